Context: an optimization exercise on an open-source flow, tuned for small area. The choices shown serve that exercise and are no tape-out recipe. Function was checked by simulation only, so behaviour that the tests miss may differ from the original. Order is by start time. A run may have started before the one above it ended, and the first run may already hold edits. Not every run is shown, and edits may drop behaviour that the tests do not exercise.

[flow/config.mk]
export PLATFORM = sky130hd
export DESIGN_NAME = fft_dit_top
export DESIGN_NICKNAME = fft_dit_top
export VERILOG_FILES = /design/flow/design.v
export SDC_FILE = /design/flow/constraint.sdc
export NUM_CORES = 4
export LEC_CHECK = 0
export CAP_MARGIN = 20
export CORE_MARGIN = 2
export CORE_UTILIZATION = 40
export SLEW_MARGIN = 20
[flow/constraint.sdc]
create_clock -name core_clock -period 10.0 [get_ports {clk}]
set_input_delay 2.0000 -clock core_clock [delete_from_list [all_inputs] [get_ports {clk}]]
set_output_delay 2.0000 -clock core_clock [all_outputs]
set_load 0.01 [all_outputs]
[flow/design.v]
`timescale 1ns/1ps
module fft_input_buffer (
   input  logic                clk,
   input  logic                rst_n,
   input  logic [15:0]         in_x,
   input  logic                in_nd,
   input  logic                frame_release,
   input  logic [3:0]          rd_addr0,
   input  logic [3:0]          rd_addr1,
   output logic [15:0]         in_rd0,
   output logic [15:0]         in_rd1,
   output logic                frame_ready,
   output logic                overflow
);
   localparam int FFT_N    = 16;
   localparam int FFT_LOG2 = 4;
   logic [15:0]         mem [2][FFT_N];
   logic [3:0]          wr_addr;
   logic                wr_bank;
   logic                rd_bank;
   logic [1:0]          full;
   always_ff @(posedge clk) begin
      if (in_nd)
      begin
         mem[wr_bank][wr_addr] <= in_x;
      end
   end
   always_ff @(posedge clk or negedge rst_n) begin
      if (!rst_n)
      begin
         wr_addr  <= '0;
         wr_bank  <= 1'b0;
         rd_bank  <= 1'b0;
         full     <= '0;
         overflow <= 1'b0;
      end
      else
      begin
         if (in_nd)
         begin
            if (full[wr_bank])
            begin
               overflow <= 1'b1;
            end
            wr_addr <= wr_addr + FFT_LOG2'(1);
            if (&wr_addr)
            begin
               full[wr_bank] <= 1'b1;
               wr_bank       <= ~wr_bank;
            end
         end
         if (frame_release)
         begin
            full[rd_bank] <= 1'b0;
            rd_bank       <= ~rd_bank;
         end
      end
   end
   assign frame_ready = full[rd_bank];
   assign in_rd0      = mem[rd_bank][rd_addr0];
   assign in_rd1      = mem[rd_bank][rd_addr1];
endmodule
`timescale 1ns/1ps
module fft_stage_control (
   input  logic                clk,
   input  logic                rst_n,
   input  logic                frame_ready,
   input  logic                operands_ready,
   output logic [2:0]          tf_addr,
   output logic                tf_addr_nd,
   output logic                x_nd,
   output logic                stage_advance,
   output logic                frame_release,
   output logic                first_stage,
   output logic                last_stage,
   output logic                last_pair,
   output logic                rd_bank,
   output logic [3:0]          rd_addr0,
   output logic [3:0]          rd_addr1,
   output logic [3:0]          out0_addr,
   output logic [3:0]          out1_addr
);
   localparam int FFT_LOG2 = 4;
   localparam logic [1:0] ST_INIT = 2'd0;
   localparam logic [1:0] ST_IDLE = 2'd1;
   localparam logic [1:0] ST_CALC = 2'd2;
   localparam logic [1:0] ST_SEND = 2'd3;
   logic [1:0]          state;
   logic [3:0]          s_cnt;
   logic [3:0]          series_mask;
   logic [3:0]          k_part;
   logic                last_pos;
   assign out1_addr   = {1'b1, out0_addr[FFT_LOG2-2:0]};
   assign k_part      = out0_addr & ~series_mask;
   assign rd_addr0    = (out0_addr & series_mask) | (k_part << 1);
   assign rd_addr1    = rd_addr0 + s_cnt;
   assign tf_addr     = k_part[2:0];
   assign first_stage = s_cnt[FFT_LOG2-1];
   assign last_stage  = s_cnt[0];
   assign last_pos    = &out1_addr;
   assign last_pair   = last_stage & last_pos;
   always_ff @(posedge clk or negedge rst_n) begin
      if (!rst_n)
      begin
         state         <= ST_INIT;
         s_cnt         <= '0;
         series_mask   <= '0;
         out0_addr     <= '0;
         rd_bank       <= 1'b0;
         x_nd          <= 1'b0;
         tf_addr_nd    <= 1'b0;
         stage_advance <= 1'b0;
         frame_release <= 1'b0;
      end
      else
      begin
         x_nd          <= 1'b0;
         tf_addr_nd    <= 1'b0;
         stage_advance <= 1'b0;
         frame_release <= 1'b0;
         case (state)
            ST_INIT:
            begin
               out0_addr   <= '0;
               series_mask <= {1'b0, {(FFT_LOG2-1){1'b1}}};
               s_cnt       <= {1'b1, {(FFT_LOG2-1){1'b0}}};
               tf_addr_nd  <= 1'b1;
               state       <= ST_IDLE;
            end
            ST_IDLE:
            begin
               if (frame_ready)
               begin
                  x_nd  <= 1'b1;
                  state <= ST_CALC;
               end
            end
            ST_CALC:
            begin
               tf_addr_nd <= 1'b1;
               state      <= ST_SEND;
               if (last_pos)
               begin
                  series_mask   <= series_mask >> 1;
                  s_cnt         <= s_cnt >> 1;
                  out0_addr     <= '0;
                  rd_bank       <= ~rd_bank;
                  stage_advance <= 1'b1;
                  frame_release <= first_stage;
               end
               else
               begin
                  out0_addr <= out0_addr + FFT_LOG2'(1);
               end
            end
            ST_SEND:
            begin
               if (operands_ready)
               begin
                  x_nd  <= 1'b1;
                  state <= last_pair ? ST_INIT : ST_CALC;
               end
            end
         endcase
      end
   end
endmodule
`timescale 1ns/1ps
module twiddle_rom (
   input  logic       clk,
   input  logic       rst_n,
   input  logic [2:0] tf_addr,
   input  logic       tf_addr_nd,
   output logic [15:0]         tf
);
   localparam int X_WDTH = 8;
   localparam logic [8*X_WDTH-1:0] TW_RE = {
      -8'sd59, -8'sd45, -8'sd24, 8'sd0, 8'sd24, 8'sd45, 8'sd59, 8'sd64};
   localparam logic [8*X_WDTH-1:0] TW_IM = {
      -8'sd24, -8'sd45, -8'sd59, -8'sd64, -8'sd59, -8'sd45, -8'sd24, 8'sd0};
   always_ff @(posedge clk or negedge rst_n) begin
      if (!rst_n)
      begin
         tf <= '0;
      end
      else if (tf_addr_nd)
      begin
         tf <= {TW_IM[tf_addr*X_WDTH +: X_WDTH], TW_RE[tf_addr*X_WDTH +: X_WDTH]};
      end
   end
endmodule
`timescale 1ns/1ps
module butterfly (
   input  logic                clk,
   input  logic                rst_n,
   input  logic                x_nd,
   input  logic                last_stage,
   input  logic                last_pair,
   input  logic                rd_bank,
   input  logic [15:0]         xa,
   input  logic [15:0]         xb,
   input  logic [15:0]         w,
   input  logic [3:0]          out0_addr,
   input  logic [3:0]          out1_addr,
   output logic [15:0]         y,
   output logic [3:0]          y_addr,
   output logic                y_nd,
   output logic                y_last_stage,
   output logic                y_last_pair,
   output logic                y_rd_bank
);
   localparam int X_WDTH  = 8;
   localparam int TF_FRAC = 6;
   logic signed [2*X_WDTH:0]         prod_re;
   logic signed [2*X_WDTH:0]         prod_im;
   logic signed [2*X_WDTH-TF_FRAC:0] p_re;
   logic signed [2*X_WDTH-TF_FRAC:0] p_im;
   logic signed [2*X_WDTH-TF_FRAC+1:0] sum_re;
   logic signed [2*X_WDTH-TF_FRAC+1:0] sum_im;
   logic signed [2*X_WDTH-TF_FRAC+1:0] dif_re;
   logic signed [2*X_WDTH-TF_FRAC+1:0] dif_im;
   logic [15:0]         a_q;
   logic [15:0]         za;
   logic [15:0]         zb;
   logic [15:0]         zb_hold;
   logic [3:0]          addr0_q;
   logic [3:0]          addr1_q;
   logic [3:0]          addr1_hold;
   logic                last_stage_q;
   logic                last_pair_q;
   logic                rd_bank_q;
   logic                v1;
   logic                v2;
   logic signed [X_WDTH-1:0] w_re;
   logic signed [X_WDTH-1:0] w_im;
   logic signed [X_WDTH-1:0] xb_re;
   logic signed [X_WDTH-1:0] xb_im;
   logic signed [X_WDTH-1:0] a_re;
   logic signed [X_WDTH-1:0] a_im;
   assign w_re  = w[X_WDTH-1:0];
   assign w_im  = w[2*X_WDTH-1:X_WDTH];
   assign xb_re = xb[X_WDTH-1:0];
   assign xb_im = xb[2*X_WDTH-1:X_WDTH];
   assign a_re  = a_q[X_WDTH-1:0];
   assign a_im  = a_q[2*X_WDTH-1:X_WDTH];
   assign prod_re = w_re * xb_re - w_im * xb_im;
   assign prod_im = w_re * xb_im + w_im * xb_re;
   always_ff @(posedge clk) begin
      if (x_nd)
      begin
         p_re         <= prod_re[2*X_WDTH:TF_FRAC];
         p_im         <= prod_im[2*X_WDTH:TF_FRAC];
         a_q          <= xa;
         addr0_q      <= out0_addr;
         addr1_q      <= out1_addr;
         last_stage_q <= last_stage;
         last_pair_q  <= last_pair;
         rd_bank_q    <= rd_bank;
      end
   end
   assign sum_re = a_re + p_re;
   assign sum_im = a_im + p_im;
   assign dif_re = a_re - p_re;
   assign dif_im = a_im - p_im;
   always_comb begin
      za = {sum_im[X_WDTH:1], sum_re[X_WDTH:1]};
      zb = {dif_im[X_WDTH:1], dif_re[X_WDTH:1]};
   end
   always_ff @(posedge clk or negedge rst_n) begin
      if (!rst_n)
      begin
         v1   <= 1'b0;
         v2   <= 1'b0;
         y_nd <= 1'b0;
      end
      else
      begin
         v1   <= x_nd;
         v2   <= v1;
         y_nd <= v1 | v2;
      end
   end
   always_ff @(posedge clk) begin
      if (v1)
      begin
         y            <= za;
         y_addr       <= addr0_q;
         zb_hold      <= zb;
         addr1_hold   <= addr1_q;
         y_last_stage <= last_stage_q;
         y_last_pair  <= last_pair_q;
         y_rd_bank    <= rd_bank_q;
      end
      else if (v2)
      begin
         y      <= zb_hold;
         y_addr <= addr1_hold;
      end
   end
endmodule
`timescale 1ns/1ps
module fft_work_memory (
   input  logic                clk,
   input  logic                rst_n,
   input  logic                first_stage,
   input  logic                rd_bank,
   input  logic                stage_advance,
   input  logic [3:0]          rd_addr0,
   input  logic [3:0]          rd_addr1,
   input  logic [15:0]         in_rd0,
   input  logic [15:0]         in_rd1,
   input  logic [15:0]         y,
   input  logic [3:0]          y_addr,
   input  logic                y_nd,
   input  logic                y_last_stage,
   input  logic                y_last_pair,
   input  logic                y_rd_bank,
   output logic [15:0]         xa,
   output logic [15:0]         xb,
   output logic                operands_ready,
   output logic                out_we,
   output logic                frame_done,
   output logic [3:0]          out_addr,
   output logic [15:0]         out_data
);
   localparam int FFT_N = 16;
   logic [15:0]         mem [2][FFT_N];
   logic [FFT_N-1:0] updated [2];
   logic             bank_we;
   logic             wr_sel;
   logic             zb_phase;
   assign xa = first_stage ? in_rd0 : mem[rd_bank][rd_addr0];
   assign xb = first_stage ? in_rd1 : mem[rd_bank][rd_addr1];
   assign operands_ready = first_stage |
                           (updated[rd_bank][rd_addr0] & updated[rd_bank][rd_addr1]);
   assign bank_we  = y_nd & ~y_last_stage;
   assign wr_sel   = ~y_rd_bank;
   assign out_we   = y_nd & y_last_stage;
   assign out_addr = y_addr;
   assign out_data = y;
   always_ff @(posedge clk) begin
      if (bank_we)
      begin
         mem[wr_sel][y_addr] <= y;
      end
   end
   always_ff @(posedge clk or negedge rst_n) begin
      if (!rst_n)
      begin
         updated[0] <= '0;
         updated[1] <= '0;
         zb_phase   <= 1'b0;
         frame_done <= 1'b0;
      end
      else
      begin
         zb_phase   <= zb_phase ^ y_nd;
         frame_done <= y_nd & zb_phase & y_last_pair;
         if (stage_advance)
         begin
            updated[~rd_bank] <= '0;
         end
         if (bank_we)
         begin
            updated[wr_sel][y_addr] <= 1'b1;
         end
      end
   end
endmodule
`timescale 1ns/1ps
module fft_output_buffer (
   input  logic                clk,
   input  logic                rst_n,
   input  logic                out_we,
   input  logic                frame_done,
   input  logic [3:0]          out_addr,
   input  logic [15:0]         out_data,
   output logic [15:0]         out_x,
   output logic                out_nd
);
   localparam int FFT_N    = 16;
   localparam int FFT_LOG2 = 4;
   logic [15:0]         mem [FFT_N];
   logic                emitting;
   logic [3:0]          rd_cnt;
   always_ff @(posedge clk) begin
      if (out_we)
      begin
         mem[out_addr] <= out_data;
      end
      if (emitting)
      begin
         out_x <= mem[rd_cnt];
      end
   end
   always_ff @(posedge clk or negedge rst_n) begin
      if (!rst_n)
      begin
         emitting <= 1'b0;
         rd_cnt   <= '0;
         out_nd   <= 1'b0;
      end
      else
      begin
         out_nd <= emitting;
         if (frame_done)
         begin
            emitting <= 1'b1;
         end
         if (emitting)
         begin
            rd_cnt <= rd_cnt + FFT_LOG2'(1);
            if (&rd_cnt)
            begin
               emitting <= 1'b0;
            end
         end
      end
   end
endmodule
`timescale 1ns/1ps
module fft_dit_top (
   input  logic        clk,
   input  logic        rst_n,
   input  logic [15:0] in_x,
   input  logic        in_nd,
   output logic [15:0] out_x,
   output logic        out_nd,
   output logic        overflow
);
   logic                frame_ready;
   logic                frame_release;
   logic [3:0]          rd_addr0;
   logic [3:0]          rd_addr1;
   logic [15:0]         in_rd0;
   logic [15:0]         in_rd1;
   logic                operands_ready;
   logic [2:0]          tf_addr;
   logic                tf_addr_nd;
   logic [15:0]         tf;
   logic                x_nd;
   logic                stage_advance;
   logic                first_stage;
   logic                last_stage;
   logic                last_pair;
   logic                rd_bank;
   logic [3:0]          out0_addr;
   logic [3:0]          out1_addr;
   logic [15:0]         xa;
   logic [15:0]         xb;
   logic [15:0]         y;
   logic [3:0]          y_addr;
   logic                y_nd;
   logic                y_last_stage;
   logic                y_last_pair;
   logic                y_rd_bank;
   logic                out_we;
   logic                frame_done;
   logic [3:0]          out_addr;
   logic [15:0]         out_data;
   fft_input_buffer u_input (
      .clk(clk), .rst_n(rst_n), .in_x(in_x), .in_nd(in_nd),
      .frame_release(frame_release), .rd_addr0(rd_addr0), .rd_addr1(rd_addr1),
      .in_rd0(in_rd0), .in_rd1(in_rd1), .frame_ready(frame_ready), .overflow(overflow)
   );
   fft_stage_control u_ctrl (
      .clk(clk), .rst_n(rst_n), .frame_ready(frame_ready),
      .operands_ready(operands_ready), .tf_addr(tf_addr), .tf_addr_nd(tf_addr_nd),
      .x_nd(x_nd), .stage_advance(stage_advance), .frame_release(frame_release),
      .first_stage(first_stage), .last_stage(last_stage), .last_pair(last_pair),
      .rd_bank(rd_bank), .rd_addr0(rd_addr0), .rd_addr1(rd_addr1),
      .out0_addr(out0_addr), .out1_addr(out1_addr)
   );
   twiddle_rom u_twiddle (
      .clk(clk), .rst_n(rst_n), .tf_addr(tf_addr), .tf_addr_nd(tf_addr_nd), .tf(tf)
   );
   butterfly u_bf (
      .clk(clk), .rst_n(rst_n), .x_nd(x_nd), .last_stage(last_stage),
      .last_pair(last_pair), .rd_bank(rd_bank), .xa(xa), .xb(xb), .w(tf),
      .out0_addr(out0_addr), .out1_addr(out1_addr), .y(y), .y_addr(y_addr),
      .y_nd(y_nd), .y_last_stage(y_last_stage), .y_last_pair(y_last_pair),
      .y_rd_bank(y_rd_bank)
   );
   fft_work_memory u_work (
      .clk(clk), .rst_n(rst_n), .first_stage(first_stage), .rd_bank(rd_bank),
      .stage_advance(stage_advance), .rd_addr0(rd_addr0), .rd_addr1(rd_addr1),
      .in_rd0(in_rd0), .in_rd1(in_rd1), .y(y), .y_addr(y_addr), .y_nd(y_nd),
      .y_last_stage(y_last_stage), .y_last_pair(y_last_pair), .y_rd_bank(y_rd_bank),
      .xa(xa), .xb(xb), .operands_ready(operands_ready), .out_we(out_we),
      .frame_done(frame_done), .out_addr(out_addr), .out_data(out_data)
   );
   fft_output_buffer u_output (
      .clk(clk), .rst_n(rst_n), .out_we(out_we), .frame_done(frame_done),
      .out_addr(out_addr), .out_data(out_data), .out_x(out_x), .out_nd(out_nd)
   );
endmodule
[flow/run.sh]
#!/bin/bash
# synth_recipe.tcl (not shown) runs the flow's synth.tcl, then flattens the netlist and writes it again
# the make line also repeats each setting of config.mk as NAME=value (left out here)
make -C /OpenROAD-flow-scripts/flow DESIGN_CONFIG=/design/flow/config.mk WORK_HOME=/design/flow/orfs CLKGATE_MAP_FILE= SYNTH_SCRIPT=/design/flow/synth_recipe.tcl finish
==> impl_metrics.json, run 1 <==
{
  "synth_ff_type": "edfxtp_1",
  "drt-pass1-iter-count": 9,
  "crit_path_frequent_cell": "fa_1",
  "ys_top_cells_by_count": "1,379 x edfxtp_1, 938 x nand2_1, 409 x mux4_2",
  "post-route-min-period_ps": 9550,
  "max_slew_margin_pct": 14.7,
  "syn_avg_cell_area_sq_um": 14.3,
  "hold_violations": 0,
  "netlist_area_sq_mm": 0.0737,
  "coreArea_sq_mm": 0.183,
  "finalWirelength_mm": 202,
  "yosys-top-cells-area": "edfxtp_1 56%, mux4_2 12%, fa_1 6.7%",
  "die_area_sq_mm": 0.188,
  "synthDistinctLibCells": 57,
  "cts_root_buffer": "clkbuf_16",
  "slowest_delay_ps": 910,
  "worstMarginPinSlew_ps": 1270,
  "finalMaxSlewViolations": 0,
  "start_util_pct": 40.3,
  "antenna_found_initial": 7,
  "overflow": 0,
  "required_ps": 10560,
  "synth-async-reset-ratio_pct": 5.61,
  "gp_congestion": 0.836,
  "synth_edf_count": 1379,
  "ant_nets": 0,
  "maxCapViolations": 0,
  "drive_above_1_share_pct": 17.6,
  "cts_tree": "done",
  "setup_viol": 0,
  "max_freq_ghz": 0.105,
  "syn-num-nets": 5559,
  "fp.dieW_um": 433,
  "fin_worst_skew_ps": 53.8,
  "ys_ff_latch": 1461,
  "slowest_stage": "fa_4",
  "cp_max_fo": 15,
  "clk_path_buf_depth": 3,
  "grt_max_degree": 153,
  "synth_most_common_cell": "edfxtp_1",
  "via_count": 44400,
  "cts_buffers": 156,
  "cp-start-kind": "flop",
  "cts_num_sinks": 1461,
  "nets": 5599,
  "drc": 0,
  "arrival_ps": 10110,
  "min_path_type": "flop to flop",
  "critPathKind": "flop to flop",
  "yosysWarnings": 7,
  "drtIter0Drc": 4994,
  "grt_setup_unrepaired": "false",
  "cts_max_level": 4,
  "grt_pass1_vias": 44700,
  "postSynthCellCount": 5148,
  "cp_top_family": "adder cells",
  "synth_top_area_share_pct": 56.1,
  "dieHeight_um": 433,
  "insertion_delay_ps": 830,
  "rows": 157,
  "hpwl_mm": 121,
  "grt_pass1_wl_mm": 297,
  "grtUsageTotal_pct": 21.6,
  "finalCritPeriodShare_pct": 95.5,
  "path_clk_slew_ps": 60,
  "timing.rr.start": "u_ctrl.out0_addr[0]",
  "vias_per_cell": 5.71,
  "ys_seq_area_share_pct": 58.9,
  "crit_buf_inv": 7,
  "post-synth-top-area-cell": "edfxtp_1",
  "wl_per_cell_um": 26.0,
  "ctsHoldBuffers": 0,
  "setup_tns_ps": 0,
  "crit_path_start": "u_ctrl.out0_addr[0]",
  "status": "timing/DRC/antenna clean",
  "io_pins": 37,
  "end_kind": "flop",
  "io_buffers": 36,
  "hold_start": "u_bf.last_pair_q",
  "area_growth_pct": 12.5
}
## flip-flops by register name, summed over array words and instances, names as in the netlist, 3 cells and up
| signal | count |
|---|---|
| u_input.mem | 512 |
| u_work.mem | 512 |
| u_output.mem | 256 |
| u_work.updated | 32 |
| u_bf.a_q | 16 |
| u_bf.y | 16 |
| u_bf.zb_hold | 16 |
| u_output.out_x | 16 |
| u_twiddle.tf | 13 |
| u_bf.p_im | 9 |
| u_bf.p_re | 9 |
| u_bf.addr0_q | 4 |
| u_bf.y_addr | 4 |
| u_ctrl.out0_addr | 4 |
| u_ctrl.s_cnt | 4 |
| u_input.wr_addr | 4 |
| u_output.rd_cnt | 4 |
| u_bf.addr1_hold | 3 |
## routing by layer
metal	share of wire, %	wire length, um	global-route usage (%)	vias up
met2	48	96500	34.6	1871
li1	-	-	-	19100
met1	41	83600	29.7	23000
met4	3.5	7040	7.58	6
met5	0.017	34	0	-
met3	7.4	15000	3.57	377
## layout make-up
cell class / instances / area, sq um
Multi-Input combinational cell: 2994 / 28100
Sequential cell: 1461 / 43500
Clock buffer: 198 / 4080
Fill cell: 16100 / 100000
Inverter: 369 / 1400
Timing Repair Buffer: 206 / 1880
Clock inverter: 85 / 980
Tap cell: 2464 / 3080
Antenna cell: 3 / 7.51
## cell families after synthesis
kind of cell    after synthesis  share of synthesized area (%)
compound gates              458                           4.41
xor+xnor                     92                           1.10
fa+ha+maj                   392                           9.15
buf+inv                     693                           3.68
flops                      1461                           58.9
mux                         451                           13.2
simple gates               1601                           9.51
## path summary, 6_finish.rpt
| path | depth (start not counted) | slack, ps | to |
|---|---|---|---|
| worst max-delay path | 30 | 450 | u_bf.p_im[6] |
| worst max register to register | 30 | 450 | u_bf.p_im[6] |
| worst min register to register | 0 | 430 | u_bf.y_last_pair |
| max in group asynchronous | 2 | 7580 | u_output.rd_cnt[0] |
| min in group asynchronous | 1 | 1110 | u_twiddle.tf[5] |
| worst min-delay path | 0 | 430 | u_bf.y_last_pair |
## timing repair
item                       CTS  global route
resized for setup            0             8
setup endpoints to repair    0            10
setup buffers                0             3
## stage by stage
step                      hold slack, ps  cells  area (sq um)  setup WS, ps  utilization (%)
after floorplan                      400   5148         73800           102                -
after global placement               402   7491         77900           198             42.5
after detailed placement             416   7491         77900          39.2             42.5
after CTS                            436   7774         82900          19.8             45.3
after global routing                 436   7778         83000          31.2             45.3
final                                432   7780         83000           447             45.3
## cell usage in the layout, fill, tap and decap left out, types with 26 or more instances in the layout
cell             count
edfxtp_1          1379
nand2_1            935
mux4_2             409
inv_1              365
fa_1               245
nand3_1            210
clkbuf_16          156
buf_4              147
ha_1               145
a311oi_1           144
and2_1             117
and3_1             105
a21oi_1            102
nor2_1              83
xnor2_1             77
dfrtp_1             73
a31oi_1             61
nor2_2              42
o21ai_0             41
clkbuf_1            40
nor2_4              30
clkinv_1            29
clkdlybuf4s50_1     26
Power of run 1 is not shown: default switching activity piles up to over one toggle a cycle in this logic, so the estimate is an artifact.
==> run 2: changes to the inputs <==
==> flow/design.v (replaced) <==
`timescale 1ns/1ps
module fft_input_buffer (
   input  logic                clk,
   input  logic                rst_n,
   input  logic [15:0]         in_x,
   input  logic                in_nd,
   input  logic                load_go,     
   input  logic                loading,     
   input  logic [3:0]          ld_idx,      
   input  logic                ovf_ring,    
   output logic [15:0]         rd_data,     
   output logic                full,        
   output logic                overflow
);
   logic [15:0]         mem [16];
   logic [3:0]          wr_cnt;
   logic                wr_par;
   logic                rd_par;
   logic [3:0]          wr_addr;
   logic [3:0]          rd_addr;
   assign wr_addr = wr_par ? {wr_cnt[0], wr_cnt[1], wr_cnt[2], wr_cnt[3]} : wr_cnt;
   assign rd_addr = rd_par ? ld_idx : {ld_idx[0], ld_idx[1], ld_idx[2], ld_idx[3]};
   assign rd_data = mem[rd_addr];
   always_ff @(posedge clk) begin
      if (in_nd)
      begin
         mem[wr_addr] <= in_x;
      end
   end
   always_ff @(posedge clk or negedge rst_n) begin
      if (!rst_n)
      begin
         wr_cnt   <= '0;
         wr_par   <= 1'b0;
         rd_par   <= 1'b0;
         full     <= 1'b0;
         overflow <= 1'b0;
      end
      else
      begin
         if (in_nd)
         begin
            wr_cnt <= wr_cnt + 4'd1;
            if (ovf_ring | (full & ~load_go))
            begin
               overflow <= 1'b1;
            end
         end
         if (load_go)
         begin
            full <= 1'b0;
         end
         if (in_nd & (&wr_cnt))
         begin
            full   <= 1'b1;
            wr_par <= ~wr_par;
         end
         if (loading & (&ld_idx))
         begin
            rd_par <= ~rd_par;
         end
      end
   end
endmodule
`timescale 1ns/1ps
module fft_stage_control (
   input  logic                clk,
   input  logic                rst_n,
   input  logic                full,        
   output logic                load_go,
   output logic                loading,
   output logic [3:0]          ld_idx,
   output logic [1:0]          stage,
   output logic                wb,
   output logic                use_acc,
   output logic                w4_sel,
   output logic                m_act,
   output logic [2:0]          mstep_eff,
   output logic [2:0]          n_eff,
   output logic                out_start
);
   localparam logic [1:0] ST_IDLE = 2'd0;
   localparam logic [1:0] ST_LOAD = 2'd1;
   localparam logic [1:0] ST_COMP = 2'd2;
   logic [1:0]          st;
   logic [3:0]          phase;
   logic [2:0]          rot;
   logic                mbusy;
   logic [2:0]          mstep;
   logic [2:0]          nreg;
   logic                comp;
   logic                w4;
   logic                triv;
   logic                cap;
   logic                wbn;
   logic [3:0]          cap_ph;
   logic [3:0]          wb_ph;
   logic                cap_ok;
   logic [2:0]          last_rot;
   logic [2:0]          n_cap;
   assign comp    = (st == ST_COMP);
   assign load_go = full & (st == ST_IDLE);
   assign loading = load_go | (st == ST_LOAD);
   assign ld_idx  = (st == ST_LOAD) ? phase : 4'd0;
   function automatic logic [3:0] cap_phase(input logic s3, input logic [2:0] r);
      if (!s3)
      begin
         case (r[1:0])
            2'd0:    cap_phase = 4'd1;
            2'd1:    cap_phase = 4'd3;
            2'd2:    cap_phase = 4'd9;
            default: cap_phase = 4'd11;
         endcase
      end
      else
      begin
         case (r)
            3'd0:    cap_phase = 4'd1;
            3'd1:    cap_phase = 4'd2;
            3'd2:    cap_phase = 4'd3;
            3'd3:    cap_phase = 4'd5;
            3'd4:    cap_phase = 4'd6;
            default: cap_phase = 4'd7;
         endcase
      end
   endfunction
   assign cap_ph   = cap_phase(stage[0], rot);
   assign wb_ph    = cap_phase(stage[0], rot - 3'd1);
   assign last_rot = stage[1] ? (stage[0] ? 3'd6 : 3'd4) : 3'd0;
   assign cap_ok   = stage[1] & (rot != last_rot);
   assign cap      = comp & cap_ok & (phase == cap_ph);
   assign wbn      = comp & stage[1] & (rot != 3'd0) & (phase == wb_ph);
   assign n_cap    = stage[0] ? phase[2:0] : {phase[1:0], 1'b0};
   always_comb begin
      case (stage)
         2'd0:
         begin
            triv = ~phase[0];
            w4   = 1'b0;
         end
         2'd1:
         begin
            triv = ~phase[1];
            w4   = phase[0];
         end
         2'd2:
         begin
            triv = ~phase[2] & ~phase[0];
            w4   = phase[1];
         end
         default:
         begin
            triv = ~phase[3] & ~phase[1] & ~phase[0];
            w4   = phase[2];
         end
      endcase
   end
   assign wb        = comp & (((rot == 3'd0) & triv) | wbn);
   assign use_acc   = wbn;
   assign w4_sel    = w4 & ~wbn;
   assign m_act     = cap | mbusy;
   assign mstep_eff = cap ? 3'd0 : mstep;
   assign n_eff     = cap ? n_cap : nreg;
   assign out_start = comp & (&phase) & (&stage) & (rot == last_rot);
   always_ff @(posedge clk or negedge rst_n) begin
      if (!rst_n)
      begin
         st    <= ST_IDLE;
         phase <= '0;
         stage <= '0;
         rot   <= '0;
         mbusy <= 1'b0;
         mstep <= '0;
         nreg  <= '0;
      end
      else
      begin
         phase <= phase + 4'd1;
         case (st)
            ST_IDLE:
            begin
               if (load_go)
               begin
                  st    <= ST_LOAD;
                  phase <= 4'd1;
               end
            end
            ST_LOAD:
            begin
               if (&phase)
               begin
                  st    <= ST_COMP;
                  stage <= 2'd0;
                  rot   <= 3'd0;
               end
            end
            default:
            begin
               if (&phase)
               begin
                  if (rot == last_rot)
                  begin
                     rot   <= 3'd0;
                     stage <= stage + 2'd1;
                     if (&stage)
                     begin
                        st <= ST_IDLE;
                     end
                  end
                  else
                  begin
                     rot <= rot + 3'd1;
                  end
               end
            end
         endcase
         if (cap)
         begin
            mbusy <= 1'b1;
            mstep <= 3'd1;
            nreg  <= n_cap;
         end
         else if (mbusy)
         begin
            mstep <= mstep + 3'd1;
            if (&mstep)
            begin
               mbusy <= 1'b0;
            end
         end
      end
   end
endmodule
`timescale 1ns/1ps
module twiddle_rom (
   input  logic [2:0]          n,
   input  logic                b_re_bit,
   input  logic                b_im_bit,
   input  logic                last,
   output logic [8:0]          t_re,
   output logic [8:0]          t_im
);
   always_comb begin
      case ({n, last, b_im_bit, b_re_bit})
         6'b001001: begin t_re = 9'h03b; t_im = 9'h1e8; end
         6'b001010: begin t_re = 9'h018; t_im = 9'h03b; end
         6'b001011: begin t_re = 9'h053; t_im = 9'h023; end
         6'b001101: begin t_re = 9'h18a; t_im = 9'h030; end
         6'b001110: begin t_re = 9'h1d0; t_im = 9'h18a; end
         6'b001111: begin t_re = 9'h15a; t_im = 9'h1ba; end
         6'b010001: begin t_re = 9'h02d; t_im = 9'h1d3; end
         6'b010010: begin t_re = 9'h02d; t_im = 9'h02d; end
         6'b010011: begin t_re = 9'h05a; t_im = 9'h000; end
         6'b010101: begin t_re = 9'h1a6; t_im = 9'h05a; end
         6'b010110: begin t_re = 9'h1a6; t_im = 9'h1a6; end
         6'b010111: begin t_re = 9'h14c; t_im = 9'h000; end
         6'b011001: begin t_re = 9'h018; t_im = 9'h1c5; end
         6'b011010: begin t_re = 9'h03b; t_im = 9'h018; end
         6'b011011: begin t_re = 9'h053; t_im = 9'h1dd; end
         6'b011101: begin t_re = 9'h1d0; t_im = 9'h076; end
         6'b011110: begin t_re = 9'h18a; t_im = 9'h1d0; end
         6'b011111: begin t_re = 9'h15a; t_im = 9'h046; end
         6'b101001: begin t_re = 9'h1e8; t_im = 9'h1c5; end
         6'b101010: begin t_re = 9'h03b; t_im = 9'h1e8; end
         6'b101011: begin t_re = 9'h023; t_im = 9'h1ad; end
         6'b101101: begin t_re = 9'h030; t_im = 9'h076; end
         6'b101110: begin t_re = 9'h18a; t_im = 9'h030; end
         6'b101111: begin t_re = 9'h1ba; t_im = 9'h0a6; end
         6'b110001: begin t_re = 9'h1d3; t_im = 9'h1d3; end
         6'b110010: begin t_re = 9'h02d; t_im = 9'h1d3; end
         6'b110011: begin t_re = 9'h000; t_im = 9'h1a6; end
         6'b110101: begin t_re = 9'h05a; t_im = 9'h05a; end
         6'b110110: begin t_re = 9'h1a6; t_im = 9'h05a; end
         6'b110111: begin t_re = 9'h000; t_im = 9'h0b4; end
         6'b111001: begin t_re = 9'h1c5; t_im = 9'h1e8; end
         6'b111010: begin t_re = 9'h018; t_im = 9'h1c5; end
         6'b111011: begin t_re = 9'h1dd; t_im = 9'h1ad; end
         6'b111101: begin t_re = 9'h076; t_im = 9'h030; end
         6'b111110: begin t_re = 9'h1d0; t_im = 9'h076; end
         6'b111111: begin t_re = 9'h046; t_im = 9'h0a6; end
         default: begin t_re = 9'h000; t_im = 9'h000; end
      endcase
   end
endmodule
`timescale 1ns/1ps
module butterfly (
   input  logic                clk,
   input  logic [15:0]         a,
   input  logic [15:0]         b,
   input  logic                use_acc,     
   input  logic                w4,          
   input  logic                m_act,       
   input  logic [2:0]          mstep,
   input  logic [2:0]          n,           
   input  logic                b_re_bit,
   input  logic                b_im_bit,
   output logic [15:0]         sum,
   output logic [15:0]         dif
);
   logic [8:0]          t_re;
   logic [8:0]          t_im;
   logic signed [8:0]   acc_re;
   logic signed [8:0]   acc_im;
   logic signed [8:0]   acc_re_in;
   logic signed [8:0]   acc_im_in;
   logic signed [9:0]   nx_re;
   logic signed [9:0]   nx_im;
   twiddle_rom u_tw (
      .n(n), .b_re_bit(b_re_bit), .b_im_bit(b_im_bit), .last(&mstep),
      .t_re(t_re), .t_im(t_im)
   );
   assign acc_re_in = (mstep == 3'd0) ? 9'sd0 : acc_re;
   assign acc_im_in = (mstep == 3'd0) ? 9'sd0 : acc_im;
   assign nx_re = {acc_re_in[8], acc_re_in} + {t_re[8], t_re};
   assign nx_im = {acc_im_in[8], acc_im_in} + {t_im[8], t_im};
   always_ff @(posedge clk) begin
      if (m_act)
      begin
         if (mstep[2] & mstep[1])
         begin
            acc_re <= nx_re[8:0];
            acc_im <= nx_im[8:0];
         end
         else
         begin
            acc_re <= nx_re[9:1];
            acc_im <= nx_im[9:1];
         end
      end
   end
   logic signed [7:0]   a_re;
   logic signed [7:0]   a_im;
   logic signed [7:0]   b_re;
   logic signed [7:0]   b_im;
   logic signed [8:0]   q_re;
   logic signed [8:0]   q_im;
   logic [8:0]          s_re;
   logic [8:0]          s_im;
   logic [8:0]          d_re;
   logic [8:0]          d_im;
   assign a_re = a[7:0];
   assign a_im = a[15:8];
   assign b_re = b[7:0];
   assign b_im = b[15:8];
   always_comb begin
      if (use_acc)
      begin
         q_re = acc_re;
         q_im = acc_im;
      end
      else if (w4)
      begin
         q_re = 9'(b_im);
         q_im = 9'(b_re);
      end
      else
      begin
         q_re = 9'(b_re);
         q_im = 9'(b_im);
      end
   end
   assign s_re = 9'(a_re) + q_re;
   assign d_re = 9'(a_re) - q_re;
   assign s_im = w4 ? 9'(a_im) - q_im : 9'(a_im) + q_im;
   assign d_im = w4 ? 9'(a_im) + q_im : 9'(a_im) - q_im;
   assign sum = {s_im[8:1], s_re[8:1]};
   assign dif = {d_im[8:1], d_re[8:1]};
endmodule
`timescale 1ns/1ps
module fft_work_memory (
   input  logic                clk,
   input  logic [1:0]          stage,       
   input  logic                ld_we,       
   input  logic [15:0]         ld_data,
   input  logic                wb,          
   input  logic [15:0]         sum,
   input  logic [15:0]         dif,
   input  logic [2:0]          mstep,       
   output logic [15:0]         a,           
   output logic [15:0]         b,           
   output logic                b_re_bit,    
   output logic                b_im_bit     
);
   logic [15:0]         R [16];
   logic [15:0]         dword;
   assign a = R[0];
   always_comb begin
      case (stage)
         2'd0:    b = R[1];
         2'd1:    b = R[2];
         2'd2:    b = R[4];
         default: b = R[8];
      endcase
   end
   always_comb begin
      if (stage[0])
      begin
         dword = R[4'(8 - mstep)];
      end
      else
      begin
         dword = R[4'(4 - mstep)];
      end
      b_re_bit = dword[mstep];
      b_im_bit = dword[4'(8 + mstep)];
   end
   always_ff @(posedge clk) begin
      for (int q = 0; q < 15; q++)
      begin
         R[q] <= R[q + 1];
      end
      R[15] <= R[0];
      if (ld_we)
      begin
         R[15] <= ld_data;
      end
      if (wb)
      begin
         R[15] <= sum;
         case (stage)
            2'd0:    R[0] <= dif;
            2'd1:    R[1] <= dif;
            2'd2:    R[3] <= dif;
            default: R[7] <= dif;
         endcase
      end
   end
endmodule
`timescale 1ns/1ps
module fft_output_buffer (
   input  logic                clk,
   input  logic                rst_n,
   input  logic                out_start,
   input  logic [15:0]         ring_word,
   input  logic                in_nd,
   input  logic                loading,
   output logic [15:0]         out_x,
   output logic                out_nd,
   output logic                ovf_ring
);
   logic [3:0]          ocnt;
   assign out_x = ring_word;
   assign ovf_ring = in_nd & out_nd & loading & ~(&ocnt);
   always_ff @(posedge clk or negedge rst_n) begin
      if (!rst_n)
      begin
         out_nd <= 1'b0;
         ocnt   <= '0;
      end
      else
      begin
         if (out_start)
         begin
            out_nd <= 1'b1;
            ocnt   <= '0;
         end
         else if (out_nd)
         begin
            ocnt <= ocnt + 4'd1;
            if (&ocnt)
            begin
               out_nd <= 1'b0;
            end
         end
      end
   end
endmodule
`timescale 1ns/1ps
module fft_dit_top (
   input  logic        clk,
   input  logic        rst_n,
   input  logic [15:0] in_x,
   input  logic        in_nd,
   output logic [15:0] out_x,
   output logic        out_nd,
   output logic        overflow
);
   logic                full;
   logic                load_go;
   logic                loading;
   logic [3:0]          ld_idx;
   logic [15:0]         ld_data;
   logic                ovf_ring;
   logic [1:0]          stage;
   logic                wb;
   logic                use_acc;
   logic                w4;
   logic                m_act;
   logic [2:0]          mstep;
   logic [2:0]          n;
   logic                out_start;
   logic [15:0]         a;
   logic [15:0]         b;
   logic                b_re_bit;
   logic                b_im_bit;
   logic [15:0]         sum;
   logic [15:0]         dif;
   fft_input_buffer u_input (
      .clk(clk), .rst_n(rst_n), .in_x(in_x), .in_nd(in_nd),
      .load_go(load_go), .loading(loading), .ld_idx(ld_idx), .ovf_ring(ovf_ring),
      .rd_data(ld_data), .full(full), .overflow(overflow)
   );
   fft_stage_control u_ctrl (
      .clk(clk), .rst_n(rst_n), .full(full), .load_go(load_go),
      .loading(loading), .ld_idx(ld_idx), .stage(stage), .wb(wb),
      .use_acc(use_acc), .w4_sel(w4), .m_act(m_act), .mstep_eff(mstep),
      .n_eff(n), .out_start(out_start)
   );
   fft_work_memory u_work (
      .clk(clk), .stage(stage), .ld_we(loading), .ld_data(ld_data),
      .wb(wb), .sum(sum), .dif(dif), .mstep(mstep), .a(a), .b(b),
      .b_re_bit(b_re_bit), .b_im_bit(b_im_bit)
   );
   butterfly u_bf (
      .clk(clk), .a(a), .b(b), .use_acc(use_acc), .w4(w4), .m_act(m_act),
      .mstep(mstep), .n(n), .b_re_bit(b_re_bit), .b_im_bit(b_im_bit),
      .sum(sum), .dif(dif)
   );
   fft_output_buffer u_output (
      .clk(clk), .rst_n(rst_n), .out_start(out_start), .ring_word(a),
      .in_nd(in_nd), .loading(loading), .out_x(out_x), .out_nd(out_nd),
      .ovf_ring(ovf_ring)
   );
endmodule
==> run 2 against run 1 <==
- first-iteration DRC count fell by 64%
- global-route usage rose by 1.6 points
- count of clock-buffer cells in the layout fell by 127
- cell count fell by 58%
- maximum frequency rose by 3.7%
- sequential cell count fell by 900
- via count fell by 57%
- core utilization rose by 0.27 points
- sequential share of layout area fell by 3.4 points
- largest cell class unchanged
==> impl_metrics.json, run 2 <==
{
  "status": "timing/DRC/antenna clean",
  "synth_most_common_cell": "nand2_1",
  "setup_tns_ps": 0,
  "grt_pass1_vias": 18500,
  "synth_edf_count": 274,
  "utilization_pct": 45.6,
  "hold_violations": 0,
  "coreArea_sq_mm": 0.0633,
  "wl_per_cell_um": 23.9,
  "post-route-min-period_ps": 9220,
  "final_cell_mix": "330 x nand2_1, 274 x edfxtp_1, 256 x dfxtp_1, 134 x o21ai_0, 117 x a21oi_1",
  "overflow": 0,
  "area_growth_pct": 12.4,
  "drc": 0,
  "synth-async-reset-ratio_pct": 5.53,
  "cts_max_level": 2,
  "slowest_delay_ps": 500,
  "yosys-top-cells-area": "edfxtp_1 32%, dfxtp_1 20%, nand2_1 4.8%",
  "dieHeight_um": 257,
  "via_count": 19000,
  "insertion_delay_ps": 630,
  "worstMarginPinSlew_ps": 1060,
  "fin_worst_skew_ps": 32.0,
  "cp_top_family": "compound AO/OA/AOI/OAI gates",
  "postSynthCellCount": 2412,
  "synth_ff_type": "edfxtp_1",
  "fillers": 5836,
  "post-synth-top-area-cell": "edfxtp_1",
  "drtIter0Drc": 1821,
  "finalCritPeriodShare_pct": 92.2,
  "crit_path_start": "u_ctrl.rot[1]",
  "synthDistinctLibCells": 88,
  "rows": 92,
  "nets": 2490,
  "io_buffers": 36,
  "grt_max_degree": 91,
  "finalMaxSlewViolations": 0,
  "finalWirelength_mm": 78.5,
  "ctsHoldBuffers": 0,
  "grtUsageTotal_pct": 23.2,
  "io_pins": 37,
  "timing.rr.start": "u_ctrl.rot[1]",
  "start_util_pct": 40.6,
  "synth_top_area_share_pct": 32.0,
  "min_path_type": "flop to flop",
  "final_common_cell": "nand2_1",
  "cp_max_fo": 34,
  "antenna_found_initial": 1,
  "clk_path_buf_depth": 3,
  "max_slew_margin_pct": 29.2,
  "max_freq_ghz": 0.109,
  "drt-pass1-iter-count": 6,
  "yosysWarnings": 7,
  "drive_above_1_share_pct": 10.7,
  "cts_buffers": 56,
  "grt_setup_unrepaired": "false",
  "crit_path_frequent_cell": "a21oi_1",
  "maxCapViolations": 0,
  "ys_top_cells_by_count": "331 x nand2_1, 274 x edfxtp_1, 256 x dfxtp_1",
  "required_ps": 10450,
  "cts_tree": "done",
  "crit_buf_inv": 4,
  "hpwl_mm": 51.7,
  "critPathKind": "flop to flop",
  "cts_num_sinks": 561,
  "grt_pass1_wl_mm": 117,
  "cts_root_buffer": "clkbuf_16",
  "hold_start": "u_work.R[7][12]",
  "path_clk_slew_ps": 60,
  "fp.dieW_um": 257,
  "setup_viol": 0,
  "ys_seq_area_share_pct": 55.0,
  "vias_per_cell": 5.79,
  "ant_nets": 0,
  "end_kind": "flop",
  "netlist_area_sq_mm": 0.0257,
  "ys_ff_latch": 561,
  "syn_avg_cell_area_sq_um": 10.7,
  "reg_top3": "u_input.mem x256, u_work.R x256",
  "cp-start-kind": "flop",
  "arrival_ps": 9660,
  "slowest_stage": "ha_4",
  "die_area_sq_mm": 0.0663,
  "diodes": 0,
  "gp_congestion": 0.968,
  "syn-num-nets": 2508
}
-- run 2: cell count changes after synthesis, sizes merged, moves of 178 or more --
cell    change
nand2     -607
fa        -240
mux4      -414
edfxtp   -1105
inv       -306
dfxtp     +256
nand3     -178
-- run 2: cells by family (layout without fill, tap and decap cells) --
group | after synthesis | after routing | synth area share [%]
simple gates | 665 | 665 | 11.7
fa+ha+maj | 77 | 77 | 3.92
mux | 115 | 115 | 4.81
compound gates | 703 | 703 | 18.9
xor+xnor | 64 | 64 | 2.21
buf+inv | 227 | 257 | 3.49
flops | 561 | 561 | 55.0
-- run 2: layer usage --
layer	GRT usage (%)	wire length, um
met5	0	12
met4	7.85	2630
met3	3.28	4780
met2	38.8	37600
met1	30.8	33500
-- run 2: per-stage QoR --
step	instances	setup WS (ps)	hold WS [ps]	area [sq um]
6_report	3288	785	322	28900
5_1_grt	3288	208	326	28900
4_1_cts	3284	594	325	28800
3_5_place_dp	3178	621	312	26900
2_1_floorplan	2412	1820	310	25700
3_3_place_gp	3178	862	310	26900
-- run 2: worst reg2reg max path, delay by kind of cell (launching register included) --
kind,cells,cell delay (ps)
DFF,1,470
and+or+nand+nor,8,1490
AOI/OAI and AO/OA,20,4480
muxes,1,90
adders and majority gates,4,1420
buffers and inverters,4,1100
-- run 2: final timing paths --
path                                     end  slack [ps]  depth (start not counted)
setup / recovery              u_bf.acc_re[8]         780                         37
hold / removal               u_work.R[6][12]         320                          0
hold reg to reg              u_work.R[6][12]         320                          0
setup reg to reg              u_bf.acc_re[8]         780                         37
max in group asynchronous    u_ctrl.mstep[1]        8010                          1
min in group asynchronous  u_input.wr_cnt[1]        1450                          1
-- run 2: layout make-up --
class / count / area [sq um] / share of cell area [%]
flip-flops and latches: 561 / 14100 / 48.9
repair buffers: 89 / 753 / 2.61
clock inverters: 35 / 388 / 1.34
well taps: 846 / 1060 / 3.67
inverters: 62 / 236 / 0.819
multi-input cells: 1624 / 10800 / 37.3
clock buffers: 71 / 1530 / 5.30
-- run 2: timing repair --
item                       CTS  global route
setup buffers                0             4
resized for setup            0             4
setup endpoints to repair    0             3
Power of run 2 is not shown: the default activity estimate is doubtful for this run.
==> run 3: changes to the inputs <==
--- a/flow/design.v
+++ b/flow/design.v
@@ -74,8 +74,7 @@
    output logic                wb,
    output logic                use_acc,
    output logic                w4_sel,
-   output logic                m_act,
-   output logic [2:0]          mstep_eff,
+   output logic [3:0]          mstep_eff,
    output logic [2:0]          n_eff,
    output logic                out_start
 );
@@ -85,8 +84,7 @@
    logic [1:0]          st;
    logic [3:0]          phase;
    logic [2:0]          rot;
-   logic                mbusy;
-   logic [2:0]          mstep;
+   logic [3:0]          mstep;
    logic [2:0]          nreg;
    logic                comp;
    logic                w4;
@@ -158,8 +156,7 @@
    assign wb        = comp & (((rot == 3'd0) & triv) | wbn);
    assign use_acc   = wbn;
    assign w4_sel    = w4 & ~wbn;
-   assign m_act     = cap | mbusy;
-   assign mstep_eff = cap ? 3'd0 : mstep;
+   assign mstep_eff = cap ? 4'd0 : mstep;
    assign n_eff     = cap ? n_cap : nreg;
    assign out_start = comp & (&phase) & (&stage) & (rot == last_rot);
    always_ff @(posedge clk or negedge rst_n) begin
@@ -169,7 +166,6 @@
          phase <= '0;
          stage <= '0;
          rot   <= '0;
-         mbusy <= 1'b0;
          mstep <= '0;
          nreg  <= '0;
       end
@@ -214,19 +210,10 @@
                end
             end
          endcase
+         mstep <= cap ? 4'd1 : mstep + 4'd1;
          if (cap)
          begin
-            mbusy <= 1'b1;
-            mstep <= 3'd1;
-            nreg  <= n_cap;
-         end
-         else if (mbusy)
-         begin
-            mstep <= mstep + 3'd1;
-            if (&mstep)
-            begin
-               mbusy <= 1'b0;
-            end
+            nreg <= n_cap;
          end
       end
    end
@@ -234,51 +221,38 @@
 `timescale 1ns/1ps
 module twiddle_rom (
    input  logic [2:0]          n,
-   input  logic                b_re_bit,
-   input  logic                b_im_bit,
-   input  logic                last,
-   output logic [8:0]          t_re,
-   output logic [8:0]          t_im
+   input  logic                odd,
+   input  logic                k7,
+   output logic [8:0]          c_re,
+   output logic [8:0]          c_im
 );
    always_comb begin
-      case ({n, last, b_im_bit, b_re_bit})
-         6'b001001: begin t_re = 9'h03b; t_im = 9'h1e8; end
-         6'b001010: begin t_re = 9'h018; t_im = 9'h03b; end
-         6'b001011: begin t_re = 9'h053; t_im = 9'h023; end
-         6'b001101: begin t_re = 9'h18a; t_im = 9'h030; end
-         6'b001110: begin t_re = 9'h1d0; t_im = 9'h18a; end
-         6'b001111: begin t_re = 9'h15a; t_im = 9'h1ba; end
-         6'b010001: begin t_re = 9'h02d; t_im = 9'h1d3; end
-         6'b010010: begin t_re = 9'h02d; t_im = 9'h02d; end
-         6'b010011: begin t_re = 9'h05a; t_im = 9'h000; end
-         6'b010101: begin t_re = 9'h1a6; t_im = 9'h05a; end
-         6'b010110: begin t_re = 9'h1a6; t_im = 9'h1a6; end
-         6'b010111: begin t_re = 9'h14c; t_im = 9'h000; end
-         6'b011001: begin t_re = 9'h018; t_im = 9'h1c5; end
-         6'b011010: begin t_re = 9'h03b; t_im = 9'h018; end
-         6'b011011: begin t_re = 9'h053; t_im = 9'h1dd; end
-         6'b011101: begin t_re = 9'h1d0; t_im = 9'h076; end
-         6'b011110: begin t_re = 9'h18a; t_im = 9'h1d0; end
-         6'b011111: begin t_re = 9'h15a; t_im = 9'h046; end
-         6'b101001: begin t_re = 9'h1e8; t_im = 9'h1c5; end
-         6'b101010: begin t_re = 9'h03b; t_im = 9'h1e8; end
-         6'b101011: begin t_re = 9'h023; t_im = 9'h1ad; end
-         6'b101101: begin t_re = 9'h030; t_im = 9'h076; end
-         6'b101110: begin t_re = 9'h18a; t_im = 9'h030; end
-         6'b101111: begin t_re = 9'h1ba; t_im = 9'h0a6; end
-         6'b110001: begin t_re = 9'h1d3; t_im = 9'h1d3; end
-         6'b110010: begin t_re = 9'h02d; t_im = 9'h1d3; end
-         6'b110011: begin t_re = 9'h000; t_im = 9'h1a6; end
-         6'b110101: begin t_re = 9'h05a; t_im = 9'h05a; end
-         6'b110110: begin t_re = 9'h1a6; t_im = 9'h05a; end
-         6'b110111: begin t_re = 9'h000; t_im = 9'h0b4; end
-         6'b111001: begin t_re = 9'h1c5; t_im = 9'h1e8; end
-         6'b111010: begin t_re = 9'h018; t_im = 9'h1c5; end
-         6'b111011: begin t_re = 9'h1dd; t_im = 9'h1ad; end
-         6'b111101: begin t_re = 9'h076; t_im = 9'h030; end
-         6'b111110: begin t_re = 9'h1d0; t_im = 9'h076; end
-         6'b111111: begin t_re = 9'h046; t_im = 9'h0a6; end
-         default: begin t_re = 9'h000; t_im = 9'h000; end
+      case ({n, k7, odd})
+         5'b00100: begin c_re = 9'h03b; c_im = 9'h1e8; end
+         5'b00101: begin c_re = 9'h018; c_im = 9'h03b; end
+         5'b00110: begin c_re = 9'h189; c_im = 9'h02f; end
+         5'b00111: begin c_re = 9'h1cf; c_im = 9'h189; end
+         5'b01000: begin c_re = 9'h02d; c_im = 9'h1d3; end
+         5'b01001: begin c_re = 9'h02d; c_im = 9'h02d; end
+         5'b01010: begin c_re = 9'h1a5; c_im = 9'h059; end
+         5'b01011: begin c_re = 9'h1a5; c_im = 9'h1a5; end
+         5'b01100: begin c_re = 9'h018; c_im = 9'h1c5; end
+         5'b01101: begin c_re = 9'h03b; c_im = 9'h018; end
+         5'b01110: begin c_re = 9'h1cf; c_im = 9'h075; end
+         5'b01111: begin c_re = 9'h189; c_im = 9'h1cf; end
+         5'b10100: begin c_re = 9'h1e8; c_im = 9'h1c5; end
+         5'b10101: begin c_re = 9'h03b; c_im = 9'h1e8; end
+         5'b10110: begin c_re = 9'h02f; c_im = 9'h075; end
+         5'b10111: begin c_re = 9'h189; c_im = 9'h02f; end
+         5'b11000: begin c_re = 9'h1d3; c_im = 9'h1d3; end
+         5'b11001: begin c_re = 9'h02d; c_im = 9'h1d3; end
+         5'b11010: begin c_re = 9'h059; c_im = 9'h059; end
+         5'b11011: begin c_re = 9'h1a5; c_im = 9'h059; end
+         5'b11100: begin c_re = 9'h1c5; c_im = 9'h1e8; end
+         5'b11101: begin c_re = 9'h018; c_im = 9'h1c5; end
+         5'b11110: begin c_re = 9'h075; c_im = 9'h02f; end
+         5'b11111: begin c_re = 9'h1cf; c_im = 9'h075; end
+         default: begin c_re = 9'h000; c_im = 9'h000; end
       endcase
    end
 endmodule
@@ -289,43 +263,41 @@
    input  logic [15:0]         b,
    input  logic                use_acc,     
    input  logic                w4,          
-   input  logic                m_act,       
-   input  logic [2:0]          mstep,
+   input  logic [3:0]          mstep,       
    input  logic [2:0]          n,           
-   input  logic                b_re_bit,
-   input  logic                b_im_bit,
+   input  logic                b_bit,       
    output logic [15:0]         sum,
    output logic [15:0]         dif
 );
-   logic [8:0]          t_re;
-   logic [8:0]          t_im;
-   logic signed [8:0]   acc_re;
-   logic signed [8:0]   acc_im;
-   logic signed [8:0]   acc_re_in;
-   logic signed [8:0]   acc_im_in;
-   logic signed [9:0]   nx_re;
-   logic signed [9:0]   nx_im;
+   logic [8:0]          c_re;
+   logic [8:0]          c_im;
+   logic                k7;
+   logic [8:0]          acc_re;
+   logic [8:0]          acc_im;
+   logic [8:0]          acc_re_in;
+   logic [8:0]          acc_im_in;
+   logic [8:0]          nx_re;
+   logic [8:0]          nx_im;
+   assign k7    = &mstep[3:1];
    twiddle_rom u_tw (
-      .n(n), .b_re_bit(b_re_bit), .b_im_bit(b_im_bit), .last(&mstep),
-      .t_re(t_re), .t_im(t_im)
+      .n(n), .odd(mstep[0]), .k7(k7), .c_re(c_re), .c_im(c_im)
    );
-   assign acc_re_in = (mstep == 3'd0) ? 9'sd0 : acc_re;
-   assign acc_im_in = (mstep == 3'd0) ? 9'sd0 : acc_im;
-   assign nx_re = {acc_re_in[8], acc_re_in} + {t_re[8], t_re};
-   assign nx_im = {acc_im_in[8], acc_im_in} + {t_im[8], t_im};
+   assign acc_re_in = (mstep == 4'd0) ? 9'd0 : acc_re;
+   assign acc_im_in = (mstep == 4'd0) ? 9'd0 : acc_im;
+   rca #(.W(9)) u_acc_re (
+      .a(acc_re_in), .b(c_re & {9{b_bit}}), .ci(b_bit & k7), .s(nx_re));
+   rca #(.W(9)) u_acc_im (
+      .a(acc_im_in), .b(c_im & {9{b_bit}}), .ci(b_bit & k7), .s(nx_im));
    always_ff @(posedge clk) begin
-      if (m_act)
+      if (mstep[0] & ~mstep[3] | mstep[0] & ~mstep[2])
       begin
-         if (mstep[2] & mstep[1])
-         begin
-            acc_re <= nx_re[8:0];
-            acc_im <= nx_im[8:0];
-         end
-         else
-         begin
-            acc_re <= nx_re[9:1];
-            acc_im <= nx_im[9:1];
-         end
+         acc_re <= {nx_re[8], nx_re[8:1]};
+         acc_im <= {nx_im[8], nx_im[8:1]};
+      end
+      else
+      begin
+         acc_re <= nx_re;
+         acc_im <= nx_im;
       end
    end
    logic signed [7:0]   a_re;
@@ -359,13 +331,31 @@
          q_im = 9'(b_im);
       end
    end
-   assign s_re = 9'(a_re) + q_re;
-   assign d_re = 9'(a_re) - q_re;
-   assign s_im = w4 ? 9'(a_im) - q_im : 9'(a_im) + q_im;
-   assign d_im = w4 ? 9'(a_im) + q_im : 9'(a_im) - q_im;
+   logic [8:0]          qx_im;
+   assign qx_im = q_im ^ {9{w4}};
+   rca #(.W(9)) u_s_re (.a({a_re[7], a_re}), .b(q_re), .ci(1'b0), .s(s_re));
+   rca #(.W(9)) u_d_re (.a({a_re[7], a_re}), .b(~q_re), .ci(1'b1), .s(d_re));
+   rca #(.W(9)) u_s_im (.a({a_im[7], a_im}), .b(qx_im), .ci(w4), .s(s_im));
+   rca #(.W(9)) u_d_im (.a({a_im[7], a_im}), .b(~qx_im), .ci(~w4), .s(d_im));
    assign sum = {s_im[8:1], s_re[8:1]};
    assign dif = {d_im[8:1], d_re[8:1]};
 endmodule
+module rca #(
+   parameter int W = 8
+) (
+   input  logic [W-1:0]        a,
+   input  logic [W-1:0]        b,
+   input  logic                ci,
+   output logic [W-1:0]        s
+);
+   logic [W:0]          c;
+   assign c[0] = ci;
+   for (genvar i = 0; i < W; i++)
+   begin : g_bit
+      assign s[i]   = a[i] ^ b[i] ^ c[i];
+      assign c[i+1] = (a[i] & b[i]) | (a[i] & c[i]) | (b[i] & c[i]);
+   end
+endmodule
 `timescale 1ns/1ps
 module fft_work_memory (
    input  logic                clk,
@@ -375,14 +365,12 @@
    input  logic                wb,          
    input  logic [15:0]         sum,
    input  logic [15:0]         dif,
-   input  logic [2:0]          mstep,       
+   input  logic [3:0]          mstep,       
    output logic [15:0]         a,           
    output logic [15:0]         b,           
-   output logic                b_re_bit,    
-   output logic                b_im_bit     
+   output logic                b_bit        
 );
    logic [15:0]         R [16];
-   logic [15:0]         dword;
    assign a = R[0];
    always_comb begin
       case (stage)
@@ -392,18 +380,14 @@
          default: b = R[8];
       endcase
    end
-   always_comb begin
-      if (stage[0])
-      begin
-         dword = R[4'(8 - mstep)];
-      end
-      else
-      begin
-         dword = R[4'(4 - mstep)];
-      end
-      b_re_bit = dword[mstep];
-      b_im_bit = dword[4'(8 + mstep)];
+   logic [15:0]         diag4;
+   logic [15:0]         diag8;
+   for (genvar j = 0; j < 16; j++)
+   begin : g_diag
+      assign diag4[j] = R[(20 - j) % 16][(j % 2) * 8 + j / 2];
+      assign diag8[j] = R[(24 - j) % 16][(j % 2) * 8 + j / 2];
    end
+   assign b_bit = stage[0] ? diag8[mstep] : diag4[mstep];
    always_ff @(posedge clk) begin
       for (int q = 0; q < 15; q++)
       begin
@@ -485,14 +469,12 @@
    logic                wb;
    logic                use_acc;
    logic                w4;
-   logic                m_act;
-   logic [2:0]          mstep;
+   logic [3:0]          mstep;
    logic [2:0]          n;
    logic                out_start;
    logic [15:0]         a;
    logic [15:0]         b;
-   logic                b_re_bit;
-   logic                b_im_bit;
+   logic                b_bit;
    logic [15:0]         sum;
    logic [15:0]         dif;
    fft_input_buffer u_input (
@@ -503,17 +485,17 @@
    fft_stage_control u_ctrl (
       .clk(clk), .rst_n(rst_n), .full(full), .load_go(load_go),
       .loading(loading), .ld_idx(ld_idx), .stage(stage), .wb(wb),
-      .use_acc(use_acc), .w4_sel(w4), .m_act(m_act), .mstep_eff(mstep),
+      .use_acc(use_acc), .w4_sel(w4), .mstep_eff(mstep),
       .n_eff(n), .out_start(out_start)
    );
    fft_work_memory u_work (
       .clk(clk), .stage(stage), .ld_we(loading), .ld_data(ld_data),
       .wb(wb), .sum(sum), .dif(dif), .mstep(mstep), .a(a), .b(b),
-      .b_re_bit(b_re_bit), .b_im_bit(b_im_bit)
+      .b_bit(b_bit)
    );
    butterfly u_bf (
-      .clk(clk), .a(a), .b(b), .use_acc(use_acc), .w4(w4), .m_act(m_act),
-      .mstep(mstep), .n(n), .b_re_bit(b_re_bit), .b_im_bit(b_im_bit),
+      .clk(clk), .a(a), .b(b), .use_acc(use_acc), .w4(w4),
+      .mstep(mstep), .n(n), .b_bit(b_bit),
       .sum(sum), .dif(dif)
    );
    fft_output_buffer u_output (
==> run 3 against run 2 <==
- sequential cell count unchanged
- clock skew down 10 ps
- highest routed layer unchanged
- critical path depth down 15
- count of clock-buffer cells in the layout up 3
- maximum frequency up 18%
- design area down 13%
- register-to-register slack better by 1400 ps
- worst setup slack better by 1400 ps
- die area down 13%
- core utilization down 0.12 points
==> impl_metrics.json, run 3 <==
{
  "status": "timing/DRC/antenna clean",
  "area_growth_pct": 12.7,
  "postCtsSetupBuffers": 0,
  "setup_viol": 0,
  "hpwl_mm": 32.0,
  "via_count": 13800,
  "reg_top3": "u_input.mem x256, u_work.R x256",
  "cts_root_buffer": "clkbuf_16",
  "fillers": 4877,
  "die_area_sq_mm": 0.0574,
  "maxCapViolations": 0,
  "ys_ff_latch": 561,
  "ys_top_cells_by_count": "274 x dfxtp_1, 256 x edfxtp_1, 236 x nand2_1",
  "hold_violations": 0,
  "end_kind": "flop",
  "netlist_area_sq_mm": 0.0222,
  "max_freq_ghz": 0.128,
  "dieHeight_um": 240,
  "insertion_delay_ps": 600,
  "critPathKind": "flop to flop",
  "post-place-ws_ps": 2220,
  "drt-pass1-iter-count": 6,
  "drc": 0,
  "synthDistinctLibCells": 75,
  "grtUsageTotal_pct": 19.1,
  "drtIter0Drc": 1029,
  "finalCritPeriodShare_pct": 78.0,
  "yosys-top-cells-area": "edfxtp_1 35%, dfxtp_1 25%, nand2_1 4.0%",
  "io_buffers": 36,
  "cts_max_level": 2,
  "synth-async-reset-ratio_pct": 5.53,
  "synth_top_area_share_pct": 34.6,
  "post-route-cell-area_sq_mm": 0.0250,
  "drive_above_1_share_pct": 13.3,
  "start_util_pct": 40.4,
  "synth_most_common_cell": "dfxtp_1",
  "io_pins": 37,
  "vias_per_cell": 5.41,
  "worstMarginPinSlew_ps": 1120,
  "min_path_type": "flop to flop",
  "yosysWarnings": 7,
  "fin_worst_skew_ps": 21.8,
  "antenna_found_initial": 3,
  "timing.final.ws_setup_ps": 2200,
  "grt_pass1_vias": 13700,
  "postSynthCellCount": 1752,
  "final_cell_mix": "274 x dfxtp_1, 256 x edfxtp_1, 235 x nand2_1, 101 x a211oi_1, 81 x and3_1",
  "post-synth-top-area-cell": "edfxtp_1",
  "max_slew_margin_pct": 25.2,
  "synth_edf_count": 256,
  "required_ps": 10480,
  "dpl_cell_area_sq_mm": 0.0233,
  "fp.dieW_um": 240,
  "finalMaxSlewViolations": 0,
  "syn_avg_cell_area_sq_um": 12.7,
  "rows": 86,
  "finalNonFillerCells": 2547,
  "synth_ff_type": "dfxtp_1",
  "grt_max_degree": 81,
  "cp_max_fo": 15,
  "finalWirelength_mm": 54.5,
  "clk_path_buf_depth": 3,
  "setup_tns_ps": 0,
  "arrival_ps": 8280,
  "grt_setup_unrepaired": "false",
  "post_cts_resized": 0,
  "path_clk_slew_ps": 60,
  "nets": 1843,
  "post-route-min-period_ps": 7800,
  "grt_pass1_wl_mm": 82.7,
  "ant_nets": 0,
  "dp_cells": 2449,
  "coreArea_sq_mm": 0.0550,
  "seq_area_sq_mm": 0.0139,
  "multiInputGateArea_sq_mm": 0.00763,
  "final_common_cell": "dfxtp_1",
  "cts_tree": "done",
  "ctsHoldBuffers": 0,
  "ys_seq_area_share_pct": 62.8,
  "gp_congestion": 0.850,
  "cp-start-kind": "flop",
  "cts_num_sinks": 561,
  "syn-num-nets": 1838,
  "overflow": 0,
  "cts_buffers": 54,
  "wl_per_cell_um": 21.4
}
run 3: cell types whose count changed after synthesis, sizes merged, moves of 42 or more:
cell    previous run  this run
nand2            332       240
nor2             116        55
and2              75        12
o21ai            135        49
and3               6        81
clkbuf           127        85
ha                71        23
a21oi            123        58
run 3: per-stage QoR:
step                      hold slack (ps)  utilization [%]
after global routing                  323             45.5
final                                 316             45.5
after global placement                310             42.3
after floorplan                       310                -
after CTS                             323             45.5
after detailed placement              312             42.3
run 3: kinds of logic (layout without fill, tap and decap cells):
logic type                 Yosys count  in the layout  share of synthesized area (%)
other                                0              1                              0
xor gates and xnor gates            30             30                           1.18
DFF                                561            561                           62.8
muxes                              107            107                           6.24
and+or+nand+nor                    470            470                           9.96
AOI/OAI and AO/OA                  359            359                           11.4
buffers and inverters              158            204                           3.15
adders and majority gates           67             67                           5.26
run 3: critical path: stages (launching register included):
cell and delay, ps:
dfrtp_1 510, inv_1 150, ha_1 310, nor3_1 260
or3b_1 370, and4_1 160, nand4_1 430, nand2_1 410
inv_1 220, ha_1 350, o22ai_1 120, o21ba_2 220
fa_1 420, fa_1 460, fa_1 470, fa_1 460
fa_1 460, fa_1 460, fa_1 470, fa_1 450
xor2_1 270, nand3_1 110, o221a_2 140
run 3: routing by layer:
layer  vias to the layer above  wire [um]  GRT usage, %
li1                       6439          -             -
met1                      6908      23400          24.2
met2                       343      27100          32.8
met3                        90       2740          3.60
met4                         4       1250          6.17
met5                         -         25             0
run 3: final cells by class:
cell class	count	share of cell area (%)
diodes	1	0.0100
repair buffers	68	2.38
multi-input cells	1033	30.5
flip-flops and latches	561	55.8
clock buffers	74	6.11
inverters	39	0.590
well taps	748	3.74
clock inverters	23	0.895
run 3: worst paths after layout:
kind / startpoint / slack, ps / end / cells after the start
setup reg to reg: u_ctrl.rot[1] / 2200 / u_bf.acc_im[7] / 22
hold reg to reg: u_work.R[15][14] / 320 / u_work.R[14][14] / 0
max in group asynchronous: rst_n / 8030 / u_ctrl.mstep[1] / 1
min in group asynchronous: rst_n / 1480 / u_ctrl.nreg[0] / 1
hold / removal: u_work.R[15][14] / 320 / u_work.R[14][14] / 0
setup / recovery: u_ctrl.rot[1] / 2200 / u_bf.acc_im[7] / 22
Power of run 3 is not shown: the default activity estimate is doubtful for this run.
==> run 4: changes to the inputs <==
--- a/flow/config.mk
+++ b/flow/config.mk
@@ -8,4 +8,5 @@
 export CAP_MARGIN = 20
 export CORE_MARGIN = 2
 export CORE_UTILIZATION = 40
+export CTS_BUF_LIST = sky130_fd_sc_hd__clkbuf_4
 export SLEW_MARGIN = 20
==> run 4 against run 3 <==
- register-to-register slack gained 50 ps
- routed wire length up 1.9%
- synthesized area stayed put
- die area unchanged
- clock skew rose by 19 ps
- critical path type unchanged
- critical endpoint unchanged
- largest cell class unchanged
==> impl_metrics.json, run 4 <==
{
  "required_ps": 10750,
  "post-route-cell-area_sq_mm": 0.0250,
  "finalWirelength_mm": 55.6,
  "final_cell_mix": "274 x dfxtp_1, 256 x edfxtp_1, 235 x nand2_1, 194 x clkbuf_4, 101 x a211oi_1",
  "fin_hold_ws_ps": 296,
  "cts_max_level": 4,
  "hold_violations": 0,
  "crit_path_frequent_cell": "fa_1",
  "dpl_cell_area_sq_mm": 0.0233,
  "postCtsSetupBuffers": 0,
  "post_cts_resized": 0,
  "holdPathStages": 0,
  "cp-start-kind": "flop",
  "syn-num-nets": 1838,
  "syn_avg_cell_area_sq_um": 12.7,
  "clk_path_buf_depth": 3,
  "hpwl_mm": 32.0,
  "ys_seq_area_share_pct": 62.8,
  "fin_worst_skew_ps": 40.6,
  "ys_ff_latch": 561,
  "worst-r2r-cell-count": 22,
  "path_clk_slew_ps": 60,
  "grtUsageTotal_pct": 19.6,
  "topRoutingLayerUsed": "met5",
  "cts_root_buffer": "clkbuf_4",
  "synth_ff_type": "dfxtp_1",
  "final_common_cell": "dfxtp_1",
  "cp_top_family": "adder cells",
  "worstMarginPinSlew_ps": 1140,
  "finalMaxSlewViolations": 0,
  "wl_met3_mm": 3.50,
  "fp.dieW_um": 240,
  "gp_congestion": 0.850,
  "postSynthCellCount": 1752,
  "end_kind": "flop",
  "grt_setup_unrepaired": "false",
  "ys_top_cells_by_count": "274 x dfxtp_1, 256 x edfxtp_1, 236 x nand2_1",
  "rows": 86,
  "finalCritPeriodShare_pct": 77.5,
  "cp_max_fo": 15,
  "setup_tns_ps": 0,
  "synthDistinctLibCells": 75,
  "synth_edf_count": 256,
  "antenna_found_initial": 3,
  "start_util_pct": 40.4,
  "ctsHoldBuffers": 0,
  "via_count": 14300,
  "synth_top_area_share_pct": 34.6,
  "netlist_area_sq_mm": 0.0222,
  "r2r_slack_ps": 2250,
  "area_growth_pct": 12.7,
  "post-synth-top-area-cell": "edfxtp_1",
  "cts_tree": "done",
  "dieHeight_um": 240,
  "drt-pass1-iter-count": 7,
  "insertion_delay_ps": 880,
  "synth_most_common_cell": "dfxtp_1",
  "drive_above_1_share_pct": 19.2,
  "crit_buf_inv": 2,
  "coreArea_sq_mm": 0.0550,
  "status": "timing/DRC/antenna clean",
  "overflow": 0,
  "min_path_type": "flop to flop",
  "post-route-min-period_ps": 7750,
  "reg_top3": "u_input.mem x256, u_work.R x256",
  "max_freq_ghz": 0.129,
  "max_slew_margin_pct": 23.5,
  "vias_per_cell": 5.34,
  "arrival_ps": 8510,
  "die_area_sq_mm": 0.0574,
  "path_cells": "inv_1 -> ha_1 -> nor3_1 -> or3b_1 -> and4_1 -> nand4_1 -> nand2_1 -> inv_1 -> ha_1 -> o22ai_1 -> o21ba_2 -> fa_1 -> fa_1 -> fa_1 -> fa_1 -> fa_1 -> fa_1 -> fa_1 -> fa_1 -> xor2_1 -> nand3_1 -> o221a_2",
  "grt_pass1_vias": 14500,
  "nets": 1931,
  "maxCapViolations": 0,
  "post-place-ws_ps": 2220,
  "yosysWarnings": 7,
  "met2_length_mm": 27.6,
  "critPathKind": "flop to flop",
  "drc": 0,
  "timing.final.ws_setup_ps": 2250,
  "cts_buffers": 142,
  "synth-async-reset-ratio_pct": 5.53,
  "yosys-top-cells-area": "edfxtp_1 35%, dfxtp_1 25%, nand2_1 4.0%",
  "wl_met1_mm": 23.3,
  "io_pins": 37,
  "wl_per_cell_um": 20.7,
  "fillers": 4952,
  "setup_viol": 0,
  "grt_pass1_wl_mm": 84.4,
  "ant_nets": 0,
  "drtIter0Drc": 1045,
  "grt_max_degree": 81,
  "cts_num_sinks": 561,
  "io_buffers": 36,
  "slowest_stage": "dfrtp_1",
  "path_depth": 22,
  "slowest_delay_ps": 510
}
==> run 4: metrics by stage <==
step                      std cells  util [%]
after CTS                      2680      45.5
final                          2682      45.5
after detailed placement       2449      42.3
after global routing           2682      45.5
after floorplan                1752         -
after global placement         2449      42.3
==> run 4: cell families after synthesis <==
kind of cell	Yosys count	share of synthesized area, %
multiplexers	107	6.24
flip-flops	561	62.8
adder cells (fa/ha/maj)	67	5.26
AND/OR/NAND/NOR	470	9.96
AO/OA/AOI/OAI	359	11.4
buffers and inverters	158	3.15
XOR/XNOR	30	1.18
==> run 4: path summary, 6_finish.rpt <==
path / from / endpoint
worst max-delay path: u_ctrl.rot[1] / u_bf.acc_im[7]
worst min-delay path: u_work.R[6][12] / u_work.R[5][12]
worst max register to register: u_ctrl.rot[1] / u_bf.acc_im[7]
worst min register to register: u_work.R[6][12] / u_work.R[5][12]
max in group asynchronous: rst_n / u_input.wr_cnt[3]
min in group asynchronous: rst_n / u_ctrl.mstep[0]
==> run 4: cell type report <==
class,count,area [sq um],share of cell area [%]
clock inverter,37,300,1.20
antenna,2,5.00,0.0200
inverter,39,148,0.590
multi-input combinational,1033,7630,30.5
clock buffer,194,1460,5.82
sequential,561,13900,55.7
tap,748,936,3.74
timing repair buffer,68,596,2.38
==> run 4: per-layer routing <==
| layer | global-route usage, % | up-vias |
|---|---|---|
| met5 | 0 | - |
| met4 | 7.01 | 2 |
| met3 | 5.27 | 101 |
| met2 | 33.1 | 456 |
| met1 | 24.0 | 7080 |
| li1 | - | 6686 |
==> run 4: worst register-to-register path: cells and delay by family, from the launching register on <==
kind / cells / cell delay (ps)
adders and majority gates: 10 / 4290
AOI/OAI and AO/OA: 3 / 480
and+or+nand+nor: 6 / 1740
buffers and inverters: 2 / 370
xor gates and xnor gates: 1 / 270
DFF: 1 / 510
Power of run 4 is not shown: the default activity estimate is doubtful for this run.
==> run 5: changes to the inputs <==
--- a/flow/design.v
+++ b/flow/design.v
@@ -162,60 +162,59 @@
    always_ff @(posedge clk or negedge rst_n) begin
       if (!rst_n)
       begin
-         st    <= ST_IDLE;
-         phase <= '0;
-         stage <= '0;
-         rot   <= '0;
-         mstep <= '0;
-         nreg  <= '0;
+         st <= ST_IDLE;
       end
       else
       begin
-         phase <= phase + 4'd1;
          case (st)
             ST_IDLE:
             begin
                if (load_go)
                begin
-                  st    <= ST_LOAD;
-                  phase <= 4'd1;
+                  st <= ST_LOAD;
                end
             end
             ST_LOAD:
             begin
                if (&phase)
                begin
-                  st    <= ST_COMP;
-                  stage <= 2'd0;
-                  rot   <= 3'd0;
+                  st <= ST_COMP;
                end
             end
             default:
             begin
-               if (&phase)
+               if ((&phase) & (&stage) & (rot == last_rot))
                begin
-                  if (rot == last_rot)
-                  begin
-                     rot   <= 3'd0;
-                     stage <= stage + 2'd1;
-                     if (&stage)
-                     begin
-                        st <= ST_IDLE;
-                     end
-                  end
-                  else
-                  begin
-                     rot <= rot + 3'd1;
-                  end
+                  st <= ST_IDLE;
                end
             end
          endcase
-         mstep <= cap ? 4'd1 : mstep + 4'd1;
-         if (cap)
+      end
+   end
+   always_ff @(posedge clk) begin
+      phase <= load_go ? 4'd1 : phase + 4'd1;
+      if ((st == ST_LOAD) & (&phase))
+      begin
+         stage <= 2'd0;
+         rot   <= 3'd0;
+      end
+      else if (comp & (&phase))
+      begin
+         if (rot == last_rot)
+         begin
+            rot   <= 3'd0;
+            stage <= stage + 2'd1;
+         end
+         else
          begin
-            nreg <= n_cap;
+            rot <= rot + 3'd1;
          end
       end
+      mstep <= cap ? 4'd1 : mstep + 4'd1;
+      if (cap)
+      begin
+         nreg <= n_cap;
+      end
    end
 endmodule
 `timescale 1ns/1ps
@@ -429,24 +428,18 @@
       if (!rst_n)
       begin
          out_nd <= 1'b0;
-         ocnt   <= '0;
       end
-      else
+      else if (out_start)
       begin
-         if (out_start)
-         begin
-            out_nd <= 1'b1;
-            ocnt   <= '0;
-         end
-         else if (out_nd)
-         begin
-            ocnt <= ocnt + 4'd1;
-            if (&ocnt)
-            begin
-               out_nd <= 1'b0;
-            end
-         end
+         out_nd <= 1'b1;
       end
+      else if (&ocnt)
+      begin
+         out_nd <= 1'b0;
+      end
+   end
+   always_ff @(posedge clk) begin
+      ocnt <= out_start ? 4'd0 : ocnt + 4'd1;
    end
 endmodule
 `timescale 1ns/1ps
--- a/flow/config.mk
+++ b/flow/config.mk
@@ -8,5 +8,7 @@
 export CAP_MARGIN = 20
 export CORE_MARGIN = 2
 export CORE_UTILIZATION = 40
-export CTS_BUF_LIST = sky130_fd_sc_hd__clkbuf_4
+export CTS_BUF_LIST = sky130_fd_sc_hd__clkbuf_16
+export CTS_CLUSTER_DIAMETER = 60
+export CTS_CLUSTER_SIZE = 30
 export SLEW_MARGIN = 20
==> run 5 against run 4 <==
- largest cell class unchanged
- global-route usage down 1.9 points
- critical path depth down 1
- still clean
- clock skew down 9.6 ps
- worst setup slack worse by 570 ps
- hold slack better by 19 ps
- via count down 10%
- count of clock-buffer cells in the layout down 157
- design area down 2.6%
- synthesized area down 1.5%
==> impl_metrics.json, run 5 <==
{
  "netlist_area_sq_mm": 0.0219,
  "cp_max_fo": 14,
  "grt_setup_unrepaired": "false",
  "area_growth_pct": 11.5,
  "coreArea_sq_mm": 0.0539,
  "ys_ff_latch": 561,
  "synth_ff_type": "dfxtp_1",
  "fp.dieW_um": 238,
  "finalNonFillerCells": 2418,
  "drt-pass1-iter-count": 7,
  "cts_buffers": 36,
  "yosys-top-cells-area": "edfxtp_1 35%, dfxtp_1 27%, mux2_2 4.4%",
  "dp_cells": 2354,
  "nets": 1782,
  "grt_max_degree": 94,
  "finalWirelength_mm": 49.6,
  "drtIter0Drc": 895,
  "arrival_ps": 8800,
  "yosysWarnings": 7,
  "die_area_sq_mm": 0.0565,
  "synthDistinctLibCells": 71,
  "synth_top_area_share_pct": 35.2,
  "cts_num_sinks": 561,
  "crit_path_frequent_cell": "fa_1",
  "grt_pass1_wl_mm": 76.1,
  "synth-async-reset-ratio_pct": 1.96,
  "cts_tree": "done",
  "hold_violations": 0,
  "ys_top_cells_by_count": "294 x dfxtp_1, 256 x edfxtp_1, 206 x nand2_1",
  "max_freq_ghz": 0.120,
  "vias_per_cell": 5.32,
  "cts_root_buffer": "clkbuf_16",
  "insertion_delay_ps": 590,
  "slowest_stage": "nor4_4",
  "grtUsageTotal_pct": 17.6,
  "io_pins": 37,
  "synth_most_common_cell": "dfxtp_1",
  "path_cells": "ha_1 -> xor2_1 -> nor3_1 -> nand4b_1 -> nor4_4 -> mux2i_2 -> inv_2 -> a21oi_1 -> o22a_1 -> a21oi_1 -> fa_1 -> fa_1 -> fa_1 -> fa_1 -> fa_1 -> fa_1 -> fa_1 -> fa_1 -> xor2_1 -> xnor2_1 -> mux2_2",
  "cts_max_level": 2,
  "fin_worst_skew_ps": 30.9,
  "postCtsSetupBuffers": 0,
  "worstMarginPinSlew_ps": 1020,
  "status": "timing/DRC/antenna clean",
  "synth_edf_count": 256,
  "max_slew_margin_pct": 31.6,
  "end_kind": "flop",
  "wl_per_cell_um": 20.5,
  "io_buffers": 36,
  "drc": 0,
  "ant_nets": 0,
  "reg_top3": "u_input.mem x256, u_work.R x256",
  "rows": 85,
  "final_cell_mix": "294 x dfxtp_1, 256 x edfxtp_1, 205 x nand2_1, 86 x mux2_2, 76 x nor2_1",
  "postSynthCellCount": 1689,
  "post-synth-top-area-cell": "edfxtp_1",
  "start_util_pct": 40.5,
  "clk_path_buf_depth": 3,
  "overflow": 0,
  "finalMaxSlewViolations": 0,
  "syn_avg_cell_area_sq_um": 12.9,
  "setup_tns_ps": 0,
  "grt_pass1_vias": 12900,
  "drive_above_1_share_pct": 14.9,
  "path_clk_slew_ps": 100,
  "min_path_type": "flop to flop",
  "maxCapViolations": 0,
  "antenna_found_initial": 1,
  "final_common_cell": "dfxtp_1",
  "gp_congestion": 0.777,
  "syn-num-nets": 1775,
  "ys_seq_area_share_pct": 63.3,
  "post_cts_resized": 0,
  "via_count": 12900,
  "ctsHoldBuffers": 0,
  "hpwl_mm": 30.1,
  "cp-start-kind": "flop",
  "post-route-min-period_ps": 8320,
  "crit_buf_inv": 1,
  "slowest_delay_ps": 770,
  "dieHeight_um": 238,
  "setup_viol": 0,
  "required_ps": 10470,
  "cp_top_family": "adder cells",
  "critPathKind": "flop to flop",
  "finalCritPeriodShare_pct": 83.2
}
-- run 5: cells by family (layout without fill, tap and decap cells) --
kind of cell / Yosys count / in the layout / synth area share, %
adder cells (fa/ha/maj): 67 / 67 / 5.35
other: 0 / 1 / 0
AO/OA/AOI/OAI: 324 / 324 / 10.1
buffers and inverters: 136 / 168 / 2.58
XOR/XNOR: 32 / 32 / 1.28
flip-flops: 561 / 561 / 63.3
multiplexers: 154 / 154 / 8.61
AND/OR/NAND/NOR: 415 / 415 / 8.69
-- run 5: layout make-up --
| cell class | instances | area [sq um] |
|---|---|---|
| Clock inverter | 26 | 460 |
| Clock buffer | 37 | 926 |
| Tap cell | 696 | 871 |
| Sequential cell | 561 | 13800 |
| Fill cell | 4835 | 29500 |
| Antenna cell | 1 | 2.50 |
| Inverter | 36 | 135 |
| Multi-Input combinational cell | 992 | 7520 |
| Timing Repair Buffer | 69 | 608 |
-- run 5: worst paths after layout --
path,start,end,slack (ps),cells after the start
worst max-delay path,u_ctrl.stage[0],u_bf.acc_im[7],1680,21
worst min-delay path,u_work.R[13][1],u_work.R[12][1],320,0
worst max register to register,u_ctrl.stage[0],u_bf.acc_im[7],1680,21
worst min register to register,u_work.R[13][1],u_work.R[12][1],320,0
max in group asynchronous,rst_n,u_ctrl.st[0],7920,1
min in group asynchronous,rst_n,u_input.overflow,1750,1
-- run 5: metrics by stage --
step	instance area (sq um)	hold WS, ps	setup WS [ps]	utilization [%]
floorplan	21900	310	2820	-
global placement	23000	310	1520	42.6
detailed placement	23000	312	1400	42.6
CTS	24400	317	1420	45.2
global route	24400	312	1130	45.2
finish	24400	315	1680	45.2
-- run 5: per-layer routing --
metal	up-vias	part of all wire (%)	track usage [%]
li1	6127	-	-
met1	6386	45	23.7
met2	278	47	29.3
met3	73	5.2	3.10
met4	2	2.2	4.96
met5	-	0.022	0
Power of run 5 is not shown: the default activity estimate is doubtful for this run.
==> run 6: changes to the inputs <==
--- a/flow/config.mk
+++ b/flow/config.mk
@@ -8,7 +8,7 @@
 export CAP_MARGIN = 20
 export CORE_MARGIN = 2
 export CORE_UTILIZATION = 40
-export CTS_BUF_LIST = sky130_fd_sc_hd__clkbuf_16
-export CTS_CLUSTER_DIAMETER = 60
-export CTS_CLUSTER_SIZE = 30
+export CTS_BUF_LIST = sky130_fd_sc_hd__clkbuf_8
+export CTS_CLUSTER_DIAMETER = 50
+export CTS_CLUSTER_SIZE = 18
 export SLEW_MARGIN = 20
==> run 6 against run 5 <==
- still clean on timing, DRC and antenna
- maximum frequency barely moved
- critical path depth did not move
- synthesized area did not move
- critical endpoint unchanged
==> impl_metrics.json, run 6 <==
{
  "grt_max_degree": 94,
  "cts_tree": "done",
  "synth_edf_count": 256,
  "synth_ff_type": "dfxtp_1",
  "postSynthCellCount": 1689,
  "coreArea_sq_mm": 0.0539,
  "io_buffers": 36,
  "synth_fa_ha_area_share_pct": 5.35,
  "ctsHoldBuffers": 0,
  "cts_max_level": 2,
  "final_common_cell": "dfxtp_1",
  "yosysWarnings": 7,
  "worstMarginPinSlew_ps": 1010,
  "via_count": 12900,
  "ys_seq_area_share_pct": 63.3,
  "hold_violations": 0,
  "synth_comb_area_leader": "compound AO/OA/AOI/OAI gates",
  "slowest_stage": "nor4_4",
  "arrival_ps": 8860,
  "synth_compound_area_share_pct": 10.1,
  "timing.final.ws_setup_ps": 1670,
  "crit_path_frequent_cell": "fa_1",
  "rows": 85,
  "ant_nets": 0,
  "cts_buffers": 46,
  "insertion_delay_ps": 660,
  "synth_xor_area_share_pct": 1.28,
  "io_pins": 37,
  "end_kind": "flop",
  "fin_worst_skew_ps": 28.6,
  "postCtsSetupBuffers": 0,
  "maxCapViolations": 0,
  "slowest_delay_ps": 790,
  "wl_per_cell_um": 20.4,
  "antenna_found_initial": 1,
  "synthSimpleGateAreaFrac_pct": 8.69,
  "grt_pass1_vias": 12900,
  "drtIter0Drc": 958,
  "dieHeight_um": 238,
  "finalCritPeriodShare_pct": 83.3,
  "fp.dieW_um": 238,
  "finalMaxSlewViolations": 0,
  "vias_per_cell": 5.32,
  "path_clk_slew_ps": 100,
  "synth-async-reset-ratio_pct": 1.96,
  "synth_most_common_cell": "dfxtp_1",
  "cts_root_buffer": "clkbuf_8",
  "syn-num-nets": 1775,
  "max_freq_ghz": 0.120,
  "finalWirelength_mm": 49.6,
  "die_area_sq_mm": 0.0565,
  "start_util_pct": 40.5,
  "ys_top_cells_by_count": "294 x dfxtp_1, 256 x edfxtp_1, 206 x nand2_1",
  "setup_tns_ps": 0,
  "yosys-top-cells-area": "edfxtp_1 35%, dfxtp_1 27%, mux2_2 4.4%",
  "min_path_type": "flop to flop",
  "area_growth_pct": 9.56,
  "ys_ff_latch": 561,
  "drt-pass1-iter-count": 5,
  "grtUsageTotal_pct": 17.6,
  "max_slew_margin_pct": 32.4,
  "reg_top3": "u_input.mem x256, u_work.R x256",
  "post-place-ws_ps": 1400,
  "cp-start-kind": "flop",
  "status": "timing/DRC/antenna clean",
  "crit_buf_inv": 1,
  "post_cts_resized": 0,
  "clk_path_buf_depth": 3,
  "post-route-min-period_ps": 8330,
  "synth_top_area_share_pct": 35.2,
  "synthDistinctLibCells": 71,
  "grt_setup_unrepaired": "false",
  "drc": 0,
  "cp_max_fo": 14,
  "gp_congestion": 0.777,
  "final_cell_mix": "294 x dfxtp_1, 256 x edfxtp_1, 205 x nand2_1, 86 x mux2_2, 76 x nor2_1",
  "muxShareOfSynthArea_pct": 8.61,
  "path_cells": "ha_1 -> xor2_1 -> nor3_1 -> nand4b_1 -> nor4_4 -> mux2i_2 -> inv_2 -> a21oi_1 -> o22a_1 -> a21oi_1 -> fa_1 -> fa_1 -> fa_1 -> fa_1 -> fa_1 -> fa_1 -> fa_1 -> fa_1 -> xor2_1 -> xnor2_1 -> mux2_2",
  "grt_pass1_wl_mm": 76.2,
  "cp_top_family": "adder cells",
  "post-synth-top-area-cell": "edfxtp_1",
  "syn_avg_cell_area_sq_um": 12.9,
  "setup_viol": 0,
  "overflow": 0,
  "cts_num_sinks": 561,
  "required_ps": 10540,
  "critPathKind": "flop to flop",
  "netlist_area_sq_mm": 0.0219,
  "drive_above_1_share_pct": 15.3,
  "hpwl_mm": 30.1,
  "nets": 1792
}
run 6: cell counts after synthesis:
No cell type changed its count.
run 6: path summary, 6_finish.rpt:
path	slack, ps	cells after the start	startpoint	end
worst max-delay path	1670	21	u_ctrl.stage[0]	u_bf.acc_im[7]
worst min-delay path	330	0	u_work.R[13][1]	u_work.R[12][1]
worst max register to register	1670	21	u_ctrl.stage[0]	u_bf.acc_im[7]
worst min register to register	330	0	u_work.R[13][1]	u_work.R[12][1]
max in group asynchronous	7980	1	rst_n	u_input.wr_cnt[0]
min in group asynchronous	1670	1	rst_n	u_input.overflow
run 6: logic make-up after synthesis:
| logic type | Yosys count |
|---|---|
| AOI/OAI and AO/OA | 324 |
| xor gates and xnor gates | 32 |
| adders and majority gates | 67 |
| buffers and inverters | 136 |
| DFF | 561 |
| muxes | 154 |
| and+or+nand+nor | 415 |
run 6: layout make-up:
class	count	area, sq um
diodes	1	2.50
clock buffers	47	647
flip-flops and latches	561	13800
fillers	4887	30000
clock inverters	29	319
well taps	696	871
inverters	36	135
repair buffers	69	608
multi-input cells	992	7520
run 6: layer usage:
layer	global-route usage, %	wire length (um)	vias to the layer above
li1	-	-	6150
met1	23.8	22400	6425
met2	28.9	23500	274
met3	3.23	2600	76
met4	5.49	1150	2
met5	0	11	-
run 6: through the flow:
stage	hold WS (ps)	instances	cell area, sq um	util, %
after floorplan	310	1689	21900	-
final	326	2431	24000	44.4
after global placement	310	2354	23000	42.6
after global routing	325	2430	23900	44.4
after detailed placement	312	2354	23000	42.6
after CTS	326	2430	23900	44.4
Power of run 6 is not shown: the default activity estimate is doubtful for this run.
==> run 7: changes to the inputs <==
--- a/flow/design.v
+++ b/flow/design.v
@@ -20,7 +20,15 @@
    logic [3:0]          rd_addr;
    assign wr_addr = wr_par ? {wr_cnt[0], wr_cnt[1], wr_cnt[2], wr_cnt[3]} : wr_cnt;
    assign rd_addr = rd_par ? ld_idx : {ld_idx[0], ld_idx[1], ld_idx[2], ld_idx[3]};
-   assign rd_data = mem[rd_addr];
+   logic [15:0]         rd_sel;
+   always_comb begin
+      rd_data = '0;
+      for (int w = 0; w < 16; w++)
+      begin
+         rd_sel[w] = (rd_addr == 4'(w));
+         rd_data   = rd_data | (mem[w] & {16{rd_sel[w]}});
+      end
+   end
    always_ff @(posedge clk) begin
       if (in_nd)
       begin
@@ -155,7 +163,7 @@
    end
    assign wb        = comp & (((rot == 3'd0) & triv) | wbn);
    assign use_acc   = wbn;
-   assign w4_sel    = w4 & ~wbn;
+   assign w4_sel    = wbn ? nreg[2] : w4;
    assign mstep_eff = cap ? 4'd0 : mstep;
    assign n_eff     = cap ? n_cap : nreg;
    assign out_start = comp & (&phase) & (&stage) & (rot == last_rot);
@@ -219,38 +227,26 @@
 endmodule
 `timescale 1ns/1ps
 module twiddle_rom (
-   input  logic [2:0]          n,
+   input  logic [1:0]          m,
    input  logic                odd,
    input  logic                k7,
    output logic [8:0]          c_re,
    output logic [8:0]          c_im
 );
    always_comb begin
-      case ({n, k7, odd})
-         5'b00100: begin c_re = 9'h03b; c_im = 9'h1e8; end
-         5'b00101: begin c_re = 9'h018; c_im = 9'h03b; end
-         5'b00110: begin c_re = 9'h189; c_im = 9'h02f; end
-         5'b00111: begin c_re = 9'h1cf; c_im = 9'h189; end
-         5'b01000: begin c_re = 9'h02d; c_im = 9'h1d3; end
-         5'b01001: begin c_re = 9'h02d; c_im = 9'h02d; end
-         5'b01010: begin c_re = 9'h1a5; c_im = 9'h059; end
-         5'b01011: begin c_re = 9'h1a5; c_im = 9'h1a5; end
-         5'b01100: begin c_re = 9'h018; c_im = 9'h1c5; end
-         5'b01101: begin c_re = 9'h03b; c_im = 9'h018; end
-         5'b01110: begin c_re = 9'h1cf; c_im = 9'h075; end
-         5'b01111: begin c_re = 9'h189; c_im = 9'h1cf; end
-         5'b10100: begin c_re = 9'h1e8; c_im = 9'h1c5; end
-         5'b10101: begin c_re = 9'h03b; c_im = 9'h1e8; end
-         5'b10110: begin c_re = 9'h02f; c_im = 9'h075; end
-         5'b10111: begin c_re = 9'h189; c_im = 9'h02f; end
-         5'b11000: begin c_re = 9'h1d3; c_im = 9'h1d3; end
-         5'b11001: begin c_re = 9'h02d; c_im = 9'h1d3; end
-         5'b11010: begin c_re = 9'h059; c_im = 9'h059; end
-         5'b11011: begin c_re = 9'h1a5; c_im = 9'h059; end
-         5'b11100: begin c_re = 9'h1c5; c_im = 9'h1e8; end
-         5'b11101: begin c_re = 9'h018; c_im = 9'h1c5; end
-         5'b11110: begin c_re = 9'h075; c_im = 9'h02f; end
-         5'b11111: begin c_re = 9'h1cf; c_im = 9'h075; end
+      case ({m, k7, odd})
+         4'b0100: begin c_re = 9'h03b; c_im = 9'h1e8; end
+         4'b0101: begin c_re = 9'h018; c_im = 9'h03b; end
+         4'b0110: begin c_re = 9'h189; c_im = 9'h02f; end
+         4'b0111: begin c_re = 9'h1cf; c_im = 9'h189; end
+         4'b1000: begin c_re = 9'h02d; c_im = 9'h1d3; end
+         4'b1001: begin c_re = 9'h02d; c_im = 9'h02d; end
+         4'b1010: begin c_re = 9'h1a5; c_im = 9'h059; end
+         4'b1011: begin c_re = 9'h1a5; c_im = 9'h1a5; end
+         4'b1100: begin c_re = 9'h018; c_im = 9'h1c5; end
+         4'b1101: begin c_re = 9'h03b; c_im = 9'h018; end
+         4'b1110: begin c_re = 9'h1cf; c_im = 9'h075; end
+         4'b1111: begin c_re = 9'h189; c_im = 9'h1cf; end
          default: begin c_re = 9'h000; c_im = 9'h000; end
       endcase
    end
@@ -261,7 +257,7 @@
    input  logic [15:0]         a,
    input  logic [15:0]         b,
    input  logic                use_acc,     
-   input  logic                w4,          
+   input  logic                swap,        
    input  logic [3:0]          mstep,       
    input  logic [2:0]          n,           
    input  logic                b_bit,       
@@ -271,6 +267,7 @@
    logic [8:0]          c_re;
    logic [8:0]          c_im;
    logic                k7;
+   logic                halve;
    logic [8:0]          acc_re;
    logic [8:0]          acc_im;
    logic [8:0]          acc_re_in;
@@ -278,17 +275,18 @@
    logic [8:0]          nx_re;
    logic [8:0]          nx_im;
    assign k7    = &mstep[3:1];
+   assign halve = mstep[0] & ~(mstep[3] & mstep[2]);
    twiddle_rom u_tw (
-      .n(n), .odd(mstep[0]), .k7(k7), .c_re(c_re), .c_im(c_im)
+      .m(n[1:0]), .odd(mstep[0]), .k7(k7), .c_re(c_re), .c_im(c_im)
    );
    assign acc_re_in = (mstep == 4'd0) ? 9'd0 : acc_re;
    assign acc_im_in = (mstep == 4'd0) ? 9'd0 : acc_im;
    rca #(.W(9)) u_acc_re (
-      .a(acc_re_in), .b(c_re & {9{b_bit}}), .ci(b_bit & k7), .s(nx_re));
+      .a(acc_re_in), .b(c_re & {9{b_bit}}), .ci((b_bit & k7) | (n[2] & halve)), .s(nx_re));
    rca #(.W(9)) u_acc_im (
       .a(acc_im_in), .b(c_im & {9{b_bit}}), .ci(b_bit & k7), .s(nx_im));
    always_ff @(posedge clk) begin
-      if (mstep[0] & ~mstep[3] | mstep[0] & ~mstep[2])
+      if (halve)
       begin
          acc_re <= {nx_re[8], nx_re[8:1]};
          acc_im <= {nx_im[8], nx_im[8:1]};
@@ -316,26 +314,21 @@
    always_comb begin
       if (use_acc)
       begin
-         q_re = acc_re;
-         q_im = acc_im;
-      end
-      else if (w4)
-      begin
-         q_re = 9'(b_im);
-         q_im = 9'(b_re);
+         q_re = swap ? acc_im : acc_re;
+         q_im = swap ? acc_re : acc_im;
       end
       else
       begin
-         q_re = 9'(b_re);
-         q_im = 9'(b_im);
+         q_re = swap ? 9'(b_im) : 9'(b_re);
+         q_im = swap ? 9'(b_re) : 9'(b_im);
       end
    end
    logic [8:0]          qx_im;
-   assign qx_im = q_im ^ {9{w4}};
+   assign qx_im = q_im ^ {9{swap}};
    rca #(.W(9)) u_s_re (.a({a_re[7], a_re}), .b(q_re), .ci(1'b0), .s(s_re));
    rca #(.W(9)) u_d_re (.a({a_re[7], a_re}), .b(~q_re), .ci(1'b1), .s(d_re));
-   rca #(.W(9)) u_s_im (.a({a_im[7], a_im}), .b(qx_im), .ci(w4), .s(s_im));
-   rca #(.W(9)) u_d_im (.a({a_im[7], a_im}), .b(~qx_im), .ci(~w4), .s(d_im));
+   rca #(.W(9)) u_s_im (.a({a_im[7], a_im}), .b(qx_im), .ci(swap), .s(s_im));
+   rca #(.W(9)) u_d_im (.a({a_im[7], a_im}), .b(~qx_im), .ci(~swap), .s(d_im));
    assign sum = {s_im[8:1], s_re[8:1]};
    assign dif = {d_im[8:1], d_re[8:1]};
 endmodule
@@ -371,14 +364,8 @@
 );
    logic [15:0]         R [16];
    assign a = R[0];
-   always_comb begin
-      case (stage)
-         2'd0:    b = R[1];
-         2'd1:    b = R[2];
-         2'd2:    b = R[4];
-         default: b = R[8];
-      endcase
-   end
+   assign b = (R[1] & {16{stage == 2'd0}}) | (R[2] & {16{stage == 2'd1}}) |
+              (R[4] & {16{stage == 2'd2}}) | (R[8] & {16{stage == 2'd3}});
    logic [15:0]         diag4;
    logic [15:0]         diag8;
    for (genvar j = 0; j < 16; j++)
@@ -387,25 +374,29 @@
       assign diag8[j] = R[(24 - j) % 16][(j % 2) * 8 + j / 2];
    end
    assign b_bit = stage[0] ? diag8[mstep] : diag4[mstep];
-   always_ff @(posedge clk) begin
+   logic [15:0]         nR [16];
+   logic                keep15;
+   logic [3:0]          wd;
+   assign keep15 = ~ld_we & ~wb;
+   assign wd[0]  = wb & (stage == 2'd0);
+   assign wd[1]  = wb & (stage == 2'd1);
+   assign wd[2]  = wb & (stage == 2'd2);
+   assign wd[3]  = wb & (stage == 2'd3);
+   always_comb begin
       for (int q = 0; q < 15; q++)
       begin
-         R[q] <= R[q + 1];
-      end
-      R[15] <= R[0];
-      if (ld_we)
-      begin
-         R[15] <= ld_data;
+         nR[q] = R[q + 1];
       end
-      if (wb)
+      nR[0]  = wd[0] ? dif : R[1];
+      nR[1]  = wd[1] ? dif : R[2];
+      nR[3]  = wd[2] ? dif : R[4];
+      nR[7]  = wd[3] ? dif : R[8];
+      nR[15] = (R[0] & {16{keep15}}) | (ld_data & {16{ld_we}}) | (sum & {16{wb}});
+   end
+   always_ff @(posedge clk) begin
+      for (int q = 0; q < 16; q++)
       begin
-         R[15] <= sum;
-         case (stage)
-            2'd0:    R[0] <= dif;
-            2'd1:    R[1] <= dif;
-            2'd2:    R[3] <= dif;
-            default: R[7] <= dif;
-         endcase
+         R[q] <= nR[q];
       end
    end
 endmodule
@@ -487,7 +478,7 @@
       .b_bit(b_bit)
    );
    butterfly u_bf (
-      .clk(clk), .a(a), .b(b), .use_acc(use_acc), .w4(w4),
+      .clk(clk), .a(a), .b(b), .use_acc(use_acc), .swap(w4),
       .mstep(mstep), .n(n), .b_bit(b_bit),
       .sum(sum), .dif(dif)
    );
==> run 7 against run 6 <==
- routed wire length decreased by 2.0%
- synthesized cell count decreased by 12%
- first-iteration DRC count decreased by 1.6%
- still clean on timing, DRC and antenna
==> impl_metrics.json, run 7 <==
{
  "status": "timing/DRC/antenna clean",
  "drive_above_1_share_pct": 15.7,
  "yosysWarnings": 8,
  "drt-pass1-iter-count": 6,
  "final_cell_mix": "294 x dfxtp_1, 256 x edfxtp_1, 85 x nand2_1, 81 x mux2_2, 77 x a22oi_1",
  "max_slew_margin_pct": 26.7,
  "netlist_area_sq_mm": 0.0210,
  "wl_per_cell_um": 21.6,
  "slowest_stage": "nor2b_1",
  "post-route-cell-area_sq_mm": 0.0232,
  "dieHeight_um": 233,
  "finalCritPeriodShare_pct": 72.9,
  "path_cells": "inv_1 -> ha_1 -> nor4b_2 -> nor3_1 -> o2111ai_1 -> nor3_4 -> nor2b_1 -> ha_1 -> a21oi_1 -> o21ai_0 -> fa_1 -> inv_1 -> fa_1 -> fa_1 -> fa_1 -> fa_1 -> fa_1 -> fa_1 -> fa_1 -> xor2_1 -> xnor2_2 -> mux2_2",
  "fin_worst_skew_ps": 54.0,
  "fillers": 4718,
  "grt_pass1_wl_mm": 74.8,
  "ys_ff_latch": 561,
  "required_ps": 10540,
  "insertion_delay_ps": 670,
  "syn_avg_cell_area_sq_um": 14.1,
  "finalMaxSlewViolations": 0,
  "io_buffers": 36,
  "cts_tree": "done",
  "post-synth-top-area-cell": "edfxtp_1",
  "rows": 84,
  "gp_congestion": 0.877,
  "hold_violations": 0,
  "hpwl_mm": 31.1,
  "postSynthCellCount": 1488,
  "finalWirelength_mm": 48.7,
  "ys_seq_area_share_pct": 65.8,
  "end_kind": "flop",
  "cp_max_fo": 10,
  "crit_path_frequent_cell": "fa_1",
  "ant_nets": 0,
  "die_area_sq_mm": 0.0545,
  "arrival_ps": 7830,
  "ys_top_cells_by_count": "294 x dfxtp_1, 256 x edfxtp_1, 85 x nand2_1",
  "overflow": 0,
  "synth_edf_count": 256,
  "synth_ff_type": "dfxtp_1",
  "synthDistinctLibCells": 85,
  "coreArea_sq_mm": 0.0523,
  "final_common_cell": "dfxtp_1",
  "max_freq_ghz": 0.137,
  "yosys-top-cells-area": "edfxtp_1 37%, dfxtp_1 28%, mux2_2 4.3%",
  "cts_max_level": 2,
  "muxShareOfSynthArea_pct": 6.90,
  "fp.dieW_um": 233,
  "diodes": 0,
  "synth_xor_area_share_pct": 1.33,
  "via_count": 12300,
  "io_pins": 37,
  "start_util_pct": 40.2,
  "min_path_type": "flop to flop",
  "cts_root_buffer": "clkbuf_8",
  "path_clk_slew_ps": 100,
  "grtUsageTotal_pct": 18.2,
  "ctsHoldBuffers": 0,
  "grt_setup_unrepaired": "false",
  "synth_top_area_share_pct": 36.5,
  "maxCapViolations": 0,
  "synth_fa_ha_area_share_pct": 5.49,
  "synth_comb_area_leader": "compound AO/OA/AOI/OAI gates",
  "setup_tns_ps": 0,
  "synth_most_common_cell": "dfxtp_1",
  "antenna_found_initial": 1,
  "post_cts_resized": 0,
  "cp_top_family": "adder cells",
  "cts_buffers": 47,
  "setup_viol": 0,
  "cp-start-kind": "flop",
  "vias_per_cell": 5.45,
  "crit_buf_inv": 2,
  "post-route-min-period_ps": 7290,
  "critPathKind": "flop to flop",
  "slowest_delay_ps": 610,
  "syn-num-nets": 1573,
  "grt_pass1_vias": 12300,
  "cts_num_sinks": 561,
  "clk_path_buf_depth": 3,
  "synth_compound_area_share_pct": 11.2,
  "worstMarginPinSlew_ps": 1100,
  "reg_top3": "u_input.mem x256, u_work.R x256",
  "synthSimpleGateAreaFrac_pct": 6.73,
  "synth-async-reset-ratio_pct": 1.96,
  "dpl_cell_area_sq_mm": 0.0223,
  "drtIter0Drc": 943,
  "area_growth_pct": 10.4,
  "grt_max_degree": 31,
  "drc": 0,
  "nets": 1624,
  "postCtsSetupBuffers": 0
}
## run 7: cell types whose count changed in the layout (fill, tap and decap cells not counted), moves of 24 or more
cell / before / now
a211oi_1: 70 / 7
a22o_1: 1 / 28
a22oi_1: 0 / 77
a311oi_1: 32 / 2
and2_1: 57 / 19
mux2_4: 25 / 0
nand2_1: 205 / 85
o21ai_0: 55 / 31
## run 7: layout make-up
| cell class | count | area, sq um | share of cell area (%) |
|---|---|---|---|
| Inverter | 44 | 165 | 0.711 |
| Multi-Input combinational cell | 811 | 6760 | 29.1 |
| Timing Repair Buffer | 74 | 646 | 2.78 |
| Clock buffer | 48 | 661 | 2.84 |
| Clock inverter | 32 | 304 | 1.31 |
| Sequential cell | 561 | 13800 | 59.6 |
| Tap cell | 688 | 861 | 3.70 |
## run 7: worst paths after layout
kind                       slack (ps)              from                to  depth (start not counted)
min                               310  u_work.R[14][14]  u_work.R[13][14]                          0
min reg2reg                       310  u_work.R[14][14]  u_work.R[13][14]                          0
max                              2710     u_ctrl.rot[1]    u_bf.acc_im[7]                         22
max reg2reg                      2710     u_ctrl.rot[1]    u_bf.acc_im[7]                         22
min in group asynchronous        1690             rst_n  u_input.overflow                          1
max in group asynchronous        7930             rst_n      u_ctrl.st[0]                          1
## run 7: logic make-up after synthesis
group	count (synthesis)
and+or+nand+nor	275
buffers and inverters	116
DFF	561
xor gates and xnor gates	27
AOI/OAI and AO/OA	316
adders and majority gates	66
muxes	127
## run 7: worst register-to-register path: cells and delay by family, from the launching register on
kind / cells / cell delay (ps)
compound gates: 3 / 810
xor+xnor: 2 / 330
fa+ha+maj: 10 / 3790
buf+inv: 2 / 220
flops: 1 / 520
mux: 1 / 250
simple gates: 4 / 1230
## run 7: per-stage QoR
stage	worst slack (ps)	hold WS [ps]	cells	utilization (%)
3_5_place_dp	2750	312	2178	42.6
6_report	2710	314	2258	44.4
3_3_place_gp	2880	310	2178	42.6
2_1_floorplan	3590	310	1488	-
5_1_grt	2190	308	2258	44.4
4_1_cts	2680	312	2258	44.4
## run 7: metal layers
metal  global-route usage (%)  vias up  part of all wire (%)
met5                        0        -                 0.027
met4                     4.65        2                   1.9
met3                     3.06       70                   6.2
met2                     30.4      389                    47
met1                     24.6     6201                    44
li1                         -     5654                     -
Power of run 7 is not shown: the default activity estimate is doubtful for this run.
==> run 8: changes to the inputs <==
--- a/flow/config.mk
+++ b/flow/config.mk
@@ -7,7 +7,7 @@
 export LEC_CHECK = 0
 export CAP_MARGIN = 20
 export CORE_MARGIN = 2
-export CORE_UTILIZATION = 40
+export CORE_UTILIZATION = 60
 export CTS_BUF_LIST = sky130_fd_sc_hd__clkbuf_8
 export CTS_CLUSTER_DIAMETER = 50
 export CTS_CLUSTER_SIZE = 18
==> run 8 against run 7 <==
- worst setup slack got worse by 62 ps
- global-route usage increased by 8.4 points
- die area decreased by 33%
- non-clock buffer count decreased by 2
- routed wire length decreased by 2.9%
- synthesized area unchanged
- sequential share of layout area increased by 0.82 points
- clock skew about the same
- largest cell class unchanged
- design area decreased by 1.4%
==> impl_metrics.json, run 8 <==
{
  "setup_viol": 0,
  "antenna_found_initial": 0,
  "end_kind": "flop",
  "cp-start-kind": "flop",
  "rows": 68,
  "topRoutingLayerUsed": "met4",
  "fillers": 2569,
  "cts_max_level": 2,
  "syn-num-nets": 1573,
  "holdPathStages": 0,
  "max_freq_ghz": 0.136,
  "drive_above_1_share_pct": 15.4,
  "post-place-ws_ps": 2690,
  "final_common_cell": "dfxtp_1",
  "min_path_type": "flop to flop",
  "die_area_sq_mm": 0.0366,
  "setup_tns_ps": 0,
  "reg_top3": "u_input.mem x256, u_work.R x256",
  "wl_met3_mm": 2.92,
  "synth_ff_type": "dfxtp_1",
  "post-route-min-period_ps": 7360,
  "cts_tree": "done",
  "postSynthCellCount": 1488,
  "drc": 0,
  "hold_violations": 0,
  "timing.final.ws_setup_ps": 2640,
  "fin_worst_skew_ps": 53.6,
  "required_ps": 10530,
  "grt_max_degree": 31,
  "vias_per_cell": 6.07,
  "ctsHoldBuffers": 0,
  "insertion_delay_ps": 670,
  "synth_top_area_share_pct": 36.5,
  "clk_path_buf_depth": 3,
  "post-route-cell-area_sq_mm": 0.0229,
  "coreArea_sq_mm": 0.0345,
  "finalWirelength_mm": 47.2,
  "cts_num_sinks": 561,
  "worst-r2r-cell-count": 22,
  "synth-async-reset-ratio_pct": 1.96,
  "grtUsageTotal_pct": 26.5,
  "status": "timing/DRC/antenna clean",
  "max_slew_margin_pct": 24.2,
  "drtIter0Drc": 847,
  "met2_length_mm": 23.2,
  "post_cts_resized": 0,
  "gp_congestion": 0.906,
  "fp.dieW_um": 191,
  "io_pins": 37,
  "grt_pass1_vias": 12100,
  "slowest_stage": "nor2b_1",
  "worstMarginPinSlew_ps": 1140,
  "critPathKind": "flop to flop",
  "cts_root_buffer": "clkbuf_8",
  "ys_seq_area_share_pct": 65.8,
  "area_growth_pct": 8.94,
  "crit_path_frequent_cell": "fa_1",
  "start_util_pct": 60.9,
  "hpwl_mm": 30.7,
  "cp_top_family": "adder cells",
  "path_clk_slew_ps": 100,
  "crit_buf_inv": 2,
  "path_cells": "inv_1 -> ha_1 -> nor4b_2 -> nor3_1 -> o2111ai_1 -> nor3_4 -> nor2b_1 -> ha_1 -> a21oi_1 -> o21ai_0 -> fa_1 -> inv_1 -> fa_1 -> fa_1 -> fa_1 -> fa_1 -> fa_1 -> fa_1 -> fa_1 -> xor2_1 -> xnor2_2 -> mux2_2",
  "slowest_delay_ps": 640,
  "synthDistinctLibCells": 85,
  "finalMaxSlewViolations": 0,
  "ys_top_cells_by_count": "294 x dfxtp_1, 256 x edfxtp_1, 85 x nand2_1",
  "post-synth-top-area-cell": "edfxtp_1",
  "netlist_area_sq_mm": 0.0210,
  "dieHeight_um": 191,
  "nets": 1620,
  "arrival_ps": 7890,
  "wl_per_cell_um": 23.4,
  "finalCritPeriodShare_pct": 73.6,
  "cp_max_fo": 10,
  "drt-pass1-iter-count": 5,
  "synth_most_common_cell": "dfxtp_1",
  "maxCapViolations": 0,
  "ys_ff_latch": 561,
  "final_cell_mix": "294 x dfxtp_1, 256 x edfxtp_1, 85 x nand2_1, 81 x mux2_2, 77 x a22oi_1",
  "grt_setup_unrepaired": "false",
  "grt_pass1_wl_mm": 71.9,
  "path_depth": 22,
  "yosysWarnings": 8,
  "via_count": 12200,
  "wl_met1_mm": 19.8,
  "overflow": 0,
  "diodes": 0,
  "ant_nets": 0,
  "postCtsSetupBuffers": 0,
  "dpl_cell_area_sq_mm": 0.0220,
  "syn_avg_cell_area_sq_um": 14.1,
  "yosys-top-cells-area": "edfxtp_1 37%, dfxtp_1 28%, mux2_2 4.3%",
  "io_buffers": 36,
  "synth_edf_count": 256,
  "cts_buffers": 45
}
run 8: changes by cell type in the layout (fill, tap and decap cells not counted), sizes merged:
cell,change
clkbuf,+1
inv,-7
clkinvlp,-1
bufinv,+2
buf,-2
run 8: per-layer routing:
metal | vias to the layer above | global-route usage [%]
met3 | 91 | 5.25
met4 | 0 | 8.64
met2 | 370 | 44.4
met1 | 6128 | 35.0
met5 | - | 0
li1 | 5655 | -
run 8: cell type report:
cell class / count / area (sq um) / share of cell area, %
Timing Repair Buffer: 72 / 631 / 2.75
Multi-Input combinational cell: 811 / 6740 / 29.4
Clock buffer: 49 / 674 / 2.94
Clock inverter: 26 / 297 / 1.29
Tap cell: 455 / 569 / 2.48
Sequential cell: 561 / 13800 / 60.4
Inverter: 44 / 165 / 0.720
run 8: path summary, 6_finish.rpt:
path	start	end	slack [ps]
worst max-delay path	u_ctrl.rot[1]	u_bf.acc_im[7]	2640
worst min-delay path	u_work.R[11][7]	u_work.R[10][7]	300
worst max register to register	u_ctrl.rot[1]	u_bf.acc_im[7]	2640
worst min register to register	u_work.R[11][7]	u_work.R[10][7]	300
max in group asynchronous	rst_n	u_input.wr_cnt[1]	7910
min in group asynchronous	rst_n	u_output.out_nd	1710
run 8: per-stage QoR:
step | util (%) | std cells | hold slack [ps]
after CTS | 66.4 | 2018 | 307
after global routing | 66.4 | 2018 | 299
after detailed placement | 63.6 | 1943 | 312
final | 66.4 | 2018 | 303
after global placement | 63.6 | 1943 | 310
after floorplan | - | 1488 | 310
run 8: logic make-up after synthesis:
| group | synth area share [%] |
|---|---|
| buffers and inverters | 2.56 |
| AO/OA/AOI/OAI | 11.2 |
| multiplexers | 6.90 |
| flip-flops | 65.8 |
| adder cells (fa/ha/maj) | 5.49 |
| XOR/XNOR | 1.33 |
| AND/OR/NAND/NOR | 6.73 |
Power of run 8 is not shown: the default activity estimate is doubtful for this run.
==> run 9: changes to the inputs <==
==> flow/config.mk (replaced) <==
export PLATFORM = sky130hd
export DESIGN_NAME = fft_dit_top
export DESIGN_NICKNAME = fft_dit_top
export VERILOG_FILES = /design/flow/design.v
export SDC_FILE = /design/flow/constraint.sdc
export NUM_CORES = 4
export LEC_CHECK = 0
export CAP_MARGIN = 20
export CORE_MARGIN = 2
export CORE_UTILIZATION = 40
export CTS_BUF_LIST = sky130_fd_sc_hd__clkbuf_4
export CTS_CLUSTER_DIAMETER = 40
export CTS_CLUSTER_SIZE = 10
export SLEW_MARGIN = 20
==> run 9 against run 8 <==
- still clean
- routed wire length is 3.9% higher
- count of clock-buffer cells in the layout grew 45
- critical path depth is the same
- core utilization down 21 points
- global-route usage shrank 8.1 points
- worst setup slack improved by 33 ps
- non-clock buffer count increased by 2
- clock skew is 1.2 ps lower
- sequential share of layout area is 1.8 points lower
- critical endpoint unchanged
- largest cell class unchanged
==> impl_metrics.json, run 9 <==
{
  "arrival_ps": 8060,
  "io_buffers": 36,
  "cp-start-kind": "flop",
  "synthDistinctLibCells": 85,
  "max_slew_margin_pct": 26.8,
  "coreArea_sq_mm": 0.0523,
  "io_pins": 37,
  "cts_root_buffer": "clkbuf_4",
  "yosysWarnings": 8,
  "overflow": 0,
  "hold_violations": 0,
  "min_path_type": "flop to flop",
  "synth_ff_type": "dfxtp_1",
  "nets": 1658,
  "ys_ff_latch": 561,
  "grt_pass1_vias": 12700,
  "reg_top3": "u_input.mem x256, u_work.R x256",
  "drtIter0Drc": 922,
  "critPathKind": "flop to flop",
  "clk_path_buf_depth": 3,
  "dieHeight_um": 233,
  "start_util_pct": 40.2,
  "syn_avg_cell_area_sq_um": 14.1,
  "netlist_area_sq_mm": 0.0210,
  "insertion_delay_ps": 840,
  "finalMaxSlewViolations": 0,
  "crit_path_frequent_cell": "fa_1",
  "synth_most_common_cell": "dfxtp_1",
  "synth_edf_count": 256,
  "cts_max_level": 3,
  "cp_max_fo": 10,
  "grt_setup_unrepaired": "false",
  "holdPathStages": 0,
  "cts_num_sinks": 561,
  "wl_per_cell_um": 21.2,
  "postSynthCellCount": 1488,
  "synth-async-reset-ratio_pct": 1.96,
  "postCtsSetupBuffers": 0,
  "yosys-top-cells-area": "edfxtp_1 37%, dfxtp_1 28%, mux2_2 4.3%",
  "cts_buffers": 81,
  "grt_max_degree": 31,
  "post-synth-top-area-cell": "edfxtp_1",
  "r2r_slack_ps": 2680,
  "hold_start": "u_work.R[10][14]",
  "required_ps": 10730,
  "slowest_stage": "nor2b_1",
  "worstMarginPinSlew_ps": 1100,
  "ys_top_cells_by_count": "294 x dfxtp_1, 256 x edfxtp_1, 85 x nand2_1",
  "setup_viol": 0,
  "ctsHoldBuffers": 0,
  "cp_top_family": "adder cells",
  "end_kind": "flop",
  "fin_worst_skew_ps": 52.4,
  "vias_per_cell": 5.40,
  "slowest_delay_ps": 620,
  "fp.dieW_um": 233,
  "hpwl_mm": 31.1,
  "grt_pass1_wl_mm": 75.8,
  "drc": 0,
  "cts_tree": "done",
  "setup_tns_ps": 0,
  "die_area_sq_mm": 0.0545,
  "synth_top_area_share_pct": 36.5,
  "path_clk_slew_ps": 110,
  "ys_seq_area_share_pct": 65.8,
  "rows": 84,
  "drive_above_1_share_pct": 18.8,
  "post-route-min-period_ps": 7320,
  "gp_congestion": 0.877,
  "max_freq_ghz": 0.137,
  "path_cells": "inv_1 -> ha_1 -> nor4b_2 -> nor3_1 -> o2111ai_1 -> nor3_4 -> nor2b_1 -> ha_1 -> a21oi_1 -> o21ai_0 -> fa_1 -> inv_1 -> fa_1 -> fa_1 -> fa_1 -> fa_1 -> fa_1 -> fa_1 -> fa_1 -> xor2_1 -> xnor2_2 -> mux2_2",
  "area_growth_pct": 12.3,
  "final_common_cell": "dfxtp_1",
  "timing.rr.start": "u_ctrl.rot[1]",
  "via_count": 12500,
  "hold_end": "u_work.R[9][14]",
  "post_cts_resized": 0,
  "finalCritPeriodShare_pct": 73.2,
  "antenna_found_initial": 3,
  "maxCapViolations": 0,
  "final_cell_mix": "294 x dfxtp_1, 256 x edfxtp_1, 94 x clkbuf_4, 85 x nand2_1, 81 x mux2_2",
  "grtUsageTotal_pct": 18.5,
  "status": "timing/DRC/antenna clean",
  "worst-r2r-cell-count": 22,
  "ant_nets": 0,
  "finalWirelength_mm": 49.1,
  "r2r-end": "u_bf.acc_im[7]",
  "drt-pass1-iter-count": 5,
  "crit_buf_inv": 2,
  "syn-num-nets": 1573
}
-- run 9: cell counts after synthesis --
No cell type changed its count.
-- run 9: final cells by class --
| class | instances | area, sq um |
|---|---|---|
| clock buffers | 94 | 706 |
| flip-flops and latches | 561 | 13800 |
| well taps | 688 | 861 |
| multi-input cells | 811 | 6760 |
| diodes | 6 | 15.0 |
| repair buffers | 74 | 646 |
| inverters | 44 | 165 |
| clock inverters | 43 | 643 |
| fillers | 4698 | 28700 |
-- run 9: layer usage --
metal  GRT usage, %  vias up  share of wire, %
li1               -     5774                 -
met1           24.6     6263                44
met2           30.1      408                47
met3           4.33       82               6.5
met4           5.52        2               2.0
met5              0        -             0.026
-- run 9: worst max-delay path by stage --
stage / end / cells after the start / from / slack (ps)
finish: u_bf.acc_im[7] / 22 / u_ctrl.rot[1] / 2680
global route: u_bf.acc_im[7] / 22 / u_ctrl.rot[1] / 2210
CTS: u_bf.acc_im[7] / 22 / u_ctrl.rot[1] / 2690
detailed placement: u_bf.acc_im[7] / 22 / u_ctrl.rot[1] / 2750
global placement: u_bf.acc_im[7] / 22 / u_ctrl.rot[1] / 2880
floorplan: u_bf.acc_im[7] / 24 / u_ctrl.rot[1] / 3590
-- run 9: metrics by stage --
stage | instances | hold slack [ps] | util [%] | area [sq um] | setup WS (ps)
5_1_grt | 2321 | 311 | 45.2 | 23600 | 2210
2_1_floorplan | 1488 | 310 | - | 21000 | 3590
6_report | 2321 | 307 | 45.2 | 23600 | 2680
3_5_place_dp | 2178 | 312 | 42.6 | 22300 | 2750
3_3_place_gp | 2178 | 310 | 42.6 | 22300 | 2880
4_1_cts | 2315 | 312 | 45.1 | 23600 | 2690
-- run 9: logic make-up (layout without fill, tap and decap cells) --
kind of cell	after synthesis	in the layout	share of synthesized area [%]
fa+ha+maj	66	66	5.49
buf+inv	116	255	2.56
compound gates	316	316	11.2
mux	127	127	6.90
simple gates	275	275	6.73
other cells	0	6	0
xor+xnor	27	27	1.33
flops	561	561	65.8
Power of run 9 is not shown: the default activity estimate is doubtful for this run.
==> run 10: changes to the inputs <==
==> flow/config.mk (replaced) <==
export PLATFORM = sky130hd
export DESIGN_NAME = fft_dit_top
export DESIGN_NICKNAME = fft_dit_top
export VERILOG_FILES = /design/flow/design.v
export SDC_FILE = /design/flow/constraint.sdc
export NUM_CORES = 4
export LEC_CHECK = 0
export CAP_MARGIN = 5
export CORE_MARGIN = 2
export CORE_UTILIZATION = 60
export CTS_BUF_LIST = sky130_fd_sc_hd__clkbuf_8
export CTS_CLUSTER_DIAMETER = 50
export CTS_CLUSTER_SIZE = 18
export SLEW_MARGIN = 5
==> run 10 against run 9 <==
- design area decreased by 3.0%
- first-iteration DRC count decreased by 8.1%
- die area decreased by 33%
- sequential share of layout area increased by 1.8 points
- maximum frequency decreased by 0.44%
- non-clock buffer count decreased by 2
- clock skew increased by 1.2 ps
- synthesized area unchanged
- critical path depth unchanged
- count of clock-buffer cells in the layout decreased by 45
- sequential cell count unchanged
- via count decreased by 2.3%
- largest cell class unchanged
- highest routed layer is now met4
==> impl_metrics.json, run 10 <==
{
  "ys_top_cells_by_count": "294 x dfxtp_1, 256 x edfxtp_1, 85 x nand2_1",
  "max_freq_ghz": 0.136,
  "diodes": 0,
  "start_util_pct": 60.9,
  "final_cell_mix": "294 x dfxtp_1, 256 x edfxtp_1, 85 x nand2_1, 81 x mux2_2, 77 x a22oi_1",
  "setup_tns_ps": 0,
  "synth-async-reset-ratio_pct": 1.96,
  "hold_violations": 0,
  "end_kind": "flop",
  "coreArea_sq_mm": 0.0345,
  "grt_max_degree": 31,
  "fin_worst_skew_ps": 53.6,
  "reg_top3": "u_input.mem x256, u_work.R x256",
  "via_count": 12200,
  "finalWirelength_mm": 47.2,
  "setup_viol": 0,
  "finalCritPeriodShare_pct": 73.6,
  "slowest_stage": "nor2b_1",
  "crit_buf_inv": 2,
  "cts_tree": "done",
  "synth_comb_area_leader": "compound AO/OA/AOI/OAI gates",
  "critPathKind": "flop to flop",
  "timing.rr.start": "u_ctrl.rot[1]",
  "rows": 68,
  "io_buffers": 36,
  "synth_ff_type": "dfxtp_1",
  "postSynthCellCount": 1488,
  "grt_pass1_wl_mm": 71.9,
  "crit_path_start": "u_ctrl.rot[1]",
  "cts_buffers": 45,
  "worstMarginPinSlew_ps": 1140,
  "synth_compound_area_share_pct": 11.2,
  "ant_nets": 0,
  "synth_top_area_share_pct": 36.5,
  "wl_per_cell_um": 23.4,
  "netlist_area_sq_mm": 0.0210,
  "max_slew_margin_pct": 24.2,
  "overflow": 0,
  "cts_max_level": 2,
  "fillers": 2569,
  "slowest_delay_ps": 640,
  "synth_most_common_cell": "dfxtp_1",
  "post-route-min-period_ps": 7360,
  "post-synth-top-area-cell": "edfxtp_1",
  "io_pins": 37,
  "vias_per_cell": 6.07,
  "synth_fa_ha_area_share_pct": 5.49,
  "clk_path_buf_depth": 3,
  "synthSimpleGateAreaFrac_pct": 6.73,
  "synth_xor_area_share_pct": 1.33,
  "synth_edf_count": 256,
  "path_clk_slew_ps": 100,
  "syn-num-nets": 1573,
  "cp_max_fo": 10,
  "min_path_type": "flop to flop",
  "yosysWarnings": 8,
  "area_growth_pct": 8.94,
  "grt_setup_unrepaired": "false",
  "grt_pass1_vias": 12100,
  "seq_area_sq_mm": 0.0138,
  "arrival_ps": 7890,
  "nets": 1620,
  "drc": 0,
  "antenna_found_initial": 0,
  "postCtsSetupBuffers": 0,
  "dieHeight_um": 191,
  "drive_above_1_share_pct": 15.4,
  "muxShareOfSynthArea_pct": 6.90,
  "cts_root_buffer": "clkbuf_8",
  "yosys-top-cells-area": "edfxtp_1 37%, dfxtp_1 28%, mux2_2 4.3%",
  "drt-pass1-iter-count": 5,
  "status": "timing/DRC/antenna clean",
  "fp.dieW_um": 191,
  "maxCapViolations": 0,
  "ys_seq_area_share_pct": 65.8,
  "drtIter0Drc": 847,
  "cp-start-kind": "flop",
  "final_common_cell": "dfxtp_1",
  "synthDistinctLibCells": 85,
  "die_area_sq_mm": 0.0366,
  "gp_congestion": 0.906,
  "required_ps": 10530,
  "hold_start": "u_work.R[11][7]",
  "cp_top_family": "adder cells",
  "multiInputGateArea_sq_mm": 0.00674,
  "post_cts_resized": 0,
  "cts_num_sinks": 561,
  "insertion_delay_ps": 670,
  "path_cells": "inv_1 -> ha_1 -> nor4b_2 -> nor3_1 -> o2111ai_1 -> nor3_4 -> nor2b_1 -> ha_1 -> a21oi_1 -> o21ai_0 -> fa_1 -> inv_1 -> fa_1 -> fa_1 -> fa_1 -> fa_1 -> fa_1 -> fa_1 -> fa_1 -> xor2_1 -> xnor2_2 -> mux2_2",
  "crit_path_frequent_cell": "fa_1",
  "hpwl_mm": 30.7,
  "ctsHoldBuffers": 0,
  "ys_ff_latch": 561,
  "syn_avg_cell_area_sq_um": 14.1,
  "grtUsageTotal_pct": 26.5,
  "finalMaxSlewViolations": 0
}
==> run 10: cells by family after synthesis <==
logic type      count (synthesis)
flops                         561
buf+inv                       116
simple gates                  275
compound gates                316
xor+xnor                       27
mux                           127
fa+ha+maj                      66
==> run 10: worst paths after layout <==
kind                       slack, ps  cells after the start                 to
setup / recovery                2640                     22     u_bf.acc_im[7]
hold / removal                   300                      0    u_work.R[10][7]
setup reg to reg                2640                     22     u_bf.acc_im[7]
hold reg to reg                  300                      0    u_work.R[10][7]
max in group asynchronous       7910                      1  u_input.wr_cnt[1]
min in group asynchronous       1710                      1    u_output.out_nd
==> run 10: layout make-up <==
cell class	instances	area share, %
Timing Repair Buffer	72	2.75
Clock inverter	26	1.29
Multi-Input combinational cell	811	29.4
Tap cell	455	2.48
Clock buffer	49	2.94
Inverter	44	0.720
Sequential cell	561	60.4
==> run 10: metal layers <==
metal | up-vias | wire (um) | track usage (%)
li1 | 5655 | - | -
met1 | 6128 | 19800 | 35.0
met2 | 370 | 23200 | 44.4
met3 | 91 | 2920 | 5.25
met4 | 0 | 1360 | 8.64
met5 | - | 0 | 0
==> run 10: through the flow <==
stage               instance area (sq um)  hold WS (ps)  setup slack [ps]  util, %  std cells
finish                              22900           303              2640     66.4       2018
global route                        22900           299              2180     66.4       2018
CTS                                 22900           307              2650     66.4       2018
detailed placement                  22000           312              2690     63.6       1943
global placement                    22000           310              2960     63.6       1943
floorplan                           21000           310              3590        -       1488
==> run 10: worst register-to-register path: stages (launching register included) <==
cell and delay (ps):
dfxtp_1 520, inv_1 170, ha_1 290, nor4b_2 370, nor3_1 130, o2111ai_1 460
nor3_4 110, nor2b_1 640, ha_1 390, a21oi_1 90, o21ai_0 280, fa_1 230
inv_1 50, fa_1 440, fa_1 460, fa_1 450, fa_1 390, fa_1 400
fa_1 390, fa_1 380, xor2_1 190, xnor2_2 150, mux2_2 260
Power of run 10 is not shown: the default activity estimate is doubtful for this run.
==> run 11: changes to the inputs <==
--- a/flow/config.mk
+++ b/flow/config.mk
@@ -5,10 +5,12 @@
 export SDC_FILE = /design/flow/constraint.sdc
 export NUM_CORES = 4
 export LEC_CHECK = 0
-export CAP_MARGIN = 5
+export CAP_MARGIN = 20
 export CORE_MARGIN = 2
 export CORE_UTILIZATION = 60
 export CTS_BUF_LIST = sky130_fd_sc_hd__clkbuf_8
 export CTS_CLUSTER_DIAMETER = 50
 export CTS_CLUSTER_SIZE = 18
-export SLEW_MARGIN = 5
+export GPL_ROUTABILITY_DRIVEN = 0
+export GPL_TIMING_DRIVEN = 0
+export SLEW_MARGIN = 20
==> run 11 against run 10 <==
- sequential cell count unchanged
- synthesized area unchanged
- core utilization increased by 0.87 points
- routed wire length increased by 7.0%
- non-clock buffer count increased by 52
- critical endpoint is now u_work.R[7][7]
==> impl_metrics.json, run 11 <==
{
  "ant_nets": 0,
  "synth_compound_area_share_pct": 11.2,
  "end_kind": "flop",
  "finalWirelength_mm": 50.5,
  "hold_start": "u_work.R[11][8]",
  "drc": 0,
  "hold_violations": 0,
  "synth_edf_count": 256,
  "setup_viol": 0,
  "hpwl_mm": 36.0,
  "required_ps": 10530,
  "hold_end": "u_work.R[10][8]",
  "fp.dieW_um": 191,
  "netlist_area_sq_mm": 0.0210,
  "post-route-cell-area_sq_mm": 0.0232,
  "max_freq_ghz": 0.136,
  "path_clk_slew_ps": 110,
  "die_area_sq_mm": 0.0366,
  "ys_top_cells_by_count": "294 x dfxtp_1, 256 x edfxtp_1, 85 x nand2_1",
  "arrival_ps": 7880,
  "post-place-ws_ps": 2810,
  "drive_above_1_share_pct": 15.9,
  "yosysWarnings": 8,
  "nets": 1673,
  "vias_per_cell": 6.08,
  "finalMaxSlewViolations": 0,
  "synth_comb_area_leader": "compound AO/OA/AOI/OAI gates",
  "ys_ff_latch": 561,
  "max_slew_margin_pct": 27.7,
  "syn-num-nets": 1573,
  "timing.final.ws_setup_ps": 2650,
  "antenna_found_initial": 0,
  "status": "timing/DRC/antenna clean",
  "postSynthCellCount": 1488,
  "r2r_slack_ps": 2650,
  "min_path_type": "flop to flop",
  "post-synth-top-area-cell": "edfxtp_1",
  "cts_tree": "done",
  "maxCapViolations": 0,
  "setup_tns_ps": 0,
  "cts_max_level": 2,
  "synth-async-reset-ratio_pct": 1.96,
  "topRoutingLayerUsed": "met4",
  "dp_cells": 1995,
  "holdPathStages": 0,
  "finalCritPeriodShare_pct": 73.5,
  "synth_ff_type": "dfxtp_1",
  "cts_buffers": 46,
  "insertion_delay_ps": 650,
  "grt_pass1_wl_mm": 75.5,
  "drt-pass1-iter-count": 7,
  "clk_path_buf_depth": 3,
  "wl_met3_mm": 2.57,
  "io_pins": 37,
  "diodes": 0,
  "final_cell_mix": "294 x dfxtp_1, 256 x edfxtp_1, 85 x nand2_1, 81 x mux2_2, 77 x a22oi_1",
  "yosys-top-cells-area": "edfxtp_1 37%, dfxtp_1 28%, mux2_2 4.3%",
  "cts_num_sinks": 561,
  "ctsHoldBuffers": 0,
  "reg_top3": "u_input.mem x256, u_work.R x256",
  "start_util_pct": 60.9,
  "area_growth_pct": 10.4,
  "synthDistinctLibCells": 85,
  "via_count": 12600,
  "rows": 68,
  "worstMarginPinSlew_ps": 1090,
  "overflow": 0,
  "timing.rr.start": "u_ctrl.stage[0]",
  "worst-r2r-cell-count": 19,
  "cp_max_fo": 10,
  "synth_fa_ha_area_share_pct": 5.49,
  "crit_path_start": "u_ctrl.stage[0]",
  "grt_setup_unrepaired": "false",
  "wl_met1_mm": 20.5,
  "grtUsageTotal_pct": 28.3,
  "cts_root_buffer": "clkbuf_8",
  "post-route-min-period_ps": 7350,
  "wl_per_cell_um": 24.3,
  "muxShareOfSynthArea_pct": 6.90,
  "io_buffers": 36,
  "critPathKind": "flop to flop",
  "coreArea_sq_mm": 0.0345,
  "met2_length_mm": 25.7,
  "synthSimpleGateAreaFrac_pct": 6.73,
  "dpl_cell_area_sq_mm": 0.0222,
  "post_cts_resized": 0,
  "dieHeight_um": 191,
  "cp-start-kind": "flop",
  "synth_most_common_cell": "dfxtp_1",
  "grt_max_degree": 20,
  "grt_pass1_vias": 12300,
  "synth_xor_area_share_pct": 1.33,
  "drtIter0Drc": 1153,
  "r2r-end": "u_work.R[7][7]",
  "final_common_cell": "dfxtp_1",
  "ys_seq_area_share_pct": 65.8,
  "finalNonFillerCells": 2076,
  "postCtsSetupBuffers": 0,
  "fin_worst_skew_ps": 32.5,
  "synth_top_area_share_pct": 36.5,
  "syn_avg_cell_area_sq_um": 14.1
}
==> run 11: cell count changes in the layout (fill, tap and decap cells not counted), moves of 4 or more <==
cell      before  now
clkbuf_1       0   34
buf_2          0   22
buf_4         36   15
buf_6          0   10
buf_8          0    5
clkinv_1       0    5
a21oi_1       45   49
a21oi_2        4    0
nor2_1        54   50
nor2_2         4    8
==> run 11: cell type report <==
type,instances,area [sq um]
clock buffers,52,716
inverters,44,165
plain buffers,72,373
flip-flops and latches,561,13800
multi-input cells,811,6770
well taps,455,569
fillers,2545,11300
repair buffers,52,533
clock inverters,29,254
==> run 11: how the worst max path moves through the flow <==
stage                          end  slack [ps]  cells past startpoint
detailed placement  u_work.R[7][7]        2810                     19
global placement    u_work.R[7][7]        2820                     19
global route        u_work.R[7][7]        2280                     19
floorplan           u_bf.acc_im[7]        3590                     24
finish              u_work.R[7][7]        2650                     19
CTS                 u_work.R[7][7]        2730                     19
==> run 11: metrics by stage <==
stage	hold slack, ps	util, %
floorplan	310	-
global placement	310	63.6
detailed placement	312	64.4
CTS	328	67.2
global route	334	67.2
finish	320	67.2
==> run 11: per-layer routing <==
metal	GRT usage (%)	up-vias
li1	-	5776
met1	36.3	6332
met2	49.0	405
met3	3.73	99
met4	11.2	0
met5	0	-
==> run 11: cell families (layout without fill, tap and decap cells) <==
| logic type | count (synthesis) | in the layout |
|---|---|---|
| mux | 127 | 127 |
| compound gates | 316 | 316 |
| fa+ha+maj | 66 | 66 |
| flops | 561 | 561 |
| simple gates | 275 | 275 |
| buf+inv | 116 | 249 |
| xor+xnor | 27 | 27 |
==> run 11: critical path, stage by stage, from the launching register on <==
cell and delay [ps]:
dfxtp_1 340, buf_4 190, inv_1 220, ha_1 210
clkbuf_1 470, a221oi_1 190, a21oi_1 710, clkbuf_1 500
nor2_1 100, a31oi_1 150, o21ai_0 230, fa_1 500
fa_1 440, fa_1 450, fa_1 430, fa_1 470
fa_1 460, fa_1 440, xnor3_1 420, mux2_2 290
Power of run 11 is not shown: the default activity estimate is doubtful for this run.
==> run 12: changes to the inputs <==
--- a/flow/design.v
+++ b/flow/design.v
@@ -107,7 +107,7 @@
    assign comp    = (st == ST_COMP);
    assign load_go = full & (st == ST_IDLE);
    assign loading = load_go | (st == ST_LOAD);
-   assign ld_idx  = (st == ST_LOAD) ? phase : 4'd0;
+   assign ld_idx  = phase;
    function automatic logic [3:0] cap_phase(input logic s3, input logic [2:0] r);
       if (!s3)
       begin
@@ -200,7 +200,7 @@
       end
    end
    always_ff @(posedge clk) begin
-      phase <= load_go ? 4'd1 : phase + 4'd1;
+      phase <= ((st == ST_IDLE) & ~load_go) ? 4'd0 : phase + 4'd1;
       if ((st == ST_LOAD) & (&phase))
       begin
          stage <= 2'd0;
--- a/flow/config.mk
+++ b/flow/config.mk
@@ -11,6 +11,4 @@
 export CTS_BUF_LIST = sky130_fd_sc_hd__clkbuf_8
 export CTS_CLUSTER_DIAMETER = 50
 export CTS_CLUSTER_SIZE = 18
-export GPL_ROUTABILITY_DRIVEN = 0
-export GPL_TIMING_DRIVEN = 0
 export SLEW_MARGIN = 20
==> run 12 against run 11 <==
- still clean
- clock skew down 3.6 ps
- first-iteration DRC count is 7.3% lower
- sequential share of layout area up 1.3 points
- via count is 4.0% lower
- cell count down 3.9%
- critical endpoint is now u_bf.acc_im[7]
==> impl_metrics.json, run 12 <==
{
  "status": "timing/DRC/antenna clean",
  "dieHeight_um": 190,
  "cts_tree": "done",
  "die_area_sq_mm": 0.0362,
  "clk_path_buf_depth": 3,
  "multiInputGateArea_sq_mm": 0.00654,
  "cts_root_buffer": "clkbuf_8",
  "end_kind": "flop",
  "slowest_stage": "or4_1",
  "cts_max_level": 2,
  "drt-pass1-iter-count": 6,
  "critPathKind": "flop to flop",
  "nets": 1597,
  "drive_above_1_share_pct": 14.2,
  "postSynthCellCount": 1478,
  "synth_most_common_cell": "dfxtp_1",
  "cts_buffers": 47,
  "crit_path_frequent_cell": "fa_1",
  "start_util_pct": 60.6,
  "ys_ff_latch": 561,
  "arrival_ps": 8310,
  "dp_cells": 1918,
  "wl_per_cell_um": 24.0,
  "post-route-min-period_ps": 7770,
  "post_cts_resized": 0,
  "path_cells": "inv_1 -> ha_1 -> nor2_1 -> o2111a_1 -> mux2_2 -> or4_1 -> mux2i_1 -> a21oi_1 -> o21bai_1 -> fa_1 -> inv_1 -> fa_1 -> fa_1 -> fa_1 -> fa_1 -> fa_1 -> fa_1 -> fa_1 -> xor2_1 -> nor2_1 -> a221o_1",
  "hold_violations": 0,
  "cp_max_fo": 28,
  "grt_max_degree": 29,
  "synth_edf_count": 256,
  "diodes": 0,
  "cts_num_sinks": 561,
  "via_count": 12100,
  "grtUsageTotal_pct": 27.3,
  "utilization_pct": 66.3,
  "drtIter0Drc": 1069,
  "final_cell_mix": "294 x dfxtp_1, 256 x edfxtp_1, 92 x nand2_1, 85 x a22oi_1, 83 x mux2_2",
  "io_buffers": 36,
  "fillers": 2452,
  "ys_seq_area_share_pct": 66.6,
  "coreArea_sq_mm": 0.0343,
  "antenna_found_initial": 0,
  "insertion_delay_ps": 660,
  "hpwl_mm": 31.1,
  "io_pins": 37,
  "fin_worst_skew_ps": 28.9,
  "fp.dieW_um": 190,
  "drc": 0,
  "finalWirelength_mm": 47.9,
  "netlist_area_sq_mm": 0.0208,
  "fin_hold_ws_ps": 325,
  "max_slew_margin_pct": 23.3,
  "synth-async-reset-ratio_pct": 1.96,
  "required_ps": 10540,
  "ctsHoldBuffers": 0,
  "finalMaxSlewViolations": 0,
  "finalCritPeriodShare_pct": 77.7,
  "setup_viol": 0,
  "postCtsSetupBuffers": 0,
  "syn_avg_cell_area_sq_um": 14.1,
  "gp_congestion": 0.846,
  "cp-start-kind": "flop",
  "worstMarginPinSlew_ps": 1150,
  "syn-num-nets": 1563,
  "synth_top_area_share_pct": 37.0,
  "final_common_cell": "dfxtp_1",
  "synthDistinctLibCells": 67,
  "grt_pass1_vias": 12100,
  "grt_pass1_wl_mm": 73.2,
  "finalNonFillerCells": 1996,
  "rows": 68,
  "yosysWarnings": 8,
  "min_path_type": "flop to flop",
  "max_freq_ghz": 0.129,
  "overflow": 0,
  "slowest_delay_ps": 940,
  "grt_setup_unrepaired": "false",
  "vias_per_cell": 6.06,
  "seq_area_sq_mm": 0.0138,
  "reg_top3": "u_input.mem x256, u_work.R x256",
  "area_growth_pct": 9.32,
  "path_clk_slew_ps": 100,
  "ys_top_cells_by_count": "294 x dfxtp_1, 256 x edfxtp_1, 92 x nand2_1",
  "maxCapViolations": 0,
  "setup_tns_ps": 0,
  "ant_nets": 0,
  "post-synth-top-area-cell": "edfxtp_1",
  "yosys-top-cells-area": "edfxtp_1 37%, dfxtp_1 28%, mux2_2 4.5%",
  "synth_ff_type": "dfxtp_1"
}
## run 12: changes by cell type after synthesis, moves of 9 or more
| cell | previous run | this run |
|---|---|---|
| and3_1 | 9 | 24 |
| a41oi_1 | 10 | 1 |
| a22o_1 | 28 | 17 |
| clkbuf_1 | 34 | 50 |
| a21oi_1 | 49 | 23 |
| nand4_1 | 3 | 22 |
## run 12: worst max-delay path, delay by kind of cell (launching register included)
family,cells,cell delay [ps]
fa+ha+maj,9,3390
simple gates,3,1210
mux,2,1190
compound gates,4,850
flops,1,510
xor+xnor,1,270
buf+inv,2,230
## run 12: cells by family (layout without fill, tap and decap cells)
logic type                 after synthesis  after routing  share of synthesized area, %
xor gates and xnor gates                33             33                          1.53
adders and majority gates               66             66                          5.56
buffers and inverters                  122            185                          2.39
and+or+nand+nor                        295            295                          6.90
AOI/OAI and AO/OA                      276            276                          10.1
muxes                                  125            125                          6.94
DFF                                    561            561                          66.6
## run 12: layer usage
layer	vias to the layer above	wire length [um]	GRT usage [%]
met3	103	2110	3.21
met1	6068	20300	36.0
li1	5565	-	-
met5	-	0	0
met2	368	23800	46.3
met4	0	1740	11.5
## run 12: worst paths after layout
check,startpoint,to,slack [ps],cells past startpoint
worst min-delay path,u_work.R[6][5],u_work.R[5][5],330,0
worst max register to register,u_ctrl.rot[1],u_bf.acc_im[7],2230,21
worst min register to register,u_work.R[6][5],u_work.R[5][5],330,0
min in group asynchronous,rst_n,u_output.out_nd,1690,1
worst max-delay path,u_ctrl.rot[1],u_bf.acc_im[7],2230,21
max in group asynchronous,rst_n,u_input.overflow,7970,1
## run 12: metrics by stage
step           setup slack [ps]  instance area, sq um
6_report                   2230                 22700
5_1_grt                    1710                 22700
4_1_cts                    2240                 22700
3_5_place_dp               2250                 21700
3_3_place_gp               2400                 21700
2_1_floorplan              3120                 20800
## run 12: area by class of cell
type                    count  share of cell area, %
well taps                 455                   2.51
flip-flops and latches    561                   60.9
repair buffers             64                   2.51
clock inverters            27                   1.46
clock buffers              51                   3.09
multi-input cells         795                   28.8
inverters                  43                  0.710
Power of run 12 is not shown: the default activity estimate is doubtful for this run.
==> run 13: changes to the inputs <==
--- a/flow/config.mk
+++ b/flow/config.mk
@@ -9,6 +9,6 @@
 export CORE_MARGIN = 2
 export CORE_UTILIZATION = 60
 export CTS_BUF_LIST = sky130_fd_sc_hd__clkbuf_8
-export CTS_CLUSTER_DIAMETER = 50
-export CTS_CLUSTER_SIZE = 18
+export CTS_CLUSTER_DIAMETER = 40
+export CTS_CLUSTER_SIZE = 20
 export SLEW_MARGIN = 20
==> run 13 against run 12 <==
- still clean on timing, DRC and antenna
- first-iteration DRC count fell by 0.84%
- synthesized area did not move
- critical path depth did not move
- sequential share of layout area fell by 1.2 points
- register-to-register slack got worse by 40 ps
- count of clock-buffer cells in the layout rose by 21
- sequential cell count did not move
- routed wire length rose by 0.51%
- clock skew rose by 17 ps
- synthesized cell count did not move
- via count rose by 1.5%
- die area did not move
- critical path type unchanged
- critical endpoint unchanged
- largest cell class unchanged
- highest routed layer unchanged
==> impl_metrics.json, run 13 <==
{
  "status": "timing/DRC/antenna clean",
  "required_ps": 10490,
  "grtUsageTotal_pct": 27.6,
  "grt_pass1_vias": 12400,
  "diodes": 0,
  "hpwl_mm": 31.1,
  "vias_per_cell": 6.03,
  "reg_top3": "u_input.mem x256, u_work.R x256",
  "yosysWarnings": 8,
  "cts_num_sinks": 561,
  "arrival_ps": 8300,
  "cts_tree": "done",
  "ys_seq_area_share_pct": 66.6,
  "worst-r2r-cell-count": 21,
  "fin_worst_skew_ps": 46.0,
  "final_common_cell": "dfxtp_1",
  "drtIter0Drc": 1060,
  "postSynthCellCount": 1478,
  "gp_congestion": 0.846,
  "insertion_delay_ps": 640,
  "maxCapViolations": 0,
  "postCtsSetupBuffers": 0,
  "start_util_pct": 60.6,
  "finalCritPeriodShare_pct": 78.1,
  "end_kind": "flop",
  "drt-pass1-iter-count": 5,
  "setup_viol": 0,
  "synth_ff_type": "dfxtp_1",
  "drive_above_1_share_pct": 16.2,
  "post_cts_resized": 0,
  "finalWirelength_mm": 48.2,
  "wl_per_cell_um": 23.6,
  "dieHeight_um": 190,
  "ys_ff_latch": 561,
  "critPathKind": "flop to flop",
  "ant_nets": 0,
  "overflow": 0,
  "cts_buffers": 67,
  "max_slew_margin_pct": 22.5,
  "fp.dieW_um": 190,
  "cts_root_buffer": "clkbuf_8",
  "netlist_area_sq_mm": 0.0208,
  "nets": 1617,
  "worstMarginPinSlew_ps": 1160,
  "final_cell_mix": "294 x dfxtp_1, 256 x edfxtp_1, 92 x nand2_1, 85 x a22oi_1, 83 x mux2_2",
  "ctsHoldBuffers": 0,
  "path_clk_slew_ps": 100,
  "synth_most_common_cell": "dfxtp_1",
  "finalMaxSlewViolations": 0,
  "synth_top_area_share_pct": 37.0,
  "grt_pass1_wl_mm": 73.9,
  "coreArea_sq_mm": 0.0343,
  "ys_top_cells_by_count": "294 x dfxtp_1, 256 x edfxtp_1, 92 x nand2_1",
  "antenna_found_initial": 0,
  "synthDistinctLibCells": 67,
  "cts_max_level": 3,
  "cp-start-kind": "flop",
  "io_buffers": 36,
  "cp_max_fo": 28,
  "area_growth_pct": 11.6,
  "clk_path_buf_depth": 3,
  "post-route-min-period_ps": 7810,
  "drc": 0,
  "via_count": 12300,
  "die_area_sq_mm": 0.0362,
  "hold_violations": 0,
  "grt_max_degree": 29,
  "post-synth-top-area-cell": "edfxtp_1",
  "io_pins": 37,
  "syn-num-nets": 1563,
  "fillers": 2387,
  "rows": 68,
  "synth_edf_count": 256,
  "synth-async-reset-ratio_pct": 1.96,
  "grt_setup_unrepaired": "false",
  "min_path_type": "flop to flop",
  "holdPathStages": 0,
  "syn_avg_cell_area_sq_um": 14.1,
  "setup_tns_ps": 0,
  "yosys-top-cells-area": "edfxtp_1 37%, dfxtp_1 28%, mux2_2 4.5%",
  "max_freq_ghz": 0.128
}
run 13: cell counts after synthesis:
Identical to the previous run, type by type.
run 13: final cells by class:
| type | instances | area, sq um | share of cell area (%) |
|---|---|---|---|
| Clock buffer | 72 | 991 | 4.27 |
| Timing Repair Buffer | 64 | 571 | 2.46 |
| Multi-Input combinational cell | 795 | 6540 | 28.2 |
| Clock inverter | 47 | 509 | 2.20 |
| Inverter | 43 | 161 | 0.696 |
| Sequential cell | 561 | 13800 | 59.7 |
| Tap cell | 455 | 569 | 2.45 |
run 13: kinds of logic (layout without fill, tap and decap cells):
family          count (synthesis)  in the layout  synth area share [%]
mux                           125            125                  6.94
simple gates                  295            295                  6.90
xor+xnor                       33             33                  1.53
buf+inv                       122            226                  2.39
compound gates                276            276                  10.1
flops                         561            561                  66.6
fa+ha+maj                      66             66                  5.56
run 13: metal layers:
layer  vias up  global-route usage (%)  part of all wire (%)
met5         -                       0                     0
li1       5629                       -                     -
met3       119                    4.33                   5.7
met1      6101                    36.0                    41
met4         0                    11.3                   3.5
met2       434                    46.5                    50
run 13: worst max-delay path, cell delays in order, from the launching register on:
cell	delay, ps
dfxtp_1	510
inv_1	180
ha_1	310
nor2_1	190
o2111a_1	210
mux2_2	340
or4_1	950
mux2i_1	860
a21oi_1	80
o21bai_1	210
fa_1	190
inv_1	50
fa_1	440
fa_1	460
fa_1	440
fa_1	380
fa_1	380
fa_1	390
fa_1	400
xor2_1	280
nor2_1	70
a221o_1	340
run 13: per-stage QoR:
step	setup WS, ps	hold WS, ps	util, %	instances	cell area [sq um]
3_3_place_gp	2400	310	63.3	1918	21700
3_5_place_dp	2250	312	63.3	1918	21700
5_1_grt	1680	313	67.6	2037	23200
2_1_floorplan	3120	310	-	1478	20800
6_report	2190	306	67.6	2037	23200
4_1_cts	2230	304	67.6	2037	23200
run 13: final timing paths:
check	startpoint	to	slack (ps)
worst min-delay path	u_work.R[13][14]	u_work.R[12][14]	310
worst max register to register	u_ctrl.rot[1]	u_bf.acc_im[7]	2190
max in group asynchronous	rst_n	u_input.wr_cnt[0]	7920
min in group asynchronous	rst_n	u_output.out_nd	1720
worst max-delay path	u_ctrl.rot[1]	u_bf.acc_im[7]	2190
worst min register to register	u_work.R[13][14]	u_work.R[12][14]	310
Power of run 13 is not shown: the default activity estimate is doubtful for this run.
==> run 14: changes to the inputs <==
--- a/flow/config.mk
+++ b/flow/config.mk
@@ -8,7 +8,7 @@
 export CAP_MARGIN = 20
 export CORE_MARGIN = 2
 export CORE_UTILIZATION = 60
-export CTS_BUF_LIST = sky130_fd_sc_hd__clkbuf_8
-export CTS_CLUSTER_DIAMETER = 40
-export CTS_CLUSTER_SIZE = 20
+export CTS_BUF_LIST = sky130_fd_sc_hd__clkbuf_8 sky130_fd_sc_hd__clkbuf_16
+export CTS_CLUSTER_DIAMETER = 50
+export CTS_CLUSTER_SIZE = 18
 export SLEW_MARGIN = 20
==> run 14 against run 13 <==
- sequential share of layout area shrank 0.21 points
- routed wire length shrank 0.42%
- still clean on timing, DRC and antenna
- count of clock-buffer cells in the layout shrank 20
- core utilization grew 0.24 points
- synthesized area is the same
- via count shrank 1.3%
- design area grew 0.35%
- sequential cell count is the same
- cell count shrank 2.0%
- critical endpoint unchanged
- maximum frequency grew 0.11%
==> impl_metrics.json, run 14 <==
{
  "status": "timing/DRC/antenna clean",
  "io_pins": 37,
  "hpwl_mm": 31.1,
  "synth_edf_count": 256,
  "post-route-min-period_ps": 7800,
  "diodes": 0,
  "holdPathStages": 0,
  "cts_tree": "done",
  "seq_area_sq_mm": 0.0138,
  "synthSimpleGateAreaFrac_pct": 6.90,
  "cts_buffers": 47,
  "ant_nets": 0,
  "synth_comb_area_leader": "compound AO/OA/AOI/OAI gates",
  "synth-async-reset-ratio_pct": 1.96,
  "final_common_cell": "dfxtp_1",
  "cts_root_buffer": "clkbuf_16",
  "setup_tns_ps": 0,
  "grt_max_degree": 29,
  "start_util_pct": 60.6,
  "grt_setup_unrepaired": "false",
  "maxCapViolations": 0,
  "nets": 1597,
  "drtIter0Drc": 1075,
  "ys_top_cells_by_count": "294 x dfxtp_1, 256 x edfxtp_1, 92 x nand2_1",
  "ys_ff_latch": 561,
  "fin_worst_skew_ps": 16.4,
  "required_ps": 10460,
  "grt_pass1_wl_mm": 73.4,
  "min_path_type": "flop to flop",
  "multiInputGateArea_sq_mm": 0.00654,
  "post-synth-top-area-cell": "edfxtp_1",
  "gp_congestion": 0.846,
  "synth_compound_area_share_pct": 10.1,
  "utilization_pct": 67.9,
  "fp.dieW_um": 190,
  "grt_pass1_vias": 12100,
  "critPathKind": "flop to flop",
  "cts_max_level": 2,
  "muxShareOfSynthArea_pct": 6.94,
  "finalCritPeriodShare_pct": 78.0,
  "drt-pass1-iter-count": 6,
  "vias_per_cell": 6.07,
  "hold_end": "u_work.R[9][8]",
  "die_area_sq_mm": 0.0362,
  "postSynthCellCount": 1478,
  "dieHeight_um": 190,
  "grtUsageTotal_pct": 27.4,
  "worstMarginPinSlew_ps": 1160,
  "post-route-cell-area_sq_mm": 0.0233,
  "yosys-top-cells-area": "edfxtp_1 37%, dfxtp_1 28%, mux2_2 4.5%",
  "fillers": 2363,
  "path_clk_slew_ps": 70,
  "area_growth_pct": 11.9,
  "synth_most_common_cell": "dfxtp_1",
  "cp-start-kind": "flop",
  "finalMaxSlewViolations": 0,
  "rows": 68,
  "max_freq_ghz": 0.128,
  "ctsHoldBuffers": 0,
  "yosysWarnings": 8,
  "worst-r2r-cell-count": 21,
  "setup_viol": 0,
  "r2r-end": "u_bf.acc_im[7]",
  "overflow": 0,
  "synth_top_area_share_pct": 37.0,
  "antenna_found_initial": 0,
  "drive_above_1_share_pct": 14.2,
  "hold_start": "u_work.R[10][8]",
  "final_cell_mix": "294 x dfxtp_1, 256 x edfxtp_1, 92 x nand2_1, 85 x a22oi_1, 83 x mux2_2",
  "via_count": 12100,
  "max_slew_margin_pct": 22.8,
  "cts_num_sinks": 561,
  "clk_path_buf_depth": 3,
  "synth_fa_ha_area_share_pct": 5.56,
  "io_buffers": 36,
  "r2r_slack_ps": 2200,
  "syn_avg_cell_area_sq_um": 14.1,
  "synthDistinctLibCells": 67,
  "synth_xor_area_share_pct": 1.53,
  "coreArea_sq_mm": 0.0343,
  "post_cts_resized": 0,
  "wl_per_cell_um": 24.0,
  "insertion_delay_ps": 580,
  "timing.rr.start": "u_ctrl.rot[1]",
  "arrival_ps": 8260,
  "hold_violations": 0,
  "finalWirelength_mm": 48.0,
  "synth_ff_type": "dfxtp_1",
  "end_kind": "flop",
  "postCtsSetupBuffers": 0,
  "netlist_area_sq_mm": 0.0208,
  "reg_top3": "u_input.mem x256, u_work.R x256",
  "ys_seq_area_share_pct": 66.6,
  "dpl_cell_area_sq_mm": 0.0217,
  "drc": 0,
  "syn-num-nets": 1563,
  "cp_max_fo": 28
}
==> run 14: cell count changes in the layout (fill, tap and decap cells not counted), moves of 2 or more <==
cell and change:
bufinv_16 -3, clkbuf_16 +50, clkbuf_8 -70, clkinv_1 -4, clkinv_4 -2, clkinv_8 +2, clkinvlp_4 -8, inv_12 +2
inv_6 -4, inv_8 -3
==> run 14: worst max-delay path by stage <==
stage,cells past startpoint,startpoint,endpoint
after global routing,21,u_ctrl.rot[1],u_bf.acc_im[7]
after detailed placement,21,u_ctrl.rot[1],u_bf.acc_im[7]
after CTS,21,u_ctrl.rot[1],u_bf.acc_im[7]
final,21,u_ctrl.rot[1],u_bf.acc_im[7]
after floorplan,26,u_ctrl.rot[1],u_bf.acc_im[7]
after global placement,21,u_ctrl.rot[1],u_bf.acc_im[7]
==> run 14: logic make-up after synthesis <==
logic type               after synthesis
AO/OA/AOI/OAI                        276
flip-flops                           561
XOR/XNOR                              33
buffers and inverters                122
multiplexers                         125
adder cells (fa/ha/maj)               66
AND/OR/NAND/NOR                      295
==> run 14: final cells by class <==
class	count	share of cell area [%]
repair buffers	64	2.45
inverters	43	0.694
flip-flops and latches	561	59.5
multi-input cells	795	28.1
clock inverters	26	1.30
well taps	455	2.45
clock buffers	52	5.49
==> run 14: per-stage QoR <==
step / hold WS, ps / worst slack, ps / std cells
after floorplan: 310 / 3120 / 1478
after global placement: 310 / 2400 / 1918
after detailed placement: 312 / 2250 / 1918
after CTS: 325 / 2240 / 1996
after global routing: 328 / 1710 / 1996
final: 325 / 2200 / 1996
==> run 14: metal layers <==
layer	share of wire, %	routed length (um)	track usage [%]	up-vias
met1	42	20100	36.3	6084
met3	5.3	2520	3.58	94
met4	3.0	1450	10.2	0
met5	0	0	0	-
met2	50	23900	46.6	368
li1	-	-	-	5575
==> run 14: critical path, stage by stage, from the launching register on <==
cell and delay (ps):
dfxtp_1 500, inv_1 180, ha_1 310, nor2_1 200
o2111a_1 220, mux2_2 340, or4_1 940, mux2i_1 860
a21oi_1 90, o21bai_1 210, fa_1 190, inv_1 50
fa_1 440, fa_1 460, fa_1 440, fa_1 380
fa_1 380, fa_1 390, fa_1 400, xor2_1 270
nor2_1 70, a221o_1 350
Power of run 14 is not shown: the default activity estimate is doubtful for this run.
==> run 15: changes to the inputs <==
==> flow/flow/run.sh (new file) <==
#!/bin/bash
# Own flow: the standard layout, with the port buffers made of the
# smallest buffer cell instead of the default choice.
set -o pipefail
cp standard.sh standard_copy.sh.txt 2>/dev/null
export BUFFER_PORTS_ARGS="-buffer_cell sky130_fd_sc_hd__buf_1"
bash standard.sh > standard.log 2>&1
==> flow/standard.sh (new file) <==
#!/bin/bash
# synth_recipe.tcl (not shown) runs the flow's synth.tcl, then flattens the netlist and writes it again
# the make line also repeats each setting of config.mk as NAME=value (left out here)
make -C /OpenROAD-flow-scripts/flow DESIGN_CONFIG=/design/flow/config.mk WORK_HOME=/design/flow/orfs CLKGATE_MAP_FILE= SYNTH_SCRIPT=/design/flow/synth_recipe.tcl "${@:-finish}"
--- a/flow/config.mk
+++ b/flow/config.mk
@@ -8,7 +8,7 @@
 export CAP_MARGIN = 20
 export CORE_MARGIN = 2
 export CORE_UTILIZATION = 60
-export CTS_BUF_LIST = sky130_fd_sc_hd__clkbuf_8 sky130_fd_sc_hd__clkbuf_16
+export CTS_BUF_LIST = sky130_fd_sc_hd__clkbuf_8
 export CTS_CLUSTER_DIAMETER = 50
 export CTS_CLUSTER_SIZE = 18
 export SLEW_MARGIN = 20
removed: flow/run.sh
==> run 15 against run 14 <==
- design area is 3.0% lower
- clock skew up 24 ps
- sequential share of layout area grew 1.8 points
- die area unchanged
- synthesized area unchanged
- core utilization decreased by 2.0 points
- non-clock buffer count shrank 1
- register-to-register slack better by 340 ps
- maximum frequency is 4.6% higher
- count of clock-buffer cells in the layout decreased by 1
- worst setup slack gained 340 ps
==> impl_metrics.json, run 15 <==
{
  "muxShareOfSynthArea_pct": 6.94,
  "setup_viol": 0,
  "area_growth_pct": 8.60,
  "vias_per_cell": 6.00,
  "synth_ff_type": "dfxtp_1",
  "ys_top_cells_by_count": "294 x dfxtp_1, 256 x edfxtp_1, 92 x nand2_1",
  "overflow": 0,
  "min_path_type": "flop to flop",
  "netlist_area_sq_mm": 0.0208,
  "max_slew_margin_pct": 21.7,
  "final_cell_mix": "294 x dfxtp_1, 256 x edfxtp_1, 92 x nand2_1, 85 x a22oi_1, 83 x mux2_2",
  "synthSimpleGateAreaFrac_pct": 6.90,
  "r2r_slack_ps": 2540,
  "syn_avg_cell_area_sq_um": 14.1,
  "synth_edf_count": 256,
  "required_ps": 10530,
  "finalWirelength_mm": 47.1,
  "synth_top_area_share_pct": 37.0,
  "synth-async-reset-ratio_pct": 1.96,
  "arrival_ps": 7990,
  "setup_tns_ps": 0,
  "fillers": 2544,
  "status": "timing/DRC/antenna clean",
  "cts_max_level": 2,
  "maxCapViolations": 0,
  "cp-start-kind": "flop",
  "start_util_pct": 60.6,
  "coreArea_sq_mm": 0.0343,
  "antenna_found_initial": 0,
  "finalMaxSlewViolations": 0,
  "finalCritPeriodShare_pct": 74.6,
  "via_count": 12000,
  "final_common_cell": "dfxtp_1",
  "synth_compound_area_share_pct": 10.1,
  "drive_above_1_share_pct": 14.3,
  "ant_nets": 0,
  "post-route-min-period_ps": 7460,
  "grt_setup_unrepaired": "false",
  "synth_fa_ha_area_share_pct": 5.56,
  "fin_hold_ws_ps": 311,
  "path_clk_slew_ps": 110,
  "fp.dieW_um": 190,
  "cts_root_buffer": "clkbuf_8",
  "hold_violations": 0,
  "post_cts_resized": 0,
  "hpwl_mm": 30.8,
  "grtUsageTotal_pct": 26.8,
  "insertion_delay_ps": 660,
  "cp_max_fo": 28,
  "reg_top3": "u_input.mem x256, u_work.R x256",
  "cts_num_sinks": 561,
  "dieHeight_um": 190,
  "postCtsSetupBuffers": 0,
  "ys_seq_area_share_pct": 66.6,
  "wl_per_cell_um": 23.5,
  "yosys-top-cells-area": "edfxtp_1 37%, dfxtp_1 28%, mux2_2 4.5%",
  "syn-num-nets": 1563,
  "cts_buffers": 48,
  "die_area_sq_mm": 0.0362,
  "synthDistinctLibCells": 67,
  "ys_ff_latch": 561,
  "grt_pass1_wl_mm": 71.9,
  "fin_worst_skew_ps": 40.1,
  "drtIter0Drc": 971,
  "drt-pass1-iter-count": 6,
  "rows": 68,
  "io_buffers": 36,
  "critPathKind": "flop to flop",
  "nets": 1597,
  "gp_congestion": 0.845,
  "grt_max_degree": 29,
  "io_pins": 37,
  "synth_most_common_cell": "dfxtp_1",
  "synth_comb_area_leader": "compound AO/OA/AOI/OAI gates",
  "worstMarginPinSlew_ps": 1170,
  "grt_pass1_vias": 12000,
  "end_kind": "flop",
  "postSynthCellCount": 1478,
  "yosysWarnings": 8,
  "post-synth-top-area-cell": "edfxtp_1",
  "drc": 0,
  "max_freq_ghz": 0.134,
  "synth_xor_area_share_pct": 1.53,
  "cts_tree": "done",
  "clk_path_buf_depth": 3,
  "ctsHoldBuffers": 0
}
[run 15: cell types whose count changed in the layout (fill, tap and decap cells not counted), moves of 2 or more]
cell and delta:
clkbuf_16 -50, clkbuf_8 +49, buf_1 +36, clkdlybuf4s50_1 -36, inv_1 +5, bufinv_16 +3, inv_6 +2, inv_8 +2
[run 15: cells by family after synthesis]
family | after synthesis
AOI/OAI and AO/OA | 276
DFF | 561
adders and majority gates | 66
buffers and inverters | 122
xor gates and xnor gates | 33
and+or+nand+nor | 295
muxes | 125
[run 15: metal layers]
layer / global-route usage, % / part of all wire (%)
met5: 0 / 0
met4: 8.08 / 2.6
met1: 34.8 / 41
met3: 4.24 / 5.7
met2: 46.7 / 50
[run 15: final timing paths]
path	from	to	cells after the start
worst max-delay path	u_ctrl.rot[1]	u_bf.acc_im[7]	22
worst min-delay path	u_work.R[13][4]	u_work.R[12][4]	0
worst max register to register	u_ctrl.rot[1]	u_bf.acc_im[7]	22
worst min register to register	u_work.R[13][4]	u_work.R[12][4]	0
max in group asynchronous	rst_n	u_input.wr_par	1
min in group asynchronous	rst_n	u_input.rd_par	1
[run 15: worst max-delay path: stages (launching register included)]
cell	delay, ps
dfxtp_1	500
inv_1	170
ha_1	300
nor2_1	190
o2111a_1	220
mux2_2	340
or4_1	500
buf_4	240
mux2i_1	740
a21oi_1	80
o21bai_1	220
fa_1	190
inv_1	50
fa_1	440
fa_1	460
fa_1	440
fa_1	380
fa_1	390
fa_1	390
fa_1	380
xor2_1	280
nor2_1	80
a221o_1	340
[run 15: through the flow]
step | util (%) | instances | area [sq um] | setup WS [ps]
after floorplan | - | 1478 | 20800 | 3120
after global placement | 62.6 | 1917 | 21500 | 2700
after detailed placement | 62.6 | 1917 | 21500 | 2590
after CTS | 65.8 | 2003 | 22600 | 2580
after global routing | 65.8 | 2003 | 22600 | 2190
final | 65.8 | 2004 | 22600 | 2540
[run 15: layout make-up]
type / count / area, sq um / share of cell area (%)
Sequential cell: 561 / 13800 / 61.3
Timing Repair Buffer: 63 / 338 / 1.50
Inverter: 43 / 161 / 0.715
Multi-Input combinational cell: 795 / 6540 / 29.0
Tap cell: 455 / 569 / 2.52
Clock inverter: 35 / 414 / 1.83
Antenna cell: 1 / 2.50 / 0.0111
Clock buffer: 51 / 702 / 3.11
Power of run 15 is not shown: the default activity estimate is doubtful for this run.
==> run 16: changes to the inputs <==
==> flow/run.sh (new file) <==
#!/bin/bash
# synth_recipe.tcl (not shown) runs the flow's synth.tcl, then flattens the netlist and writes it again
# the make line also repeats each setting of config.mk as NAME=value (left out here)
make -C /OpenROAD-flow-scripts/flow DESIGN_CONFIG=/design/flow/config.mk WORK_HOME=/design/flow/orfs CLKGATE_MAP_FILE= SYNTH_SCRIPT=/design/flow/synth_recipe.tcl finish
--- a/flow/config.mk
+++ b/flow/config.mk
@@ -7,7 +7,7 @@
 export LEC_CHECK = 0
 export CAP_MARGIN = 20
 export CORE_MARGIN = 2
-export CORE_UTILIZATION = 60
+export CORE_UTILIZATION = 80
 export CTS_BUF_LIST = sky130_fd_sc_hd__clkbuf_8
 export CTS_CLUSTER_DIAMETER = 50
 export CTS_CLUSTER_SIZE = 18
removed: flow/flow/run.sh
removed: flow/standard.sh
==> run 16 against run 15 <==
- maximum frequency decreased by 5.8%
- sequential cell count unchanged
- global-route usage increased by 12 points
- core utilization increased by 22 points
- synthesized cell count unchanged
- design area decreased by 1.1%
- highest routed layer unchanged
- first-iteration DRC count increased by 100%
- register-to-register slack got worse by 460 ps
- die area decreased by 25%
- clock skew increased by 0.70 ps
- critical endpoint unchanged
- non-clock buffer count unchanged
- cell count decreased by 7.1%
- still clean
==> impl_metrics.json, run 16 <==
{
  "status": "timing/DRC/antenna clean",
  "hold_violations": 0,
  "wl_per_cell_um": 27.8,
  "io_pins": 37,
  "crit_path_frequent_cell": "fa_1",
  "coreArea_sq_mm": 0.0253,
  "overflow": 0,
  "post_cts_resized": 0,
  "antenna_found_initial": 1,
  "final_cell_mix": "294 x dfxtp_1, 256 x edfxtp_1, 92 x nand2_1, 85 x a22oi_1, 83 x mux2_2",
  "rows": 58,
  "start_util_pct": 82.1,
  "ys_ff_latch": 561,
  "reg_top3": "u_input.mem x256, u_work.R x256",
  "fp.dieW_um": 165,
  "end_kind": "flop",
  "max_freq_ghz": 0.126,
  "dpl_cell_area_sq_mm": 0.0215,
  "grt_max_degree": 30,
  "synth_top_area_share_pct": 37.0,
  "grt_setup_unrepaired": "false",
  "cts_num_sinks": 561,
  "slowest_delay_ps": 910,
  "dieHeight_um": 165,
  "cts_root_buffer": "clkbuf_8",
  "cp_top_family": "adder cells",
  "postSynthCellCount": 1478,
  "vias_per_cell": 7.08,
  "ys_top_cells_by_count": "294 x dfxtp_1, 256 x edfxtp_1, 92 x nand2_1",
  "arrival_ps": 8380,
  "grt_pass1_vias": 13300,
  "path_cells": "buf_4 -> ha_1 -> buf_4 -> xor2_1 -> nor3_1 -> a2111o_1 -> or4_1 -> mux2_2 -> o211ai_1 -> nand2_1 -> o21bai_1 -> fa_1 -> inv_1 -> fa_1 -> fa_1 -> fa_1 -> fa_1 -> fa_1 -> fa_1 -> fa_1 -> xor2_1 -> nor2_1 -> a221o_1",
  "finalWirelength_mm": 51.8,
  "maxCapViolations": 0,
  "drt-pass1-iter-count": 9,
  "cts_buffers": 42,
  "fin_hold_ws_ps": 320,
  "yosysWarnings": 8,
  "synthDistinctLibCells": 67,
  "setup_viol": 0,
  "post-route-cell-area_sq_mm": 0.0223,
  "hold_start": "u_work.R[15][5]",
  "r2r_slack_ps": 2090,
  "setup_tns_ps": 0,
  "via_count": 13200,
  "worst-r2r-cell-count": 23,
  "worstMarginPinSlew_ps": 1240,
  "synth-async-reset-ratio_pct": 1.96,
  "required_ps": 10460,
  "ys_seq_area_share_pct": 66.6,
  "insertion_delay_ps": 600,
  "netlist_area_sq_mm": 0.0208,
  "crit_buf_inv": 3,
  "syn_avg_cell_area_sq_um": 14.1,
  "hold_end": "u_work.R[14][5]",
  "finalMaxSlewViolations": 0,
  "postCtsSetupBuffers": 0,
  "io_buffers": 36,
  "timing.rr.start": "u_ctrl.stage[0]",
  "drc": 0,
  "die_area_sq_mm": 0.0273,
  "cp-start-kind": "flop",
  "drive_above_1_share_pct": 13.3,
  "r2r-end": "u_bf.acc_im[7]",
  "fin_worst_skew_ps": 40.8,
  "critPathKind": "flop to flop",
  "synth_ff_type": "dfxtp_1",
  "grtUsageTotal_pct": 39.1,
  "max_slew_margin_pct": 17.3,
  "ant_nets": 0,
  "min_path_type": "flop to flop",
  "holdPathStages": 0,
  "final_common_cell": "dfxtp_1",
  "synth_most_common_cell": "dfxtp_1",
  "syn-num-nets": 1563,
  "nets": 1591,
  "drtIter0Drc": 1953,
  "post-route-min-period_ps": 7910,
  "finalCritPeriodShare_pct": 79.1,
  "synth_edf_count": 256,
  "yosys-top-cells-area": "edfxtp_1 37%, dfxtp_1 28%, mux2_2 4.5%",
  "path_clk_slew_ps": 110,
  "clk_path_buf_depth": 3,
  "cts_max_level": 2,
  "fillers": 1017,
  "grt_pass1_wl_mm": 78.0,
  "post-synth-top-area-cell": "edfxtp_1",
  "ctsHoldBuffers": 0,
  "cp_max_fo": 29,
  "area_growth_pct": 7.44,
  "gp_congestion": 0.881,
  "hpwl_mm": 31.4,
  "cts_tree": "done",
  "slowest_stage": "or4_1"
}
[run 16: cell count changes in the layout (fill, tap and decap cells not counted), sizes merged]
| cell | change |
|---|---|
| clkbuf | -7 |
| inv | -7 |
| buf | -36 |
| clkdlybuf4s50 | +36 |
| bufinv | -4 |
| clkinvlp | +1 |
[run 16: metrics by stage]
stage	util (%)	instances	worst slack, ps
detailed placement	85.0	1792	2220
CTS	88.2	1861	2150
finish	88.2	1862	2090
global placement	85.0	1792	2320
global route	88.2	1861	1660
floorplan	-	1478	3120
[run 16: worst max path at each step]
stage          cells past startpoint  slack [ps]       startpoint              to
2_1_floorplan                     26        3120    u_ctrl.rot[1]  u_bf.acc_im[7]
4_1_cts                           23        2150  u_ctrl.stage[0]  u_bf.acc_im[7]
3_3_place_gp                      23        2320  u_ctrl.stage[0]  u_bf.acc_im[7]
6_report                          23        2090  u_ctrl.stage[0]  u_bf.acc_im[7]
3_5_place_dp                      23        2220  u_ctrl.stage[0]  u_bf.acc_im[7]
5_1_grt                           23        1660  u_ctrl.stage[0]  u_bf.acc_im[7]
[run 16: area by class of cell]
| class | instances | area [sq um] | area share, % |
|---|---|---|---|
| sequential | 561 | 13800 | 62.0 |
| multi-input combinational | 795 | 6540 | 29.3 |
| clock buffer | 44 | 606 | 2.71 |
| timing repair buffer | 63 | 563 | 2.52 |
| tap | 330 | 413 | 1.85 |
| clock inverter | 25 | 200 | 0.896 |
| inverter | 43 | 161 | 0.723 |
| antenna | 1 | 2.50 | 0.0112 |
[run 16: metal layers]
layer  vias to the layer above  track usage (%)  routed length (um)
met5                         -                0                   0
met2                      1052             66.0               25400
met3                       250             8.77                5710
met4                         0             20.8                3120
li1                       5563                -                   -
met1                      6310             47.4               17500
[run 16: cell families (layout without fill, tap and decap cells)]
kind of cell,Yosys count,in the layout,share of synthesized area (%)
muxes,125,125,6.94
buffers and inverters,122,175,2.39
and+or+nand+nor,295,295,6.90
adders and majority gates,66,66,5.56
DFF,561,561,66.6
AOI/OAI and AO/OA,276,276,10.1
other,0,1,0
xor gates and xnor gates,33,33,1.53
Power of run 16 is not shown: the default activity estimate is doubtful for this run.
==> run 17: changes to the inputs <==
==> flow/flow/run.sh (new file) <==
#!/bin/bash
# Own flow: the standard layout (standard.sh, unchanged synthesis and
# steps), with each port buffer made of the smallest buffer cell instead of
# the default choice. The full make output goes to standard.log.
set -o pipefail
export BUFFER_PORTS_ARGS="-buffer_cell sky130_fd_sc_hd__buf_1"
bash standard.sh > standard.log 2>&1
==> flow/standard.sh (new file) <==
#!/bin/bash
# synth_recipe.tcl (not shown) runs the flow's synth.tcl, then flattens the netlist and writes it again
# the make line also repeats each setting of config.mk as NAME=value (left out here)
make -C /OpenROAD-flow-scripts/flow DESIGN_CONFIG=/design/flow/config.mk WORK_HOME=/design/flow/orfs CLKGATE_MAP_FILE= SYNTH_SCRIPT=/design/flow/synth_recipe.tcl "${@:-finish}"
--- a/flow/config.mk
+++ b/flow/config.mk
@@ -7,7 +7,7 @@
 export LEC_CHECK = 0
 export CAP_MARGIN = 20
 export CORE_MARGIN = 2
-export CORE_UTILIZATION = 80
+export CORE_UTILIZATION = 70
 export CTS_BUF_LIST = sky130_fd_sc_hd__clkbuf_8
 export CTS_CLUSTER_DIAMETER = 50
 export CTS_CLUSTER_SIZE = 18
removed: flow/run.sh
==> run 17 against run 16 <==
- global-route usage fell by 8.3 points
- count of clock-buffer cells in the layout up 4
- maximum frequency rose by 1.5%
- synthesized cell count unchanged
- die area increased by 14%
- register-to-register slack gained 110 ps
- cell count increased by 3.4%
- sequential cell count stayed put
- core utilization down 13 points
==> impl_metrics.json, run 17 <==
{
  "dp_cells": 1855,
  "synth_edf_count": 256,
  "cts_buffers": 44,
  "fin_hold_ws_ps": 299,
  "coreArea_sq_mm": 0.0294,
  "cp-start-kind": "flop",
  "ant_nets": 0,
  "fp.dieW_um": 176,
  "dieHeight_um": 176,
  "diodes": 0,
  "post-place-ws_ps": 2270,
  "grt_pass1_vias": 12400,
  "yosysWarnings": 8,
  "hold_violations": 0,
  "r2r_slack_ps": 2200,
  "wl_per_cell_um": 24.5,
  "cp_max_fo": 28,
  "yosys-top-cells-area": "edfxtp_1 37%, dfxtp_1 28%, mux2_2 4.5%",
  "antenna_found_initial": 0,
  "start_util_pct": 70.7,
  "required_ps": 10470,
  "cts_root_buffer": "clkbuf_8",
  "max_slew_margin_pct": 24.2,
  "io_buffers": 36,
  "grt_setup_unrepaired": "false",
  "syn_avg_cell_area_sq_um": 14.1,
  "synth_top_area_share_pct": 37.0,
  "postSynthCellCount": 1478,
  "end_kind": "flop",
  "synth-async-reset-ratio_pct": 1.96,
  "synth_ff_type": "dfxtp_1",
  "finalNonFillerCells": 1926,
  "arrival_ps": 8270,
  "post-synth-top-area-cell": "edfxtp_1",
  "cts_max_level": 2,
  "via_count": 12400,
  "maxCapViolations": 0,
  "drtIter0Drc": 1410,
  "insertion_delay_ps": 630,
  "vias_per_cell": 6.43,
  "post-route-min-period_ps": 7800,
  "postCtsSetupBuffers": 0,
  "grt_max_degree": 29,
  "hold_start": "u_work.R[5][0]",
  "io_pins": 37,
  "min_path_type": "flop to flop",
  "finalMaxSlewViolations": 0,
  "final_common_cell": "dfxtp_1",
  "cts_num_sinks": 561,
  "area_growth_pct": 6.95,
  "fin_worst_skew_ps": 63.3,
  "reg_top3": "u_input.mem x256, u_work.R x256",
  "worstMarginPinSlew_ps": 1140,
  "rows": 63,
  "cts_tree": "done",
  "setup_viol": 0,
  "ys_top_cells_by_count": "294 x dfxtp_1, 256 x edfxtp_1, 92 x nand2_1",
  "finalWirelength_mm": 47.2,
  "syn-num-nets": 1563,
  "nets": 1596,
  "post_cts_resized": 0,
  "hpwl_mm": 30.7,
  "grt_pass1_wl_mm": 71.8,
  "ys_seq_area_share_pct": 66.6,
  "synth_most_common_cell": "dfxtp_1",
  "drive_above_1_share_pct": 13.3,
  "ys_ff_latch": 561,
  "netlist_area_sq_mm": 0.0208,
  "setup_tns_ps": 0,
  "grtUsageTotal_pct": 30.8,
  "drt-pass1-iter-count": 8,
  "overflow": 0,
  "clk_path_buf_depth": 3,
  "crit_path_start": "u_ctrl.rot[1]",
  "die_area_sq_mm": 0.0311,
  "path_clk_slew_ps": 100,
  "final_cell_mix": "294 x dfxtp_1, 256 x edfxtp_1, 92 x nand2_1, 85 x a22oi_1, 83 x mux2_2",
  "max_freq_ghz": 0.128,
  "critPathKind": "flop to flop",
  "finalCritPeriodShare_pct": 78.0,
  "synthDistinctLibCells": 67,
  "ctsHoldBuffers": 0,
  "gp_congestion": 0.849,
  "drc": 0,
  "timing.final.ws_setup_ps": 2200,
  "timing.rr.start": "u_ctrl.rot[1]",
  "status": "timing/DRC/antenna clean"
}
[run 17: cell counts after synthesis]
Identical to the previous run, type by type.
[run 17: final cells by class]
type | count | area, sq um
Clock buffer | 48 | 661
Multi-Input combinational cell | 795 | 6530
Tap cell | 390 | 488
Clock inverter | 23 | 181
Sequential cell | 561 | 13800
Fill cell | 1862 | 7170
Inverter | 43 | 161
Timing Repair Buffer | 66 | 360
[run 17: path summary, 6_finish.rpt]
path	to	depth (start not counted)
min in group asynchronous	u_input.wr_cnt[2]	1
max in group asynchronous	u_input.wr_cnt[0]	1
worst min register to register	u_work.R[4][0]	0
worst min-delay path	u_work.R[4][0]	0
worst max register to register	u_bf.acc_im[7]	21
worst max-delay path	u_bf.acc_im[7]	21
[run 17: worst max-delay path, stage by stage, from the launching register on]
cell	delay [ps]
dfxtp_1	520
inv_1	160
ha_1	310
nor2_1	210
o2111a_1	230
mux2_2	350
or4_1	920
mux2i_1	840
a21oi_1	90
o21bai_1	220
fa_1	190
inv_1	50
fa_1	450
fa_1	460
fa_1	440
fa_1	390
fa_1	380
fa_1	390
fa_1	380
xor2_1	270
nor2_1	70
a221o_1	330
[run 17: per-layer routing]
metal	global-route usage [%]	vias to the layer above	part of all wire [%]
li1	-	5571	-
met2	52.8	558	50
met5	0	-	0
met4	12.1	0	4.1
met3	4.01	117	7.0
met1	40.4	6133	39
[run 17: kinds of logic after synthesis]
group	count (synthesis)	share of synthesized area (%)
DFF	561	66.6
and+or+nand+nor	295	6.90
buffers and inverters	122	2.39
AOI/OAI and AO/OA	276	10.1
muxes	125	6.94
adders and majority gates	66	5.56
xor gates and xnor gates	33	1.53
[run 17: stage by stage]
step	instance area [sq um]	utilization, %
after floorplan	20800	-
after global placement	21400	72.8
after detailed placement	21400	72.8
after CTS	22200	75.6
after global routing	22200	75.6
final	22200	75.6
Power of run 17 is not shown: the default activity estimate is doubtful for this run.
==> run 18: changes to the inputs <==
==> flow/run.sh (new file) <==
#!/bin/bash
# synth_recipe.tcl (not shown) runs the flow's synth.tcl, then flattens the netlist and writes it again
# the make line also repeats each setting of config.mk as NAME=value (left out here)
make -C /OpenROAD-flow-scripts/flow DESIGN_CONFIG=/design/flow/config.mk WORK_HOME=/design/flow/orfs CLKGATE_MAP_FILE= SYNTH_SCRIPT=/design/flow/synth_recipe.tcl finish
removed: flow/flow/run.sh
removed: flow/standard.sh
==> run 18 against run 17 <==
- hold slack improved by 11 ps
- core utilization grew 0.74 points
- maximum frequency rose by 0.31%
- critical path type unchanged
- die area is the same
- non-clock buffer count down 2
- critical endpoint unchanged
- clock skew fell by 16 ps
- worst setup slack improved by 24 ps
- critical path depth stayed put
- cell count hardly changed
==> impl_metrics.json, run 18 <==
{
  "hpwl_mm": 30.6,
  "dp_cells": 1853,
  "ys_top_cells_by_count": "294 x dfxtp_1, 256 x edfxtp_1, 92 x nand2_1",
  "io_pins": 37,
  "path_clk_slew_ps": 110,
  "io_buffers": 36,
  "syn-num-nets": 1563,
  "finalWirelength_mm": 47.3,
  "postSynthCellCount": 1478,
  "grt_max_degree": 29,
  "critPathKind": "flop to flop",
  "netlist_area_sq_mm": 0.0208,
  "postCtsSetupBuffers": 0,
  "grtUsageTotal_pct": 31.1,
  "synth_edf_count": 256,
  "clk_path_buf_depth": 3,
  "grt_pass1_vias": 12600,
  "finalMaxSlewViolations": 0,
  "post-route-min-period_ps": 7770,
  "rows": 63,
  "via_count": 12400,
  "syn_avg_cell_area_sq_um": 14.1,
  "setup_tns_ps": 0,
  "drt-pass1-iter-count": 6,
  "synth_ff_type": "dfxtp_1",
  "insertion_delay_ps": 600,
  "start_util_pct": 70.7,
  "cts_root_buffer": "clkbuf_8",
  "post_cts_resized": 0,
  "nets": 1593,
  "setup_viol": 0,
  "drc": 0,
  "hold_violations": 0,
  "fin_worst_skew_ps": 47.7,
  "ys_seq_area_share_pct": 66.6,
  "min_path_type": "flop to flop",
  "fp.dieW_um": 176,
  "reg_top3": "u_input.mem x256, u_work.R x256",
  "required_ps": 10450,
  "antenna_found_initial": 0,
  "cts_num_sinks": 561,
  "ys_ff_latch": 561,
  "dieHeight_um": 176,
  "cts_buffers": 43,
  "coreArea_sq_mm": 0.0294,
  "cp_max_fo": 28,
  "gp_congestion": 0.832,
  "arrival_ps": 8230,
  "grt_pass1_wl_mm": 72.3,
  "wl_per_cell_um": 24.6,
  "synth_most_common_cell": "dfxtp_1",
  "drtIter0Drc": 1393,
  "ctsHoldBuffers": 0,
  "final_common_cell": "dfxtp_1",
  "cts_tree": "done",
  "yosys-top-cells-area": "edfxtp_1 37%, dfxtp_1 28%, mux2_2 4.5%",
  "overflow": 0,
  "cts_max_level": 2,
  "grt_setup_unrepaired": "false",
  "synth-async-reset-ratio_pct": 1.96,
  "synthDistinctLibCells": 67,
  "worstMarginPinSlew_ps": 1200,
  "drive_above_1_share_pct": 13.1,
  "die_area_sq_mm": 0.0311,
  "final_cell_mix": "294 x dfxtp_1, 256 x edfxtp_1, 92 x nand2_1, 85 x a22oi_1, 83 x mux2_2",
  "area_growth_pct": 8.00,
  "max_freq_ghz": 0.129,
  "yosysWarnings": 8,
  "maxCapViolations": 0,
  "diodes": 0,
  "post-synth-top-area-cell": "edfxtp_1",
  "finalNonFillerCells": 1927,
  "finalCritPeriodShare_pct": 77.7,
  "vias_per_cell": 6.46,
  "max_slew_margin_pct": 20.1,
  "synth_top_area_share_pct": 37.0,
  "end_kind": "flop",
  "status": "timing/DRC/antenna clean",
  "ant_nets": 0,
  "cp-start-kind": "flop"
}
## run 18: changes by cell type in the layout (fill, tap and decap cells not counted), moves of 3 or more
cell             before  now
clkinv_4              0    3
clkbuf_8             48   43
inv_1                48   54
buf_1                36    0
inv_6                 5    2
clkdlybuf4s50_1       0   36
## run 18: metrics by stage
step	utilization (%)	hold WS, ps	worst slack [ps]	area, sq um
CTS	76.4	304	2210	22500
global route	76.4	308	1740	22500
global placement	73.4	310	2450	21600
floorplan	-	310	3120	20800
detailed placement	73.4	312	2250	21600
finish	76.4	310	2230	22500
## run 18: final timing paths
check	slack (ps)	depth (start not counted)	start	endpoint
hold / removal	310	0	u_work.R[5][1]	u_work.R[4][1]
setup reg to reg	2230	21	u_ctrl.rot[1]	u_bf.acc_im[7]
max in group asynchronous	7930	1	rst_n	u_input.overflow
hold reg to reg	310	0	u_work.R[5][1]	u_work.R[4][1]
setup / recovery	2230	21	u_ctrl.rot[1]	u_bf.acc_im[7]
min in group asynchronous	1740	1	rst_n	u_input.wr_cnt[1]
## run 18: layout make-up
class / instances / area [sq um]
Clock buffer: 43 / 592
Sequential cell: 561 / 13800
Timing Repair Buffer: 64 / 571
Multi-Input combinational cell: 795 / 6530
Inverter: 43 / 161
Clock inverter: 31 / 263
Fill cell: 1780 / 6950
Tap cell: 390 / 488
## run 18: layer usage
metal  GRT usage (%)  share of wire, %
met5               0                 0
met4            15.6               5.1
met3            4.26               7.4
met2            52.7                49
met1            39.8                39
## run 18: worst max-delay path, cell delays in order, from the launching register on
cell and delay, ps:
dfxtp_1 510, inv_1 170, ha_1 300, nor2_1 200, o2111a_1 230, mux2_2 350, or4_1 930, mux2i_1 830
a21oi_1 80, o21bai_1 210, fa_1 200, inv_1 50, fa_1 440, fa_1 460, fa_1 440, fa_1 380
fa_1 380, fa_1 400, fa_1 390, xor2_1 260, nor2_1 70, a221o_1 330
## run 18: cell families (layout without fill, tap and decap cells)
| group | Yosys count | in the layout | share of synthesized area [%] |
|---|---|---|---|
| XOR/XNOR | 33 | 33 | 1.53 |
| AND/OR/NAND/NOR | 295 | 295 | 6.90 |
| AO/OA/AOI/OAI | 276 | 276 | 10.1 |
| buffers and inverters | 122 | 181 | 2.39 |
| multiplexers | 125 | 125 | 6.94 |
| flip-flops | 561 | 561 | 66.6 |
| adder cells (fa/ha/maj) | 66 | 66 | 5.56 |
Power of run 18 is not shown: the default activity estimate is doubtful for this run.

## separate check: timing with driven ports
The results above use ideal ports. As a check the final layouts listed here were re-extracted and re-timed, cells and wires unchanged. Step 1: set_driving_cell puts a clkbuf_16 on clk and a buf_2 on each other input, an assumption about the parent block. Step 2 also shifts input and output timing later by t, the mid clock arrival at the registers, as if the neighbouring blocks saw the same clock. Three values: ideal, step 1, step 2; two values: the first two.
run	t (ns)	setup WS [ns]	worst setup path after step 2
run 1	0.878	0.447 / 0.447 / 0.447	register to register
run 2	0.670	0.785 / 0.785 / 0.785	register to register
run 3	0.647	2.198 / 2.198 / 2.198	register to register
run 4	0.911	2.246 / 2.246 / 2.246	register to register
run 5	0.629	1.680 / 1.680 / 1.680	register to register
run 6	0.695	1.674 / 1.674 / 1.674	register to register
run 7	0.695	2.706 / 2.706 / 2.706	register to register
run 8	0.690	2.644 / 2.644 / 2.644	register to register
run 9	0.883	2.677 / 2.677 / 2.677	register to register
run 10	0.690	2.644 / 2.644 / 2.644	register to register
run 11	0.690	2.652 / 2.652 / 2.652	register to register
run 12	0.698	2.231 / 2.231 / 2.231	register to register
run 13	0.663	2.190 / 2.190 / 2.190	register to register
run 14	0.628	2.199 / 2.199 / 2.199	register to register
run 15	0.690	2.544 / 2.544 / 2.544	register to register
run 16	0.621	2.088 / 2.088 / 2.088	register to register
run 17	0.647	2.203 / 2.203 / 2.203	register to register
run 18	0.623	2.227 / 2.227 / 2.227	register to register
After both steps setup and hold are still met in every run listed.
